From an optimization exercise on the open Yosys and OpenROAD flow, aimed at a short achievable clock period and few clock cycles per item; shortcuts taken in it are not production practice. At most, simulation tests tie the RTL to the original design; equivalence was not proved. The runs stand in the order in which they began. Some may have run side by side, so a run need not build on the results above it, and the first need not be the original design. Some runs may be left out. An edit can pass the tests and still lose a function that they never use. Only the layout flow was run in runs 2 to 5, 7 to 9, 11 and 12; the RTL was not checked for function there. Power figures rest on the tool's default switching activity, not on a simulated workload.

`design.v`:
```
`default_nettype none
package pipe_pkg;
    localparam logic [4:0] OP_RTYPE = 5'd0;
    localparam logic [4:0] OP_J     = 5'd1;
    localparam logic [4:0] OP_BNE   = 5'd2;
    localparam logic [4:0] OP_ADDI  = 5'd5;
    localparam logic [4:0] OP_BLT   = 5'd6;
    localparam logic [4:0] OP_SW    = 5'd7;
    localparam logic [4:0] OP_LW    = 5'd8;
endpackage
`default_nettype wire
`timescale 1ns/1ns
`default_nettype none
module alu (
    input  wire logic [31:0] a_i,
    input  wire logic [31:0] b_i,
    input  wire logic [4:0]  shamt_i,
    input  wire logic        add_i,
    input  wire logic        sub_i,
    input  wire logic        and_i,
    input  wire logic        or_i,
    input  wire logic        sll_i,
    input  wire logic        sra_i,
    output logic [31:0]      result_o
);
    logic [31:0] sum;
    logic [31:0] shl;
    logic [31:0] shr;
    assign sum = a_i + (b_i ^ {32{sub_i}}) + {31'd0, sub_i};
    assign shl = a_i << shamt_i;
    assign shr = $signed(a_i) >>> shamt_i;
    assign result_o = ({32{add_i | sub_i}} & sum)
                    | ({32{and_i}} & (a_i & b_i))
                    | ({32{or_i}}  & (a_i | b_i))
                    | ({32{sll_i}} & shl)
                    | ({32{sra_i}} & shr);
endmodule
`default_nettype wire
`timescale 1ns/1ns
`default_nettype none
module processor (
    input  wire logic             clock_i,
    input  wire logic             reset_i,
    output logic [31:0]           imem_addr_o,
    input  wire logic [31:0]      imem_data_i,
    output logic [31:0]           dmem_addr_o,
    output logic [31:0]           dmem_wdata_o,
    output logic                  dmem_wren_o,
    input  wire logic [31:0]      dmem_rdata_i,
    output logic                  rf_write_en_o,
    output logic [4:0]            rf_write_reg_o,
    output logic [31:0]           rf_write_data_o,
    output logic [4:0]            rf_read_reg_a_o,
    output logic [4:0]            rf_read_reg_b_o,
    input  wire logic [31:0]      rf_read_data_a_i,
    input  wire logic [31:0]      rf_read_data_b_i
);
    logic [31:0] pc_q;
    logic        fd_v;
    logic [31:0] fd_ins;
    logic [4:0]  fd_rb;       
    logic [31:0] fd_pc1;      
    logic [31:0] fd_tgt;      
    logic        fd_pred;     
    logic        fd_rtype;
    logic        fd_addi;
    logic        fd_lw;
    logic        fd_sw;
    logic        fd_br;       
    logic        fd_bne;
    logic        fd_reads_a;
    logic        fd_reads_b;
    logic        dx_v;
    logic        dx_wr;       
    logic        dx_ld;
    logic        dx_st;
    logic        dx_br;
    logic        dx_bne;
    logic        dx_pred;
    logic [4:0]  dx_rd;
    logic [31:0] dx_a;        
    logic [31:0] dx_b;        
    logic [31:0] dx_s;        
    logic        dx_fa;       
    logic        dx_fb;
    logic        dx_fs;
    logic [31:0] dx_alt;      
    logic [4:0]  dx_shamt;
    logic        dx_add, dx_sub, dx_and, dx_or, dx_sll, dx_sra;
    logic        xm_wr;       
    logic        xm_st;       
    logic        xm_ld;
    logic [4:0]  xm_rd;
    logic [31:0] xm_res;
    logic [31:0] xm_sd;
    logic        wb_en;
    logic [4:0]  wb_idx;
    logic [31:0] wb_data;
    logic        stall;
    logic        redirect;
    logic [4:0]  i_op;
    logic        i_j;
    logic        i_bne;
    logic        i_blt;
    logic        i_br;
    logic        i_pred;
    logic        i_rtype;
    logic [31:0] i_imm;
    logic [31:0] pc1;
    logic [31:0] tgt;
    assign i_op    = imem_data_i[31:27];
    assign i_j     = (i_op == pipe_pkg::OP_J);
    assign i_bne   = (i_op == pipe_pkg::OP_BNE);
    assign i_blt   = (i_op == pipe_pkg::OP_BLT);
    assign i_rtype = (i_op == pipe_pkg::OP_RTYPE);
    assign i_br    = (i_bne || i_blt) && (imem_data_i[16:0] != 17'd0);
    assign i_pred  = i_br && (i_bne || imem_data_i[16]);
    assign i_imm   = {{15{imem_data_i[16]}}, imem_data_i[16:0]};
    assign pc1     = pc_q + 32'd1;
    assign tgt     = pc1 + i_imm;
    always_ff @(posedge clock_i) begin
        if (reset_i) begin
            pc_q <= '0;
        end else if (redirect) begin
            pc_q <= dx_alt;
        end else if (!stall) begin
            if (i_j)         pc_q <= {5'd0, imem_data_i[26:0]};
            else if (i_pred) pc_q <= tgt;
            else             pc_q <= pc1;
        end
    end
    always_ff @(posedge clock_i) begin
        if (!stall) begin
            fd_ins     <= imem_data_i;
            fd_rb      <= i_rtype ? imem_data_i[16:12] : imem_data_i[26:22];
            fd_pc1     <= pc1;
            fd_tgt     <= tgt;
            fd_pred    <= i_pred;
            fd_rtype   <= i_rtype;
            fd_addi    <= (i_op == pipe_pkg::OP_ADDI);
            fd_lw      <= (i_op == pipe_pkg::OP_LW);
            fd_sw      <= (i_op == pipe_pkg::OP_SW);
            fd_br      <= i_br;
            fd_bne     <= i_bne;
            fd_reads_a <= i_rtype || i_br || (i_op == pipe_pkg::OP_ADDI)
                          || (i_op == pipe_pkg::OP_LW) || (i_op == pipe_pkg::OP_SW);
            fd_reads_b <= i_rtype || i_br || (i_op == pipe_pkg::OP_SW);
        end
        if (reset_i || redirect) begin
            fd_v <= 1'b0;
        end else if (!stall) begin
            fd_v <= !i_j;
        end
    end
    assign imem_addr_o = pc_q;
    logic [4:0]  rs;
    logic [4:0]  rd;
    logic [4:0]  fn;
    logic        use_imm;
    logic        d_wr;
    logic [31:0] m_val;
    logic [31:0] val_a;
    logic [31:0] val_b;
    logic [31:0] imm;
    assign rs  = fd_ins[21:17];
    assign rd  = fd_ins[26:22];
    assign fn  = fd_ins[6:2];
    assign imm = {{15{fd_ins[16]}}, fd_ins[16:0]};
    assign rf_read_reg_a_o = rs;
    assign rf_read_reg_b_o = fd_rb;
    assign use_imm = fd_addi || fd_lw || fd_sw;
    assign d_wr    = (fd_rtype || fd_addi || fd_lw) && (rd != 5'd0);
    assign m_val = xm_ld ? dmem_rdata_i : xm_res;
    assign val_a = (xm_wr && xm_rd == rs)    ? m_val
                 : (wb_en && wb_idx == rs)   ? wb_data
                 : rf_read_data_a_i;
    assign val_b = (xm_wr && xm_rd == fd_rb)  ? m_val
                 : (wb_en && wb_idx == fd_rb) ? wb_data
                 : rf_read_data_b_i;
    assign stall = fd_v && dx_v && dx_ld && dx_wr
                   && ((fd_reads_a && rs == dx_rd) || (fd_reads_b && fd_rb == dx_rd));
    always_ff @(posedge clock_i) begin
        dx_wr    <= d_wr;
        dx_ld    <= fd_lw;
        dx_st    <= fd_sw;
        dx_br    <= fd_br;
        dx_bne   <= fd_bne;
        dx_pred  <= fd_pred;
        dx_rd    <= rd;
        dx_a     <= val_a;
        dx_b     <= use_imm ? imm : val_b;
        dx_s     <= val_b;
        dx_fa    <= dx_v && dx_wr && dx_rd == rs;
        dx_fb    <= dx_v && dx_wr && dx_rd == fd_rb && !use_imm;
        dx_fs    <= dx_v && dx_wr && dx_rd == fd_rb;
        dx_alt   <= fd_pred ? fd_pc1 : fd_tgt;
        dx_shamt <= fd_ins[11:7];
        dx_add   <= use_imm || (fd_rtype && fn == 5'd0);
        dx_sub   <= fd_rtype && fn == 5'd1;
        dx_and   <= fd_rtype && fn == 5'd2;
        dx_or    <= fd_rtype && fn == 5'd3;
        dx_sll   <= fd_rtype && fn == 5'd4;
        dx_sra   <= fd_rtype && fn == 5'd5;
        if (reset_i) begin
            dx_v <= 1'b0;
        end else begin
            dx_v <= fd_v && !stall && !redirect;
        end
    end
    logic [31:0] op_a;
    logic [31:0] op_b;
    logic [31:0] op_s;
    logic [31:0] alu_res;
    logic        taken;
    assign op_a = dx_fa ? xm_res : dx_a;
    assign op_b = dx_fb ? xm_res : dx_b;
    assign op_s = dx_fs ? xm_res : dx_s;
    alu u_alu (
        .a_i      (op_a),
        .b_i      (op_b),
        .shamt_i  (dx_shamt),
        .add_i    (dx_add),
        .sub_i    (dx_sub),
        .and_i    (dx_and),
        .or_i     (dx_or),
        .sll_i    (dx_sll),
        .sra_i    (dx_sra),
        .result_o (alu_res)
    );
    assign taken    = dx_bne ? (op_s != op_a) : ($signed(op_s) < $signed(op_a));
    assign redirect = dx_v && dx_br && (taken != dx_pred);
    always_ff @(posedge clock_i) begin
        xm_ld  <= dx_ld;
        xm_rd  <= dx_rd;
        xm_res <= alu_res;
        xm_sd  <= op_s;
        if (reset_i) begin
            xm_wr <= 1'b0;
            xm_st <= 1'b0;
        end else begin
            xm_wr <= dx_v && dx_wr;
            xm_st <= dx_v && dx_st;
        end
    end
    assign dmem_addr_o  = xm_res;
    assign dmem_wdata_o = xm_sd;
    assign dmem_wren_o  = xm_st;
    always_ff @(posedge clock_i) begin
        wb_idx  <= xm_rd;
        wb_data <= m_val;
        if (reset_i) begin
            wb_en <= 1'b0;
        end else begin
            wb_en <= xm_wr;
        end
    end
    assign rf_write_en_o   = wb_en;
    assign rf_write_reg_o  = wb_idx;
    assign rf_write_data_o = wb_data;
endmodule
`default_nettype wire
```
`run.sh`:
```
#!/bin/bash
# synth_recipe.tcl (not shown) runs the flow's synth.tcl, then flattens the netlist and writes it again
# the make line also repeats each setting of config.mk as NAME=value (left out here)
make -C /OpenROAD-flow-scripts/flow DESIGN_CONFIG=/design/flow/config.mk WORK_HOME=/design/flow/orfs CLKGATE_MAP_FILE= SYNTH_SCRIPT=/design/flow/synth_recipe.tcl finish
```
`config.mk`:
```
export PLATFORM = sky130hd
export DESIGN_NAME = processor
export DESIGN_NICKNAME = processor
export VERILOG_FILES = /design/flow/design.v
export SDC_FILE = /design/flow/constraint.sdc
export NUM_CORES = 4
export LEC_CHECK = 0
export ABC_CLOCK_PERIOD_IN_PS = 2500
export CAP_MARGIN = 20
export CORE_MARGIN = 2
export CORE_UTILIZATION = 40
export SETUP_SLACK_MARGIN = 4.4
export SLEW_MARGIN = 20
```
`constraint.sdc`:
```
create_clock -name core_clock -period 7.0 [get_ports {clock_i}]
set_input_delay 1.4000 -clock core_clock [delete_from_list [all_inputs] [get_ports {clock_i}]]
set_output_delay 1.4000 -clock core_clock [all_outputs]
set_load 0.01 [all_outputs]
```
==> results of run 1 <==
worst max path at each step:
| stage | cells past startpoint | endpoint | slack (ps) |
|---|---|---|---|
| final | 15 | pc_q[23] | 3260 |
| after global routing | 17 | pc_q[16] | 3180 |
| after CTS | 16 | pc_q[28] | 3400 |
| after detailed placement | 13 | pc_q[22] | 2230 |
| after global placement | 12 | pc_q[20] | 2350 |
| after floorplan | 11 | pc_q[20] | 3240 |
final cells by class:
class	count	area [sq um]	area share, %
inverter	105	424	1.19
antenna	1	2.50	0.00704
clock inverter	19	250	0.704
clock buffer	64	1290	3.62
timing repair buffer	641	6410	18.0
sequential	402	9410	26.5
multi-input combinational	1869	16800	47.3
tap	773	967	2.72
synthesized netlist by cell type (6+ instances only):
master / count / area [sq um]
buf_2: 17 / 85.1
ha_1: 101 / 1260
nand3_1: 59 / 295
a311oi_1: 12 / 105
or3_1: 12 / 75.1
or2_2: 6 / 37.5
o22ai_1: 11 / 68.8
xnor2_1: 86 / 753
nand2b_1: 12 / 75.1
buf_1: 37 / 139
nor4_1: 16 / 100
nor3b_1: 6 / 45.0
mux2i_1: 167 / 1670
a221o_1: 7 / 70.1
o21a_1: 10 / 75.1
mux2_2: 138 / 1550
a21oi_1: 185 / 926
and3_1: 20 / 125
nor2_1: 140 / 526
a221oi_1: 23 / 201
a211oi_1: 84 / 631
o21bai_1: 15 / 113
o211ai_1: 24 / 180
a31oi_1: 16 / 100
edfxtp_1: 105 / 3150
o21ai_0: 165 / 826
a21o_1: 41 / 308
and2_1: 12 / 75.1
xor2_1: 59 / 517
mux4_2: 22 / 495
nor2b_1: 73 / 457
nor3_1: 36 / 180
buf_4: 7 / 52.6
nand2_1: 188 / 706
o31ai_1: 9 / 67.6
inv_1: 102 / 383
dfxtp_1: 297 / 5950
o221ai_1: 15 / 131
nand4_1: 16 / 100
clkbuf_1: 96 / 360
power by group:
part           total [uW]  switching (uW)  internal, uW
Sequential           2680             121          2560
Combinational        1720             904           812
Clock                2500            1020          1470
registers in the layout, indices dropped and copies added, names as in the netlist, 5 cells and up:
name / flops
dx_a: 32
fd_tgt: 32
pc_q: 32
xm_sd: 32
dx_s: 32
wb_idx: 5
dx_alt: 32
fd_ins: 27
fd_pc1: 32
wb_data: 32
xm_res: 32
xm_rd: 5
dx_shamt: 5
fd_rb: 5
dx_rd: 5
dx_b: 32
routing by layer:
metal | track usage, % | wire (um)
met1 | 43.4 | 43700
met2 | 53.9 | 49500
met3 | 5.47 | 9640
met4 | 12.4 | 5010
met5 | 0 | 10
kinds of logic (layout without fill, tap and decap cells):
logic type | count (synthesis) | count (layout) | synth area share, %
flip-flops | 402 | 402 | 38.3
other | 0 | 1 | 0
buffers and inverters | 263 | 829 | 4.38
XOR/XNOR | 145 | 145 | 5.34
multiplexers | 328 | 328 | 15.7
AND/OR/NAND/NOR | 618 | 618 | 12.5
adder cells (fa/ha/maj) | 103 | 103 | 5.48
AO/OA/AOI/OAI | 675 | 675 | 18.3
stage by stage:
step / power (uW) / instance area [sq um] / instances
floorplan: 3480 / 24500 / 2534
global placement: 3980 / 27700 / 3457
detailed placement: 3990 / 27700 / 3457
finish: 6900 / 35600 / 3874
global route: 7100 / 35600 / 3874
CTS: 6730 / 34100 / 3792
repair_timing:
action                                 in CTS  in global routing
setup endpoints to repair                 385                279
setup buffers                             239                 77
endpoints found under the hold margin       0                  0
cloned                                     13                  4
resized for setup                        1248                221
pin swaps                                 126                117
==> impl_metrics.csv, run 1 <==
group,metric,value,unit
clock_tree,cts_root_buffer,"clkbuf_16",
critical_path,startpoint,"pc_q[4]",
critical_path,cp_slowest_stage_delay,380,ps
clock_tree,numCtsBuffers,45,
die,die_y,248,um
placement,port_buffers,274,
finish,layout_common_cells,"buf_4, dfxtp_1, nand2_1",
run,maxCapViolCount,0,
routing,drt_iter0_drc,2556,
critical_path,reg2reg_to,"pc_q[23]",
worst_hold_path,min_from,"fd_br",
finish,fillCellCount,4747,
global_routing,grt_max_degree,65,
global_routing,grt_pass1_vias,22900,
critical_path,crit_arrival,4230,ps
sta,finalSetupViolations,0,
critical_path,reg2reg_slack,3260,ps
sta,tns,0,ps
critical_path,cpMaxStageDelayCell,"a2111o_1",
synth,yosys_warnings,1,
clock_tree,holdBufCountCts,0,
finish,final_net_count,3297,
synth,ys_ff_latch,402,
critical_path,cp_max_fo,6,
run_status,outcome,"no timing/DRC/antenna violations",
sta,fin_crit,3740,ps
routing,vias_per_cell,6.15,
die,start_util,40.4,%
clock_tree,cts_tree,"built",
sta,fmax,0.268,GHz
synth,synth_ff_type,"dfxtp_1",
sta,layout_setup_ws,3260,ps
die,die_w,248,um
routing,vias,23800,
worst_hold_path,hold_class,"reg2reg",
placement,dpl.hpwl,69.9,mm
clock_tree,worstSkewPairLatency,600,ps
die,pin_count,275,
sta,period_share,53.4,%
global_routing,antenna_found_initial,4,
critical_path,crit_type,"reg2reg",
die,die_area,61400,sq um
critical_path,cp_num_buf_inv,2,
synth,syn_nets,2767,
clock_tree,cts_buffer_depth,3,
sta,hold_viol,0,
global_routing,grt_overflow,0,
routing,first_pass_iters,6,
sta,worstMarginPinSlew,926,ps
routing,ant_nets,0,
worst_hold_path,hold_end,"dx_br",
finish,fin_util,60.4,%
critical_path,r2r_cells,15,
routing,routed_wl,108,mm
pwr,p_leak,0.0146,uW
routing,wl_per_cell,27.8,um
sta,rsz0062_at_grt,"true",
finish,drive_gt1_share,40.7,%
die,core-area,58900,sq um
pwr,p_per_area,194,nW/um^2
synth,synth-async-reset-ratio,0,%
finish,area_growth,49.6,%
worst_hold_path,holdPathStages,0,
placement,globalplace.congestion,0.981,
synth,synth_cell_type_count,80,
critical_path,critPathRequiredTime,7500,ps
placement,dp_worst_setup_slack,2230,ps
synth,netlist_area,23800,sq um
sta,final_max_slew_viol_count,0,
clock_tree,cts.sinks,402,
global_routing,grt_first_pass_wirelength,151,mm
sta,finalClockSkew,29.9,ps
critical_path,critical_path.top_delay_family,"compound AO/OA/AOI/OAI gates",
synth,avgSynthCellArea,9.38,sq um
die,placementRows,89,
finish,final_common_cell,"buf_4",
sta,max-slew-margin-rel,38.1,%
global_routing,globalRouteTotalUtil,32.9,%
clock_tree,htreeDepth,2,
synth,synth_edf_count,105,
clock_tree,clkTransAtPathRegs,60,ps
critical_path,crit_chain,"and3_4 -> and4_4 -> buf_6 -> nand2_4 -> xnor2_4 -> ha_4 -> and2_4 -> o41ai_4 -> a2111o_1 -> nand3_4 -> a211oi_4 -> buf_4 -> xnor2_2 -> o221ai_1 -> a31oi_1",
pwr,vdd_drop_max,0.000177,V
critical_path,cp-end-kind,"flop",
critical_path,critPathLaunchType,"flop",
synth,ys_seq_area_share,38.3,%
synth,synth_cells,2534,
routing,drc,0,
critical_path,timing.rr.start,"pc_q[4]",
sta,whs,348,ps
Testbench counts, summed over its fixed seeds: cycles 20,448, instrs 18,352.
==> run 2: changes to the inputs <==
--- a/design.v
+++ b/design.v
@@ -11,6 +11,78 @@
 `default_nettype wire
 `timescale 1ns/1ns
 `default_nettype none
+module pfx_add #(
+    parameter int W = 32
+) (
+    input  wire logic [W-1:0] a_i,
+    input  wire logic [W-1:0] b_i,
+    input  wire logic         c_i,
+    output logic [W-1:0]      s_o
+);
+    localparam int LV = $clog2(W);
+    logic [(LV+1)*W-1:0] g;
+    logic [(LV+1)*W-1:0] p;
+    logic [W-1:0]        c;
+    for (genvar i = 0; i < W; i++) begin : g_bit
+        if (i == 0) begin : g_lsb
+            assign g[i] = (a_i[i] & b_i[i]) | ((a_i[i] | b_i[i]) & c_i);
+        end else begin : g_up
+            assign g[i] = a_i[i] & b_i[i];
+        end
+        assign p[i] = a_i[i] | b_i[i];
+    end
+    for (genvar l = 0; l < LV; l++) begin : g_lvl
+        for (genvar i = 0; i < W; i++) begin : g_node
+            if (i >= (1 << l)) begin : g_comb
+                assign g[(l+1)*W+i] = g[l*W+i] | (p[l*W+i] & g[l*W+i-(1<<l)]);
+                assign p[(l+1)*W+i] = p[l*W+i] & p[l*W+i-(1<<l)];
+            end else begin : g_pass
+                assign g[(l+1)*W+i] = g[l*W+i];
+                assign p[(l+1)*W+i] = p[l*W+i];
+            end
+        end
+    end
+    assign c[0] = c_i;
+    for (genvar i = 1; i < W; i++) begin : g_carry
+        assign c[i] = g[LV*W+i-1];
+    end
+    assign s_o = (a_i ^ c) ^ b_i;
+endmodule
+module slt32 (
+    input  wire logic [31:0] x_i,
+    input  wire logic [31:0] y_i,
+    output logic             lt_o
+);
+    logic [31:0] xs;
+    logic [31:0] yn;
+    logic [62:0] g;    
+    logic [62:0] p;
+    assign xs = {~x_i[31], x_i[30:0]};
+    assign yn = ~{~y_i[31], y_i[30:0]};
+    for (genvar i = 0; i < 32; i++) begin : g_leaf
+        assign g[i] = xs[i] & yn[i];
+        assign p[i] = xs[i] | yn[i];
+    end
+    for (genvar i = 0; i < 16; i++) begin : g_l1
+        assign g[32+i] = g[2*i+1] | (p[2*i+1] & g[2*i]);
+        assign p[32+i] = p[2*i+1] & p[2*i];
+    end
+    for (genvar i = 0; i < 8; i++) begin : g_l2
+        assign g[48+i] = g[32+2*i+1] | (p[32+2*i+1] & g[32+2*i]);
+        assign p[48+i] = p[32+2*i+1] & p[32+2*i];
+    end
+    for (genvar i = 0; i < 4; i++) begin : g_l3
+        assign g[56+i] = g[48+2*i+1] | (p[48+2*i+1] & g[48+2*i]);
+        assign p[56+i] = p[48+2*i+1] & p[48+2*i];
+    end
+    for (genvar i = 0; i < 2; i++) begin : g_l4
+        assign g[60+i] = g[56+2*i+1] | (p[56+2*i+1] & g[56+2*i]);
+        assign p[60+i] = p[56+2*i+1] & p[56+2*i];
+    end
+    assign g[62] = g[61] | (p[61] & g[60]);
+    assign p[62] = p[61] & p[60];
+    assign lt_o = !(g[62] | p[62]);
+endmodule
 module alu (
     input  wire logic [31:0] a_i,
     input  wire logic [31:0] b_i,
@@ -26,7 +98,12 @@
     logic [31:0] sum;
     logic [31:0] shl;
     logic [31:0] shr;
-    assign sum = a_i + (b_i ^ {32{sub_i}}) + {31'd0, sub_i};
+    pfx_add #(.W(32)) u_add (
+        .a_i (a_i),
+        .b_i (b_i ^ {32{sub_i}}),
+        .c_i (sub_i),
+        .s_o (sum)
+    );
     assign shl = a_i << shamt_i;
     assign shr = $signed(a_i) >>> shamt_i;
     assign result_o = ({32{add_i | sub_i}} & sum)
@@ -55,12 +132,14 @@
     input  wire logic [31:0]      rf_read_data_a_i,
     input  wire logic [31:0]      rf_read_data_b_i
 );
+    localparam int SHORT = 6;   
     logic [31:0] pc_q;
     logic        fd_v;
     logic [31:0] fd_ins;
     logic [4:0]  fd_rb;       
+    logic [31:0] fd_pc;
     logic [31:0] fd_pc1;      
-    logic [31:0] fd_tgt;      
+    logic        fd_hit;      
     logic        fd_pred;     
     logic        fd_rtype;
     logic        fd_addi;
@@ -96,36 +175,70 @@
     logic        wb_en;
     logic [4:0]  wb_idx;
     logic [31:0] wb_data;
-    logic        stall;
-    logic        redirect;
+    logic        stall;       
+    logic        redirect;    
+    logic        d_redir;     
+    logic [31:0] d_tgt;
     logic [4:0]  i_op;
     logic        i_j;
     logic        i_bne;
     logic        i_blt;
     logic        i_br;
-    logic        i_pred;
     logic        i_rtype;
-    logic [31:0] i_imm;
     logic [31:0] pc1;
-    logic [31:0] tgt;
+    logic        i_pred;
+    logic        i_short;     
+    logic        i_take;
+    logic [31:0] f_tgt;
+    logic [SHORT:0]    f_lo;
+    logic [31-SHORT:0] pc_hi_p1;
+    logic [31-SHORT:0] pc_hi_m1;
     assign i_op    = imem_data_i[31:27];
     assign i_j     = (i_op == pipe_pkg::OP_J);
     assign i_bne   = (i_op == pipe_pkg::OP_BNE);
     assign i_blt   = (i_op == pipe_pkg::OP_BLT);
     assign i_rtype = (i_op == pipe_pkg::OP_RTYPE);
     assign i_br    = (i_bne || i_blt) && (imem_data_i[16:0] != 17'd0);
+    pfx_add #(.W(32)) u_pc1 (
+        .a_i (pc_q),
+        .b_i (32'd0),
+        .c_i (1'b1),
+        .s_o (pc1)
+    );
     assign i_pred  = i_br && (i_bne || imem_data_i[16]);
-    assign i_imm   = {{15{imem_data_i[16]}}, imem_data_i[16:0]};
-    assign pc1     = pc_q + 32'd1;
-    assign tgt     = pc1 + i_imm;
+    assign i_short = (imem_data_i[16:SHORT-1] == '0) || (imem_data_i[16:SHORT-1] == '1);
+    assign i_take  = i_pred && i_short;
+    pfx_add #(.W(SHORT+1)) u_f_lo (
+        .a_i ({1'b0, pc1[SHORT-1:0]}),
+        .b_i ({1'b0, imem_data_i[SHORT-1:0]}),
+        .c_i (1'b0),
+        .s_o (f_lo)
+    );
+    pfx_add #(.W(32-SHORT)) u_hi_p1 (
+        .a_i (pc1[31:SHORT]),
+        .b_i ('0),
+        .c_i (1'b1),
+        .s_o (pc_hi_p1)
+    );
+    pfx_add #(.W(32-SHORT)) u_hi_m1 (
+        .a_i (pc1[31:SHORT]),
+        .b_i ('1),
+        .c_i (1'b0),
+        .s_o (pc_hi_m1)
+    );
+    assign f_tgt[SHORT-1:0] = f_lo[SHORT-1:0];
+    assign f_tgt[31:SHORT]  = (f_lo[SHORT] == imem_data_i[16]) ? pc1[31:SHORT]
+                            : f_lo[SHORT] ? pc_hi_p1 : pc_hi_m1;
     always_ff @(posedge clock_i) begin
         if (reset_i) begin
             pc_q <= '0;
         end else if (redirect) begin
             pc_q <= dx_alt;
+        end else if (d_redir) begin
+            pc_q <= d_tgt;
         end else if (!stall) begin
             if (i_j)         pc_q <= {5'd0, imem_data_i[26:0]};
-            else if (i_pred) pc_q <= tgt;
+            else if (i_take) pc_q <= f_tgt;
             else             pc_q <= pc1;
         end
     end
@@ -133,8 +246,9 @@
         if (!stall) begin
             fd_ins     <= imem_data_i;
             fd_rb      <= i_rtype ? imem_data_i[16:12] : imem_data_i[26:22];
+            fd_pc      <= pc_q;
             fd_pc1     <= pc1;
-            fd_tgt     <= tgt;
+            fd_hit     <= i_take;
             fd_pred    <= i_pred;
             fd_rtype   <= i_rtype;
             fd_addi    <= (i_op == pipe_pkg::OP_ADDI);
@@ -146,7 +260,7 @@
                           || (i_op == pipe_pkg::OP_LW) || (i_op == pipe_pkg::OP_SW);
             fd_reads_b <= i_rtype || i_br || (i_op == pipe_pkg::OP_SW);
         end
-        if (reset_i || redirect) begin
+        if (reset_i || redirect || d_redir) begin
             fd_v <= 1'b0;
         end else if (!stall) begin
             fd_v <= !i_j;
@@ -170,6 +284,12 @@
     assign rf_read_reg_b_o = fd_rb;
     assign use_imm = fd_addi || fd_lw || fd_sw;
     assign d_wr    = (fd_rtype || fd_addi || fd_lw) && (rd != 5'd0);
+    pfx_add #(.W(32)) u_tgt (
+        .a_i (fd_pc),
+        .b_i (imm),
+        .c_i (1'b1),
+        .s_o (d_tgt)
+    );
     assign m_val = xm_ld ? dmem_rdata_i : xm_res;
     assign val_a = (xm_wr && xm_rd == rs)    ? m_val
                  : (wb_en && wb_idx == rs)   ? wb_data
@@ -179,6 +299,7 @@
                  : rf_read_data_b_i;
     assign stall = fd_v && dx_v && dx_ld && dx_wr
                    && ((fd_reads_a && rs == dx_rd) || (fd_reads_b && fd_rb == dx_rd));
+    assign d_redir = fd_v && fd_pred && !fd_hit && !stall;
     always_ff @(posedge clock_i) begin
         dx_wr    <= d_wr;
         dx_ld    <= fd_lw;
@@ -193,7 +314,7 @@
         dx_fa    <= dx_v && dx_wr && dx_rd == rs;
         dx_fb    <= dx_v && dx_wr && dx_rd == fd_rb && !use_imm;
         dx_fs    <= dx_v && dx_wr && dx_rd == fd_rb;
-        dx_alt   <= fd_pred ? fd_pc1 : fd_tgt;
+        dx_alt   <= fd_pred ? fd_pc1 : d_tgt;
         dx_shamt <= fd_ins[11:7];
         dx_add   <= use_imm || (fd_rtype && fn == 5'd0);
         dx_sub   <= fd_rtype && fn == 5'd1;
@@ -227,7 +348,26 @@
         .sra_i    (dx_sra),
         .result_o (alu_res)
     );
-    assign taken    = dx_bne ? (op_s != op_a) : ($signed(op_s) < $signed(op_a));
+    logic lt_rr, lt_rm, lt_mr;
+    logic gt_rr, gt_rm, gt_mr;
+    logic t_rr, t_rm, t_mr;
+    slt32 u_lt_rr (.x_i(dx_s),   .y_i(dx_a),   .lt_o(lt_rr));
+    slt32 u_lt_rm (.x_i(dx_s),   .y_i(xm_res), .lt_o(lt_rm));
+    slt32 u_lt_mr (.x_i(xm_res), .y_i(dx_a),   .lt_o(lt_mr));
+    slt32 u_gt_rr (.x_i(dx_a),   .y_i(dx_s),   .lt_o(gt_rr));
+    slt32 u_gt_rm (.x_i(xm_res), .y_i(dx_s),   .lt_o(gt_rm));
+    slt32 u_gt_mr (.x_i(dx_a),   .y_i(xm_res), .lt_o(gt_mr));
+    assign t_rr = lt_rr || (dx_bne && gt_rr);
+    assign t_rm = lt_rm || (dx_bne && gt_rm);
+    assign t_mr = lt_mr || (dx_bne && gt_mr);
+    always_comb begin
+        case ({dx_fs, dx_fa})
+            2'b00:   taken = t_rr;
+            2'b01:   taken = t_rm;
+            2'b10:   taken = t_mr;
+            default: taken = 1'b0;   
+        endcase
+    end
     assign redirect = dx_v && dx_br && (taken != dx_pred);
     always_ff @(posedge clock_i) begin
         xm_ld  <= dx_ld;
--- a/config.mk
+++ b/config.mk
@@ -5,9 +5,9 @@
 export SDC_FILE = /design/flow/constraint.sdc
 export NUM_CORES = 4
 export LEC_CHECK = 0
-export ABC_CLOCK_PERIOD_IN_PS = 2500
+export ABC_AREA = 1
 export CAP_MARGIN = 20
 export CORE_MARGIN = 2
 export CORE_UTILIZATION = 40
-export SETUP_SLACK_MARGIN = 4.4
+export SETUP_SLACK_MARGIN = 4.5
 export SLEW_MARGIN = 20
==> run 2 against run 1 <==
  * Count of clock-buffer cells in the layout is 5 lower
  * Register-to-register slack improved by 790 ps
  * Power rose by 2.3%
  * Still clean
  * Clock skew grew 5.1 ps
  * Largest power group unchanged
  * Flip-flop and latch count grew 1
  * Cell count increased by 56%
  * Combinational power is 3% higher
  * Highest routed layer unchanged
  * Wire length increased by 22%
  * Critical path depth up 5
  * Cell area grew 10%
  * First-iteration DRC count up 21%
==> impl_metrics.csv, run 2 <==
group,metric,value,unit
global_routing,grt_first_pass_wirelength,188,mm
pwr,pwr-share-clk,37.4,%
finish,layout_common_cells,"nand2_1, inv_1, o21ai_0",
synth,synthTopCellsByArea,"dfxtp_1, nand2_1, edfxtp_1, o21ai_0, inv_1",
die,die_y,269,um
placement,port_buffers,274,
critical_path,crit_type,"in2reg",
finish,area_growth,40.2,%
critical_path,crit_chain,"buf_8 -> ha_4 -> fa_2 -> nand2_2 -> nand3_4 -> nand2_4 -> nand2_8 -> nand2_8 -> nand2_8 -> nand3_4 -> buf_6 -> inv_6 -> buf_6 -> nand2_2 -> nand2_1 -> nand3_1 -> nand2_1 -> nand3_1 -> nand3_1 -> a21oi_1",
global_routing,antenna_found_initial,0,
pwr,p_seq_share,37.5,%
critical_path,cp_max_fo,7,
clock_tree,cts_buffer_depth,3,
global_routing,grt_max_degree,67,
die,start_util,40.2,%
run_status,outcome,"no timing/DRC/antenna violations",
sta,fmax,0.320,GHz
routing,vias,32700,
synth,avgSynthCellArea,6.18,sq um
pwr,p_per_area,180,nW/um^2
pwr,combPwrFrac,25.1,%
placement,dp_worst_setup_slack,2470,ps
routing,routed_wl,131,mm
synth,ys_ff_latch,403,
routing,drt_iter0_drc,3090,
critical_path,reg2reg_slack,4050,ps
routing,vias_per_cell,5.42,
pwr,p_leak,0.0183,uW
synth,synth_cells,4536,
synth,yosys_warnings,1,
critical_path,r2r_cells,19,
global_routing,use_met1,39.2,%
run,maxCapViolCount,0,
placement,globalplace.congestion,1.01,
sta,finalSetupViolations,0,
die,die_w,269,um
critical_path,timing.rr.start,"pc_q[1]",
sta,max-slew-margin-rel,27.1,%
sta,period_share,44.6,%
clock_tree,cts.sinks,403,
critical_path,reg2reg_to,"pc_q[22]",
worst_hold_path,hold_end,"dx_br",
critical_path,cp_slowest_stage_delay,400,ps
sta,rsz0062_at_grt,"true",
pwr,vdd_drop_max,0.000163,V
routing,wl_per_cell,21.7,um
pwr,power_switching_share,32.4,%
routing,first_pass_iters,6,
clock_tree,numCtsBuffers,47,
critical_path,cp_num_buf_inv,4,
critical_path,critPathLaunchType,"primary input",
synth,synth_cell_type_count,65,
clock_tree,clkTransAtPathRegs,60,ps
sta,fin_crit,3120,ps
sta,finalClockSkew,35.0,ps
finish,final_net_count,5197,
finish,diodes,0,
synth,ys_seq_area_share,32.6,%
synth,synth-async-reset-ratio,0,%
global_routing,gr-usage-met3,3.93,%
synth,synth_edf_count,106,
pwr,p_switching,2280,uW
critical_path,critPathRequiredTime,7510,ps
routing,drc,0,
die,placementRows,97,
sta,whs,343,ps
synth,synth_ff_type,"dfxtp_1",
global_routing,busiest_layer,"met2",
worst_hold_path,min_from,"fd_br",
synth,yosysMostFrequentCell,"nand2_1",
synth,netlist_area,28000,sq um
critical_path,crit_arrival,3640,ps
sta,layout_setup_ws,3880,ps
placement,place_area,31500,sq um
clock_tree,worstSkewPairLatency,610,ps
die,core-area,69700,sq um
placement,dpl.hpwl,95.1,mm
global_routing,grtUsageMet2,62.1,%
clock_tree,htreeDepth,2,
sta,tns,0,ps
routing,ant_nets,0,
synth,yosys.area.top_type,"dfxtp_1",
die,pin_count,275,
clock_tree,holdBufCountCts,0,
clock_tree,cts_root_buffer,"clkbuf_16",
synth,synthTopCellsByCount,"nand2_1, inv_1, o21ai_0, nor2_1, dfxtp_1",
pwr,intPower,4770,uW
finish,final_area,39300,sq um
critical_path,cp-end-kind,"flop",
finish,drive_gt1_share,27.3,%
worst_hold_path,hold_class,"reg2reg",
clock_tree,cts_tree,"built",
sta,worstMarginPinSlew,1090,ps
critical_path,cpMaxStageDelayCell,"fa_2",
synth,synth_top_area_share,21.2,%
placement,dpl.cell_count,5607,
synth,syn_nets,4674,
sta,hold_viol,0,
die,die_area,72200,sq um
sta,final_max_slew_viol_count,0,
global_routing,grt_pass1_vias,30800,
global_routing,grt_overflow,0,
global_routing,globalRouteTotalUtil,34.8,%
finish,stdcell_count,6037,
finish,final_common_cell,"nand2_1",
worst_hold_path,holdPathStages,0,
critical_path,critical_path.top_delay_family,"simple AND/OR/NAND/NOR gates",
[run 2: changes by cell type after synthesis, sizes merged, moves of 66 or more]
cell    before   now
nand2      189  1530
inv        102   573
o21ai      167   604
nor2       140   426
nand3       59   254
mux2i      168     8
mux2       138     0
ha         101     5
a211oi      84     5
nor2b       73     0
xnor2       86    20
[run 2: repair_timing]
action,in CTS,in global routing
resized for setup,1569,338
setup buffers,258,65
endpoints found under the setup margin,325,199
cloned,18,2
pin swaps,206,182
hold endpoints to repair,0,0
[run 2: layer usage]
| metal | vias to the layer above | wire (um) |
|---|---|---|
| li1 | 15700 | - |
| met1 | 15100 | 48400 |
| met2 | 1445 | 64600 |
| met3 | 433 | 7730 |
| met4 | 2 | 10600 |
| met5 | - | 46 |
[run 2: cells by family (layout without fill, tap and decap cells)]
kind of cell               count (synthesis)  after routing  synth area share [%]
AOI/OAI and AO/OA                        915            915                  18.1
muxes                                      8              8                 0.286
buffers and inverters                    757           1312                  10.7
xor gates and xnor gates                  89             89                  2.92
DFF                                      403            403                  32.6
adders and majority gates                  8              8                 0.438
and+or+nand+nor                         2356           2362                  35.0
[run 2: how the worst max path moves through the flow]
stage / start / end / slack [ps] / cells past startpoint
2_1_floorplan: imem_data_i[0] / pc_q[13] / 3750 / 19
3_3_place_gp: imem_data_i[0] / pc_q[11] / 2530 / 19
3_5_place_dp: imem_data_i[16] / pc_q[21] / 2470 / 17
4_1_cts: imem_data_i[0] / pc_q[21] / 3980 / 18
5_1_grt: imem_data_i[0] / pc_q[17] / 3830 / 20
6_report: imem_data_i[0] / pc_q[22] / 3880 / 20
[run 2: cell type report]
class | count | area [sq um]
sequential | 403 | 9450
tap | 940 | 1180
clock buffer | 59 | 1280
inverter | 582 | 2320
multi-input combinational | 3382 | 18600
timing repair buffer | 640 | 6010
timing repair inverter | 3 | 23.8
clock inverter | 28 | 363
fill | 6962 | 30400
[run 2: power groups by stage]
stage          sequential [uW]  clock, uW  combinational (uW)
2_1_floorplan             2670          0                 821
3_3_place_gp              2710          0                1320
3_5_place_dp              2710          0                1320
4_1_cts                   2640       2660                1580
5_1_grt                   2650       2750                1910
6_report                  2640       2640                1770
[run 2: through the flow]
step | power [uW] | util [%]
final | 7050 | 56.4
after global routing | 7310 | 56.4
after CTS | 6870 | 54.0
after detailed placement | 4030 | 45.2
after global placement | 4030 | 45.2
after floorplan | 3490 | -
==> run 3: changes to the inputs <==
--- a/design.v
+++ b/design.v
@@ -144,11 +144,10 @@
     logic        fd_rtype;
     logic        fd_addi;
     logic        fd_lw;
+    logic        fd_lw_nz;    
     logic        fd_sw;
     logic        fd_br;       
     logic        fd_bne;
-    logic        fd_reads_a;
-    logic        fd_reads_b;
     logic        dx_v;
     logic        dx_wr;       
     logic        dx_ld;
@@ -175,7 +174,7 @@
     logic        wb_en;
     logic [4:0]  wb_idx;
     logic [31:0] wb_data;
-    logic        stall;       
+    logic        f_stall;     
     logic        redirect;    
     logic        d_redir;     
     logic [31:0] d_tgt;
@@ -189,7 +188,10 @@
     logic        i_pred;
     logic        i_short;     
     logic        i_take;
-    logic [31:0] f_tgt;
+    logic [4:0]  i_rs;
+    logic [4:0]  i_rb;
+    logic        i_reads_a;
+    logic        i_reads_b;
     logic [SHORT:0]    f_lo;
     logic [31-SHORT:0] pc_hi_p1;
     logic [31-SHORT:0] pc_hi_m1;
@@ -199,6 +201,13 @@
     assign i_blt   = (i_op == pipe_pkg::OP_BLT);
     assign i_rtype = (i_op == pipe_pkg::OP_RTYPE);
     assign i_br    = (i_bne || i_blt) && (imem_data_i[16:0] != 17'd0);
+    assign i_rs    = imem_data_i[21:17];
+    assign i_rb    = i_rtype ? imem_data_i[16:12] : imem_data_i[26:22];
+    assign i_reads_a = i_rtype || i_br || (i_op == pipe_pkg::OP_ADDI)
+                       || (i_op == pipe_pkg::OP_LW) || (i_op == pipe_pkg::OP_SW);
+    assign i_reads_b = i_rtype || i_br || (i_op == pipe_pkg::OP_SW);
+    assign f_stall = fd_v && fd_lw_nz
+                     && ((i_reads_a && i_rs == fd_ins[26:22]) || (i_reads_b && i_rb == fd_ins[26:22]));
     pfx_add #(.W(32)) u_pc1 (
         .a_i (pc_q),
         .b_i (32'd0),
@@ -226,44 +235,48 @@
         .c_i (1'b0),
         .s_o (pc_hi_m1)
     );
-    assign f_tgt[SHORT-1:0] = f_lo[SHORT-1:0];
-    assign f_tgt[31:SHORT]  = (f_lo[SHORT] == imem_data_i[16]) ? pc1[31:SHORT]
-                            : f_lo[SHORT] ? pc_hi_p1 : pc_hi_m1;
+    logic [31:0] pc_keep;
+    logic        f_go;
+    logic        s_keep, s_j, s_seq, s_lo, s_hp, s_hm;
+    logic        f_c;
+    assign pc_keep = reset_i ? '0 : redirect ? dx_alt : d_redir ? d_tgt : fd_pc1;
+    assign f_go    = !reset_i && !redirect && !d_redir && !f_stall;
+    assign f_c     = f_lo[SHORT];
+    assign s_keep = !f_go;
+    assign s_j    = f_go && i_j;
+    assign s_seq  = f_go && !i_j && !i_take;
+    assign s_lo   = f_go && i_take;                            
+    assign s_hp   = f_go && i_take && f_c && !imem_data_i[16];   
+    assign s_hm   = f_go && i_take && !f_c && imem_data_i[16];   
     always_ff @(posedge clock_i) begin
-        if (reset_i) begin
-            pc_q <= '0;
-        end else if (redirect) begin
-            pc_q <= dx_alt;
-        end else if (d_redir) begin
-            pc_q <= d_tgt;
-        end else if (!stall) begin
-            if (i_j)         pc_q <= {5'd0, imem_data_i[26:0]};
-            else if (i_take) pc_q <= f_tgt;
-            else             pc_q <= pc1;
-        end
+        pc_q[SHORT-1:0] <= ({SHORT{s_keep}} & pc_keep[SHORT-1:0])
+                         | ({SHORT{s_j}}    & imem_data_i[SHORT-1:0])
+                         | ({SHORT{s_seq}}  & pc1[SHORT-1:0])
+                         | ({SHORT{s_lo}}   & f_lo[SHORT-1:0]);
+        pc_q[31:SHORT]  <= ({(32-SHORT){s_keep}} & pc_keep[31:SHORT])
+                         | ({(32-SHORT){s_j}}    & {5'd0, imem_data_i[26:SHORT]})
+                         | ({(32-SHORT){s_seq || (s_lo && !s_hp && !s_hm)}} & pc1[31:SHORT])
+                         | ({(32-SHORT){s_hp}}   & pc_hi_p1)
+                         | ({(32-SHORT){s_hm}}   & pc_hi_m1);
     end
     always_ff @(posedge clock_i) begin
-        if (!stall) begin
-            fd_ins     <= imem_data_i;
-            fd_rb      <= i_rtype ? imem_data_i[16:12] : imem_data_i[26:22];
-            fd_pc      <= pc_q;
-            fd_pc1     <= pc1;
-            fd_hit     <= i_take;
-            fd_pred    <= i_pred;
-            fd_rtype   <= i_rtype;
-            fd_addi    <= (i_op == pipe_pkg::OP_ADDI);
-            fd_lw      <= (i_op == pipe_pkg::OP_LW);
-            fd_sw      <= (i_op == pipe_pkg::OP_SW);
-            fd_br      <= i_br;
-            fd_bne     <= i_bne;
-            fd_reads_a <= i_rtype || i_br || (i_op == pipe_pkg::OP_ADDI)
-                          || (i_op == pipe_pkg::OP_LW) || (i_op == pipe_pkg::OP_SW);
-            fd_reads_b <= i_rtype || i_br || (i_op == pipe_pkg::OP_SW);
-        end
+        fd_ins     <= imem_data_i;
+        fd_rb      <= i_rb;
+        fd_pc      <= pc_q;
+        fd_pc1     <= pc1;
+        fd_hit     <= i_take;
+        fd_pred    <= i_pred;
+        fd_rtype   <= i_rtype;
+        fd_addi    <= (i_op == pipe_pkg::OP_ADDI);
+        fd_lw      <= (i_op == pipe_pkg::OP_LW);
+        fd_lw_nz   <= (i_op == pipe_pkg::OP_LW) && (imem_data_i[26:22] != 5'd0);
+        fd_sw      <= (i_op == pipe_pkg::OP_SW);
+        fd_br      <= i_br;
+        fd_bne     <= i_bne;
         if (reset_i || redirect || d_redir) begin
             fd_v <= 1'b0;
-        end else if (!stall) begin
-            fd_v <= !i_j;
+        end else begin
+            fd_v <= !i_j && !f_stall;
         end
     end
     assign imem_addr_o = pc_q;
@@ -297,9 +310,7 @@
     assign val_b = (xm_wr && xm_rd == fd_rb)  ? m_val
                  : (wb_en && wb_idx == fd_rb) ? wb_data
                  : rf_read_data_b_i;
-    assign stall = fd_v && dx_v && dx_ld && dx_wr
-                   && ((fd_reads_a && rs == dx_rd) || (fd_reads_b && fd_rb == dx_rd));
-    assign d_redir = fd_v && fd_pred && !fd_hit && !stall;
+    assign d_redir = fd_v && fd_pred && !fd_hit;
     always_ff @(posedge clock_i) begin
         dx_wr    <= d_wr;
         dx_ld    <= fd_lw;
@@ -325,7 +336,7 @@
         if (reset_i) begin
             dx_v <= 1'b0;
         end else begin
-            dx_v <= fd_v && !stall && !redirect;
+            dx_v <= fd_v && !redirect;
         end
     end
     logic [31:0] op_a;
==> run 3 against run 2 <==
  * Cell count decreased by 2.5%
  * Global-route usage fell by 1.3 points
  * Setup slack got worse by 330 ps
  * Largest cell class unchanged
  * Fmax decreased by 9.5%
  * Sequential share of layout area fell by 1.7 points
  * Non-clock buffer count fell by 34
  * Cell area decreased by 4.8%
  * Synthesized cell count down 1.0%
  * Count of clock-buffer cells in the layout is 4 lower
  * Area after synthesis fell by 5.0%
==> impl_metrics.csv, run 3 <==
group,metric,value,unit
critical_path,cp_max_fo,6,
placement,dpl.hpwl,88.0,mm
routing,drc,0,
finish,stdcell_count,5885,
synth,avgSynthCellArea,5.93,sq um
synth,yosys.area.top_type,"dfxtp_1",
global_routing,antenna_found_initial,0,
synth,synth_cells,4489,
synth,synth_edf_count,0,
pwr,intPower,4720,uW
pwr,p_seq_share,36.3,%
routing,vias,31600,
finish,diodes,0,
routing,drt_iter0_drc,2710,
finish,drive_gt1_share,25.4,%
pwr,pwr-share-clk,37.2,%
finish,final_common_cell,"nand2_1",
critical_path,crit_arrival,3930,ps
finish,final_net_count,5122,
pwr,vdd_drop_max,0.000210,V
synth,synth_ff_type,"dfxtp_1",
synth,synth_cell_type_count,59,
synth,synth-async-reset-ratio,0,%
finish,area_growth,40.5,%
die,core-area,65900,sq um
die,die_w,262,um
run_status,outcome,"no timing/DRC/antenna violations",
synth,synthTopCellsByArea,"dfxtp_1, nand2_1, o21ai_0, inv_1, nor2_1",
pwr,power,7030,uW
sta,worstMarginPinSlew,1020,ps
sta,finalSetupViolations,0,
clock_tree,cts_tree,"built",
critical_path,r2r_cells,22,
clock_tree,cts.sinks,402,
clock_tree,worstSkewPairLatency,600,ps
worst_hold_path,hold_class,"reg2reg",
routing,routed_wl,120,mm
finish,layout_common_cells,"nand2_1, inv_1, o21ai_0",
placement,dpl.cell_count,5497,
critical_path,timing.rr.start,"pc_q[0]",
worst_hold_path,hold_end,"xm_ld",
sta,finalClockSkew,35.8,ps
critical_path,cp-end-kind,"flop",
global_routing,grt_max_degree,67,
clock_tree,htreeDepth,2,
pwr,p_per_area,188,nW/um^2
routing,vias_per_cell,5.37,
placement,globalplace.congestion,0.978,
critical_path,reg2reg_to,"pc_q[26]",
pwr,p_leak,0.0179,uW
critical_path,crit_type,"in2reg",
sta,fmax,0.290,GHz
clock_tree,cts_buffer_depth,3,
pwr,combPwrFrac,26.5,%
die,pin_count,275,
synth,syn_nets,4627,
die,die_area,68600,sq um
sta,fin_crit,3450,ps
global_routing,globalRouteTotalUtil,33.5,%
sta,hold_viol,0,
clock_tree,numCtsBuffers,46,
sta,max-slew-margin-rel,31.3,%
synth,synthTopCellsByCount,"nand2_1, o21ai_0, inv_1, dfxtp_1, nor2_1",
critical_path,critPathLaunchType,"primary input",
synth,netlist_area,26600,sq um
sta,final_max_slew_viol_count,0,
synth,yosysMostFrequentCell,"nand2_1",
clock_tree,holdBufCountCts,0,
die,start_util,40.4,%
finish,fillCellCount,6508,
synth,ys_ff_latch,402,
global_routing,grt_overflow,0,
placement,port_buffers,274,
die,die_y,262,um
worst_hold_path,min_from,"dx_ld",
synth,synth_top_area_share,30.2,%
run,maxCapViolCount,0,
sta,tns,0,ps
critical_path,reg2reg_slack,3790,ps
routing,first_pass_iters,6,
global_routing,grt_first_pass_wirelength,175,mm
pwr,p_switching,2320,uW
clock_tree,cts_root_buffer,"clkbuf_16",
sta,rsz0062_at_grt,"true",
critical_path,critPathRequiredTime,7480,ps
synth,ys_seq_area_share,30.2,%
die,placementRows,94,
clock_tree,clkTransAtPathRegs,60,ps
global_routing,grt_pass1_vias,29700,
routing,wl_per_cell,20.4,um
routing,ant_nets,0,
synth,yosys_warnings,1,
pwr,power_switching_share,32.9,%
critical_path,startpoint,"imem_data_i[6]",
sta,period_share,49.3,%
worst_hold_path,holdPathStages,0,
[run 3: cell types whose count changed in the layout (fill, tap and decap cells not counted), moves of 27 or more]
| cell | change |
|---|---|
| edfxtp_1 | -106 |
| nand2_1 | -30 |
| nand2_2 | -27 |
| o21ai_0 | +41 |
| dfxtp_1 | +108 |
| xor2_1 | +38 |
| o21ai_1 | -39 |
| buf_4 | -41 |
| nor3_1 | +38 |
[run 3: worst max-delay path by stage]
stage,end,depth (start not counted)
6_report,pc_q[21],15
5_1_grt,pc_q[28],15
4_1_cts,pc_q[28],17
3_5_place_dp,pc_q[9],16
3_3_place_gp,pc_q[27],16
2_1_floorplan,pc_q[27],17
[run 3: cell type report]
type | instances | area [sq um] | area share [%]
clock inverters | 30 | 408 | 1.09
inverters | 593 | 2280 | 6.10
flip-flops and latches | 402 | 8360 | 22.3
well taps | 864 | 1080 | 2.89
repair inverters | 3 | 17.5 | 0.0468
multi-input cells | 3332 | 18300 | 48.9
repair buffers | 606 | 5760 | 15.4
clock buffers | 55 | 1220 | 3.28
[run 3: power groups by stage]
stage                     Combinational (uW)  Clock, uW  Sequential (uW)
after detailed placement                1410          0             2620
after global routing                    2020       2740             2570
final                                   1870       2610             2550
after CTS                               1690       2640             2550
after global placement                  1420          0             2620
after floorplan                          882          0             2570
[run 3: kinds of logic (layout without fill, tap and decap cells)]
kind of cell,after synthesis,count (layout),share of synthesized area [%]
compound gates,872,872,17.7
xor+xnor,129,129,4.38
fa+ha+maj,8,8,0.461
buf+inv,760,1287,11.0
flops,402,402,30.2
mux,6,6,0.226
simple gates,2312,2317,36.0
[run 3: layer usage]
layer  share of wire (%)  track usage, %
met5                   0               0
met4                 6.8            20.2
met3                 5.5            3.39
met2                  51            61.2
met1                  37            37.6
[run 3: through the flow]
step | setup WS, ps | hold slack, ps | util [%] | area, sq um
after detailed placement | 1900 | 320 | 45.8 | 30100
after floorplan | 3760 | 310 | - | 26800
after global placement | 1990 | 311 | 45.8 | 30100
after global routing | 3540 | 348 | 56.8 | 37400
final | 3550 | 335 | 56.8 | 37400
after CTS | 3730 | 338 | 54.4 | 35800
[run 3: timing repair]
item	CTS	global route
pin swaps	152	137
setup endpoints to repair	265	189
resized for setup	1508	323
gates cloned	18	1
setup buffers	213	71
[run 3: worst max-delay path, cell delays in order]
cell,delay (ps)
clkdlybuf4s15_2,250
nor3_2,230
nand4_1,370
nand2_1,210
nand3b_1,160
o21ai_2,160
nand2_2,80
a21oi_4,240
buf_6,140
a21oi_4,70
bufbuf_16,300
nand3_1,70
nand2_1,60
nor2_1,100
nand3_1,80
==> run 4: changes to the inputs <==
--- a/design.v
+++ b/design.v
@@ -33,7 +33,11 @@
     end
     for (genvar l = 0; l < LV; l++) begin : g_lvl
         for (genvar i = 0; i < W; i++) begin : g_node
-            if (i >= (1 << l)) begin : g_comb
+            if (l == 0 && i == 1) begin : g_bit1
+                assign g[W+i] = g[i] | (p[i] & a_i[0] & b_i[0])
+                              | (p[i] & a_i[0] & c_i) | (p[i] & b_i[0] & c_i);
+                assign p[W+i] = p[i] & p[i-1];
+            end else if (i >= (1 << l)) begin : g_comb
                 assign g[(l+1)*W+i] = g[l*W+i] | (p[l*W+i] & g[l*W+i-(1<<l)]);
                 assign p[(l+1)*W+i] = p[l*W+i] & p[l*W+i-(1<<l)];
             end else begin : g_pass
@@ -207,7 +211,8 @@
                        || (i_op == pipe_pkg::OP_LW) || (i_op == pipe_pkg::OP_SW);
     assign i_reads_b = i_rtype || i_br || (i_op == pipe_pkg::OP_SW);
     assign f_stall = fd_v && fd_lw_nz
-                     && ((i_reads_a && i_rs == fd_ins[26:22]) || (i_reads_b && i_rb == fd_ins[26:22]));
+                     && (i_rs == fd_ins[26:22] || imem_data_i[16:12] == fd_ins[26:22]
+                         || imem_data_i[26:22] == fd_ins[26:22]);
     pfx_add #(.W(32)) u_pc1 (
         .a_i (pc_q),
         .b_i (32'd0),
==> run 4 against run 3 <==
  * Die area increased by 1.2%
  * Wire length up 0.20%
  * Setup slack better by 510 ps
  * Highest routed layer unchanged
  * Flip-flop and latch count did not move
  * Still clean on timing, DRC and antenna
  * Largest cell class unchanged
==> impl_metrics.csv, run 4 <==
group,metric,value,unit
critical_path,cp_max_fo,6,
sta,hold_viol,0,
worst_hold_path,hold_class,"reg2reg",
synth,synth_compound_area_share,18.1,%
critical_path,crit_arrival,3470,ps
synth,yosys.area.top_type,"dfxtp_1",
routing,ant_nets,0,
die,die_w,264,um
run,maxCapViolCount,0,
sta,final_max_slew_viol_count,0,
synth,synth_mux_area_share,0.297,%
finish,diodes,0,
routing,wl_per_cell,20.6,um
clock_tree,cts_tree,"built",
finish,area_growth,41.1,%
clock_tree,htreeDepth,2,
die,die_area,69500,sq um
pwr,p_leak,0.0180,uW
routing,wl_met2,60.8,mm
synth,syn_nets,4589,
sta,period_share,42.0,%
routing,vias_per_cell,5.38,
critical_path,critPathRequiredTime,7530,ps
sta,rsz0062_at_grt,"true",
critical_path,cp-end-kind,"flop",
global_routing,grt_pass1_vias,29600,
global_routing,globalRouteTotalUtil,32.7,%
pwr,power,7120,uW
sta,fin_crit,2940,ps
routing,drc,0,
global_routing,grt_overflow,0,
routing,drt_iter0_drc,2496,
finish,final_common_cell,"nand2_1",
finish,final_area,38000,sq um
synth,synth_ff_type,"dfxtp_1",
synth,synth_cell_type_count,73,
finish,drive_gt1_share,29.0,%
placement,place_area,30300,sq um
clock_tree,cts_root_buffer,"clkbuf_16",
routing,routed_wl,120,mm
finish,final_net_count,5081,
die,core-area,66900,sq um
placement,dp_worst_setup_slack,2390,ps
synth,netlist_area,27000,sq um
critical_path,critPathLaunchType,"primary input",
die,pin_count,275,
sta,finalClockSkew,31.9,ps
routing,wl_met1,44.7,mm
die,die_y,264,um
routing,route.met3.wl,5.61,mm
synth,yosys.area_share.simple,35.7,%
synth,ys_ff_latch,402,
global_routing,antenna_found_initial,0,
clock_tree,clkTransAtPathRegs,60,ps
synth,synth_edf_count,0,
critical_path,crit_type,"in2reg",
synth,synth_xor_area_share,5.19,%
pwr,vdd_drop_max,0.000172,V
sta,tns,0,ps
placement,dpl.hpwl,87.3,mm
clock_tree,cts_buffer_depth,3,
clock_tree,numCtsBuffers,45,
finish,layout_common_cells,"nand2_1, inv_1, o21ai_0",
placement,port_buffers,274,
synth,synth_comb_area_leader,"simple AND/OR/NAND/NOR gates",
synth,ys_seq_area_share,29.9,%
placement,globalplace.congestion,0.958,
sta,max-slew-margin-rel,27.6,%
pwr,p_per_area,187,nW/um^2
synth,synth-async-reset-ratio,0,%
sta,layout_setup_ws,4060,ps
die,start_util,40.3,%
synth,synth_adder_area_share,0.232,%
sta,worstMarginPinSlew,1080,ps
synth,yosys_warnings,1,
global_routing,grt_max_degree,72,
global_routing,grt_first_pass_wirelength,175,mm
run_status,outcome,"no timing/DRC/antenna violations",
routing,vias,31500,
clock_tree,worstSkewPairLatency,610,ps
routing,first_pass_iters,6,
synth,synth_top_area_share,29.9,%
synth,synth_cells,4454,
sta,fmax,0.340,GHz
synth,synthTopCellsByArea,"dfxtp_1, nand2_1, o21ai_0, inv_1, nor2_1",
clock_tree,cts.sinks,402,
routing,maxUsedRoutingLayer,"met4",
synth,yosysMostFrequentCell,"nand2_1",
die,placementRows,95,
sta,finalSetupViolations,0,
sta,whs,332,ps
synth,synthTopCellsByCount,"nand2_1, o21ai_0, inv_1, nor2_1, dfxtp_1",
synth,avgSynthCellArea,6.05,sq um
[run 4: changes by cell type after synthesis, sizes merged, moves of 12 or more]
| cell | previous run | this run |
|---|---|---|
| nor2 | 396 | 464 |
| inv | 590 | 543 |
| nand2 | 1458 | 1423 |
| o21ai | 626 | 602 |
| nor3 | 72 | 51 |
| or2 | 44 | 27 |
| xor2 | 111 | 123 |
[run 4: cell families (layout without fill, tap and decap cells)]
group / count (synthesis) / count (layout)
and+or+nand+nor: 2292 / 2299
buffers and inverters: 721 / 1240
AOI/OAI and AO/OA: 876 / 876
xor gates and xnor gates: 150 / 150
adders and majority gates: 5 / 5
DFF: 402 / 402
muxes: 8 / 8
[run 4: stage by stage]
step | instances | util [%]
floorplan | 4454 | -
global route | 5853 | 56.8
global placement | 5465 | 45.3
detailed placement | 5465 | 45.3
CTS | 5761 | 53.3
finish | 5853 | 56.8
[run 4: final timing paths]
check / from / endpoint / slack [ps] / cells after the start
setup / recovery: imem_data_i[25] / pc_q[20] / 4060 / 12
hold / removal: dx_ld / xm_ld / 330 / 0
setup reg to reg: dx_a[28] / pc_q[20] / 4130 / 18
hold reg to reg: dx_ld / xm_ld / 330 / 0
[run 4: cell type report]
cell class	count	area [sq um]
Fill cell	6544	28900
Multi-Input combinational cell	3338	19200
Sequential cell	402	8450
Timing Repair Buffer	599	5490
Inverter	557	2190
Clock buffer	64	1300
Tap cell	873	1090
Clock inverter	17	337
Timing Repair inverter	3	22.5
[run 4: critical path, stage by stage]
cell and delay [ps]:
dlygate4sd2_1 300, xnor2_1 150, nand4_1 140, o311ai_4 150
a31oi_4 300, nand3_4 160, nor2_4 270, buf_6 160
nand2_8 120, nand2_8 170, nand2_2 70, nand3_2 70
[run 4: power by group]
part           total [uW]  internal (uW)  switching (uW)
logic                1940            763            1180
registers            2560           2420             134
clock network        2620           1590            1030
total                7120           4780            2340
[run 4: per-layer routing]
layer / up-vias / global-route usage, %
li1: 15300 / -
met1: 14500 / 35.4
met2: 1205 / 60.5
met3: 426 / 3.50
met4: 0 / 21.1
met5: - / 0
[run 4: what timing repair did]
action / in CTS / in global routing
pin swaps: 172 / 186
endpoints found under the hold margin: 0 / 0
hold buffers: 0 / 0
setup endpoints to repair: 250 / 192
cloned: 21 / 2
setup buffers: 194 / 90
gates resized for setup: 1469 / 481
==> run 5: changes to the inputs <==
==> flow/run.sh (new file) <==
#!/bin/bash
# The standard layout, with faster cells as the port buffers (ORFS's
# buffer_ports otherwise picks a delay cell, which repair_timing does not
# always resize). Every tool's output goes to a log file of its own.
set -euo pipefail
bash standard.sh "BUFFER_PORTS_ARGS=-buffer_cell sky130_fd_sc_hd__buf_6" finish > standard_flow.log 2>&1
==> standard.sh (new file) <==
#!/bin/bash
# synth_recipe.tcl (not shown) runs the flow's synth.tcl, then flattens the netlist and writes it again
# the make line also repeats each setting of config.mk as NAME=value (left out here)
make -C /OpenROAD-flow-scripts/flow DESIGN_CONFIG=/design/flow/config.mk WORK_HOME=/design/flow/orfs CLKGATE_MAP_FILE= SYNTH_SCRIPT=/design/flow/synth_recipe.tcl "${@:-finish}"
removed: run.sh
==> run 5 against run 4 <==
  * Register-to-register slack improved by 20 ps
  * Die area unchanged
  * Setup slack better by 29 ps
  * Combinational power grew 4%
  * Flip-flop and latch count unchanged
  * Sequential power hardly changed
  * Cell area increased by 2.7%
  * Area after synthesis did not move
  * Count of clock-buffer cells in the layout fell by 9
  * Sequential share of layout area shrank 0.53 points
  * Power up 2.0%
  * Global-route usage rose by 0.27 points
  * Critical endpoint is now pc_q[9]
  * Highest routed layer unchanged
==> impl_metrics.csv, run 5 <==
group,metric,value,unit
run_status,outcome,"no timing/DRC/antenna violations",
critical_path,crit_type,"in2reg",
global_routing,grt_overflow,0,
synth,synth_cell_type_count,73,
synth,synth-async-reset-ratio,0,%
global_routing,grt_max_degree,72,
pwr,p_per_area,186,nW/um^2
finish,stdcell_count,5894,
critical_path,crit_chain,"buf_8 -> nor2_4 -> nand2_4 -> nor3_2 -> nand4_1 -> nand3b_1 -> nand4_1 -> inv_1 -> o21ai_1 -> inv_1 -> nand2_4 -> nor2_4 -> buf_12 -> buf_8 -> nand2_8 -> nand2_8 -> nand2_4 -> nand3_2",
die,start_util,40.3,%
clock_tree,numCtsBuffers,46,
synth,avgSynthCellArea,6.05,sq um
routing,vias_per_cell,5.37,
routing,drc,0,
placement,dpl.hpwl,88.8,mm
synth,synthTopCellsByCount,"nand2_1, o21ai_0, inv_1, nor2_1, dfxtp_1",
critical_path,critical_path.top_delay_family,"simple AND/OR/NAND/NOR gates",
critical_path,cp_slowest_stage_delay,250,ps
global_routing,globalRouteTotalUtil,33.0,%
clock_tree,htreeDepth,2,
synth,ys_seq_area_share,29.9,%
finish,fillCellCount,6415,
die,core-area,66900,sq um
synth,yosysMostFrequentCell,"nand2_1",
routing,first_pass_iters,6,
synth,ys_ff_latch,402,
sta,finalClockSkew,36.9,ps
critical_path,cp-end-kind,"flop",
routing,wl_per_cell,20.7,um
sta,hold_viol,0,
finish,diodes,0,
clock_tree,cts.sinks,402,
clock_tree,worstSkewPairLatency,610,ps
sta,max-slew-margin-rel,31.7,%
placement,dpl.cell_count,5466,
critical_path,critPathLaunchType,"primary input",
sta,final_max_slew_viol_count,0,
critical_path,crit_arrival,3380,ps
sta,period_share,41.6,%
global_routing,grt_pass1_vias,30000,
clock_tree,clkTransAtPathRegs,60,ps
pwr,p_leak,0.0184,uW
critical_path,cpMaxStageDelayCell,"nand3b_1",
finish,multi_input_area,19000,sq um
clock_tree,cts_tree,"built",
critical_path,crit_top_cell,"nand2_4",
routing,routed_wl,122,mm
finish,drive_gt1_share,31.7,%
die,placementRows,95,
placement,dp_worst_setup_slack,2720,ps
clock_tree,cts_buffer_depth,3,
synth,synth_top_area_share,29.9,%
sta,fmax,0.343,GHz
placement,place_area,30700,sq um
clock_tree,cts_root_buffer,"clkbuf_16",
synth,synth_edf_count,0,
synth,netlist_area,27000,sq um
worst_hold_path,hold_class,"reg2reg",
routing,vias,31600,
placement,port_buffers,274,
sta,layout_setup_ws,4090,ps
sta,finalSetupViolations,0,
finish,layout_common_cells,"nand2_1, inv_1, o21ai_0",
global_routing,antenna_found_initial,0,
pwr,vdd_drop_max,0.000140,V
synth,synth_ff_type,"dfxtp_1",
global_routing,grt_first_pass_wirelength,176,mm
critical_path,cp_num_buf_inv,5,
die,die_area,69500,sq um
die,die_w,264,um
critical_path,cp_max_fo,6,
routing,ant_nets,0,
sta,tns,0,ps
finish,final_area,39100,sq um
critical_path,critPathRequiredTime,7470,ps
finish,area_growth,44.9,%
placement,globalplace.congestion,0.987,
finish,final_common_cell,"nand2_1",
run,maxCapViolCount,0,
sta,worstMarginPinSlew,1020,ps
die,pin_count,275,
sta,fin_crit,2910,ps
synth,synth_cells,4454,
synth,synthTopCellsByArea,"dfxtp_1, nand2_1, o21ai_0, inv_1, nor2_1",
synth,yosys.area.top_type,"dfxtp_1",
synth,yosys_warnings,1,
finish,final_net_count,5118,
routing,drt_iter0_drc,2583,
sta,rsz0062_at_grt,"true",
sta,whs,330,ps
finish,seqCellArea,8470,sq um
synth,syn_nets,4589,
die,die_y,264,um
## run 5: per-layer routing
metal  track usage, %  wire length, um  vias up
met5                0                0        -
met1             35.3            44700    14700
met2             60.7            61800     1142
met3             3.29             5170      418
li1                 -                -    15400
met4             23.5            10100        0
## run 5: area by class of cell
class                   instances  share of cell area, %
multi-input cells            3337                   48.6
flip-flops and latches        402                   21.7
repair buffers                637                   17.0
inverters                     557                   5.56
clock buffers                  55                   3.16
well taps                     873                   2.80
clock inverters                31                   1.14
repair inverters                2                 0.0320
## run 5: cells by family after synthesis
family | share of synthesized area (%)
xor gates and xnor gates | 5.19
and+or+nand+nor | 35.7
muxes | 0.297
AOI/OAI and AO/OA | 18.1
adders and majority gates | 0.232
DFF | 29.9
buffers and inverters | 10.6
## run 5: metrics by stage
| step | util, % | total power [uW] |
|---|---|---|
| floorplan | - | 3500 |
| CTS | 55.2 | 7070 |
| detailed placement | 45.9 | 4080 |
| finish | 58.4 | 7260 |
| global route | 58.4 | 7540 |
| global placement | 45.9 | 4090 |
## run 5: final timing paths
check                                    start        end  slack, ps  depth (start not counted)
worst min register to register           dx_ld      xm_ld        330                          0
worst min-delay path                     dx_ld      xm_ld        330                          0
worst max-delay path            imem_data_i[9]    pc_q[9]       4090                         18
worst max register to register           dx_fb  xm_res[9]       4150                         19
## run 5: report_power, final
group          switching (uW)  leakage, uW  internal [uW]  total (uW)
combinational            1170       0.0142            834        2010
sequential                135      0.00340           2420        2560
clock                    1080     0.000816           1610        2690
total                    2390       0.0184           4870        7260
## run 5: timing repair
action,4_1_cts,5_1_grt
setup buffers,216,103
resized for setup,789,399
gates cloned,17,6
pin swaps,156,210
hold buffers,0,0
endpoints found under the hold margin,0,0
endpoints found under the setup margin,191,161
==> run 6: changes to the inputs <==
--- a/design.v
+++ b/design.v
@@ -19,7 +19,7 @@
     input  wire logic         c_i,
     output logic [W-1:0]      s_o
 );
-    localparam int LV = $clog2(W);
+    localparam int LV = (W <= 2) ? 1 : (W <= 4) ? 2 : (W <= 8) ? 3 : (W <= 16) ? 4 : (W <= 32) ? 5 : 6;
     logic [(LV+1)*W-1:0] g;
     logic [(LV+1)*W-1:0] p;
     logic [W-1:0]        c;
==> run.sh (new file) <==
#!/bin/bash
# synth_recipe.tcl (not shown) runs the flow's synth.tcl, then flattens the netlist and writes it again
# the make line also repeats each setting of config.mk as NAME=value (left out here)
make -C /OpenROAD-flow-scripts/flow DESIGN_CONFIG=/design/flow/config.mk WORK_HOME=/design/flow/orfs CLKGATE_MAP_FILE= SYNTH_SCRIPT=/design/flow/synth_recipe.tcl finish
removed: flow/run.sh
removed: standard.sh
==> run 6 against run 5 <==
  * Fmax shrank 0.98%
  * Setup slack lost 29 ps
  * Worst hold slack gained 2.2 ps
  * Largest cell class unchanged
==> impl_metrics.csv, run 6 <==
group,metric,value,unit
sta,max-slew-margin-rel,27.6,%
finish,layout_common_cells,"nand2_1, inv_1, o21ai_0",
die,die_y,264,um
die,placementRows,95,
finish,seqCellArea,8450,sq um
global_routing,grt_first_pass_wirelength,175,mm
synth,avgSynthCellArea,6.05,sq um
clock_tree,cts.sinks,402,
routing,routed_wl,120,mm
synth,synth_cells,4454,
finish,final_net_count,5081,
clock_tree,htreeDepth,2,
global_routing,gr-usage-met3,3.50,%
routing,wl_per_cell,20.6,um
pwr,p_leak,0.0180,uW
finish,multi_input_area,19200,sq um
run_status,outcome,"no timing/DRC/antenna violations",
sta,finalSetupViolations,0,
sta,tns,0,ps
worst_hold_path,hold_class,"reg2reg",
clock_tree,cts_tree,"built",
synth,syn_nets,4589,
sta,rsz0062_at_grt,"true",
global_routing,globalRouteTotalUtil,32.7,%
critical_path,crit_top_cell,"nand2_8",
routing,drt_iter0_drc,2496,
finish,drive_gt1_share,29.0,%
sta,fin_crit,2940,ps
global_routing,grt_pass1_vias,29600,
clock_tree,cts_root_buffer,"clkbuf_16",
routing,drc,0,
finish,final_common_cell,"nand2_1",
routing,vias,31500,
synth,yosys_warnings,1,
finish,diodes,0,
finish,area_growth,41.1,%
die,die_area,69500,sq um
synth,synth_cell_type_count,73,
critical_path,cpMaxStageDelayCell,"dlygate4sd2_1",
sta,final_max_slew_viol_count,0,
critical_path,crit_chain,"dlygate4sd2_1 -> xnor2_1 -> nand4_1 -> o311ai_4 -> a31oi_4 -> nand3_4 -> nor2_4 -> buf_6 -> nand2_8 -> nand2_8 -> nand2_2 -> nand3_2",
critical_path,crit_arrival,3470,ps
synth,yosys.area.top_type,"dfxtp_1",
routing,ant_nets,0,
routing,first_pass_iters,6,
sta,worstMarginPinSlew,1080,ps
global_routing,antenna_found_initial,0,
die,die_w,264,um
synth,synthTopCellsByArea,"dfxtp_1, nand2_1, o21ai_0, inv_1, nor2_1",
routing,vias_per_cell,5.38,
critical_path,critPathRequiredTime,7530,ps
global_routing,busiest_layer,"met2",
die,core-area,66900,sq um
finish,fin_util,56.8,%
pwr,vdd_drop_max,0.000172,V
sta,layout_setup_ws,4060,ps
synth,synth_top_area_share,29.9,%
placement,dpl.hpwl,87.3,mm
critical_path,crit_type,"in2reg",
synth,synth_edf_count,0,
synth,ys_ff_latch,402,
synth,synth-async-reset-ratio,0,%
global_routing,grt_max_degree,72,
sta,fmax,0.340,GHz
synth,synth_mux_area_share,0.297,%
sta,finalClockSkew,31.9,ps
global_routing,grt_overflow,0,
pwr,p_per_area,187,nW/um^2
synth,yosys.area_share.simple,35.7,%
placement,dp_worst_setup_slack,2390,ps
global_routing,use_met1,35.4,%
synth,synth_compound_area_share,18.1,%
run,maxCapViolCount,0,
die,pin_count,275,
global_routing,grtUsageMet2,60.5,%
critical_path,cp_max_fo,6,
placement,port_buffers,274,
clock_tree,clkTransAtPathRegs,60,ps
finish,fillCellCount,6544,
clock_tree,worstSkewPairLatency,610,ps
synth,synth_ff_type,"dfxtp_1",
critical_path,cp_slowest_stage_delay,300,ps
synth,yosysMostFrequentCell,"nand2_1",
clock_tree,cts_buffer_depth,3,
synth,ys_seq_area_share,29.9,%
synth,synth_xor_area_share,5.19,%
die,start_util,40.3,%
synth,synthTopCellsByCount,"nand2_1, o21ai_0, inv_1, nor2_1, dfxtp_1",
synth,synth_adder_area_share,0.232,%
critical_path,cp-end-kind,"flop",
sta,period_share,42.0,%
synth,synth_comb_area_leader,"simple AND/OR/NAND/NOR gates",
critical_path,critPathLaunchType,"primary input",
sta,hold_viol,0,
placement,globalplace.congestion,0.958,
synth,netlist_area,27000,sq um
clock_tree,numCtsBuffers,45,
-- run 6: cell counts after synthesis --
Identical to the previous run, type by type.
-- run 6: path summary, 6_finish.rpt --
path,slack [ps],depth (start not counted),from,endpoint
setup reg to reg,4130,18,dx_a[28],pc_q[20]
hold reg to reg,330,0,dx_ld,xm_ld
hold / removal,330,0,dx_ld,xm_ld
setup / recovery,4060,12,imem_data_i[25],pc_q[20]
-- run 6: worst max-delay path: cells and delay by family --
| kind | cells | cell delay [ps] |
|---|---|---|
| xor gates and xnor gates | 1 | 150 |
| buffers and inverters | 2 | 460 |
| AOI/OAI and AO/OA | 2 | 450 |
| and+or+nand+nor | 7 | 1000 |
-- run 6: cells by family (layout without fill, tap and decap cells) --
| family | after synthesis | after routing |
|---|---|---|
| AO/OA/AOI/OAI | 876 | 876 |
| adder cells (fa/ha/maj) | 5 | 5 |
| AND/OR/NAND/NOR | 2292 | 2299 |
| multiplexers | 8 | 8 |
| flip-flops | 402 | 402 |
| buffers and inverters | 721 | 1240 |
| XOR/XNOR | 150 | 150 |
-- run 6: final cells by class --
type,count,area share (%)
clock buffer,64,3.41
multi-input combinational,3338,50.4
sequential,402,22.2
tap,873,2.87
timing repair buffer,599,14.4
clock inverter,17,0.885
inverter,557,5.77
timing repair inverter,3,0.0592
-- run 6: metal layers --
layer	part of all wire (%)	wire, um
met5	0	0
met4	7.7	9300
met3	4.7	5610
met2	51	60800
met1	37	44700
-- run 6: through the flow --
step           hold WS, ps  instance area, sq um  total power, uW  std cells
2_1_floorplan          310                 27100             3500       4454
3_3_place_gp           317                 30300             4070       5465
3_5_place_dp           321                 30300             4060       5465
4_1_cts                332                 35700             6910       5761
5_1_grt                339                 38000             7400       5853
6_report               332                 38000             7120       5853
-- run 6: where the power goes --
group          switching (uW)  internal (uW)  total (uW)
logic                    1180            763        1940
clock network            1030           1590        2620
registers                 134           2420        2560
-- run 6: timing repair --
action	in CTS	in global routing
gates cloned	21	2
setup endpoints to repair	250	192
setup buffers	194	90
resized for setup	1469	481
pin swaps	172	186
hold buffers	0	0
Testbench counts for the RTL of run 6, summed over its fixed seeds: cycles 20,727, instrs 18,352.
==> run 7: changes to the inputs <==
--- a/design.v
+++ b/design.v
@@ -155,6 +155,8 @@
     logic        dx_v;
     logic        dx_wr;       
     logic        dx_ld;
+    logic        dx_addi;
+    logic [31:0] dx_nimm;     
     logic        dx_st;
     logic        dx_br;
     logic        dx_bne;
@@ -174,13 +176,17 @@
     logic        xm_ld;
     logic [4:0]  xm_rd;
     logic [31:0] xm_res;
+    logic [31:0] xm_addr;     
     logic [31:0] xm_sd;
     logic        wb_en;
     logic [4:0]  wb_idx;
     logic [31:0] wb_data;
+    logic [31:0] wb_out;      
     logic        f_stall;     
     logic        redirect;    
     logic        d_redir;     
+    logic        e_mis;       
+    logic [31:0] d_alt;       
     logic [31:0] d_tgt;
     logic [4:0]  i_op;
     logic        i_j;
@@ -194,8 +200,6 @@
     logic        i_take;
     logic [4:0]  i_rs;
     logic [4:0]  i_rb;
-    logic        i_reads_a;
-    logic        i_reads_b;
     logic [SHORT:0]    f_lo;
     logic [31-SHORT:0] pc_hi_p1;
     logic [31-SHORT:0] pc_hi_m1;
@@ -207,12 +211,11 @@
     assign i_br    = (i_bne || i_blt) && (imem_data_i[16:0] != 17'd0);
     assign i_rs    = imem_data_i[21:17];
     assign i_rb    = i_rtype ? imem_data_i[16:12] : imem_data_i[26:22];
-    assign i_reads_a = i_rtype || i_br || (i_op == pipe_pkg::OP_ADDI)
-                       || (i_op == pipe_pkg::OP_LW) || (i_op == pipe_pkg::OP_SW);
-    assign i_reads_b = i_rtype || i_br || (i_op == pipe_pkg::OP_SW);
     assign f_stall = fd_v && fd_lw_nz
-                     && (i_rs == fd_ins[26:22] || imem_data_i[16:12] == fd_ins[26:22]
-                         || imem_data_i[26:22] == fd_ins[26:22]);
+                     && ((i_rs == fd_ins[26:22] && (i_rtype || i_bne || i_blt || i_op == pipe_pkg::OP_ADDI
+                                                    || i_op == pipe_pkg::OP_LW || i_op == pipe_pkg::OP_SW))
+                         || (imem_data_i[16:12] == fd_ins[26:22] && i_rtype)
+                         || (imem_data_i[26:22] == fd_ins[26:22] && (i_bne || i_blt || i_op == pipe_pkg::OP_SW)));
     pfx_add #(.W(32)) u_pc1 (
         .a_i (pc_q),
         .b_i (32'd0),
@@ -241,11 +244,12 @@
         .s_o (pc_hi_m1)
     );
     logic [31:0] pc_keep;
+    logic [31:0] pc_nx;
     logic        f_go;
     logic        s_keep, s_j, s_seq, s_lo, s_hp, s_hm;
     logic        f_c;
-    assign pc_keep = reset_i ? '0 : redirect ? dx_alt : d_redir ? d_tgt : fd_pc1;
-    assign f_go    = !reset_i && !redirect && !d_redir && !f_stall;
+    assign pc_keep = d_redir ? d_tgt : fd_pc1;
+    assign f_go    = !d_redir && !f_stall;
     assign f_c     = f_lo[SHORT];
     assign s_keep = !f_go;
     assign s_j    = f_go && i_j;
@@ -253,16 +257,21 @@
     assign s_lo   = f_go && i_take;                            
     assign s_hp   = f_go && i_take && f_c && !imem_data_i[16];   
     assign s_hm   = f_go && i_take && !f_c && imem_data_i[16];   
+    assign pc_nx[SHORT-1:0] = ({SHORT{s_keep}} & pc_keep[SHORT-1:0])
+                            | ({SHORT{s_j}}    & imem_data_i[SHORT-1:0])
+                            | ({SHORT{s_seq}}  & pc1[SHORT-1:0])
+                            | ({SHORT{s_lo}}   & f_lo[SHORT-1:0]);
+    assign pc_nx[31:SHORT]  = ({(32-SHORT){s_keep}} & pc_keep[31:SHORT])
+                            | ({(32-SHORT){s_j}}    & {5'd0, imem_data_i[26:SHORT]})
+                            | ({(32-SHORT){s_seq || (s_lo && !s_hp && !s_hm)}} & pc1[31:SHORT])
+                            | ({(32-SHORT){s_hp}}   & pc_hi_p1)
+                            | ({(32-SHORT){s_hm}}   & pc_hi_m1);
     always_ff @(posedge clock_i) begin
-        pc_q[SHORT-1:0] <= ({SHORT{s_keep}} & pc_keep[SHORT-1:0])
-                         | ({SHORT{s_j}}    & imem_data_i[SHORT-1:0])
-                         | ({SHORT{s_seq}}  & pc1[SHORT-1:0])
-                         | ({SHORT{s_lo}}   & f_lo[SHORT-1:0]);
-        pc_q[31:SHORT]  <= ({(32-SHORT){s_keep}} & pc_keep[31:SHORT])
-                         | ({(32-SHORT){s_j}}    & {5'd0, imem_data_i[26:SHORT]})
-                         | ({(32-SHORT){s_seq || (s_lo && !s_hp && !s_hm)}} & pc1[31:SHORT])
-                         | ({(32-SHORT){s_hp}}   & pc_hi_p1)
-                         | ({(32-SHORT){s_hm}}   & pc_hi_m1);
+        if (reset_i) begin
+            pc_q <= '0;
+        end else begin
+            pc_q <= redirect ? dx_alt : e_mis ? d_alt : pc_nx;
+        end
     end
     always_ff @(posedge clock_i) begin
         fd_ins     <= imem_data_i;
@@ -278,7 +287,7 @@
         fd_sw      <= (i_op == pipe_pkg::OP_SW);
         fd_br      <= i_br;
         fd_bne     <= i_bne;
-        if (reset_i || redirect || d_redir) begin
+        if (reset_i || redirect || d_redir || e_mis) begin
             fd_v <= 1'b0;
         end else begin
             fd_v <= !i_j && !f_stall;
@@ -315,12 +324,28 @@
     assign val_b = (xm_wr && xm_rd == fd_rb)  ? m_val
                  : (wb_en && wb_idx == fd_rb) ? wb_data
                  : rf_read_data_b_i;
-    assign d_redir = fd_v && fd_pred && !fd_hit;
+    logic        fuse;
+    logic        e_zero;
+    logic [31:0] nimm;
+    pfx_add #(.W(32)) u_nimm (
+        .a_i (~imm),
+        .b_i (32'd0),
+        .c_i (1'b1),
+        .s_o (nimm)
+    );
+    assign fuse   = fd_v && fd_br && fd_bne && dx_v && dx_addi && dx_wr
+                    && ((rs == 5'd0 && dx_rd == rd) || (rd == 5'd0 && dx_rd == rs));
+    assign e_zero = dx_fa ? (xm_res == dx_nimm) : (dx_a == dx_nimm);
+    assign e_mis  = fuse && (e_zero == fd_hit);
+    assign d_alt  = fd_hit ? fd_pc1 : d_tgt;
+    assign d_redir = fd_v && fd_pred && !fd_hit && !fuse;
     always_ff @(posedge clock_i) begin
         dx_wr    <= d_wr;
         dx_ld    <= fd_lw;
+        dx_addi  <= fd_addi;
+        dx_nimm  <= nimm;
         dx_st    <= fd_sw;
-        dx_br    <= fd_br;
+        dx_br    <= fd_br && !fuse;
         dx_bne   <= fd_bne;
         dx_pred  <= fd_pred;
         dx_rd    <= rd;
@@ -389,6 +414,7 @@
         xm_ld  <= dx_ld;
         xm_rd  <= dx_rd;
         xm_res <= alu_res;
+        xm_addr <= (dx_ld || dx_st) ? alu_res : '0;
         xm_sd  <= op_s;
         if (reset_i) begin
             xm_wr <= 1'b0;
@@ -398,12 +424,13 @@
             xm_st <= dx_v && dx_st;
         end
     end
-    assign dmem_addr_o  = xm_res;
+    assign dmem_addr_o  = xm_addr;
     assign dmem_wdata_o = xm_sd;
     assign dmem_wren_o  = xm_st;
     always_ff @(posedge clock_i) begin
         wb_idx  <= xm_rd;
         wb_data <= m_val;
+        wb_out  <= xm_wr ? m_val : '0;
         if (reset_i) begin
             wb_en <= 1'b0;
         end else begin
@@ -412,6 +439,6 @@
     end
     assign rf_write_en_o   = wb_en;
     assign rf_write_reg_o  = wb_idx;
-    assign rf_write_data_o = wb_data;
+    assign rf_write_data_o = wb_out;
 endmodule
 `default_nettype wire
==> flow/run.sh (new file) <==
#!/bin/bash
# The standard layout, with faster cells as the port buffers (ORFS's
# buffer_ports otherwise picks a delay cell, which repair_timing does not
# always resize). Every tool's output goes to a log file of its own.
set -euo pipefail
bash standard.sh "BUFFER_PORTS_ARGS=-buffer_cell sky130_fd_sc_hd__buf_6" finish > standard_flow.log 2>&1
==> standard.sh (new file) <==
#!/bin/bash
# synth_recipe.tcl (not shown) runs the flow's synth.tcl, then flattens the netlist and writes it again
# the make line also repeats each setting of config.mk as NAME=value (left out here)
make -C /OpenROAD-flow-scripts/flow DESIGN_CONFIG=/design/flow/config.mk WORK_HOME=/design/flow/orfs CLKGATE_MAP_FILE= SYNTH_SCRIPT=/design/flow/synth_recipe.tcl "${@:-finish}"
removed: run.sh
==> run 7 against run 6 <==
  * Still clean
  * Power is 19% higher
  * Setup slack better by 68 ps
  * Clock skew is 48 ps higher
  * Cell area is 23% higher
  * Register-to-register slack hardly changed
  * First-iteration DRC count is 58% higher
  * Non-clock buffer count is 93 higher
  * Critical path type is now reg2reg
  * Critical endpoint is now pc_q[5]
  * Largest cell class unchanged
  * Largest power group unchanged
==> impl_metrics.csv, run 7 <==
group,metric,value,unit
routing,drt_iter0_drc,3948,
die,die_w,284,um
sta,rsz0062_at_grt,"true",
synth,synthTopCellsByCount,"nand2_1, inv_1, o21ai_0, dfxtp_1, nor2_1",
finish,fin_util,60.3,%
synth,yosys.area.top_type,"dfxtp_1",
sta,finalClockSkew,79.6,ps
critical_path,cpMaxStageDelayCell,"dfxtp_4",
pwr,vdd_drop_max,0.000185,V
global_routing,globalRouteTotalUtil,37.8,%
synth,synth_top_area_share,31.8,%
critical_path,crit_arrival,3410,ps
sta,max-slew-margin-rel,27.9,%
clock_tree,htreeDepth,2,
die,placementRows,102,
clock_tree,worstSkewPairLatency,680,ps
run_status,outcome,"no timing/DRC/antenna violations",
synth,synth_ff_type,"dfxtp_1",
finish,area_growth,48.9,%
clock_tree,cts.sinks,499,
routing,ant_nets,0,
finish,final_common_cell,"nand2_1",
critical_path,cp_slowest_stage_delay,360,ps
synth,ys_ff_latch,499,
critical_path,startpoint,"dx_fa",
clock_tree,cts_buffer_depth,3,
synth,avgSynthCellArea,6.01,sq um
critical_path,cp_max_fo,6,
sta,finalSetupViolations,0,
sta,worstMarginPinSlew,1080,ps
critical_path,critical_path.top_delay_family,"simple AND/OR/NAND/NOR gates",
sta,period_share,41.0,%
critical_path,cp_num_buf_inv,7,
critical_path,critPathLaunchType,"flop",
placement,dpl.hpwl,116,mm
sta,final_max_slew_viol_count,0,
routing,first_pass_iters,6,
finish,final_net_count,5940,
synth,yosysMostFrequentCell,"nand2_1",
sta,tns,0,ps
finish,drive_gt1_share,33.8,%
clock_tree,cts_root_buffer,"clkbuf_16",
sta,fin_crit,2870,ps
placement,dpl.cell_count,6395,
placement,port_buffers,274,
synth,ys_seq_area_share,31.8,%
critical_path,crit_chain,"buf_12 -> buf_4 -> nand2_1 -> o21ai_4 -> buf_12 -> xnor2_1 -> nand2_1 -> nor2_1 -> nand2_1 -> nor2_4 -> buf_4 -> nand3_4 -> nand3_4 -> buf_12 -> buf_12 -> inv_12 -> a21oi_2 -> nand2_1 -> nand3_2 -> a21oi_2",
global_routing,grt_first_pass_wirelength,230,mm
routing,drc,0,
critical_path,crit_type,"reg2reg",
critical_path,cp-end-kind,"flop",
worst_hold_path,hold_class,"reg2reg",
clock_tree,cts_tree,"built",
die,die_y,284,um
global_routing,grt_max_degree,69,
global_routing,grt_pass1_vias,36100,
run,maxCapViolCount,0,
global_routing,grt_overflow,0,
routing,vias,38700,
global_routing,antenna_found_initial,2,
die,start_util,40.5,%
clock_tree,clkTransAtPathRegs,70,ps
pwr,p_leak,0.0217,uW
finish,layout_common_cells,"nand2_1, inv_1, o21ai_0",
sta,fmax,0.348,GHz
die,die_area,80900,sq um
routing,routed_wl,165,mm
clock_tree,numCtsBuffers,57,
die,core-area,77600,sq um
sta,whs,351,ps
sta,hold_viol,0,
die,pin_count,275,
synth,synthTopCellsByArea,"dfxtp_1, nand2_1, o21ai_0, inv_1, nor2_1",
critical_path,timing.rr.start,"dx_fa",
critical_path,critPathRequiredTime,7540,ps
routing,vias_per_cell,5.62,
synth,yosys_warnings,1,
routing,wl_per_cell,23.9,um
synth,synth-async-reset-ratio,0,%
synth,netlist_area,31400,sq um
worst_hold_path,min_from,"fd_addi",
synth,synth_edf_count,0,
synth,synth_cell_type_count,54,
synth,synth_cells,5236,
placement,globalplace.congestion,1.07,
pwr,p_per_area,182,nW/um^2
finish,stdcell_count,6893,
synth,syn_nets,5372,
## run 7: changes by cell type after synthesis, moves of 53 or more
cell,change
dfxtp_1,+97
nand3_1,+125
nor2_1,+53
a21oi_1,+91
nand2_1,+294
inv_1,+139
## run 7: area by class of cell
type / count / area (sq um)
Clock buffer: 74 / 1620
Fill cell: 7275 / 30800
Tap cell: 1040 / 1300
Sequential cell: 499 / 10400
Antenna cell: 2 / 5.00
Timing Repair Buffer: 692 / 7600
Timing Repair inverter: 5 / 37.5
Clock inverter: 32 / 424
Multi-Input combinational cell: 3882 / 22800
Inverter: 667 / 2660
## run 7: cell families after synthesis
group           synth area share [%]
flops                           31.8
fa+ha+maj                      0.239
simple gates                    36.0
mux                           0.0955
compound gates                  17.3
xor+xnor                        3.87
buf+inv                         10.8
## run 7: per-stage QoR
| stage | worst slack [ps] | area (sq um) | power (uW) |
|---|---|---|---|
| after CTS | 4250 | 42600 | 8110 |
| after global placement | 2840 | 35400 | 4640 |
| final | 4130 | 46800 | 8500 |
| after floorplan | 4030 | 31700 | 4020 |
| after global routing | 4050 | 46800 | 8780 |
| after detailed placement | 2840 | 35400 | 4630 |
## run 7: worst paths after layout
path | cells after the start | end | slack [ps]
worst max-delay path | 20 | pc_q[5] | 4130
worst min register to register | 0 | dx_addi | 350
worst min-delay path | 0 | dx_addi | 350
worst max register to register | 20 | pc_q[5] | 4130
## run 7: where the power goes
part / leakage [uW] / switching [uW] / internal, uW
Sequential: 0.00421 / 151 / 2980
Combinational: 0.0165 / 1300 / 786
Clock: 0.00101 / 1350 / 1940
## run 7: routing by layer
metal  track usage, %  vias to the layer above  routed length, um
met1             43.0                    17900              58700
met5                0                        -                 13
met4             28.9                        2              16300
met3             6.02                      737              13700
met2             63.5                     2119              76000
li1                 -                    17900                  -
## run 7: repair_timing
item | CTS | global route
endpoints found under the setup margin | 250 | 249
setup buffers | 204 | 153
cloned | 22 | 11
gates resized for setup | 883 | 853
hold buffers | 0 | 0
hold endpoints to repair | 0 | 0
pin swaps | 134 | 333
==> run 8: changes to the inputs <==
--- a/design.v
+++ b/design.v
@@ -88,33 +88,48 @@
     assign lt_o = !(g[62] | p[62]);
 endmodule
 module alu (
-    input  wire logic [31:0] a_i,
-    input  wire logic [31:0] b_i,
-    input  wire logic [4:0]  shamt_i,
-    input  wire logic        add_i,
+    input  wire logic [31:0] a_i,        
+    input  wire logic [31:0] bx_i,       
+    input  wire logic [31:0] ax_i,       
+    input  wire logic [31:0] s_i,        
+    input  wire logic [31:0] m_i,        
+    input  wire logic        fa_i,       
+    input  wire logic        fs_i,       
     input  wire logic        sub_i,
+    input  wire logic [4:0]  shamt_i,
+    input  wire logic        add_rr_i,
+    input  wire logic        add_mr_i,
+    input  wire logic        add_rm_i,
+    input  wire logic        add_mm_i,
     input  wire logic        and_i,
     input  wire logic        or_i,
     input  wire logic        sll_i,
     input  wire logic        sra_i,
     output logic [31:0]      result_o
 );
-    logic [31:0] sum;
+    logic [31:0] s_rr, s_mr, s_rm, s_mm;
+    logic [31:0] rm_sum;
+    logic [31:0] op_a;
+    logic [31:0] op_s;
     logic [31:0] shl;
     logic [31:0] shr;
-    pfx_add #(.W(32)) u_add (
-        .a_i (a_i),
-        .b_i (b_i ^ {32{sub_i}}),
-        .c_i (sub_i),
-        .s_o (sum)
-    );
-    assign shl = a_i << shamt_i;
-    assign shr = $signed(a_i) >>> shamt_i;
-    assign result_o = ({32{add_i | sub_i}} & sum)
-                    | ({32{and_i}} & (a_i & b_i))
-                    | ({32{or_i}}  & (a_i | b_i))
-                    | ({32{sll_i}} & shl)
-                    | ({32{sra_i}} & shr);
+    pfx_add #(.W(32)) u_rr (.a_i(a_i), .b_i(bx_i), .c_i(sub_i), .s_o(s_rr));
+    pfx_add #(.W(32)) u_mr (.a_i(m_i), .b_i(bx_i), .c_i(sub_i), .s_o(s_mr));
+    pfx_add #(.W(32)) u_rm (.a_i(ax_i), .b_i(m_i), .c_i(1'b0), .s_o(rm_sum));
+    assign s_rm = rm_sum ^ {32{sub_i}};
+    assign s_mm = sub_i ? '0 : {m_i[30:0], 1'b0};
+    assign op_a = fa_i ? m_i : a_i;
+    assign op_s = fs_i ? m_i : s_i;
+    assign shl  = op_a << shamt_i;
+    assign shr  = $signed(op_a) >>> shamt_i;
+    assign result_o = ({32{add_rr_i}} & s_rr)
+                    | ({32{add_mr_i}} & s_mr)
+                    | ({32{add_rm_i}} & s_rm)
+                    | ({32{add_mm_i}} & s_mm)
+                    | ({32{and_i}}    & (op_a & op_s))
+                    | ({32{or_i}}     & (op_a | op_s))
+                    | ({32{sll_i}}    & shl)
+                    | ({32{sra_i}}    & shr);
 endmodule
 `default_nettype wire
 `timescale 1ns/1ns
@@ -163,14 +178,15 @@
     logic        dx_pred;
     logic [4:0]  dx_rd;
     logic [31:0] dx_a;        
-    logic [31:0] dx_b;        
+    logic [31:0] dx_bx;       
+    logic [31:0] dx_ax;       
     logic [31:0] dx_s;        
     logic        dx_fa;       
-    logic        dx_fb;
     logic        dx_fs;
     logic [31:0] dx_alt;      
     logic [4:0]  dx_shamt;
-    logic        dx_add, dx_sub, dx_and, dx_or, dx_sll, dx_sra;
+    logic        dx_sub, dx_and, dx_or, dx_sll, dx_sra;
+    logic        dx_add_rr, dx_add_mr, dx_add_rm, dx_add_mm;
     logic        xm_wr;       
     logic        xm_st;       
     logic        xm_ld;
@@ -197,7 +213,7 @@
     logic [31:0] pc1;
     logic        i_pred;
     logic        i_short;     
-    logic        i_take;
+    logic        i_take;      
     logic [4:0]  i_rs;
     logic [4:0]  i_rb;
     logic [SHORT:0]    f_lo;
@@ -224,7 +240,7 @@
     );
     assign i_pred  = i_br && (i_bne || imem_data_i[16]);
     assign i_short = (imem_data_i[16:SHORT-1] == '0) || (imem_data_i[16:SHORT-1] == '1);
-    assign i_take  = i_pred && i_short;
+    assign i_take  = i_bne || (i_blt && imem_data_i[16]);
     pfx_add #(.W(SHORT+1)) u_f_lo (
         .a_i ({1'b0, pc1[SHORT-1:0]}),
         .b_i ({1'b0, imem_data_i[SHORT-1:0]}),
@@ -278,7 +294,7 @@
         fd_rb      <= i_rb;
         fd_pc      <= pc_q;
         fd_pc1     <= pc1;
-        fd_hit     <= i_take;
+        fd_hit     <= i_pred && i_short;
         fd_pred    <= i_pred;
         fd_rtype   <= i_rtype;
         fd_addi    <= (i_op == pipe_pkg::OP_ADDI);
@@ -310,6 +326,16 @@
     assign rf_read_reg_a_o = rs;
     assign rf_read_reg_b_o = fd_rb;
     assign use_imm = fd_addi || fd_lw || fd_sw;
+    logic fwd_a;
+    logic fwd_s;
+    logic fwd_b;
+    logic fn_sub;
+    logic is_add;
+    assign fwd_a  = dx_v && dx_wr && dx_rd == rs;
+    assign fwd_s  = dx_v && dx_wr && dx_rd == fd_rb;
+    assign fwd_b  = fwd_s && !use_imm;
+    assign fn_sub = fd_rtype && fn == 5'd1;
+    assign is_add = use_imm || (fd_rtype && fn == 5'd0) || fn_sub;
     assign d_wr    = (fd_rtype || fd_addi || fd_lw) && (rd != 5'd0);
     pfx_add #(.W(32)) u_tgt (
         .a_i (fd_pc),
@@ -333,7 +359,7 @@
         .c_i (1'b1),
         .s_o (nimm)
     );
-    assign fuse   = fd_v && fd_br && fd_bne && dx_v && dx_addi && dx_wr
+    assign fuse   = fd_v && fd_br && fd_bne && fd_hit && dx_v && dx_addi && dx_wr
                     && ((rs == 5'd0 && dx_rd == rd) || (rd == 5'd0 && dx_rd == rs));
     assign e_zero = dx_fa ? (xm_res == dx_nimm) : (dx_a == dx_nimm);
     assign e_mis  = fuse && (e_zero == fd_hit);
@@ -350,15 +376,18 @@
         dx_pred  <= fd_pred;
         dx_rd    <= rd;
         dx_a     <= val_a;
-        dx_b     <= use_imm ? imm : val_b;
+        dx_bx    <= fn_sub ? ~val_b : use_imm ? imm : val_b;
+        dx_ax    <= fn_sub ? ~val_a : val_a;
         dx_s     <= val_b;
-        dx_fa    <= dx_v && dx_wr && dx_rd == rs;
-        dx_fb    <= dx_v && dx_wr && dx_rd == fd_rb && !use_imm;
-        dx_fs    <= dx_v && dx_wr && dx_rd == fd_rb;
+        dx_fa    <= fwd_a;
+        dx_fs    <= fwd_s;
         dx_alt   <= fd_pred ? fd_pc1 : d_tgt;
         dx_shamt <= fd_ins[11:7];
-        dx_add   <= use_imm || (fd_rtype && fn == 5'd0);
-        dx_sub   <= fd_rtype && fn == 5'd1;
+        dx_add_rr <= is_add && !fwd_a && !fwd_b;
+        dx_add_mr <= is_add && fwd_a && !fwd_b;
+        dx_add_rm <= is_add && !fwd_a && fwd_b;
+        dx_add_mm <= is_add && fwd_a && fwd_b;
+        dx_sub   <= fn_sub;
         dx_and   <= fd_rtype && fn == 5'd2;
         dx_or    <= fd_rtype && fn == 5'd3;
         dx_sll   <= fd_rtype && fn == 5'd4;
@@ -369,20 +398,24 @@
             dx_v <= fd_v && !redirect;
         end
     end
-    logic [31:0] op_a;
-    logic [31:0] op_b;
     logic [31:0] op_s;
     logic [31:0] alu_res;
     logic        taken;
-    assign op_a = dx_fa ? xm_res : dx_a;
-    assign op_b = dx_fb ? xm_res : dx_b;
     assign op_s = dx_fs ? xm_res : dx_s;
     alu u_alu (
-        .a_i      (op_a),
-        .b_i      (op_b),
-        .shamt_i  (dx_shamt),
-        .add_i    (dx_add),
+        .a_i      (dx_a),
+        .bx_i     (dx_bx),
+        .ax_i     (dx_ax),
+        .s_i      (dx_s),
+        .m_i      (xm_res),
+        .fa_i     (dx_fa),
+        .fs_i     (dx_fs),
         .sub_i    (dx_sub),
+        .shamt_i  (dx_shamt),
+        .add_rr_i (dx_add_rr),
+        .add_mr_i (dx_add_mr),
+        .add_rm_i (dx_add_rm),
+        .add_mm_i (dx_add_mm),
         .and_i    (dx_and),
         .or_i     (dx_or),
         .sll_i    (dx_sll),
==> run 8 against run 7 <==
  * First-iteration DRC count rose by 23%
  * Via count rose by 17%
  * Global-route usage rose by 4.7 points
  * Register-to-register slack improved by 40 ps
  * Sequential power rose by 8.9%
  * Area after synthesis rose by 15%
  * Critical endpoint is now pc_q[16]
  * Highest routed layer unchanged
==> impl_metrics.csv, run 8 <==
group,metric,value,unit
run_status,outcome,"no timing/DRC/antenna violations",
synth,synth_top_area_share,29.6,%
critical_path,crit_type,"in2reg",
sta,fmax,0.351,GHz
global_routing,grt_overflow,0,
pwr,power_switching_share,33.8,%
finish,area_growth,42.1,%
synth,yosysMostFrequentCell,"nand2_1",
die,die_y,304,um
routing,first_pass_iters,8,
sta,finalClockSkew,32.8,ps
routing,ant_nets,0,
sta,finalSetupViolations,0,
clock_tree,cts_tree,"built",
pwr,combPwrFrac,23.3,%
placement,dpl.cell_count,7357,
routing,routed_wl,209,mm
synth,ys_seq_area_share,29.6,%
synth,synth_edf_count,0,
global_routing,grt_pass1_vias,42500,
pwr,intPower,6360,uW
synth,syn_nets,6196,
pwr,p_leak,0.0243,uW
clock_tree,numCtsBuffers,67,
global_routing,grt_max_degree,65,
sta,final_max_slew_viol_count,0,
synth,synth-async-reset-ratio,0,%
clock_tree,htreeDepth,3,
pwr,pwr-share-clk,41.1,%
routing,drt_iter0_drc,4858,
die,pin_count,275,
sta,rsz0062_at_grt,"true",
die,die_area,92600,sq um
synth,yosys_warnings,1,
die,start_util,40.2,%
sta,hold_viol,0,
finish,stdcell_count,7881,
routing,wl_per_cell,26.5,um
pwr,p_seq_share,35.5,%
global_routing,antenna_found_initial,5,
routing,vias_per_cell,5.77,
die,placementRows,110,
sta,tns,0,ps
run,maxCapViolCount,0,
global_routing,globalRouteTotalUtil,42.5,%
die,core-area,89700,sq um
sta,max-slew-margin-rel,21.1,%
sta,fin_crit,2850,ps
finish,drive_gt1_share,27.9,%
clock_tree,cts.sinks,533,
sta,period_share,40.7,%
clock_tree,cts_root_buffer,"clkbuf_16",
critical_path,cp-end-kind,"flop",
placement,globalplace.congestion,1.07,
synth,synth_ff_type,"dfxtp_1",
critical_path,critPathLaunchType,"primary input",
synth,ys_ff_latch,533,
synth,netlist_area,36100,sq um
critical_path,crit_arrival,3410,ps
clock_tree,cts_buffer_depth,3,
finish,final_net_count,6790,
pwr,vdd_drop_max,0.000174,V
routing,vias,45500,
finish,layout_common_cells,"nand2_1, nor2_1, inv_1",
worst_hold_path,hold_class,"reg2reg",
placement,port_buffers,274,
clock_tree,clkTransAtPathRegs,60,ps
synth,synth_cells,6056,
critical_path,critPathRequiredTime,7560,ps
pwr,p_per_area,187,nW/um^2
finish,final_common_cell,"nand2_1",
pwr,p_switching,3250,uW
clock_tree,worstSkewPairLatency,660,ps
critical_path,cp_max_fo,7,
synth,synth_cell_type_count,67,
synth,avgSynthCellArea,5.96,sq um
synth,synthTopCellsByArea,"dfxtp_1, nand2_1, nor2_1, inv_1, o21ai_0",
placement,dpl.hpwl,155,mm
sta,worstMarginPinSlew,1170,ps
global_routing,grt_first_pass_wirelength,289,mm
critical_path,reg2reg_slack,4170,ps
synth,synthTopCellsByCount,"nand2_1, nor2_1, inv_1, dfxtp_1, o21ai_0",
routing,drc,0,
die,die_w,304,um
synth,yosys.area.top_type,"dfxtp_1",
run 8: cell types whose count changed after synthesis, moves of 27 or more:
| cell | change |
|---|---|
| nor2_1 | +335 |
| inv_1 | +74 |
| a21oi_1 | +73 |
| o21ai_0 | -68 |
| a31oi_1 | +54 |
| xor2_1 | +45 |
| nand3_1 | +35 |
| dfxtp_1 | +34 |
| buf_2 | +30 |
| o21ai_1 | +27 |
run 8: through the flow:
step                util (%)  hold WS (ps)  power [uW]  cell area, sq um  worst slack (ps)
CTS                     53.9           353        9380             48400              4250
floorplan                  -           326        4450             36100              3960
global route            57.1           382        9890             51300              4090
global placement        44.9           350        5220             40300              2690
finish                  57.1           376        9610             51300              4150
detailed placement      44.9           341        5210             40300              2660
run 8: path summary, 6_finish.rpt:
check	cells after the start	end	startpoint
setup / recovery	19	pc_q[16]	imem_data_i[29]
hold / removal	0	dx_st	fd_sw
setup reg to reg	17	xm_addr[27]	dx_fa
hold reg to reg	0	dx_st	fd_sw
run 8: routing by layer:
metal | wire length [um] | track usage, % | share of wire, % | vias up
met4 | 20900 | 35.4 | 10 | 2
met2 | 92100 | 68.0 | 44 | 2548
li1 | - | - | - | 20900
met3 | 18100 | 8.19 | 8.7 | 756
met5 | 16 | 0 | 0.0077 | -
met1 | 77400 | 49.3 | 37 | 21300
run 8: power by group through the flow:
stage               sequential [uW]  combinational (uW)  clock, uW
floorplan                      3370                1080          0
global placement               3480                1740          0
detailed placement             3480                1730          0
CTS                            3400                2020       3970
global route                   3420                2390       4080
finish                         3410                2240       3950
run 8: area by class of cell:
type | count | area, sq um
Antenna cell | 3 | 7.51
Clock buffer | 75 | 1750
Clock inverter | 46 | 712
Fill cell | 8772 | 38500
Inverter | 760 | 3070
Multi-Input combinational cell | 4553 | 25300
Sequential cell | 533 | 11100
Tap cell | 1176 | 1470
Timing Repair Buffer | 731 | 7830
Timing Repair inverter | 4 | 36.3
run 8: kinds of logic (layout without fill, tap and decap cells):
family / Yosys count / count (layout) / share of synthesized area (%)
xor gates and xnor gates: 177 / 177 / 4.30
AOI/OAI and AO/OA: 1167 / 1167 / 18.3
muxes: 5 / 5 / 0.139
DFF: 533 / 533 / 29.6
and+or+nand+nor: 3183 / 3194 / 36.7
other: 0 / 3 / 0
buffers and inverters: 981 / 1616 / 10.6
adders and majority gates: 10 / 10 / 0.388
run 8: critical path, stage by stage:
cell	delay, ps
buf_12	110
clkinv_8	50
nor2_4	190
nand3_4	120
nand2_4	100
nand3_2	80
nand3_2	90
nand2_4	90
nand2_8	90
clkinvlp_4	130
nand3_4	130
buf_12	180
nand2_8	120
nand2_1	90
nand3_1	70
nand2_1	100
nand3_1	110
nand2_1	100
inv_1	30
run 8: timing repair:
| action | in CTS | in global routing |
|---|---|---|
| pin swaps | 161 | 207 |
| setup buffers | 256 | 113 |
| gates cloned | 23 | 8 |
| endpoints found under the setup margin | 325 | 248 |
| hold buffers | 0 | 0 |
| resized for setup | 1010 | 545 |
==> run 9: changes to the inputs <==
--- a/config.mk
+++ b/config.mk
@@ -8,6 +8,7 @@
 export ABC_AREA = 1
 export CAP_MARGIN = 20
 export CORE_MARGIN = 2
-export CORE_UTILIZATION = 40
+export CORE_UTILIZATION = 65
+export PLACE_DENSITY_LB_ADDON = 0.2
 export SETUP_SLACK_MARGIN = 4.5
 export SLEW_MARGIN = 20
==> run 9 against run 8 <==
  * The flow now stops in global routing (5_1_grt)
  * Area after synthesis unchanged
  * Synthesized cell count unchanged
==> impl_metrics.csv, run 9 <==
group,metric,value,unit
synth,synth_edf_count,0,
global_routing,grt_overflow,151,
synth,yosys_warnings,1,
synth,synth_cells,6056,
synth,synth-async-reset-ratio,0,%
synth,synthTopCellsByArea,"dfxtp_1, nand2_1, nor2_1, inv_1, o21ai_0",
synth,synth_cell_type_count,67,
placement,globalplace.congestion,1.18,
synth,synth_top_area_share,29.6,%
die,placementRows,86,
synth,ys_seq_area_share,29.6,%
clock_tree,cts.sinks,533,
clock_tree,cts_root_buffer,"clkbuf_16",
clock_tree,cts_buffer_depth,3,
synth,syn_nets,6196,
clock_tree,numCtsBuffers,55,
placement,port_buffers,274,
placement,dpl.hpwl,123,mm
synth,ys_ff_latch,533,
synth,synth_ff_type,"dfxtp_1",
global_routing,globalRouteTotalUtil,73.0,%
synth,avgSynthCellArea,5.96,sq um
synth,netlist_area,36100,sq um
die,die_w,240,um
die,die_y,240,um
clock_tree,htreeDepth,2,
die,start_util,65.6,%
synth,synthTopCellsByCount,"nand2_1, nor2_1, inv_1, dfxtp_1, o21ai_0",
run_status,error_line,"[ERROR GRT-0116] Global routing finished with congestion. Check the congestion regions in the DRC Viewer.",
global_routing,grt_max_degree,65,
synth,yosysMostFrequentCell,"nand2_1",
global_routing,grt_pass1_vias,50400,
synth,yosys.area.top_type,"dfxtp_1",
die,pin_count,275,
run_status,outcome,"did not finish",
global_routing,grt_first_pass_wirelength,318,mm
placement,place_area,39500,sq um
run_status,lastStage,"global routing (5_1_grt)",
[run 9: repair_timing]
| action | CTS |
|---|---|
| gates cloned | 19 |
| setup buffers | 261 |
| resized for setup | 756 |
| pin swaps | 143 |
| hold buffers | 0 |
| endpoints found under the setup margin | 295 |
[run 9: worst max path at each step]
stage | start | to | slack, ps
2_1_floorplan | imem_data_i[16] | pc_q[21] | 3960
3_3_place_gp | imem_data_i[29] | pc_q[18] | 2950
3_5_place_dp | imem_data_i[29] | pc_q[18] | 2910
4_1_cts | pc_q[0] | imem_addr_o[0] | 4320
[run 9: stage by stage]
step / setup WS, ps / instances / util (%) / power (uW)
2_1_floorplan: 3960 / 6056 / - / 4450
3_3_place_gp: 2950 / 6895 / 71.8 / 5040
4_1_cts: 4320 / 7276 / 83.8 / 8280
3_5_place_dp: 2910 / 6895 / 71.8 / 5070
[run 9: power groups by stage]
stage | clock, uW | combinational (uW) | sequential, uW
4_1_cts | 3040 | 1850 | 3390
3_5_place_dp | 0 | 1590 | 3480
3_3_place_gp | 0 | 1560 | 3480
2_1_floorplan | 0 | 1080 | 3370
[run 9: cells by family after synthesis]
kind of cell,synth area share [%]
AOI/OAI and AO/OA,18.3
buffers and inverters,10.6
muxes,0.139
xor gates and xnor gates,4.30
DFF,29.6
and+or+nand+nor,36.7
adders and majority gates,0.388
[run 9: per-layer routing]
metal / GRT overflow / track usage [%]
met5: 0 / 25.2
met4: 75 / 73.6
met3: 1 / 53.3
met2: 74 / 92.0
met1: 1 / 73.6
==> run 10: changes to the inputs <==
--- a/design.v
+++ b/design.v
@@ -88,48 +88,33 @@
     assign lt_o = !(g[62] | p[62]);
 endmodule
 module alu (
-    input  wire logic [31:0] a_i,        
-    input  wire logic [31:0] bx_i,       
-    input  wire logic [31:0] ax_i,       
-    input  wire logic [31:0] s_i,        
-    input  wire logic [31:0] m_i,        
-    input  wire logic        fa_i,       
-    input  wire logic        fs_i,       
-    input  wire logic        sub_i,
+    input  wire logic [31:0] a_i,
+    input  wire logic [31:0] b_i,
     input  wire logic [4:0]  shamt_i,
-    input  wire logic        add_rr_i,
-    input  wire logic        add_mr_i,
-    input  wire logic        add_rm_i,
-    input  wire logic        add_mm_i,
+    input  wire logic        add_i,
+    input  wire logic        sub_i,
     input  wire logic        and_i,
     input  wire logic        or_i,
     input  wire logic        sll_i,
     input  wire logic        sra_i,
     output logic [31:0]      result_o
 );
-    logic [31:0] s_rr, s_mr, s_rm, s_mm;
-    logic [31:0] rm_sum;
-    logic [31:0] op_a;
-    logic [31:0] op_s;
+    logic [31:0] sum;
     logic [31:0] shl;
     logic [31:0] shr;
-    pfx_add #(.W(32)) u_rr (.a_i(a_i), .b_i(bx_i), .c_i(sub_i), .s_o(s_rr));
-    pfx_add #(.W(32)) u_mr (.a_i(m_i), .b_i(bx_i), .c_i(sub_i), .s_o(s_mr));
-    pfx_add #(.W(32)) u_rm (.a_i(ax_i), .b_i(m_i), .c_i(1'b0), .s_o(rm_sum));
-    assign s_rm = rm_sum ^ {32{sub_i}};
-    assign s_mm = sub_i ? '0 : {m_i[30:0], 1'b0};
-    assign op_a = fa_i ? m_i : a_i;
-    assign op_s = fs_i ? m_i : s_i;
-    assign shl  = op_a << shamt_i;
-    assign shr  = $signed(op_a) >>> shamt_i;
-    assign result_o = ({32{add_rr_i}} & s_rr)
-                    | ({32{add_mr_i}} & s_mr)
-                    | ({32{add_rm_i}} & s_rm)
-                    | ({32{add_mm_i}} & s_mm)
-                    | ({32{and_i}}    & (op_a & op_s))
-                    | ({32{or_i}}     & (op_a | op_s))
-                    | ({32{sll_i}}    & shl)
-                    | ({32{sra_i}}    & shr);
+    pfx_add #(.W(32)) u_add (
+        .a_i (a_i),
+        .b_i (b_i ^ {32{sub_i}}),
+        .c_i (sub_i),
+        .s_o (sum)
+    );
+    assign shl = a_i << shamt_i;
+    assign shr = $signed(a_i) >>> shamt_i;
+    assign result_o = ({32{add_i | sub_i}} & sum)
+                    | ({32{and_i}} & (a_i & b_i))
+                    | ({32{or_i}}  & (a_i | b_i))
+                    | ({32{sll_i}} & shl)
+                    | ({32{sra_i}} & shr);
 endmodule
 `default_nettype wire
 `timescale 1ns/1ns
@@ -170,23 +155,20 @@
     logic        dx_v;
     logic        dx_wr;       
     logic        dx_ld;
-    logic        dx_addi;
-    logic [31:0] dx_nimm;     
     logic        dx_st;
     logic        dx_br;
     logic        dx_bne;
     logic        dx_pred;
     logic [4:0]  dx_rd;
     logic [31:0] dx_a;        
-    logic [31:0] dx_bx;       
-    logic [31:0] dx_ax;       
+    logic [31:0] dx_b;        
     logic [31:0] dx_s;        
     logic        dx_fa;       
+    logic        dx_fb;
     logic        dx_fs;
     logic [31:0] dx_alt;      
     logic [4:0]  dx_shamt;
-    logic        dx_sub, dx_and, dx_or, dx_sll, dx_sra;
-    logic        dx_add_rr, dx_add_mr, dx_add_rm, dx_add_mm;
+    logic        dx_add, dx_sub, dx_and, dx_or, dx_sll, dx_sra;
     logic        xm_wr;       
     logic        xm_st;       
     logic        xm_ld;
@@ -201,8 +183,6 @@
     logic        f_stall;     
     logic        redirect;    
     logic        d_redir;     
-    logic        e_mis;       
-    logic [31:0] d_alt;       
     logic [31:0] d_tgt;
     logic [4:0]  i_op;
     logic        i_j;
@@ -213,9 +193,11 @@
     logic [31:0] pc1;
     logic        i_pred;
     logic        i_short;     
-    logic        i_take;      
+    logic        i_take;
     logic [4:0]  i_rs;
     logic [4:0]  i_rb;
+    logic        i_reads_a;
+    logic        i_reads_b;
     logic [SHORT:0]    f_lo;
     logic [31-SHORT:0] pc_hi_p1;
     logic [31-SHORT:0] pc_hi_m1;
@@ -227,11 +209,12 @@
     assign i_br    = (i_bne || i_blt) && (imem_data_i[16:0] != 17'd0);
     assign i_rs    = imem_data_i[21:17];
     assign i_rb    = i_rtype ? imem_data_i[16:12] : imem_data_i[26:22];
+    assign i_reads_a = i_rtype || i_br || (i_op == pipe_pkg::OP_ADDI)
+                       || (i_op == pipe_pkg::OP_LW) || (i_op == pipe_pkg::OP_SW);
+    assign i_reads_b = i_rtype || i_br || (i_op == pipe_pkg::OP_SW);
     assign f_stall = fd_v && fd_lw_nz
-                     && ((i_rs == fd_ins[26:22] && (i_rtype || i_bne || i_blt || i_op == pipe_pkg::OP_ADDI
-                                                    || i_op == pipe_pkg::OP_LW || i_op == pipe_pkg::OP_SW))
-                         || (imem_data_i[16:12] == fd_ins[26:22] && i_rtype)
-                         || (imem_data_i[26:22] == fd_ins[26:22] && (i_bne || i_blt || i_op == pipe_pkg::OP_SW)));
+                     && (i_rs == fd_ins[26:22] || imem_data_i[16:12] == fd_ins[26:22]
+                         || imem_data_i[26:22] == fd_ins[26:22]);
     pfx_add #(.W(32)) u_pc1 (
         .a_i (pc_q),
         .b_i (32'd0),
@@ -240,7 +223,7 @@
     );
     assign i_pred  = i_br && (i_bne || imem_data_i[16]);
     assign i_short = (imem_data_i[16:SHORT-1] == '0) || (imem_data_i[16:SHORT-1] == '1);
-    assign i_take  = i_bne || (i_blt && imem_data_i[16]);
+    assign i_take  = i_pred && i_short;
     pfx_add #(.W(SHORT+1)) u_f_lo (
         .a_i ({1'b0, pc1[SHORT-1:0]}),
         .b_i ({1'b0, imem_data_i[SHORT-1:0]}),
@@ -286,7 +269,7 @@
         if (reset_i) begin
             pc_q <= '0;
         end else begin
-            pc_q <= redirect ? dx_alt : e_mis ? d_alt : pc_nx;
+            pc_q <= redirect ? dx_alt : pc_nx;
         end
     end
     always_ff @(posedge clock_i) begin
@@ -294,7 +277,7 @@
         fd_rb      <= i_rb;
         fd_pc      <= pc_q;
         fd_pc1     <= pc1;
-        fd_hit     <= i_pred && i_short;
+        fd_hit     <= i_take;
         fd_pred    <= i_pred;
         fd_rtype   <= i_rtype;
         fd_addi    <= (i_op == pipe_pkg::OP_ADDI);
@@ -303,7 +286,7 @@
         fd_sw      <= (i_op == pipe_pkg::OP_SW);
         fd_br      <= i_br;
         fd_bne     <= i_bne;
-        if (reset_i || redirect || d_redir || e_mis) begin
+        if (reset_i || redirect || d_redir) begin
             fd_v <= 1'b0;
         end else begin
             fd_v <= !i_j && !f_stall;
@@ -326,16 +309,6 @@
     assign rf_read_reg_a_o = rs;
     assign rf_read_reg_b_o = fd_rb;
     assign use_imm = fd_addi || fd_lw || fd_sw;
-    logic fwd_a;
-    logic fwd_s;
-    logic fwd_b;
-    logic fn_sub;
-    logic is_add;
-    assign fwd_a  = dx_v && dx_wr && dx_rd == rs;
-    assign fwd_s  = dx_v && dx_wr && dx_rd == fd_rb;
-    assign fwd_b  = fwd_s && !use_imm;
-    assign fn_sub = fd_rtype && fn == 5'd1;
-    assign is_add = use_imm || (fd_rtype && fn == 5'd0) || fn_sub;
     assign d_wr    = (fd_rtype || fd_addi || fd_lw) && (rd != 5'd0);
     pfx_add #(.W(32)) u_tgt (
         .a_i (fd_pc),
@@ -350,44 +323,25 @@
     assign val_b = (xm_wr && xm_rd == fd_rb)  ? m_val
                  : (wb_en && wb_idx == fd_rb) ? wb_data
                  : rf_read_data_b_i;
-    logic        fuse;
-    logic        e_zero;
-    logic [31:0] nimm;
-    pfx_add #(.W(32)) u_nimm (
-        .a_i (~imm),
-        .b_i (32'd0),
-        .c_i (1'b1),
-        .s_o (nimm)
-    );
-    assign fuse   = fd_v && fd_br && fd_bne && fd_hit && dx_v && dx_addi && dx_wr
-                    && ((rs == 5'd0 && dx_rd == rd) || (rd == 5'd0 && dx_rd == rs));
-    assign e_zero = dx_fa ? (xm_res == dx_nimm) : (dx_a == dx_nimm);
-    assign e_mis  = fuse && (e_zero == fd_hit);
-    assign d_alt  = fd_hit ? fd_pc1 : d_tgt;
-    assign d_redir = fd_v && fd_pred && !fd_hit && !fuse;
+    assign d_redir = fd_v && fd_pred && !fd_hit;
     always_ff @(posedge clock_i) begin
         dx_wr    <= d_wr;
         dx_ld    <= fd_lw;
-        dx_addi  <= fd_addi;
-        dx_nimm  <= nimm;
         dx_st    <= fd_sw;
-        dx_br    <= fd_br && !fuse;
+        dx_br    <= fd_br;
         dx_bne   <= fd_bne;
         dx_pred  <= fd_pred;
         dx_rd    <= rd;
         dx_a     <= val_a;
-        dx_bx    <= fn_sub ? ~val_b : use_imm ? imm : val_b;
-        dx_ax    <= fn_sub ? ~val_a : val_a;
+        dx_b     <= use_imm ? imm : val_b;
         dx_s     <= val_b;
-        dx_fa    <= fwd_a;
-        dx_fs    <= fwd_s;
+        dx_fa    <= dx_v && dx_wr && dx_rd == rs;
+        dx_fb    <= dx_v && dx_wr && dx_rd == fd_rb && !use_imm;
+        dx_fs    <= dx_v && dx_wr && dx_rd == fd_rb;
         dx_alt   <= fd_pred ? fd_pc1 : d_tgt;
         dx_shamt <= fd_ins[11:7];
-        dx_add_rr <= is_add && !fwd_a && !fwd_b;
-        dx_add_mr <= is_add && fwd_a && !fwd_b;
-        dx_add_rm <= is_add && !fwd_a && fwd_b;
-        dx_add_mm <= is_add && fwd_a && fwd_b;
-        dx_sub   <= fn_sub;
+        dx_add   <= use_imm || (fd_rtype && fn == 5'd0);
+        dx_sub   <= fd_rtype && fn == 5'd1;
         dx_and   <= fd_rtype && fn == 5'd2;
         dx_or    <= fd_rtype && fn == 5'd3;
         dx_sll   <= fd_rtype && fn == 5'd4;
@@ -398,24 +352,20 @@
             dx_v <= fd_v && !redirect;
         end
     end
+    logic [31:0] op_a;
+    logic [31:0] op_b;
     logic [31:0] op_s;
     logic [31:0] alu_res;
     logic        taken;
+    assign op_a = dx_fa ? xm_res : dx_a;
+    assign op_b = dx_fb ? xm_res : dx_b;
     assign op_s = dx_fs ? xm_res : dx_s;
     alu u_alu (
-        .a_i      (dx_a),
-        .bx_i     (dx_bx),
-        .ax_i     (dx_ax),
-        .s_i      (dx_s),
-        .m_i      (xm_res),
-        .fa_i     (dx_fa),
-        .fs_i     (dx_fs),
-        .sub_i    (dx_sub),
+        .a_i      (op_a),
+        .b_i      (op_b),
         .shamt_i  (dx_shamt),
-        .add_rr_i (dx_add_rr),
-        .add_mr_i (dx_add_mr),
-        .add_rm_i (dx_add_rm),
-        .add_mm_i (dx_add_mm),
+        .add_i    (dx_add),
+        .sub_i    (dx_sub),
         .and_i    (dx_and),
         .or_i     (dx_or),
         .sll_i    (dx_sll),
--- a/config.mk
+++ b/config.mk
@@ -8,7 +8,6 @@
 export ABC_AREA = 1
 export CAP_MARGIN = 20
 export CORE_MARGIN = 2
-export CORE_UTILIZATION = 65
-export PLACE_DENSITY_LB_ADDON = 0.2
+export CORE_UTILIZATION = 40
 export SETUP_SLACK_MARGIN = 4.5
 export SLEW_MARGIN = 20
==> run 10 against run 9 <==
  * Now clean on timing, DRC and antenna
  * Area after synthesis down 17%
  * Synthesized cell count down 15%
==> impl_metrics.csv, run 10 <==
group,metric,value,unit
run_status,outcome,"no timing/DRC/antenna violations",
synth,synth_xor_area_share,1.99,%
critical_path,r2r_cells,15,
worst_hold_path,hold_class,"reg2reg",
synth,synth_edf_count,0,
synth,synth_cell_type_count,55,
synth,synth_compound_area_share,15.4,%
finish,final_net_count,5718,
critical_path,critPathLaunchType,"primary input",
critical_path,critPathRequiredTime,7590,ps
clock_tree,cts_buffer_depth,3,
sta,finalClockSkew,37.8,ps
global_routing,grt_pass1_vias,33000,
die,pin_count,275,
synth,syn_nets,5280,
pwr,p_leak,0.0205,uW
critical_path,cp-end-kind,"flop",
synth,synth_cells,5145,
finish,final_common_cell,"nand2_1",
sta,fmax,0.358,GHz
global_routing,globalRouteTotalUtil,34.3,%
placement,globalplace.congestion,1.03,
die,placementRows,100,
critical_path,reg2reg_slack,4260,ps
die,die_area,76900,sq um
critical_path,cp_max_fo,8,
sta,hold_viol,0,
worst_hold_path,holdPathStages,0,
routing,routed_wl,141,mm
synth,synth_adder_area_share,0.209,%
routing,wl_per_cell,21.4,um
clock_tree,holdBufCountCts,0,
sta,max-slew-margin-rel,33.2,%
synth,avgSynthCellArea,5.81,sq um
sta,rsz0062_at_grt,"true",
placement,dpl.cell_count,6253,
placement,dpl.hpwl,105,mm
synth,synth_ff_type,"dfxtp_1",
finish,stdcell_count,6596,
clock_tree,htreeDepth,2,
synth,synthTopCellsByArea,"dfxtp_1, nand2_1, o21ai_0, inv_1, nor2_1",
sta,final_max_slew_viol_count,0,
placement,port_buffers,274,
sta,worstMarginPinSlew,993,ps
sta,fin_crit,2790,ps
routing,drc,0,
synth,ys_ff_latch,466,
critical_path,cp_num_buf_inv,5,
die,die_w,277,um
critical_path,reg2reg_to,"xm_res[25]",
routing,vias_per_cell,5.43,
synth,synth-async-reset-ratio,0,%
synth,ys_seq_area_share,31.2,%
synth,synth_mux_area_share,0.235,%
die,die_y,277,um
pwr,power_switching_share,31.6,%
clock_tree,cts_tree,"built",
global_routing,grt_max_degree,65,
routing,first_pass_iters,8,
synth,synth_comb_area_leader,"simple AND/OR/NAND/NOR gates",
run,maxCapViolCount,0,
synth,synthTopCellsByCount,"nand2_1, inv_1, nor2_1, o21ai_0, dfxtp_1",
sta,period_share,39.9,%
worst_hold_path,hold_end,"dx_br",
synth,yosys.area_share.simple,40.3,%
global_routing,grt_overflow,0,
critical_path,cpMaxStageDelayCell,"nor3_4",
synth,yosys.area.top_type,"dfxtp_1",
clock_tree,cts.sinks,466,
critical_path,timing.rr.start,"dx_fa",
die,start_util,40.3,%
pwr,p_per_area,191,nW/um^2
routing,drt_iter0_drc,3129,
critical_path,cp_slowest_stage_delay,270,ps
clock_tree,numCtsBuffers,53,
routing,ant_nets,0,
pwr,vdd_drop_max,0.000178,V
global_routing,antenna_found_initial,1,
clock_tree,cts_root_buffer,"clkbuf_16",
pwr,p_seq_share,36.1,%
synth,synth_top_area_share,31.2,%
pwr,intPower,5500,uW
worst_hold_path,min_from,"fd_br",
synth,yosysMostFrequentCell,"nand2_1",
pwr,p_switching,2550,uW
critical_path,cp_num_cells,17,
finish,area_growth,41.5,%
clock_tree,clkTransAtPathRegs,60,ps
sta,tns,0,ps
routing,vias,35800,
critical_path,crit_chain,"buf_8 -> clkinvlp_4 -> nor3_4 -> nand3_1 -> nand2_1 -> inv_2 -> nor2_4 -> buf_4 -> nand3_4 -> nor2_4 -> buf_4 -> nand3_1 -> nand3_1 -> nor2_1 -> nand2_1 -> nand2_1 -> nor2_1",
synth,yosys_warnings,1,
pwr,combPwrFrac,22.8,%
finish,layout_common_cells,"nand2_1, inv_1, nor2_1",
die,core-area,74200,sq um
finish,drive_gt1_share,28.4,%
clock_tree,worstSkewPairLatency,660,ps
pwr,pwr-share-clk,41.1,%
critical_path,critical_path.top_delay_family,"simple AND/OR/NAND/NOR gates",
critical_path,crit_type,"in2reg",
critical_path,crit_arrival,3380,ps
global_routing,grt_first_pass_wirelength,201,mm
synth,netlist_area,29900,sq um
sta,finalSetupViolations,0,
-- run 10: cell families (layout without fill, tap and decap cells) --
kind of cell	count (synthesis)	in the layout
other	0	1
flip-flops	466	466
adder cells (fa/ha/maj)	5	5
multiplexers	7	7
XOR/XNOR	67	67
AND/OR/NAND/NOR	2930	2931
buffers and inverters	824	1304
AO/OA/AOI/OAI	846	846
-- run 10: power groups by stage --
stage | logic, uW | registers [uW] | clock network, uW
after CTS | 1540 | 2900 | 3340
after global placement | 1380 | 2970 | 0
final | 1840 | 2910 | 3310
after floorplan | 872 | 2920 | 0
after detailed placement | 1370 | 2970 | 0
after global routing | 1980 | 2920 | 3440
-- run 10: timing repair --
item | CTS | global route
cloned | 14 | 9
resized for setup | 680 | 672
setup buffers | 122 | 99
pin swaps | 114 | 285
endpoints found under the setup margin | 212 | 242
-- run 10: worst max-delay path by stage --
stage / slack (ps) / to / startpoint
after floorplan: 4100 / pc_q[18] / imem_data_i[6]
after global placement: 2930 / pc_q[8] / imem_data_i[13]
after global routing: 4110 / pc_q[8] / imem_data_i[15]
after detailed placement: 2930 / pc_q[8] / imem_data_i[13]
final: 4210 / pc_q[19] / imem_data_i[15]
after CTS: 4290 / pc_q[11] / imem_data_i[15]
-- run 10: through the flow --
stage / hold slack [ps] / area [sq um] / setup WS, ps / util [%] / total power (uW)
2_1_floorplan: 310 / 30000 / 4100 / - / 3790
3_3_place_gp: 311 / 33900 / 2930 / 45.7 / 4350
3_5_place_dp: 323 / 33900 / 2930 / 45.7 / 4340
4_1_cts: 337 / 39100 / 4290 / 52.7 / 7780
5_1_grt: 345 / 42300 / 4110 / 57.0 / 8340
6_report: 333 / 42300 / 4210 / 57.0 / 8050
-- run 10: layout make-up --
| class | count | area (sq um) |
|---|---|---|
| Clock inverter | 32 | 583 |
| Fill cell | 7244 | 31900 |
| Timing Repair Buffer | 555 | 5970 |
| Timing Repair inverter | 3 | 22.5 |
| Antenna cell | 1 | 2.50 |
| Sequential cell | 466 | 9650 |
| Tap cell | 969 | 1210 |
| Multi-Input combinational cell | 3856 | 20800 |
| Clock buffer | 66 | 1500 |
| Inverter | 648 | 2550 |
-- run 10: metal layers --
metal	routed length [um]	up-vias	global-route usage [%]
met3	7680	476	3.67
met2	69800	1480	62.7
li1	-	17300	-
met1	52000	16600	37.9
met4	11500	0	21.3
met5	0	-	0
Testbench counts for the RTL of run 10, summed over its fixed seeds: cycles 20,727, instrs 18,352.
==> run 11: changes to the inputs <==
--- a/design.v
+++ b/design.v
@@ -196,8 +196,6 @@
     logic        i_take;
     logic [4:0]  i_rs;
     logic [4:0]  i_rb;
-    logic        i_reads_a;
-    logic        i_reads_b;
     logic [SHORT:0]    f_lo;
     logic [31-SHORT:0] pc_hi_p1;
     logic [31-SHORT:0] pc_hi_m1;
@@ -209,12 +207,11 @@
     assign i_br    = (i_bne || i_blt) && (imem_data_i[16:0] != 17'd0);
     assign i_rs    = imem_data_i[21:17];
     assign i_rb    = i_rtype ? imem_data_i[16:12] : imem_data_i[26:22];
-    assign i_reads_a = i_rtype || i_br || (i_op == pipe_pkg::OP_ADDI)
-                       || (i_op == pipe_pkg::OP_LW) || (i_op == pipe_pkg::OP_SW);
-    assign i_reads_b = i_rtype || i_br || (i_op == pipe_pkg::OP_SW);
     assign f_stall = fd_v && fd_lw_nz
-                     && (i_rs == fd_ins[26:22] || imem_data_i[16:12] == fd_ins[26:22]
-                         || imem_data_i[26:22] == fd_ins[26:22]);
+                     && ((i_rs == fd_ins[26:22] && (i_rtype || i_bne || i_blt || i_op == pipe_pkg::OP_ADDI
+                                                    || i_op == pipe_pkg::OP_LW || i_op == pipe_pkg::OP_SW))
+                         || (imem_data_i[16:12] == fd_ins[26:22] && i_rtype)
+                         || (imem_data_i[26:22] == fd_ins[26:22] && (i_bne || i_blt || i_op == pipe_pkg::OP_SW)));
     pfx_add #(.W(32)) u_pc1 (
         .a_i (pc_q),
         .b_i (32'd0),
==> run 11 against run 10 <==
  * Register-to-register slack lost 70 ps
  * Sequential share of layout area decreased by 0.35 points
  * Setup slack worse by 65 ps
  * Clock skew down 17 ps
  * Utilization is 1.5 points higher
  * Wire length fell by 2.9%
  * Critical endpoint is now pc_q[17]
  * Largest power group unchanged
==> impl_metrics.csv, run 11 <==
group,metric,value,unit
run_status,outcome,"no timing/DRC/antenna violations",
critical_path,crit_arrival,3410,ps
critical_path,critPathLaunchType,"primary input",
critical_path,cpMaxStageDelayCell,"a21oi_4",
die,pin_count,275,
routing,drt_iter0_drc,2987,
synth,netlist_area,29600,sq um
clock_tree,cts_tree,"built",
synth,synth_top_area_share,31.5,%
finish,final_area,42700,sq um
routing,routed_wl,137,mm
finish,layout_common_cells,"nand2_1, inv_1, nor2_1",
sta,finalSetupViolations,0,
synth,synth_cells,5062,
die,start_util,40.5,%
clock_tree,cts_buffer_depth,3,
global_routing,gr-usage-met3,4.00,%
sta,worstMarginPinSlew,902,ps
sta,hold_viol,0,
synth,synthTopCellsByCount,"nand2_1, inv_1, nor2_1, o21ai_0, dfxtp_1",
synth,yosys.area.top_type,"dfxtp_1",
synth,synth_ff_type,"dfxtp_1",
critical_path,r2r_cells,17,
critical_path,crit_type,"in2reg",
pwr,vdd_drop_max,0.000209,V
clock_tree,cts.sinks,466,
die,core-area,73100,sq um
routing,wl_per_cell,20.9,um
sta,final_max_slew_viol_count,0,
synth,synth-async-reset-ratio,0,%
finish,drive_gt1_share,29.7,%
finish,final_common_cell,"nand2_1",
synth,synth_edf_count,0,
pwr,p_per_area,180,nW/um^2
global_routing,busiest_layer,"met2",
finish,final_net_count,5677,
clock_tree,holdBufCountCts,0,
synth,syn_nets,5197,
synth,yosys_warnings,1,
synth,avgSynthCellArea,5.85,sq um
finish,area_growth,44.4,%
global_routing,grt_pass1_vias,32600,
critical_path,cp_max_fo,8,
sta,finalClockSkew,21.2,ps
critical_path,cp-end-kind,"flop",
run,maxCapViolCount,0,
placement,port_buffers,274,
sta,period_share,40.8,%
critical_path,crit_chain,"buf_6 -> inv_8 -> nand2_1 -> nand4_1 -> nor2_1 -> nand2_1 -> nand3_4 -> buf_4 -> a21oi_4 -> nand2_4 -> o21ai_1 -> nor2_1 -> nand3_1 -> nor2_1 -> nand2_1 -> nand2_1 -> nor2_1",
synth,synthTopCellsByArea,"dfxtp_1, nand2_1, o21ai_0, inv_1, nor2_1",
critical_path,reg2reg_slack,4190,ps
routing,vias,35300,
global_routing,antenna_found_initial,2,
global_routing,grtUsageMet2,60.7,%
sta,fin_crit,2860,ps
critical_path,cp_slowest_stage_delay,270,ps
synth,yosysMostFrequentCell,"nand2_1",
global_routing,grt_max_degree,69,
synth,ys_ff_latch,466,
placement,place_area,33600,sq um
global_routing,globalRouteTotalUtil,33.3,%
sta,rsz0062_at_grt,"true",
worst_hold_path,hold_class,"reg2reg",
routing,ant_nets,0,
clock_tree,htreeDepth,2,
sta,tns,0,ps
routing,drc,0,
critical_path,critPathRequiredTime,7550,ps
die,die_area,76200,sq um
global_routing,grt_first_pass_wirelength,195,mm
die,placementRows,99,
die,die_w,276,um
global_routing,use_met1,36.6,%
clock_tree,clkTransAtPathRegs,60,ps
sta,max-slew-margin-rel,39.8,%
routing,first_pass_iters,23,
routing,vias_per_cell,5.40,
clock_tree,cts_root_buffer,"clkbuf_16",
global_routing,grt_overflow,0,
clock_tree,numCtsBuffers,53,
synth,ys_seq_area_share,31.5,%
die,die_y,276,um
clock_tree,worstSkewPairLatency,630,ps
pwr,p_leak,0.0206,uW
placement,globalplace.congestion,1.01,
worst_hold_path,holdPathStages,0,
placement,dpl.hpwl,99.9,mm
sta,fmax,0.350,GHz
synth,synth_cell_type_count,53,
==> run 11: timing repair <==
action | CTS | global route
setup endpoints to repair | 226 | 201
setup buffers | 154 | 105
pin swaps | 134 | 277
gates resized for setup | 657 | 706
gates cloned | 17 | 9
==> run 11: layout make-up <==
cell class	instances	area, sq um
sequential	466	9610
inverter	667	2590
tap	959	1200
timing repair buffer	587	6570
fill	7127	30300
multi-input combinational	3764	20900
clock buffer	73	1510
antenna	2	5.00
timing repair inverter	3	22.5
clock inverter	23	313
==> run 11: where the power goes <==
group | internal, uW | leakage, uW | switching [uW]
sequential | 2790 | 0.00390 | 133
combinational | 689 | 0.0158 | 1150
clock | 1710 | 0.000885 | 1230
==> run 11: worst max-delay path: cells and delay by family <==
family	cells	cell delay, ps
buf+inv	3	420
simple gates	12	1040
compound gates	2	530
==> run 11: per-layer routing <==
layer | vias up | routed length, um
met5 | - | 0
met4 | 0 | 10600
met3 | 465 | 8070
met2 | 1475 | 68000
met1 | 16400 | 50300
li1 | 17000 | -
==> run 11: through the flow <==
| stage | hold WS (ps) | std cells | util (%) | total power (uW) | setup slack, ps |
|---|---|---|---|---|---|
| 2_1_floorplan | 310 | 5062 | - | 3810 | 4080 |
| 3_3_place_gp | 312 | 6161 | 46.0 | 4350 | 2120 |
| 6_report | 332 | 6544 | 58.5 | 7690 | 4140 |
| 4_1_cts | 334 | 6428 | 53.5 | 7430 | 4230 |
| 3_5_place_dp | 320 | 6161 | 46.0 | 4350 | 2100 |
| 5_1_grt | 335 | 6543 | 58.5 | 7990 | 4060 |
==> run 11: path summary, 6_finish.rpt <==
check | from | to
setup / recovery | imem_data_i[16] | pc_q[17]
hold / removal | fd_bne | dx_bne
setup reg to reg | fd_pred | pc_q[22]
hold reg to reg | fd_bne | dx_bne
==> run 11: logic make-up (layout without fill, tap and decap cells) <==
kind of cell	after synthesis	in the layout	share of synthesized area, %
mux	6	6	0.203
other cells	0	2	0
flops	466	466	31.5
simple gates	2840	2843	39.4
compound gates	820	820	15.1
fa+ha+maj	5	5	0.211
xor+xnor	90	90	2.66
buf+inv	835	1353	11.0
==> run 12: changes to the inputs <==
--- a/design.v
+++ b/design.v
@@ -148,13 +148,16 @@
     logic        fd_rtype;
     logic        fd_addi;
     logic        fd_lw;
-    logic        fd_lw_nz;    
+    logic        fd_reads_a;  
+    logic        fd_reads_b;  
     logic        fd_sw;
     logic        fd_br;       
     logic        fd_bne;
     logic        dx_v;
     logic        dx_wr;       
     logic        dx_ld;
+    logic        dx_addi;
+    logic [31:0] dx_nimm;     
     logic        dx_st;
     logic        dx_br;
     logic        dx_bne;
@@ -180,9 +183,11 @@
     logic [4:0]  wb_idx;
     logic [31:0] wb_data;
     logic [31:0] wb_out;      
-    logic        f_stall;     
+    logic        stall;       
     logic        redirect;    
     logic        d_redir;     
+    logic        e_mis;       
+    logic [31:0] d_alt;       
     logic [31:0] d_tgt;
     logic [4:0]  i_op;
     logic        i_j;
@@ -193,9 +198,11 @@
     logic [31:0] pc1;
     logic        i_pred;
     logic        i_short;     
-    logic        i_take;
+    logic        i_take;      
     logic [4:0]  i_rs;
     logic [4:0]  i_rb;
+    logic        i_reads_a;
+    logic        i_reads_b;
     logic [SHORT:0]    f_lo;
     logic [31-SHORT:0] pc_hi_p1;
     logic [31-SHORT:0] pc_hi_m1;
@@ -207,11 +214,9 @@
     assign i_br    = (i_bne || i_blt) && (imem_data_i[16:0] != 17'd0);
     assign i_rs    = imem_data_i[21:17];
     assign i_rb    = i_rtype ? imem_data_i[16:12] : imem_data_i[26:22];
-    assign f_stall = fd_v && fd_lw_nz
-                     && ((i_rs == fd_ins[26:22] && (i_rtype || i_bne || i_blt || i_op == pipe_pkg::OP_ADDI
-                                                    || i_op == pipe_pkg::OP_LW || i_op == pipe_pkg::OP_SW))
-                         || (imem_data_i[16:12] == fd_ins[26:22] && i_rtype)
-                         || (imem_data_i[26:22] == fd_ins[26:22] && (i_bne || i_blt || i_op == pipe_pkg::OP_SW)));
+    assign i_reads_a = i_rtype || i_br || (i_op == pipe_pkg::OP_ADDI)
+                       || (i_op == pipe_pkg::OP_LW) || (i_op == pipe_pkg::OP_SW);
+    assign i_reads_b = i_rtype || i_br || (i_op == pipe_pkg::OP_SW);
     pfx_add #(.W(32)) u_pc1 (
         .a_i (pc_q),
         .b_i (32'd0),
@@ -220,21 +225,21 @@
     );
     assign i_pred  = i_br && (i_bne || imem_data_i[16]);
     assign i_short = (imem_data_i[16:SHORT-1] == '0) || (imem_data_i[16:SHORT-1] == '1);
-    assign i_take  = i_pred && i_short;
+    assign i_take  = i_bne || (i_blt && imem_data_i[16]);
     pfx_add #(.W(SHORT+1)) u_f_lo (
-        .a_i ({1'b0, pc1[SHORT-1:0]}),
+        .a_i ({1'b0, pc_q[SHORT-1:0]}),
         .b_i ({1'b0, imem_data_i[SHORT-1:0]}),
-        .c_i (1'b0),
+        .c_i (1'b1),
         .s_o (f_lo)
     );
     pfx_add #(.W(32-SHORT)) u_hi_p1 (
-        .a_i (pc1[31:SHORT]),
+        .a_i (pc_q[31:SHORT]),
         .b_i ('0),
         .c_i (1'b1),
         .s_o (pc_hi_p1)
     );
     pfx_add #(.W(32-SHORT)) u_hi_m1 (
-        .a_i (pc1[31:SHORT]),
+        .a_i (pc_q[31:SHORT]),
         .b_i ('1),
         .c_i (1'b0),
         .s_o (pc_hi_m1)
@@ -244,8 +249,8 @@
     logic        f_go;
     logic        s_keep, s_j, s_seq, s_lo, s_hp, s_hm;
     logic        f_c;
-    assign pc_keep = d_redir ? d_tgt : fd_pc1;
-    assign f_go    = !d_redir && !f_stall;
+    assign pc_keep = d_redir ? d_tgt : pc_q;
+    assign f_go    = !d_redir && !stall;
     assign f_c     = f_lo[SHORT];
     assign s_keep = !f_go;
     assign s_j    = f_go && i_j;
@@ -259,34 +264,39 @@
                             | ({SHORT{s_lo}}   & f_lo[SHORT-1:0]);
     assign pc_nx[31:SHORT]  = ({(32-SHORT){s_keep}} & pc_keep[31:SHORT])
                             | ({(32-SHORT){s_j}}    & {5'd0, imem_data_i[26:SHORT]})
-                            | ({(32-SHORT){s_seq || (s_lo && !s_hp && !s_hm)}} & pc1[31:SHORT])
+                            | ({(32-SHORT){s_seq}} & pc1[31:SHORT])
+                            | ({(32-SHORT){s_lo && !s_hp && !s_hm}} & pc_q[31:SHORT])
                             | ({(32-SHORT){s_hp}}   & pc_hi_p1)
                             | ({(32-SHORT){s_hm}}   & pc_hi_m1);
     always_ff @(posedge clock_i) begin
         if (reset_i) begin
             pc_q <= '0;
         end else begin
-            pc_q <= redirect ? dx_alt : pc_nx;
+            pc_q <= redirect ? dx_alt : e_mis ? d_alt : pc_nx;
         end
     end
     always_ff @(posedge clock_i) begin
-        fd_ins     <= imem_data_i;
-        fd_rb      <= i_rb;
-        fd_pc      <= pc_q;
-        fd_pc1     <= pc1;
-        fd_hit     <= i_take;
-        fd_pred    <= i_pred;
-        fd_rtype   <= i_rtype;
-        fd_addi    <= (i_op == pipe_pkg::OP_ADDI);
-        fd_lw      <= (i_op == pipe_pkg::OP_LW);
-        fd_lw_nz   <= (i_op == pipe_pkg::OP_LW) && (imem_data_i[26:22] != 5'd0);
-        fd_sw      <= (i_op == pipe_pkg::OP_SW);
-        fd_br      <= i_br;
-        fd_bne     <= i_bne;
-        if (reset_i || redirect || d_redir) begin
+        if (!stall) begin
+            fd_ins     <= imem_data_i;
+            fd_rb      <= i_rb;
+            fd_pc      <= pc_q;
+            fd_pc1     <= pc1;
+            fd_hit     <= i_pred && i_short;
+            fd_pred    <= i_pred;
+            fd_rtype   <= i_rtype;
+            fd_addi    <= (i_op == pipe_pkg::OP_ADDI);
+            fd_lw      <= (i_op == pipe_pkg::OP_LW);
+            fd_sw      <= (i_op == pipe_pkg::OP_SW);
+            fd_br      <= i_br;
+            fd_bne     <= i_bne;
+            fd_reads_a <= i_rtype || i_br || (i_op == pipe_pkg::OP_ADDI)
+                          || (i_op == pipe_pkg::OP_LW) || (i_op == pipe_pkg::OP_SW);
+            fd_reads_b <= i_rtype || i_br || (i_op == pipe_pkg::OP_SW);
+        end
+        if (reset_i || redirect || d_redir || e_mis) begin
             fd_v <= 1'b0;
-        end else begin
-            fd_v <= !i_j && !f_stall;
+        end else if (!stall) begin
+            fd_v <= !i_j;
         end
     end
     assign imem_addr_o = pc_q;
@@ -320,12 +330,30 @@
     assign val_b = (xm_wr && xm_rd == fd_rb)  ? m_val
                  : (wb_en && wb_idx == fd_rb) ? wb_data
                  : rf_read_data_b_i;
-    assign d_redir = fd_v && fd_pred && !fd_hit;
+    assign stall = fd_v && dx_v && dx_ld && dx_wr
+                   && ((fd_reads_a && rs == dx_rd) || (fd_reads_b && fd_rb == dx_rd));
+    logic        fuse;
+    logic        e_zero;
+    logic [31:0] nimm;
+    pfx_add #(.W(32)) u_nimm (
+        .a_i (~imm),
+        .b_i (32'd0),
+        .c_i (1'b1),
+        .s_o (nimm)
+    );
+    assign fuse   = fd_v && fd_br && fd_bne && fd_hit && dx_v && dx_addi && dx_wr
+                    && ((rs == 5'd0 && dx_rd == rd) || (rd == 5'd0 && dx_rd == rs));
+    assign e_zero = dx_fa ? (xm_res == dx_nimm) : (dx_a == dx_nimm);
+    assign e_mis  = fuse && (e_zero == fd_hit);
+    assign d_alt  = fd_hit ? fd_pc1 : d_tgt;
+    assign d_redir = fd_v && fd_pred && !fd_hit && !stall && !fuse;
     always_ff @(posedge clock_i) begin
         dx_wr    <= d_wr;
         dx_ld    <= fd_lw;
+        dx_addi  <= fd_addi;
+        dx_nimm  <= nimm;
         dx_st    <= fd_sw;
-        dx_br    <= fd_br;
+        dx_br    <= fd_br && !fuse;
         dx_bne   <= fd_bne;
         dx_pred  <= fd_pred;
         dx_rd    <= rd;
@@ -346,7 +374,7 @@
         if (reset_i) begin
             dx_v <= 1'b0;
         end else begin
-            dx_v <= fd_v && !redirect;
+            dx_v <= fd_v && !stall && !redirect;
         end
     end
     logic [31:0] op_a;
==> run 12 against run 11 <==
  * Still clean
  * Wire length increased by 9.1%
  * Fmax up 3.8%
  * Sequential share of layout area rose by 1.9 points
  * Largest cell class unchanged
  * Largest power group unchanged
  * Highest routed layer is now met5
==> impl_metrics.csv, run 12 <==
group,metric,value,unit
finish,diodes,0,
finish,final_common_cell,"nand2_1",
die,pin_count,275,
finish,layout_common_cells,"nand2_1, inv_1, nor2_1",
clock_tree,htreeDepth,2,
placement,port_buffers,274,
run_status,outcome,"no timing/DRC/antenna violations",
routing,drc,0,
finish,final_net_count,5931,
clock_tree,cts_root_buffer,"clkbuf_16",
pwr,p_per_area,185,nW/um^2
global_routing,grt_overflow,0,
critical_path,r2r_cells,19,
sta,worstMarginPinSlew,1180,ps
die,start_util,40.4,%
worst_hold_path,hold_end,"dx_ld",
sta,fin_crit,2750,ps
critical_path,crit_arrival,3350,ps
clock_tree,cts.sinks,500,
run,maxCapViolCount,0,
routing,first_pass_iters,9,
synth,netlist_area,32500,sq um
sta,fmax,0.363,GHz
sta,finalSetupViolations,0,
synth,yosys.area.top_type,"dfxtp_1",
global_routing,grt_max_degree,76,
synth,synth_ff_type,"dfxtp_1",
clock_tree,cts_buffer_depth,3,
synth,ys_ff_latch,500,
sta,layout_setup_ws,4250,ps
die,core-area,80400,sq um
critical_path,critPathLaunchType,"flop",
clock_tree,clkTransAtPathRegs,60,ps
worst_hold_path,holdPathStages,0,
pwr,p_leak,0.0220,uW
global_routing,use_met1,40.4,%
die,die_w,289,um
sta,final_max_slew_viol_count,0,
synth,synth-async-reset-ratio,0,%
synth,synthTopCellsByArea,"dfxtp_1, nand2_1, edfxtp_1, o21ai_0, inv_1",
placement,dp_worst_setup_slack,2980,ps
critical_path,reg2reg_slack,4250,ps
global_routing,grt_pass1_vias,35400,
routing,routed_wl,150,mm
synth,synth_cell_type_count,56,
die,die_y,289,um
routing,ant_nets,0,
synth,syn_nets,5391,
placement,dpl.hpwl,105,mm
synth,synth_top_area_share,24.3,%
placement,globalplace.congestion,1.01,
synth,yosysMostFrequentCell,"nand2_1",
critical_path,reg2reg_to,"pc_q[26]",
finish,fin_util,58.2,%
worst_hold_path,hold_class,"reg2reg",
synth,synth_cells,5255,
global_routing,gr-usage-met3,4.18,%
clock_tree,holdBufCountCts,0,
placement,place_area,36400,sq um
synth,ys_seq_area_share,34.1,%
routing,vias_per_cell,5.49,
finish,drive_gt1_share,30.7,%
global_routing,grtUsageMet2,59.0,%
clock_tree,worstSkewPairLatency,690,ps
synth,synth_edf_count,106,
critical_path,cp_max_fo,7,
die,die_area,83500,sq um
sta,finalClockSkew,69.6,ps
routing,wl_per_cell,21.7,um
sta,hold_viol,0,
die,placementRows,104,
finish,fillCellCount,7514,
global_routing,antenna_found_initial,2,
critical_path,crit_type,"reg2reg",
synth,synthTopCellsByCount,"nand2_1, inv_1, nor2_1, o21ai_0, dfxtp_1",
sta,rsz0062_at_grt,"true",
sta,period_share,39.3,%
synth,avgSynthCellArea,6.18,sq um
synth,yosys_warnings,1,
critical_path,timing.rr.start,"dx_fa",
routing,vias,37900,
sta,tns,0,ps
global_routing,grt_first_pass_wirelength,216,mm
pwr,vdd_drop_max,0.000189,V
critical_path,cp-end-kind,"flop",
finish,final_area,46800,sq um
routing,drt_iter0_drc,3654,
clock_tree,numCtsBuffers,57,
worst_hold_path,min_from,"fd_lw",
finish,area_growth,44.2,%
clock_tree,cts_tree,"built",
global_routing,globalRouteTotalUtil,34.1,%
critical_path,critPathRequiredTime,7600,ps
global_routing,busiest_layer,"met2",
sta,max-slew-margin-rel,21.1,%
[run 12: cell types whose count changed after synthesis, moves of 26 or more]
cell,delta
clkbuf_1,+27
dfxtp_1,-72
edfxtp_1,+106
nand2_1,-34
nor2_1,+35
o21ai_0,+51
o21ai_2,+26
xor2_1,+52
[run 12: worst max path at each step]
stage / depth (start not counted) / slack, ps / from / end
2_1_floorplan: 15 / 4140 / imem_data_i[1] / pc_q[7]
3_3_place_gp: 13 / 2970 / dx_v / pc_q[3]
3_5_place_dp: 13 / 2980 / dx_v / pc_q[12]
4_1_cts: 1 / 4300 / fd_ins[20] / rf_read_reg_a_o[3]
5_1_grt: 18 / 4130 / dx_fa / pc_q[26]
6_report: 19 / 4250 / dx_fa / pc_q[26]
[run 12: report_power, final]
part | internal (uW) | leakage (uW) | switching [uW]
clock | 2040 | 0.00103 | 1360
sequential | 3100 | 0.00458 | 131
combinational | 773 | 0.0164 | 1260
[run 12: worst max-delay path, stage by stage (launching register included)]
cell and delay [ps]:
dfxtp_4 420, buf_12 160, buf_16 150, o21ai_4 250, inv_2 60, nand2_1 60
nand2_1 50, inv_1 80, nand2_1 70, nor2_2 130, nand2_1 100, nor2_4 130
nand2_4 120, buf_6 160, a21oi_4 230, buf_6 170, o21ai_2 50, nand3_1 80
nand2_1 50, nor2_1 100
[run 12: layout make-up]
class,instances,area (sq um),area share (%)
Clock buffer,81,1660,3.54
Clock inverter,27,482,1.03
Inverter,655,2560,5.47
Multi-Input combinational cell,3904,22000,47.1
Sequential cell,500,11400,24.4
Tap cell,1060,1330,2.83
Timing Repair Buffer,674,7280,15.6
Timing Repair inverter,3,26.3,0.0561
[run 12: kinds of logic after synthesis]
kind of cell	Yosys count	synth area share (%)
muxes	9	0.277
and+or+nand+nor	2831	35.4
DFF	500	34.1
buffers and inverters	861	10.5
adders and majority gates	6	0.231
AOI/OAI and AO/OA	894	15.3
xor gates and xnor gates	154	4.15
[run 12: metal layers]
layer	vias up	wire length, um	part of all wire, %
li1	17900	-	-
met1	17600	56000	37
met2	1893	71700	48
met3	553	10500	7.0
met4	2	11300	7.5
met5	-	11	0.0074
[run 12: what timing repair did]
item                                    4_1_cts  5_1_grt
endpoints found under the setup margin      358      331
cloned                                       28        3
setup buffers                               218      120
pin swaps                                   184      257
resized for setup                           868      637
endpoints found under the hold margin         0        0
[run 12: stage by stage]
| step | std cells | hold slack, ps | total power (uW) |
|---|---|---|---|
| 3_5_place_dp | 6427 | 358 | 4760 |
| 4_1_cts | 6781 | 373 | 8370 |
| 2_1_floorplan | 5255 | 339 | 4190 |
| 5_1_grt | 6904 | 386 | 8980 |
| 6_report | 6904 | 367 | 8660 |
| 3_3_place_gp | 6427 | 358 | 4770 |
==> run 13: changes to the inputs <==
--- a/design.v
+++ b/design.v
@@ -156,8 +156,6 @@
     logic        dx_v;
     logic        dx_wr;       
     logic        dx_ld;
-    logic        dx_addi;
-    logic [31:0] dx_nimm;     
     logic        dx_st;
     logic        dx_br;
     logic        dx_bne;
@@ -186,8 +184,6 @@
     logic        stall;       
     logic        redirect;    
     logic        d_redir;     
-    logic        e_mis;       
-    logic [31:0] d_alt;       
     logic [31:0] d_tgt;
     logic [4:0]  i_op;
     logic        i_j;
@@ -272,7 +268,7 @@
         if (reset_i) begin
             pc_q <= '0;
         end else begin
-            pc_q <= redirect ? dx_alt : e_mis ? d_alt : pc_nx;
+            pc_q <= redirect ? dx_alt : pc_nx;
         end
     end
     always_ff @(posedge clock_i) begin
@@ -293,7 +289,7 @@
                           || (i_op == pipe_pkg::OP_LW) || (i_op == pipe_pkg::OP_SW);
             fd_reads_b <= i_rtype || i_br || (i_op == pipe_pkg::OP_SW);
         end
-        if (reset_i || redirect || d_redir || e_mis) begin
+        if (reset_i || redirect || d_redir) begin
             fd_v <= 1'b0;
         end else if (!stall) begin
             fd_v <= !i_j;
@@ -332,28 +328,12 @@
                  : rf_read_data_b_i;
     assign stall = fd_v && dx_v && dx_ld && dx_wr
                    && ((fd_reads_a && rs == dx_rd) || (fd_reads_b && fd_rb == dx_rd));
-    logic        fuse;
-    logic        e_zero;
-    logic [31:0] nimm;
-    pfx_add #(.W(32)) u_nimm (
-        .a_i (~imm),
-        .b_i (32'd0),
-        .c_i (1'b1),
-        .s_o (nimm)
-    );
-    assign fuse   = fd_v && fd_br && fd_bne && fd_hit && dx_v && dx_addi && dx_wr
-                    && ((rs == 5'd0 && dx_rd == rd) || (rd == 5'd0 && dx_rd == rs));
-    assign e_zero = dx_fa ? (xm_res == dx_nimm) : (dx_a == dx_nimm);
-    assign e_mis  = fuse && (e_zero == fd_hit);
-    assign d_alt  = fd_hit ? fd_pc1 : d_tgt;
-    assign d_redir = fd_v && fd_pred && !fd_hit && !stall && !fuse;
+    assign d_redir = fd_v && fd_pred && !fd_hit && !stall;
     always_ff @(posedge clock_i) begin
         dx_wr    <= d_wr;
         dx_ld    <= fd_lw;
-        dx_addi  <= fd_addi;
-        dx_nimm  <= nimm;
         dx_st    <= fd_sw;
-        dx_br    <= fd_br && !fuse;
+        dx_br    <= fd_br;
         dx_bne   <= fd_bne;
         dx_pred  <= fd_pred;
         dx_rd    <= rd;
==> run 13 against run 12 <==
  * Global-route usage grew 1.3 points
  * Cell count shrank 4.5%
  * Synthesized cell count shrank 5.1%
  * Worst hold slack lost 25 ps
  * Setup slack gained 36 ps
  * Sequential share of layout area shrank 0.20 points
  * Via count shrank 3.8%
  * Area after synthesis shrank 5.4%
  * Largest power group unchanged
==> impl_metrics.csv, run 13 <==
group,metric,value,unit
run_status,outcome,"no timing/DRC/antenna violations",
synth,ys_seq_area_share,33.9,%
clock_tree,worstSkewPairLatency,650,ps
critical_path,cpMaxStageDelayCell,"nor2_4",
pwr,p_seq_share,36.0,%
routing,vias,36500,
routing,drt_iter0_drc,3535,
clock_tree,htreeDepth,2,
routing,first_pass_iters,6,
critical_path,crit_arrival,3290,ps
finish,drive_gt1_share,33.0,%
global_routing,grt_overflow,0,
routing,drc,0,
worst_hold_path,hold_class,"reg2reg",
synth,ys_ff_latch,467,
critical_path,cp_max_fo,11,
worst_hold_path,min_from,"xm_rd[1]",
routing,ant_nets,0,
global_routing,use_met1,41.1,%
sta,hold_viol,0,
global_routing,gr-usage-met3,4.19,%
pwr,intPower,5690,uW
sta,finalClockSkew,51.1,ps
synth,synth_top_area_share,23.5,%
sta,fin_crit,2720,ps
finish,stdcell_count,6592,
clock_tree,cts_root_buffer,"clkbuf_16",
global_routing,antenna_found_initial,3,
placement,dpl.cell_count,6121,
synth,netlist_area,30700,sq um
critical_path,critPathLaunchType,"primary input",
synth,synth_edf_count,106,
die,pin_count,275,
die,die_w,281,um
placement,dpl.hpwl,104,mm
pwr,combPwrFrac,25.1,%
global_routing,grt_first_pass_wirelength,208,mm
critical_path,timing.rr.start,"fd_rb[1]",
synth,yosys.area.top_type,"dfxtp_1",
pwr,p_switching,2760,uW
sta,fmax,0.368,GHz
pwr,power_switching_share,32.6,%
synth,synthTopCellsByCount,"nand2_1, inv_1, nor2_1, o21ai_0, dfxtp_1",
placement,port_buffers,274,
pwr,p_leak,0.0213,uW
clock_tree,holdBufCountCts,0,
synth,synthTopCellsByArea,"dfxtp_1, nand2_1, edfxtp_1, o21ai_0, inv_1",
sta,max-slew-margin-rel,41.8,%
clock_tree,cts_buffer_depth,3,
finish,fillCellCount,7210,
synth,synth_cells,4987,
routing,routed_wl,150,mm
critical_path,startpoint,"imem_data_i[16]",
clock_tree,cts.sinks,467,
die,start_util,40.5,%
synth,synth-async-reset-ratio,0,%
global_routing,busiest_layer,"met2",
critical_path,crit_type,"in2reg",
critical_path,critPathRequiredTime,7570,ps
synth,yosysMostFrequentCell,"nand2_1",
finish,final_common_cell,"nand2_1",
run,maxCapViolCount,0,
sta,tns,0,ps
sta,period_share,38.8,%
synth,yosys_warnings,1,
routing,wl_per_cell,22.8,um
finish,area_growth,45.7,%
global_routing,grt_max_degree,74,
die,die_area,79000,sq um
sta,final_max_slew_viol_count,0,
synth,syn_nets,5122,
global_routing,grtUsageMet2,62.4,%
pwr,pwr-share-clk,38.8,%
critical_path,crit_chain,"buf_12 -> inv_4 -> a21oi_4 -> buf_6 -> buf_6 -> nand4_1 -> nor2_4 -> clkbuf_16 -> a21oi_2 -> nand3_2 -> nor2_1 -> nand2_1 -> nand2_1 -> nor2_1",
pwr,p_per_area,189,nW/um^2
sta,worstMarginPinSlew,864,ps
synth,avgSynthCellArea,6.16,sq um
synth,synth_cell_type_count,67,
clock_tree,cts_tree,"built",
global_routing,grt_pass1_vias,33500,
pwr,vdd_drop_max,0.000214,V
clock_tree,clkTransAtPathRegs,60,ps
synth,synth_ff_type,"dfxtp_1",
sta,rsz0062_at_grt,"true",
routing,vias_per_cell,5.54,
critical_path,cp_slowest_stage_delay,300,ps
placement,globalplace.congestion,0.993,
finish,layout_common_cells,"nand2_1, inv_1, nor2_1",
sta,finalSetupViolations,0,
global_routing,globalRouteTotalUtil,35.4,%
die,core-area,75900,sq um
critical_path,cp-end-kind,"flop",
clock_tree,numCtsBuffers,55,
die,die_y,281,um
finish,final_net_count,5648,
die,placementRows,101,
[run 13: cell types whose count changed in the layout (fill, tap and decap cells not counted), sizes merged, moves of 25 or more]
cell and delta:
o21ai -73, nand3 +35, dfxtp -33, xor2 -49
nand2 -57, inv -50, buf -25
[run 13: kinds of logic after synthesis]
family / Yosys count / synth area share, %
AO/OA/AOI/OAI: 858 / 15.7
XOR/XNOR: 87 / 2.48
adder cells (fa/ha/maj): 5 / 0.204
buffers and inverters: 801 / 10.4
flip-flops: 467 / 33.9
multiplexers: 12 / 0.391
AND/OR/NAND/NOR: 2757 / 37.0
[run 13: layout make-up]
type | instances | area [sq um] | area share, %
clock inverter | 36 | 533 | 1.19
multi-input combinational | 3726 | 20800 | 46.4
antenna | 2 | 5.00 | 0.0112
timing repair buffer | 659 | 7340 | 16.4
timing repair inverter | 5 | 50.0 | 0.112
clock buffer | 68 | 1540 | 3.43
sequential | 467 | 10800 | 24.2
tap | 1030 | 1290 | 2.88
inverter | 599 | 2380 | 5.32
[run 13: repair_timing]
item	CTS	global route
pin swaps	123	286
resized for setup	643	815
setup buffers	182	142
gates cloned	23	18
endpoints found under the setup margin	328	258
[run 13: path summary, 6_finish.rpt]
path,endpoint,slack [ps],cells after the start
max,pc_q[23],4280,14
min,wb_idx[1],340,0
max reg2reg,pc_q[7],4310,17
min reg2reg,wb_idx[1],340,0
[run 13: metal layers]
metal	vias to the layer above	part of all wire, %
li1	17200	-
met1	17000	37
met2	1801	48
met3	514	7.4
met4	0	7.6
met5	-	0
[run 13: critical path, delay by kind of cell]
kind	cells	cell delay (ps)
and+or+nand+nor	7	840
buffers and inverters	5	710
AOI/OAI and AO/OA	2	300
[run 13: stage by stage]
step	hold WS [ps]	setup slack (ps)	power (uW)	utilization [%]	instance area [sq um]
final	342	4280	8450	59.0	44800
after global routing	343	4210	8740	58.9	44800
after CTS	340	4260	8120	53.5	40600
after detailed placement	330	3030	4650	45.6	34600
after global placement	325	3050	4660	45.6	34600
after floorplan	323	4210	4040	-	30900
[run 13: power by group through the flow]
stage | combinational [uW] | sequential (uW) | clock (uW)
2_1_floorplan | 988 | 3060 | 0
3_3_place_gp | 1530 | 3130 | 0
3_5_place_dp | 1520 | 3130 | 0
4_1_cts | 1780 | 3040 | 3300
5_1_grt | 2280 | 3060 | 3410
6_report | 2130 | 3050 | 3280
Testbench counts for the RTL of run 13, summed over its fixed seeds: cycles 20,603, instrs 18,352.
==> run 14: changes to the inputs <==
--- a/config.mk
+++ b/config.mk
@@ -9,5 +9,6 @@
 export CAP_MARGIN = 20
 export CORE_MARGIN = 2
 export CORE_UTILIZATION = 40
+export PLACE_DENSITY = 0.7
 export SETUP_SLACK_MARGIN = 4.5
 export SLEW_MARGIN = 20
==> run 14 against run 13 <==
  * Fmax fell by 0.27%
  * Sequential power barely moved
  * Clock power fell by 11%
  * Worst hold slack improved by 3.0 ps
  * Clock skew fell by 6.8 ps
  * Count of clock-buffer cells in the layout fell by 9
  * Still clean on timing, DRC and antenna
  * First-iteration DRC count rose by 32%
  * Flip-flop and latch count did not move
==> impl_metrics.csv, run 14 <==
group,metric,value,unit
synth,syn_nets,5122,
global_routing,grt_max_degree,74,
global_routing,grt_first_pass_wirelength,202,mm
pwr,combPwrFrac,25.7,%
pwr,power,8020,uW
routing,drc,0,
synth,ys_ff_latch,467,
critical_path,crit_type,"reg2out",
global_routing,antenna_found_initial,3,
die,die_y,281,um
pwr,p_switching,2680,uW
synth,yosys.area.top_type,"dfxtp_1",
synth,synth_cell_type_count,67,
worst_hold_path,hold_class,"reg2reg",
critical_path,reg2reg_slack,4340,ps
synth,synthTopCellsByArea,"dfxtp_1, nand2_1, edfxtp_1, o21ai_0, inv_1",
sta,fin_crit,2720,ps
sta,max-slew-margin-rel,41.6,%
critical_path,reg2reg_to,"xm_res[28]",
synth,synth-async-reset-ratio,0,%
finish,final_net_count,5598,
critical_path,critPathLaunchType,"flop",
critical_path,startpoint,"fd_rb[0]",
synth,synth_cells,4987,
clock_tree,cts.sinks,467,
pwr,p_leak,0.0208,uW
pwr,vdd_drop_max,0.000160,V
pwr,pwr-share-clk,36.3,%
global_routing,grt_pass1_vias,33100,
critical_path,critPathRequiredTime,5600,ps
placement,dpl.hpwl,99.1,mm
sta,finalClockSkew,44.3,ps
critical_path,crit_arrival,1320,ps
finish,drive_gt1_share,31.5,%
die,die_w,281,um
critical_path,cp_max_fo,2,
clock_tree,cts_tree,"built",
routing,routed_wl,144,mm
sta,worstMarginPinSlew,875,ps
pwr,intPower,5340,uW
synth,yosysMostFrequentCell,"nand2_1",
finish,area_growth,42.8,%
global_routing,grt_overflow,0,
clock_tree,clkTransAtPathRegs,60,ps
clock_tree,cts_root_buffer,"clkbuf_16",
critical_path,r2r_cells,15,
synth,synth_ff_type,"dfxtp_1",
sta,fmax,0.367,GHz
synth,synth_edf_count,106,
finish,final_common_cell,"nand2_1",
die,placementRows,101,
run_status,outcome,"no timing/DRC/antenna violations",
synth,ys_seq_area_share,33.9,%
synth,avgSynthCellArea,6.16,sq um
clock_tree,numCtsBuffers,52,
routing,wl_per_cell,22.0,um
routing,vias,36600,
die,pin_count,275,
global_routing,globalRouteTotalUtil,33.6,%
finish,fillCellCount,7067,
placement,globalplace.congestion,1.01,
sta,rsz0062_at_grt,"true",
clock_tree,htreeDepth,2,
synth,synthTopCellsByCount,"nand2_1, inv_1, nor2_1, o21ai_0, dfxtp_1",
routing,first_pass_iters,8,
synth,synth_top_area_share,23.5,%
finish,layout_common_cells,"nand2_1, inv_1, nor2_1",
run,maxCapViolCount,0,
die,die_area,79000,sq um
critical_path,cp-end-kind,"primary output",
synth,yosys_warnings,1,
critical_path,endpoint,"rf_read_reg_b_o[0]",
clock_tree,worstSkewPairLatency,650,ps
placement,port_buffers,274,
synth,netlist_area,30700,sq um
routing,ant_nets,0,
sta,period_share,38.9,%
pwr,p_seq_share,38.0,%
sta,finalSetupViolations,0,
finish,stdcell_count,6539,
pwr,p_per_area,183,nW/um^2
clock_tree,cts_buffer_depth,3,
pwr,power_switching_share,33.4,%
die,start_util,40.5,%
die,core-area,75900,sq um
sta,hold_viol,0,
routing,drt_iter0_drc,4661,
placement,dpl.cell_count,6121,
routing,vias_per_cell,5.60,
sta,final_max_slew_viol_count,0,
sta,tns,0,ps
critical_path,timing.rr.start,"dx_fa",
-- run 14: cell types whose count changed in the layout (fill, tap and decap cells not counted), sizes merged, moves of 2 or more --
cell / change
nand2: +2
clkbuf: -11
buf: -47
inv: -4
bufinv: -5
clkinv: +11
clkinvlp: +2
-- run 14: worst min-delay path by stage --
| stage | slack [ps] | from | to | cells after the start |
|---|---|---|---|---|
| floorplan | 320 | fd_bne | dx_bne | 0 |
| global placement | 330 | fd_br | dx_br | 0 |
| detailed placement | 330 | fd_br | dx_br | 0 |
| CTS | 340 | fd_br | dx_br | 0 |
| global route | 360 | xm_rd[1] | wb_idx[1] | 0 |
| finish | 340 | fd_br | dx_br | 0 |
-- run 14: kinds of logic after synthesis --
kind of cell / count (synthesis) / synth area share [%]
AO/OA/AOI/OAI: 858 / 15.7
XOR/XNOR: 87 / 2.48
adder cells (fa/ha/maj): 5 / 0.204
buffers and inverters: 801 / 10.4
flip-flops: 467 / 33.9
multiplexers: 12 / 0.391
AND/OR/NAND/NOR: 2757 / 37.0
-- run 14: power groups by stage --
| stage | clock [uW] | sequential (uW) | combinational, uW |
|---|---|---|---|
| finish | 2910 | 3050 | 2060 |
| global route | 3030 | 3060 | 2210 |
| CTS | 2930 | 3030 | 1680 |
| detailed placement | 0 | 3120 | 1500 |
| global placement | 0 | 3120 | 1490 |
| floorplan | 0 | 3060 | 988 |
-- run 14: through the flow --
step / setup slack [ps] / cell area (sq um) / util, % / hold slack, ps
4_1_cts: 4370 / 39400 / 51.8 / 343
3_5_place_dp: 3190 / 34600 / 45.5 / 329
3_3_place_gp: 3250 / 34600 / 45.5 / 328
5_1_grt: 4200 / 43900 / 57.8 / 358
6_report: 4280 / 43900 / 57.8 / 345
2_1_floorplan: 4210 / 30900 / - / 323
-- run 14: metal layers --
layer | track usage (%) | part of all wire [%] | wire length (um) | vias to the layer above
li1 | - | - | - | 17000
met1 | 41.9 | 37 | 53600 | 16900
met2 | 55.7 | 45 | 65200 | 2146
met3 | 5.48 | 9.8 | 14100 | 516
met4 | 17.9 | 7.6 | 10900 | 0
met5 | 0 | 0 | 0 | -
-- run 14: final cells by class --
| type | count | area (sq um) | share of cell area, % |
|---|---|---|---|
| diodes | 2 | 5.00 | 0.0114 |
| clock buffers | 59 | 1380 | 3.14 |
| clock inverters | 39 | 425 | 0.970 |
| inverters | 599 | 2360 | 5.38 |
| multi-input cells | 3728 | 20800 | 47.3 |
| flip-flops and latches | 467 | 10800 | 24.6 |
| well taps | 1030 | 1290 | 2.94 |
| repair buffers | 609 | 6760 | 15.4 |
| repair inverters | 6 | 75.1 | 0.171 |
-- run 14: critical path, stage by stage, from the launching register on --
cell      delay [ps]
edfxtp_1         440
buf_6            150
buf_6            110
-- run 14: repair_timing --
item                                   CTS  global route
setup endpoints to repair              294           212
endpoints found under the hold margin    0             0
resized for setup                      504           875
pin swaps                               71           248
gates cloned                            19            21
hold buffers                             0             0
setup buffers                          127           151

re-timing with driven ports:
No port has a modelled driver above. Below, the same layouts with a new extraction and two added sets of constraints. Step 1 assumes that a clkbuf_16 drives the clock port and a buf_2 every other input. Step 2 times the ports against the registers' clock, not the clock port: input delays grow and output delays shrink by t, the midpoint of the rising clock arrivals with the driver on. Three values: ideal, step 1, step 2; two values: the first two.
| run | shift t [ns] | setup WS [ns] | hold WS [ns] | clock arrival spread, ns |
|---|---|---|---|---|
| run 1 | 0.641 | 3.264 / 3.264 / 2.761 | 0.348 / 0.348 / 0.348 | 0.031 / 0.032 |
| run 2 | 0.653 | 3.877 / 3.904 / 3.251 | 0.343 / 0.343 / 0.343 | 0.036 / 0.035 |
| run 3 | 0.652 | 3.549 / 3.578 / 2.926 | 0.335 / 0.335 / 0.335 | 0.037 / 0.036 |
| run 4 | 0.663 | 4.060 / 4.103 / 3.440 | 0.332 / 0.332 / 0.332 | 0.033 / 0.032 |
| run 5 | 0.661 | 4.089 / 4.116 / 3.455 | 0.330 / 0.330 / 0.330 | 0.037 / 0.037 |
| run 6 | 0.663 | 4.060 / 4.103 / 3.440 | 0.332 / 0.332 / 0.332 | 0.033 / 0.032 |
| run 7 | 0.705 | 4.128 / 4.128 / 3.458 | 0.351 / 0.351 / 0.351 | 0.081 / 0.081 |
| run 8 | 0.724 | 4.153 / 4.154 / 3.440 | 0.376 / 0.376 / 0.376 | 0.040 / 0.040 |
| run 10 | 0.708 | 4.207 / 4.195 / 3.487 | 0.333 / 0.333 / 0.333 | 0.039 / 0.039 |
| run 11 | 0.694 | 4.143 / 4.157 / 3.464 | 0.332 / 0.332 / 0.332 | 0.023 / 0.023 |
| run 12 | 0.722 | 4.248 / 4.194 / 3.598 | 0.367 / 0.367 / 0.367 | 0.069 / 0.069 |
| run 13 | 0.696 | 4.283 / 4.213 / 3.586 | 0.342 / 0.342 / 0.342 | 0.052 / 0.052 |
| run 14 | 0.706 | 4.276 / 4.202 / 3.690 | 0.345 / 0.345 / 0.345 | 0.044 / 0.044 |
After both steps setup and hold are still met in every run listed. The setup slack of run 10, which loses most, moves by -0.012 ns with the drivers and by -0.720 ns with both steps.
